This design comes from an exercise in tuning for small area, a short achievable clock period and few clock cycles on the open sky130 flow, not from production work.
At most, simulation tests tie the RTL to the original design; equivalence was not proved.
Runs are listed by start time; runs that overlapped did not see each other's results, and the first one shown may already differ from the original design.
The series may have gaps, and a smaller design here may also do less where the tests do not look.
For runs 1 to 4, 6, 7 and 11, only the layout was checked, not whether the RTL still works.
No activity file was given, so power comes from the tool's default toggle rates.

### design/flow/constraint.sdc
create_clock -name core_clock -period 5.5 [get_ports {clk}]
set_input_delay 1.1000 -clock core_clock [delete_from_list [all_inputs] [get_ports {clk}]]
set_output_delay 1.1000 -clock core_clock [all_outputs]
set_load 0.01 [all_outputs]
### design/flow/design.v
package naas_dma_pkg;
    localparam int DATA_W           = 64;            
    localparam int STRB_W           = DATA_W / 8;
    localparam int ADDR_W           = 6;
    localparam int BUF_DEPTH        = 2 ** ADDR_W;
    localparam int PTR_W            = ADDR_W + 1;    
    localparam int MAX_BURST_QWORDS = 16;
    localparam int QCNT_W           = 5;             
    localparam int MAX_FRAME_QWORDS = 32;
    typedef logic [ADDR_W-1:0] addr_t;
    typedef logic [PTR_W-1:0]  ptr_t;
    typedef logic [QCNT_W-1:0] qcnt_t;
    typedef struct packed {
        logic [47:0] reserved;
        logic [15:0] byte_count;
    } rx_desc_t;
    typedef union packed {
        logic [DATA_W-1:0] data;
        rx_desc_t          desc;
    } buf_entry_u;
endpackage
`timescale 1ns/1ns
module naas_dma (
    input  logic                            clk,
    input  logic                            arst_n,
    input  logic [naas_dma_pkg::DATA_W-1:0] s_axis_tdata,
    input  logic [naas_dma_pkg::STRB_W-1:0] s_axis_tstrb,
    input  logic                            s_axis_tvalid,
    input  logic                            s_axis_tlast,
    output logic                            s_axis_tready,
    output logic [naas_dma_pkg::DATA_W-1:0] host_tdata,
    output logic                            host_tvalid,
    output logic                            host_tlast,
    input  logic                            host_tready
);
    localparam int N  = 31;                  
    localparam int S  = 8;                   
    localparam int D  = 4;                   
    localparam int PW = $clog2(N);
    localparam int CW = $clog2(N + 1);
    localparam int DW = $clog2(D + 1);
    localparam logic [PW-1:0] HOME = PW'(N - 1);    
    function automatic logic [PW-1:0] step(input logic [PW-1:0] p);
        step = (p == PW'(N - 1)) ? '0 : p + 1'b1;
    endfunction
    function automatic logic at_tap(input logic [PW-1:0] p);
        at_tap = 1'b0;
        for (int q = 0; q < N; q += S)
            if (p == PW'((q + N - 1) % N))
                at_tap = 1'b1;
    endfunction
    logic [63:0]   ring [0:N-1];
    logic [PW-1:0] tpos;                 
    logic [PW-1:0] rpos;                 
    logic [CW-1:0] cnt;                  
    logic          tready_q;
    logic [4:0]    ibeats;               
    logic [4:0]    d_bm1   [0:D-1];      
    logic [8:0]    d_bytes [0:D-1];      
    logic [DW-1:0] dcnt;
    logic [63:0]   od;                   
    logic          od_v;
    logic          phase;                
    logic [4:0]    rem;                  
    logic [3:0]    bcnt;                 
    logic          hv;
    logic          hl;
    assign s_axis_tready = tready_q;
    assign host_tvalid   = hv;
    assign host_tlast    = hl;
    assign host_tdata    = phase ? od : {55'd0, d_bytes[0]};
    logic          wr, push, pop_h, dpop, opop, rp;
    logic [8:0]    new_bytes;
    logic [3:0]    pc;
    logic [63:0]   rdata;
    logic          od_v_n, phase_n;
    logic [4:0]    rem_n;
    logic [DW-1:0] dcnt_n;
    logic [CW-1:0] cnt_n;
    logic [3:0]    bcnt_n;
    logic [PW-1:0] tpos_n, rpos_n;
    assign wr     = s_axis_tvalid && tready_q;
    assign push   = wr && s_axis_tlast;
    assign pop_h  = hv && host_tready;
    assign dpop   = pop_h && !phase;
    assign opop   = pop_h && phase;
    assign rp     = (cnt != '0) && (!od_v || opop);
    assign pc     = 4'($countones(s_axis_tstrb));
    assign new_bytes = {6'(ibeats) + 6'(pc[3]), pc[2:0]};    
    always_comb begin
        rdata = '0;
        for (int i = 0; i < N; i++)
            rdata = rdata | (ring[i] & {64{rpos == PW'(i)}});
    end
    always_comb begin
        od_v_n  = rp || (od_v && !opop);
        phase_n = phase;
        rem_n   = rem;
        if (dpop) begin
            phase_n = 1'b1;
            rem_n   = d_bm1[0];
        end else if (opop) begin
            if (rem == '0)
                phase_n = 1'b0;
            else
                rem_n = rem - 1'b1;
        end
        dcnt_n = dcnt + DW'(push) - DW'(dpop);
        cnt_n  = cnt + CW'(wr) - CW'(rp);
        bcnt_n = pop_h ? (hl ? 4'd0 : bcnt + 1'b1) : bcnt;
        tpos_n = wr ? tpos : step(tpos);
        rpos_n = rp ? rpos : step(rpos);
        if (cnt_n == '0) begin           
            tpos_n = HOME;
            rpos_n = HOME;
        end
    end
    always_ff @(posedge clk) begin
        for (int i = 0; i < N; i++) begin
            if (i % S == 0 && tready_q && tpos == PW'((i + N - 1) % N))
                ring[i] <= s_axis_tdata;
            else
                ring[i] <= ring[(i + N - 1) % N];
        end
        if (rp)
            od <= rdata;
        for (int i = 0; i < D; i++) begin
            if (push && DW'(i) == dcnt - DW'(dpop)) begin
                d_bm1[i]   <= ibeats;
                d_bytes[i] <= new_bytes;
            end else if (dpop && i < D - 1) begin
                d_bm1[i]   <= d_bm1[(i + 1) % D];
                d_bytes[i] <= d_bytes[(i + 1) % D];
            end
        end
    end
    always_ff @(posedge clk or negedge arst_n) begin
        if (!arst_n) begin
            tpos     <= HOME;
            rpos     <= HOME;
            cnt      <= '0;
            tready_q <= 1'b1;
            ibeats   <= '0;
            dcnt     <= '0;
            od_v     <= 1'b0;
            phase    <= 1'b0;
            rem      <= '0;
            bcnt     <= '0;
            hv       <= 1'b0;
            hl       <= 1'b0;
        end else begin
            tpos     <= tpos_n;
            rpos     <= rpos_n;
            cnt      <= cnt_n;
            tready_q <= at_tap(tpos_n) && (cnt_n != CW'(N)) && (dcnt_n != DW'(D));
            if (wr)
                ibeats <= s_axis_tlast ? 5'd0 : ibeats + 1'b1;
            dcnt     <= dcnt_n;
            od_v     <= od_v_n;
            phase    <= phase_n;
            rem      <= rem_n;
            bcnt     <= bcnt_n;
            hv       <= phase_n ? od_v_n : (dcnt_n != '0);
            if (!(hv && !host_tready))
                hl <= (bcnt_n == 4'd15) || (phase_n && rem_n == '0 && dcnt_n == '0);
        end
    end
endmodule
### design/flow/run.sh
#!/bin/bash
# synth_recipe.tcl (not shown) runs the flow's synth.tcl, then flattens the netlist and writes it again
# the make line also repeats each setting of config.mk as NAME=value (left out here)
make -C /OpenROAD-flow-scripts/flow DESIGN_CONFIG=/design/flow/config.mk WORK_HOME=/design/flow/orfs CLKGATE_MAP_FILE= SYNTH_SCRIPT=/design/flow/synth_recipe.tcl finish
### design/flow/config.mk
export PLATFORM = sky130hd
export DESIGN_NAME = naas_dma
export DESIGN_NICKNAME = naas_dma
export VERILOG_FILES = /design/flow/design.v
export SDC_FILE = /design/flow/constraint.sdc
export NUM_CORES = 4
export LEC_CHECK = 0
export CAP_MARGIN = 20
export CORE_MARGIN = 2
export CORE_UTILIZATION = 40
export SLEW_MARGIN = 20
export SYNTH_MEMORY_MAX_BITS = 8192
==> results_dict.tcl, run 1 <==
set metrics [dict create \
    status "no timing/DRC/antenna violations" \
    crit_path_end_kind "output port" \
    postSynthAreaPerCell_sq_um 13.7 \
    cts_resized 0 \
    top_layer_used "met5" \
    r2r_cells 7 \
    port_buffers 143 \
    ys.flop_type "dfxtp_1" \
    wl_met2_um 101000 \
    grt_usage 0.272 \
    reg2reg_to "od[28]" \
    maxCapViolCount 0 \
    final_cell_mix "dfxtp_1 (1,984), a22oi_1 (451), mux2_2 (339), clkbuf_16 (211), a221oi_1 (144)" \
    grt_max_degree 65 \
    num_rows 145 \
    reg2reg_slack_ns 1.54 \
    hold_viol_final 0 \
    final_antenna_net_count 0 \
    worstSetupPathType "flop to output port" \
    dpl.hpwl_um 131000 \
    period_needed_ns 4.12 \
    tightest_slew_ns 1.27 \
    nets 4863 \
    whs_endpoint "ring[22][44]" \
    wl_per_cell_um 32.0 \
    drt_iter0_markers 5308 \
    ios 144 \
    die_h_um 400 \
    start_util 0.402 \
    synth_cell_types 78 \
    vias 41800 \
    postCtsSetupBuffers 0 \
    period_share 0.750 \
    synth_edf_count 120 \
    area.growth.synth_to_final_pct 17.5 \
    required_ns 4.40 \
    m1WireLength_um 92900 \
    comb_power_share 0.190 \
    clock_latency_ns 0.85 \
    leakage_nw 28.2 \
    grt_pass1_vias 41400 \
    ctsHoldBuffers 0 \
    antenna_found_initial 12 \
    cp-start-kind "flop" \
    fmax_ghz 0.242 \
    fin_skew_ns 0.0272 \
    syn_area_sq_um 62700 \
    ys_ff_latch 2141 \
    setup_violations 0 \
    wl_um 224000 \
    slew_viol_final 0 \
    via_per_inst 5.98 \
    synth_fp_nets 4698 \
    crit_arrival_ns 3.02 \
    h-tree-depth 4 \
    netlist_instances 4589 \
    hp-class "flop to flop" \
    p_clk_frac 0.346 \
    crit_fanout 48 \
    die_area_sq_um 160000 \
    powerDensity_nw_per_um2 560 \
    drt_first_pass_iters 6 \
    clk_pin_slew_worst_paths_ns 0.07 \
    swShare 0.316 \
    vdd_drop_max_mv 0.436 \
    r2r_start "rpos[4]" \
    drive_above_1_share 0.175 \
    rsz0062_at_grt "false" \
    drcViolationCount 0 \
    worstHoldStart "ring[21][44]" \
    final_common_cell "dfxtp_1" \
    cts_tree "built" \
    synth-async-reset-ratio 0.0173 \
    fp.coreArea_sq_um 156000 \
    numCtsBuffers 199 \
    yosysSeqAreaShare 0.706 \
    intPower_w 0.0282 \
    globalplace.congestion 0.859 \
    fin_setup_tns_ns 0 \
    total_power_w 0.0413 \
    synth-warning-count 4 \
    grt_pass1_wl_um 310000 \
    clock_path_buffers 3 \
    dr_wl_met3_um 20500 \
    whs_path_depth 0 \
    cts_root_buf "clkbuf_16" \
    cp-startpoint "phase" \
    grt_overflow 0 \
    slew_headroom 0.149 \
    fillCellCount 13700 \
    cts_num_sinks 2141 \
    die_width_um 400 \
    p_sw_w 0.0131 \
    pwr-share-seq 0.464 \
]
==> worst max path at each step <==
stage                          to  slack [ns]  cells past startpoint
finish              host_tdata[7]        1.38                      3
global route        host_tdata[7]        1.14                      3
CTS                 host_tdata[7]        1.16                      3
detailed placement  d_bytes[0][7]        0.68                     14
global placement    d_bytes[0][7]        0.66                     14
floorplan                 rpos[3]        0.96                     14
==> routing by layer <==
layer,track usage,up-vias
li1,-,17500
met3,0.0530,530
met4,0.115,4
met5,0,-
met2,0.428,2521
met1,0.366,21200
==> worst max-delay path, stage by stage, from the launching register on <==
cell and delay (ns):
dfrtp_4 0.69, buf_4 0.54, mux2_2 0.43, clkdlybuf4s50_1 0.48
==> power by group through the flow <==
| stage | Sequential [W] | Combinational (W) | Clock (W) |
|---|---|---|---|
| CTS | 0.0191 | 0.00757 | 0.0143 |
| finish | 0.0191 | 0.00783 | 0.0143 |
| detailed placement | 0.0194 | 0.00755 | 0 |
| global placement | 0.0194 | 0.00754 | 0 |
| floorplan | 0.0186 | 0.00358 | 0 |
| global route | 0.0193 | 0.00786 | 0.0150 |
==> cells by family after synthesis <==
family                   share of synthesized area
buffers and inverters                       0.0239
XOR/XNOR                                   0.00140
adder cells (fa/ha/maj)                    0.00710
AO/OA/AOI/OAI                                0.135
AND/OR/NAND/NOR                             0.0501
flip-flops                                   0.706
multiplexers                                0.0767
==> synthesized netlist by cell type, types with 30 or more instances <==
| library cell | n | area share |
|---|---|---|
| a22oi_1 | 451 | 0.054 |
| nor3_1 | 30 | 0.0024 |
| inv_1 | 41 | 0.0025 |
| nand4_1 | 87 | 0.0087 |
| a222oi_1 | 35 | 0.0056 |
| mux2_2 | 339 | 0.061 |
| a22o_1 | 135 | 0.019 |
| o21ai_0 | 61 | 0.0049 |
| buf_2 | 113 | 0.0090 |
| nand2_1 | 107 | 0.0064 |
| nand3_1 | 49 | 0.0039 |
| clkbuf_1 | 140 | 0.0084 |
| mux2i_1 | 89 | 0.014 |
| nor2_1 | 67 | 0.0040 |
| dfxtp_1 | 1984 | 0.63 |
| edfxtp_1 | 120 | 0.057 |
| buf_1 | 30 | 0.0018 |
| a21oi_1 | 49 | 0.0039 |
| and2_1 | 63 | 0.0063 |
| a221oi_1 | 144 | 0.020 |
==> through the flow <==
stage               area [sq um]  std cells   util  setup slack (ns)  hold WS (ns)
finish                     73700       6987  0.472              1.38         0.332
global route               73700       6980  0.472              1.14         0.334
CTS                        73600       6978  0.472              1.16         0.334
detailed placement         66800       6609  0.428             0.678         0.333
global placement           66800       6608  0.428             0.662         0.327
floorplan                  62700       4589      -             0.964         0.324
==> sequential cells by signal, indices dropped and copies added (netlist names) <==
| signal | count |
|---|---|
| ring | 1984 |
| od | 64 |
| d_bytes | 36 |
| d_bm1 | 20 |
| cnt | 5 |
| ibeats | 5 |
| rem | 5 |
| rpos | 5 |
| tpos | 5 |
| bcnt | 4 |
| dcnt | 3 |
| hl | 1 |
| hv | 1 |
| od_v | 1 |
| phase | 1 |
| tready_q | 1 |
==> layout make-up <==
cell class,instances,area (sq um),share of cell area
multi-input cells,2106,17300,0.235
well taps,2058,2570,0.0349
clock buffers,302,6050,0.0821
inverters,44,165,0.00224
diodes,7,17.5,0.000238
clock inverters,67,806,0.0109
flip-flops and latches,2141,44300,0.601
repair buffers,262,2460,0.0333
==> run 2, diff against run 1 <==
--- a/design/flow/design.v
+++ b/design/flow/design.v
@@ -33,20 +33,20 @@
     output logic                            host_tlast,
     input  logic                            host_tready
 );
-    localparam int N  = 31;                  
+    localparam int N  = 32;                  
     localparam int S  = 8;                   
     localparam int D  = 4;                   
     localparam int PW = $clog2(N);
     localparam int CW = $clog2(N + 1);
     localparam int DW = $clog2(D + 1);
-    localparam logic [PW-1:0] HOME = PW'(N - 1);    
+    localparam logic [PW-1:0] HOME = '0;            
     function automatic logic [PW-1:0] step(input logic [PW-1:0] p);
         step = (p == PW'(N - 1)) ? '0 : p + 1'b1;
     endfunction
     function automatic logic at_tap(input logic [PW-1:0] p);
         at_tap = 1'b0;
-        for (int q = 0; q < N; q += S)
-            if (p == PW'((q + N - 1) % N))
+        for (int q = 1; q < N; q += S)
+            if (p == PW'(q - 1))
                 at_tap = 1'b1;
     endfunction
     logic [63:0]   ring [0:N-1];
@@ -58,8 +58,7 @@
     logic [4:0]    d_bm1   [0:D-1];      
     logic [8:0]    d_bytes [0:D-1];      
     logic [DW-1:0] dcnt;
-    logic [63:0]   od;                   
-    logic          od_v;
+    logic [63:0]   ho;                   
     logic          phase;                
     logic [4:0]    rem;                  
     logic [3:0]    bcnt;                 
@@ -68,12 +67,12 @@
     assign s_axis_tready = tready_q;
     assign host_tvalid   = hv;
     assign host_tlast    = hl;
-    assign host_tdata    = phase ? od : {55'd0, d_bytes[0]};
-    logic          wr, push, pop_h, dpop, opop, rp;
-    logic [8:0]    new_bytes;
+    assign host_tdata    = ho;
+    logic          wr, push, pop_h, dpop, opop, rp, adv;
+    logic [8:0]    new_bytes, head_bytes;
     logic [3:0]    pc;
     logic [63:0]   rdata;
-    logic          od_v_n, phase_n;
+    logic          phase_n;
     logic [4:0]    rem_n;
     logic [DW-1:0] dcnt_n;
     logic [CW-1:0] cnt_n;
@@ -84,16 +83,17 @@
     assign pop_h  = hv && host_tready;
     assign dpop   = pop_h && !phase;
     assign opop   = pop_h && phase;
-    assign rp     = (cnt != '0) && (!od_v || opop);
+    assign adv    = !hv || host_tready;             
+    assign rp     = adv && phase_n;                 
     assign pc     = 4'($countones(s_axis_tstrb));
     assign new_bytes = {6'(ibeats) + 6'(pc[3]), pc[2:0]};    
+    assign head_bytes = (dcnt == '0) ? new_bytes : d_bytes[0];
     always_comb begin
         rdata = '0;
         for (int i = 0; i < N; i++)
             rdata = rdata | (ring[i] & {64{rpos == PW'(i)}});
     end
     always_comb begin
-        od_v_n  = rp || (od_v && !opop);
         phase_n = phase;
         rem_n   = rem;
         if (dpop) begin
@@ -117,13 +117,13 @@
     end
     always_ff @(posedge clk) begin
         for (int i = 0; i < N; i++) begin
-            if (i % S == 0 && tready_q && tpos == PW'((i + N - 1) % N))
+            if (i % S == 1 && tready_q && tpos == PW'(i - 1))
                 ring[i] <= s_axis_tdata;
             else
                 ring[i] <= ring[(i + N - 1) % N];
         end
-        if (rp)
-            od <= rdata;
+        if (adv)
+            ho <= phase_n ? rdata : {55'd0, head_bytes};
         for (int i = 0; i < D; i++) begin
             if (push && DW'(i) == dcnt - DW'(dpop)) begin
                 d_bm1[i]   <= ibeats;
@@ -142,7 +142,6 @@
             tready_q <= 1'b1;
             ibeats   <= '0;
             dcnt     <= '0;
-            od_v     <= 1'b0;
             phase    <= 1'b0;
             rem      <= '0;
             bcnt     <= '0;
@@ -156,12 +155,11 @@
             if (wr)
                 ibeats <= s_axis_tlast ? 5'd0 : ibeats + 1'b1;
             dcnt     <= dcnt_n;
-            od_v     <= od_v_n;
             phase    <= phase_n;
             rem      <= rem_n;
             bcnt     <= bcnt_n;
-            hv       <= phase_n ? od_v_n : (dcnt_n != '0);
-            if (!(hv && !host_tready))
+            hv       <= phase_n || (dcnt_n != '0);
+            if (adv)
                 hl <= (bcnt_n == 4'd15) || (phase_n && rem_n == '0 && dcnt_n == '0);
         end
     end
--- a/design/flow/config.mk
+++ b/design/flow/config.mk
@@ -8,5 +8,7 @@
 export CAP_MARGIN = 20
 export CORE_MARGIN = 2
 export CORE_UTILIZATION = 40
+export CTS_CLUSTER_SIZE = 30
+export SETUP_SLACK_MARGIN = 2.5
 export SLEW_MARGIN = 20
 export SYNTH_MEMORY_MAX_BITS = 8192
==> results_dict.tcl, run 2 <==
set metrics [dict create \
    grt_max_degree 63 \
    cts_num_sinks 2205 \
    vdd_drop_max_mv 0.439 \
    final-seq-area_sq_um 45500 \
    setup_ws_ns 1.93 \
    clk_pin_slew_worst_paths_ns 0.07 \
    wl_um 248000 \
    synth_comb_area_leader "compound AO/OA/AOI/OAI gates" \
    dpl.hpwl_um 150000 \
    cp-startpoint "s_axis_tstrb[3]" \
    drt_iter0_markers 6106 \
    crit_family "adder cells" \
    largest_reg_flops 2048 \
    netlist_instances 4809 \
    cts_root_buf "clkbuf_16" \
    synth_top_area_cell "dfxtp_1" \
    cp-start-kind "primary input" \
    grt_usage 0.293 \
    grt_pass1_wl_um 340000 \
    comb_power_share 0.220 \
    die_area_sq_um 165000 \
    fp.coreArea_sq_um 161000 \
    start_util 0.403 \
    h-tree-depth 4 \
    utilization 0.488 \
    hp-class "flop to flop" \
    syn_area_sq_um 64800 \
    path_cells "buf_6, fa_1, inv_1, fa_1, fa_2, inv_2, ha_4, a21oi_2, nor2b_2, ha_4, ha_4, buf_6, xnor2_4, buf_6, buf_6, buf_6, o21ai_1" \
    nets 5281 \
    dp_slack_ns 0.588 \
    synth_area_leaders "dfxtp_1 (63%), edfxtp_1 (5.6%), mux2_2 (5.3%)" \
    clock_path_buffers 3 \
    crit_buf_inv 7 \
    max_flop_register "ring" \
    period_share 0.649 \
    drive_above_1_share 0.214 \
    reg_top3 "ring: 2048 flops, ho: 64 flops, d_bytes: 36 flops" \
    slew_headroom 0.211 \
    synth-warning-count 4 \
    num_rows 147 \
    fillCellCount 13900 \
    fin_skew_ns 0.0316 \
    tightest_slew_ns 1.18 \
    period_needed_ns 3.57 \
    synth-async-reset-ratio 0.0168 \
    r2r_start "rpos[0]" \
    synth_compound_area_frac 0.132 \
    globalplace.congestion 0.905 \
    leakage_nw 29.7 \
    yosysMostFrequentCell "dfxtp_1" \
    worstSetupPathType "primary input to flop" \
    muxShareOfSynthArea 0.0878 \
    antenna_found_initial 14 \
    status "no timing/DRC/antenna violations" \
    slew_viol_final 0 \
    endpoint "d_bytes[2][5]" \
    port_buffers 143 \
    yosys.area_share.adder 0.00707 \
    crit_arrival_ns 4.12 \
    grt_overflow 0 \
    wl_per_cell_um 33.0 \
    ys.flop_type "dfxtp_1" \
    pwr-share-seq 0.450 \
    crit_fanout 4 \
    cpPeakStageDelay_ns 0.54 \
    drt_first_pass_iters 10 \
    final_common_cell "dfxtp_1" \
    multi_input_area_sq_um 18900 \
    reg2reg_slack_ns 2.30 \
    hold_viol_final 0 \
    powerDensity_nw_per_um2 547 \
    final_cell_mix "dfxtp_1 (2,048), a22oi_1 (387), mux2_2 (304), buf_4 (233), clkbuf_16 (208)" \
    numCtsBuffers 201 \
    p_clk_frac 0.330 \
    yosysSeqAreaShare 0.703 \
    crit_path_end_kind "flop" \
    synth_edf_count 120 \
    grt_pass1_vias 44300 \
    rsz0062_at_grt "true" \
    drcViolationCount 0 \
    synth-simple-area-share 0.0440 \
    p_sw_w 0.0139 \
    setup_violations 0 \
    fin_setup_tns_ns 0 \
    ys_ff_latch 2205 \
    final_antenna_net_count 0 \
    slowest_stage "fa_2" \
    via_per_inst 6.01 \
    clock_latency_ns 0.84 \
    busiest_layer "met2" \
    synth-xor-area-share 0.00176 \
    fmax_ghz 0.280 \
    vias 45100 \
    required_ns 6.05 \
    crit_top_cell "buf_6" \
    grtUsageMet3 0.0788 \
    yosys-top-cells-count "dfxtp_1 (2,048), a22oi_1 (387), mux2_2 (306)" \
    reg2reg_to "ho[1]" \
    yosys.area.top_type_share 0.633 \
    swShare 0.323 \
    area.growth.synth_to_final_pct 21.1 \
    die_h_um 406 \
    die_width_um 406 \
    synth_fp_nets 4919 \
    r2r_cells 10 \
    synth_cell_types 78 \
    postSynthAreaPerCell_sq_um 13.5 \
    ios 144 \
    use_met2 0.438 \
    path_depth 17 \
    intPower_w 0.0290 \
    maxCapViolCount 0 \
    globalRouteMet1Util 0.388 \
    cts_tree "built" \
]
==> run 2: worst min-delay path by stage <==
| stage | from | end | cells after the start |
|---|---|---|---|
| floorplan | ring[4][40] | ring[5][40] | 0 |
| global placement | ring[9][17] | ring[10][17] | 0 |
| detailed placement | ring[22][34] | ring[23][34] | 0 |
| CTS | ring[31][40] | ring[0][40] | 0 |
| global route | ring[6][40] | ring[7][40] | 0 |
| finish | ring[15][2] | ring[16][2] | 0 |
==> run 2: cells by family (layout without fill, tap and decap cells) <==
group / count (synthesis) / count (layout)
XOR/XNOR: 13 / 13
multiplexers: 518 / 518
AND/OR/NAND/NOR: 565 / 568
other: 0 / 5
adder cells (fa/ha/maj): 33 / 33
AO/OA/AOI/OAI: 1135 / 1135
buffers and inverters: 340 / 866
flip-flops: 2205 / 2205
==> run 2: layer usage <==
metal  vias up  routed length, um
li1      18600                  -
met5         -                 82
met1     22800              99300
met4        14              13400
met2      3032             107000
met3       653              28200
==> run 2: timing repair <==
action / 4_1_cts / 5_1_grt
pin swaps: 46 / 32
setup endpoints to repair: 150 / 105
hold buffers: 0 / 0
setup buffers: 113 / 43
gates cloned: 3 / 1
gates resized for setup: 173 / 76
==> run 2: area by class of cell <==
type,instances,area share
inverters,42,0.00212
flip-flops and latches,2205,0.581
well taps,2160,0.0345
diodes,5,0.000160
multi-input cells,2267,0.240
repair buffers,454,0.0562
clock inverters,53,0.00750
clock buffers,317,0.0782
==> run 2: through the flow <==
stage / cell area, sq um / hold slack, ns / std cells / power [W]
finish: 78400 / 0.329 / 7503 / 0.0429
global route: 78400 / 0.345 / 7498 / 0.0437
CTS: 77700 / 0.329 / 7453 / 0.0421
detailed placement: 69300 / 0.331 / 6967 / 0.0273
global placement: 69300 / 0.329 / 6967 / 0.0273
floorplan: 65100 / 0.324 / 4809 / 0.0228
==> run 2: power by group through the flow <==
stage          clock network, W  registers [W]  logic, W
2_1_floorplan                 0         0.0191   0.00370
3_3_place_gp                  0         0.0197   0.00764
3_5_place_dp                  0         0.0197   0.00766
4_1_cts                  0.0142         0.0193   0.00862
5_1_grt                  0.0149         0.0194   0.00937
6_report                 0.0142         0.0193   0.00943
==> run 3, diff against run 2 <==
--- a/design/flow/design.v
+++ b/design/flow/design.v
@@ -39,7 +39,6 @@
     localparam int PW = $clog2(N);
     localparam int CW = $clog2(N + 1);
     localparam int DW = $clog2(D + 1);
-    localparam logic [PW-1:0] HOME = '0;            
     function automatic logic [PW-1:0] step(input logic [PW-1:0] p);
         step = (p == PW'(N - 1)) ? '0 : p + 1'b1;
     endfunction
@@ -51,12 +50,12 @@
     endfunction
     logic [63:0]   ring [0:N-1];
     logic [PW-1:0] tpos;                 
-    logic [PW-1:0] rpos;                 
+    logic [N-1:0]  rsel;                 
     logic [CW-1:0] cnt;                  
     logic          tready_q;
     logic [4:0]    ibeats;               
-    logic [4:0]    d_bm1   [0:D-1];      
-    logic [8:0]    d_bytes [0:D-1];      
+    logic [4:0]    d_bm1 [0:D-1];        
+    logic [3:0]    d_pc  [0:D-1];        
     logic [DW-1:0] dcnt;
     logic [63:0]   ho;                   
     logic          phase;                
@@ -68,53 +67,47 @@
     assign host_tvalid   = hv;
     assign host_tlast    = hl;
     assign host_tdata    = ho;
-    logic          wr, push, pop_h, dpop, opop, rp, adv;
-    logic [8:0]    new_bytes, head_bytes;
-    logic [3:0]    pc;
+    logic          wr, push, pop_h, dpop, opop, adv, rp;
+    logic          phase_n, last_n, full_n, empty_n, dfull_n, dnone_n, b16_n;
+    logic [4:0]    rem_n;
+    logic [8:0]    head_bytes;
     logic [63:0]   rdata;
-    logic          phase_n;
-    logic [4:0]    rem_n;
-    logic [DW-1:0] dcnt_n;
-    logic [CW-1:0] cnt_n;
-    logic [3:0]    bcnt_n;
-    logic [PW-1:0] tpos_n, rpos_n;
     assign wr     = s_axis_tvalid && tready_q;
     assign push   = wr && s_axis_tlast;
     assign pop_h  = hv && host_tready;
     assign dpop   = pop_h && !phase;
     assign opop   = pop_h && phase;
     assign adv    = !hv || host_tready;             
-    assign rp     = adv && phase_n;                 
-    assign pc     = 4'($countones(s_axis_tstrb));
-    assign new_bytes = {6'(ibeats) + 6'(pc[3]), pc[2:0]};    
-    assign head_bytes = (dcnt == '0) ? new_bytes : d_bytes[0];
+    assign head_bytes = {6'(d_bm1[0]) + 6'(d_pc[0][3]), d_pc[0][2:0]};
     always_comb begin
         rdata = '0;
         for (int i = 0; i < N; i++)
-            rdata = rdata | (ring[i] & {64{rpos == PW'(i)}});
+            rdata = rdata | (ring[i] & {64{rsel[i]}});
     end
     always_comb begin
         phase_n = phase;
         rem_n   = rem;
+        last_n  = phase && (rem == '0);             
         if (dpop) begin
             phase_n = 1'b1;
             rem_n   = d_bm1[0];
+            last_n  = (d_bm1[0] == '0);
         end else if (opop) begin
-            if (rem == '0)
+            if (rem == '0) begin
                 phase_n = 1'b0;
-            else
-                rem_n = rem - 1'b1;
-        end
-        dcnt_n = dcnt + DW'(push) - DW'(dpop);
-        cnt_n  = cnt + CW'(wr) - CW'(rp);
-        bcnt_n = pop_h ? (hl ? 4'd0 : bcnt + 1'b1) : bcnt;
-        tpos_n = wr ? tpos : step(tpos);
-        rpos_n = rp ? rpos : step(rpos);
-        if (cnt_n == '0) begin           
-            tpos_n = HOME;
-            rpos_n = HOME;
+                last_n  = 1'b0;
+            end else begin
+                rem_n  = rem - 1'b1;
+                last_n = (rem == 5'd1);
+            end
         end
     end
+    assign rp      = adv && phase_n;                
+    assign full_n  = !rp && ((cnt == CW'(N)) || (cnt == CW'(N - 1) && wr));
+    assign empty_n = !wr && ((cnt == '0) || (cnt == CW'(1) && rp));
+    assign dfull_n = !dpop && ((dcnt == DW'(D)) || (dcnt == DW'(D - 1) && push));
+    assign dnone_n = !push && ((dcnt == '0) || (dcnt == DW'(1) && dpop));
+    assign b16_n   = pop_h ? (!hl && bcnt == 4'd14) : (bcnt == 4'd15);
     always_ff @(posedge clk) begin
         for (int i = 0; i < N; i++) begin
             if (i % S == 1 && tready_q && tpos == PW'(i - 1))
@@ -126,18 +119,18 @@
             ho <= phase_n ? rdata : {55'd0, head_bytes};
         for (int i = 0; i < D; i++) begin
             if (push && DW'(i) == dcnt - DW'(dpop)) begin
-                d_bm1[i]   <= ibeats;
-                d_bytes[i] <= new_bytes;
+                d_bm1[i] <= ibeats;
+                d_pc[i]  <= 4'($countones(s_axis_tstrb));
             end else if (dpop && i < D - 1) begin
-                d_bm1[i]   <= d_bm1[(i + 1) % D];
-                d_bytes[i] <= d_bytes[(i + 1) % D];
+                d_bm1[i] <= d_bm1[(i + 1) % D];
+                d_pc[i]  <= d_pc[(i + 1) % D];
             end
         end
     end
     always_ff @(posedge clk or negedge arst_n) begin
         if (!arst_n) begin
-            tpos     <= HOME;
-            rpos     <= HOME;
+            tpos     <= '0;
+            rsel     <= N'(1);
             cnt      <= '0;
             tready_q <= 1'b1;
             ibeats   <= '0;
@@ -148,19 +141,32 @@
             hv       <= 1'b0;
             hl       <= 1'b0;
         end else begin
-            tpos     <= tpos_n;
-            rpos     <= rpos_n;
-            cnt      <= cnt_n;
-            tready_q <= at_tap(tpos_n) && (cnt_n != CW'(N)) && (dcnt_n != DW'(D));
+            if (empty_n)
+                tpos <= '0;
+            else if (!wr)
+                tpos <= step(tpos);
+            if (empty_n)
+                rsel <= N'(1);
+            else if (!rp)
+                rsel <= {rsel[N-2:0], rsel[N-1]};
+            if (wr && !rp)
+                cnt <= cnt + 1'b1;
+            else if (rp && !wr)
+                cnt <= cnt - 1'b1;
+            tready_q <= !full_n && !dfull_n && (empty_n || wr || at_tap(step(tpos)));
             if (wr)
                 ibeats <= s_axis_tlast ? 5'd0 : ibeats + 1'b1;
-            dcnt     <= dcnt_n;
+            if (push && !dpop)
+                dcnt <= dcnt + 1'b1;
+            else if (dpop && !push)
+                dcnt <= dcnt - 1'b1;
             phase    <= phase_n;
             rem      <= rem_n;
-            bcnt     <= bcnt_n;
-            hv       <= phase_n || (dcnt_n != '0);
+            if (pop_h)
+                bcnt <= hl ? 4'd0 : bcnt + 1'b1;
+            hv       <= phase_n || (dcnt != '0);
             if (adv)
-                hl <= (bcnt_n == 4'd15) || (phase_n && rem_n == '0 && dcnt_n == '0);
+                hl <= b16_n || (last_n && dnone_n);
         end
     end
 endmodule
--- a/design/flow/config.mk
+++ b/design/flow/config.mk
@@ -7,8 +7,7 @@
 export LEC_CHECK = 0
 export CAP_MARGIN = 20
 export CORE_MARGIN = 2
-export CORE_UTILIZATION = 40
-export CTS_CLUSTER_SIZE = 30
-export SETUP_SLACK_MARGIN = 2.5
+export CORE_UTILIZATION = 60
+export SETUP_SLACK_MARGIN = 3.0
 export SLEW_MARGIN = 20
 export SYNTH_MEMORY_MAX_BITS = 8192
==> results_dict.tcl, run 3 <==
set metrics [dict create \
    drt_iter0_markers 4636 \
    yosysSeqAreaShare 0.734 \
    wl_per_cell_um 32.3 \
    busiest_layer "met2" \
    synth_top_area_cell "dfxtp_1" \
    ys.flop_type "dfxtp_1" \
    utilization 0.702 \
    nets 4805 \
    ios 144 \
    clock_latency_ns 0.80 \
    synth_edf_count 100 \
    grt_usage 0.370 \
    drive_above_1_share 0.190 \
    whs_endpoint "ring[7][0]" \
    reg_top3 "ring: 2048 flops, ho: 64 flops, rsel: 32 flops" \
    vias 40800 \
    drcViolationCount 0 \
    use_met2 0.565 \
    wl_um 202000 \
    max_flop_register "ring" \
    hp-class "flop to flop" \
    fillCellCount 7423 \
    r2r_cells 5 \
    fmax_ghz 0.361 \
    synth-warning-count 4 \
    final_common_cell "dfxtp_1" \
    numCtsBuffers 199 \
    crit_arrival_ns 3.30 \
    slew_headroom 0.335 \
    reg2reg_slack_ns 2.98 \
    crit_fanout 3 \
    yosys-top-cells-count "dfxtp_1 (2,048), a22oi_1 (1,025), mux2_2 (284)" \
    h-tree-depth 4 \
    yosysMostFrequentCell "dfxtp_1" \
    period_share 0.504 \
    slew_viol_final 0 \
    fp.coreArea_sq_um 103000 \
    crit_path_end_kind "flop" \
    clk_pin_slew_worst_paths_ns 0.07 \
    drt_first_pass_iters 6 \
    grtUsageMet3 0.0803 \
    start_util 0.603 \
    synth_cell_types 57 \
    setup_violations 0 \
    leakage_nw 27.6 \
    maxCapViolCount 0 \
    cpPeakStageDelay_ns 0.55 \
    cts_tree "built" \
    final_cell_mix "dfxtp_1 (2,048), a22oi_1 (1,025), mux2_2 (271), nand4_1 (261), clkbuf_16 (207)" \
    clock_path_buffers 3 \
    path_cells "buf_6, fa_1, inv_2, fa_2, inv_2, ha_4, inv_2, fa_2, inv_2, mux2_4" \
    largest_reg_flops 2048 \
    netlist_instances 4528 \
    slowest_stage "fa_1" \
    hold_viol_final 0 \
    vdd_drop_max_mv 0.438 \
    powerDensity_nw_per_um2 599 \
    tightest_slew_ns 0.998 \
    cts_root_buf "clkbuf_16" \
    crit_top_cell "inv_2" \
    whs_path_depth 0 \
    final_antenna_net_count 0 \
    globalplace.congestion 0.825 \
    period_needed_ns 2.77 \
    yosys.area.top_type_share 0.660 \
    grt_overflow 0 \
    num_rows 118 \
    dpl.hpwl_um 95700 \
    worstSetupPathType "primary input to flop" \
    grt_max_degree 65 \
    synth_fp_nets 4635 \
    syn_area_sq_um 62100 \
    die_width_um 326 \
    cts_num_sinks 2212 \
    reg2reg_to "ho[31]" \
    die_h_um 326 \
    via_per_inst 6.53 \
    cp-start-kind "primary input" \
    ys_ff_latch 2212 \
    rsz0062_at_grt "true" \
    status "no timing/DRC/antenna violations" \
    area.growth.synth_to_final_pct 16.5 \
    die_area_sq_um 106000 \
    postSynthAreaPerCell_sq_um 13.7 \
    fin_skew_ns 0.0271 \
    synth-async-reset-ratio 0.0289 \
    globalRouteMet1Util 0.517 \
    worstHoldStart "ring[6][0]" \
    fin_setup_tns_ns 0 \
    ctsHoldBuffers 0 \
    required_ns 6.03 \
    r2r_start "rsel[7]" \
    grt_pass1_wl_um 285000 \
    synth_area_leaders "dfxtp_1 (66%), a22oi_1 (12%), mux2_2 (5.1%)" \
    antenna_found_initial 11 \
    grt_pass1_vias 40600 \
    port_buffers 143 \
]
==> run 3: cell types whose count changed in the layout (fill, tap and decap cells not counted), sizes merged, moves of 43 or more <==
cell / previous run / this run
a21oi: 105 / 59
a221oi: 114 / 1
a222oi: 72 / 0
a22o: 110 / 0
a22oi: 387 / 1025
buf: 314 / 181
clkdlybuf4s50: 129 / 68
mux2i: 201 / 2
nand2: 182 / 25
nand4: 43 / 261
nor3: 60 / 14
nor4: 18 / 65
o21ai: 90 / 47
o22ai: 80 / 7
==> run 3: cell type report <==
type	count	area, sq um	share of cell area
well taps	1380	1730	0.0239
clock inverters	61	463	0.00640
flip-flops and latches	2212	45700	0.632
repair buffers	252	2510	0.0348
clock buffers	301	6010	0.0831
multi-input cells	2005	15800	0.218
diodes	6	15.0	0.000208
inverters	28	119	0.00164
==> run 3: through the flow <==
| step | cell area (sq um) | total power (W) | instances | setup WS, ns | hold WS, ns |
|---|---|---|---|---|---|
| floorplan | 62300 | 0.0238 | 4528 | 2.10 | 0.331 |
| global placement | 64800 | 0.0284 | 5811 | 1.45 | 0.332 |
| detailed placement | 64800 | 0.0285 | 5811 | 1.38 | 0.335 |
| CTS | 72000 | 0.0428 | 6224 | 2.77 | 0.338 |
| global route | 72300 | 0.0442 | 6240 | 2.68 | 0.345 |
| finish | 72300 | 0.0433 | 6245 | 2.73 | 0.333 |
==> run 3: cells by family after synthesis <==
family / after synthesis / synth area share
DFF: 2212 / 0.734
muxes: 286 / 0.0518
and+or+nand+nor: 514 / 0.0474
AOI/OAI and AO/OA: 1158 / 0.138
xor gates and xnor gates: 14 / 0.00197
adders and majority gates: 30 / 0.00653
buffers and inverters: 314 / 0.0200
==> run 3: worst max path at each step <==
| stage | startpoint | end | slack (ns) |
|---|---|---|---|
| global route | s_axis_tstrb[3] | d_pc[1][1] | 2.68 |
| detailed placement | host_tready | d_pc[2][0] | 1.38 |
| CTS | s_axis_tstrb[5] | d_pc[1][1] | 2.77 |
| floorplan | s_axis_tstrb[4] | d_pc[1][1] | 2.10 |
| finish | s_axis_tstrb[3] | d_pc[1][1] | 2.73 |
| global placement | host_tready | d_pc[2][3] | 1.45 |
==> run 3: layer usage <==
layer	routed length [um]	vias to the layer above	part of all wire
met5	40	-	0.00020
met4	8380	6	0.042
met3	20600	525	0.10
met2	88900	2362	0.44
met1	83600	20500	0.41
li1	-	17400	-
==> run 3: worst max-delay path: cells and delay by family <==
family     cells  cell delay, ns
buf+inv        5            0.28
fa+ha+maj      4            1.64
mux            1            0.25
==> run 3: repair_timing <==
item,4_1_cts,5_1_grt
gates resized for setup,336,50
pin swaps,16,9
setup buffers,47,13
endpoints found under the setup margin,259,136
gates cloned,4,2
==> run 3: power breakdown <==
group	internal, W	switching [W]	total, W
clock	0.00776	0.00592	0.0137
sequential	0.0187	0.00338	0.0221
combinational	0.00229	0.00524	0.00752
==> run 4, diff against run 3 <==
--- a/design/flow/config.mk
+++ b/design/flow/config.mk
@@ -7,7 +7,7 @@
 export LEC_CHECK = 0
 export CAP_MARGIN = 20
 export CORE_MARGIN = 2
-export CORE_UTILIZATION = 60
+export CORE_UTILIZATION = 40
 export SETUP_SLACK_MARGIN = 3.0
 export SLEW_MARGIN = 20
 export SYNTH_MEMORY_MAX_BITS = 8192
==> results_dict.tcl, run 4 <==
set metrics [dict create \
    status "no timing/DRC/antenna violations" \
    cp-start-kind "primary input" \
    grt_overflow 0 \
    ys.flop_type "dfxtp_1" \
    fp.coreArea_sq_um 154000 \
    globalplace.congestion 0.828 \
    period_share 0.495 \
    synth-warning-count 4 \
    grt_max_degree 65 \
    drt_iter0_markers 4315 \
    postSynthAreaPerCell_sq_um 13.7 \
    r2r_cells 5 \
    clock_path_buffers 3 \
    use_met2 0.386 \
    required_ns 6.07 \
    largest_reg_flops 2048 \
    cts_root_buf "clkbuf_16" \
    r2r_start "rsel[3]" \
    drt_first_pass_iters 6 \
    max_flop_register "ring" \
    reg2reg_slack_ns 2.97 \
    hp-class "primary input to async pin" \
    whs_ns 0.294 \
    clk_pin_slew_worst_paths_ns 0.06 \
    grtUsageMet3 0.0471 \
    comb_power_share 0.182 \
    wl_per_cell_um 29.6 \
    final_antenna_net_count 0 \
    pwr-share-seq 0.492 \
    final_common_cell "dfxtp_1" \
    dpl.hpwl_um 105000 \
    synth_cell_types 57 \
    vias 40700 \
    drcViolationCount 0 \
    p_sw_w 0.0149 \
    swShare 0.336 \
    yosysMostFrequentCell "dfxtp_1" \
    busiest_layer "met2" \
    leakage_nw 27.9 \
    grt_usage 0.249 \
    tightest_slew_ns 0.966 \
    die_h_um 398 \
    die_width_um 398 \
    synth_top_area_cell "dfxtp_1" \
    setup_violations 0 \
    via_per_inst 5.88 \
    yosys-top-cells-count "dfxtp_1 (2,048), a22oi_1 (1,025), mux2_2 (284)" \
    drive_above_1_share 0.197 \
    globalRouteMet1Util 0.348 \
    slew_viol_final 0 \
    fin_setup_tns_ns 0 \
    wl_um 205000 \
    syn_area_sq_um 62100 \
    reg2reg_to "ho[4]" \
    grt_pass1_vias 40800 \
    yosysSeqAreaShare 0.734 \
    numCtsBuffers 201 \
    maxCapViolCount 0 \
    clock_latency_ns 0.83 \
    period_needed_ns 2.72 \
    synth_edf_count 100 \
    yosys.area.top_type_share 0.660 \
    ctsHoldBuffers 0 \
    start_util 0.403 \
    ios 144 \
    fillCellCount 13300 \
    endpoint "d_pc[1][1]" \
    cts_tree "built" \
    p_clk_frac 0.325 \
    port_buffers 143 \
    rsz0062_at_grt "true" \
    area.growth.synth_to_final_pct 18.7 \
    worstSetupPathType "primary input to flop" \
    intPower_w 0.0294 \
    synth_area_leaders "dfxtp_1 (66%), a22oi_1 (12%), mux2_2 (5.1%)" \
    fin_skew_ns 0.0304 \
    vdd_drop_max_mv 0.493 \
    final_cell_mix "dfxtp_1 (2,048), a22oi_1 (1,025), mux2_2 (274), nand4_1 (261), clkbuf_16 (215)" \
    cp-startpoint "s_axis_tstrb[4]" \
    synth-async-reset-ratio 0.0289 \
    h-tree-depth 4 \
    nets 4831 \
    reg_top3 "ring: 2048 flops, ho: 64 flops, rsel: 32 flops" \
    crit_fanout 3 \
    crit_arrival_ns 3.29 \
    crit_path_end_kind "flop" \
    cts_num_sinks 2212 \
    netlist_instances 4528 \
    die_area_sq_um 158000 \
    fmax_ghz 0.367 \
    hold_viol_final 0 \
    num_rows 144 \
    powerDensity_nw_per_um2 600 \
    ys_ff_latch 2212 \
    slew_headroom 0.356 \
    grt_pass1_wl_um 287000 \
    synth_fp_nets 4635 \
    antenna_found_initial 13 \
]
-- run 4: cell types whose count changed in the layout (fill, tap and decap cells not counted), sizes merged, moves of 2 or more --
| cell | previous run | this run |
|---|---|---|
| buf | 181 | 207 |
| clkbuf | 303 | 290 |
| clkinv | 50 | 52 |
| bufinv | 5 | 12 |
| diode | 6 | 3 |
| inv | 28 | 33 |
-- run 4: how the worst min path moves through the flow --
| stage | startpoint | endpoint |
|---|---|---|
| 2_1_floorplan | ring[31][0] | ring[0][0] |
| 3_3_place_gp | ring[2][56] | ring[3][56] |
| 3_5_place_dp | ring[30][13] | ring[31][13] |
| 4_1_cts | arst_n | tpos[2] |
| 5_1_grt | arst_n | tpos[2] |
| 6_report | arst_n | ibeats[0] |
-- run 4: repair_timing --
| action | CTS | global route |
|---|---|---|
| gates resized for setup | 353 | 36 |
| cloned | 5 | 0 |
| pin swaps | 18 | 7 |
| setup buffers | 39 | 19 |
| endpoints found under the setup margin | 292 | 138 |
-- run 4: worst max-delay path: stages --
cell and delay (ns):
buf_6 0.09, fa_1 0.55, inv_2 0.05, fa_2 0.45, inv_2 0.07, ha_4 0.12
inv_2 0.03, fa_2 0.53, inv_2 0.05, mux2_4 0.24
-- run 4: final cells by class --
type	instances	area, sq um	area share
repair buffers	275	2570	0.0348
clock inverters	74	827	0.0112
diodes	3	7.51	0.000102
well taps	2044	2560	0.0347
multi-input cells	2006	15800	0.215
flip-flops and latches	2212	45700	0.620
inverters	28	116	0.00158
clock buffers	290	6070	0.0824
-- run 4: power groups by stage --
stage                     registers [W]  logic (W)  clock network (W)
after global placement           0.0226    0.00628                  0
after CTS                        0.0219    0.00732             0.0145
after floorplan                  0.0200    0.00383                  0
after detailed placement         0.0226    0.00632                  0
final                            0.0218    0.00806             0.0144
after global routing             0.0219    0.00822             0.0152
-- run 4: metrics by stage --
stage	power, W	setup slack, ns	area [sq um]	utilization	instances
after floorplan	0.0238	2.10	62300	-	4528
after global placement	0.0289	1.47	65800	0.427	6502
after detailed placement	0.0289	1.38	65800	0.427	6502
after CTS	0.0437	2.82	73300	0.476	6910
after global routing	0.0453	2.75	73700	0.478	6930
final	0.0442	2.78	73700	0.479	6932
-- run 4: cell families (layout without fill, tap and decap cells) --
family          count (synthesis)  after routing  synth area share
flops                        2212           2212             0.734
compound gates               1158           1160             0.138
simple gates                  514            516            0.0474
buf+inv                       314            667            0.0200
mux                           286            286            0.0518
fa+ha+maj                      30             30           0.00653
xor+xnor                       14             14           0.00197
other cells                     0              3                 0
-- run 4: metal layers --
| layer | part of all wire | vias up |
|---|---|---|
| met5 | 0.00021 | - |
| met1 | 0.43 | 20700 |
| met2 | 0.44 | 2202 |
| met3 | 0.091 | 428 |
| met4 | 0.034 | 8 |
| li1 | - | 17400 |
==> run 5, diff against run 4 <==
--- a/design/flow/design.v
+++ b/design/flow/design.v
@@ -36,9 +36,9 @@
     localparam int N  = 32;                  
     localparam int S  = 8;                   
     localparam int D  = 4;                   
-    localparam int PW = $clog2(N);
-    localparam int CW = $clog2(N + 1);
-    localparam int DW = $clog2(D + 1);
+    localparam int PW = 5;                   
+    localparam int CW = 6;                   
+    localparam int DW = 3;                   
     function automatic logic [PW-1:0] step(input logic [PW-1:0] p);
         step = (p == PW'(N - 1)) ? '0 : p + 1'b1;
     endfunction
@@ -47,6 +47,25 @@
         for (int q = 1; q < N; q += S)
             if (p == PW'(q - 1))
                 at_tap = 1'b1;
+    endfunction
+    function automatic logic [2:0] pop4(input logic [3:0] v);
+        case (v)
+            4'h0:                                     pop4 = 3'd0;
+            4'h1, 4'h2, 4'h4, 4'h8:                   pop4 = 3'd1;
+            4'h3, 4'h5, 4'h6, 4'h9, 4'ha, 4'hc:       pop4 = 3'd2;
+            4'h7, 4'hb, 4'hd, 4'he:                   pop4 = 3'd3;
+            default:                                  pop4 = 3'd4;
+        endcase
+    endfunction
+    function automatic logic [3:0] pop8(input logic [7:0] v);
+        logic [2:0] a, b;
+        a = pop4(v[3:0]);
+        b = pop4(v[7:4]);
+        pop8 = '0;
+        for (int i = 0; i <= 4; i++)
+            for (int j = 0; j <= 4; j++)
+                if (a == 3'(i) && b == 3'(j))
+                    pop8 = 4'(i + j);
     endfunction
     logic [63:0]   ring [0:N-1];
     logic [PW-1:0] tpos;                 
@@ -120,7 +139,7 @@
         for (int i = 0; i < D; i++) begin
             if (push && DW'(i) == dcnt - DW'(dpop)) begin
                 d_bm1[i] <= ibeats;
-                d_pc[i]  <= 4'($countones(s_axis_tstrb));
+                d_pc[i]  <= pop8(s_axis_tstrb);
             end else if (dpop && i < D - 1) begin
                 d_bm1[i] <= d_bm1[(i + 1) % D];
                 d_pc[i]  <= d_pc[(i + 1) % D];
==> results_dict.tcl, run 5 <==
set metrics [dict create \
    clock_path_buffers 3 \
    drt_iter0_markers 4581 \
    yosys-top-cells-count "dfxtp_1 (2,048), a22oi_1 (1,003), mux2_2 (285)" \
    use_met2 0.397 \
    fin_skew_ns 0.0294 \
    yosysSeqAreaShare 0.731 \
    crit_arrival_ns 1.54 \
    via_per_inst 5.83 \
    vias 40800 \
    grt_max_degree 42 \
    slew_viol_final 0 \
    final_common_cell "dfxtp_1" \
    r2r_start "rem[1]" \
    reg2reg_slack_ns 2.93 \
    crit_family "flip-flops" \
    clock_latency_ns 0.82 \
    synth_edf_count 100 \
    setup_violations 0 \
    cp-startpoint "ho[11]" \
    period_needed_ns 2.64 \
    synth_cell_types 69 \
    rsz0062_at_grt "true" \
    cts_root_buf "clkbuf_16" \
    maxCapViolCount 0 \
    nets 4900 \
    reg2reg_to "rsel[19]" \
    h-tree-depth 4 \
    tightest_slew_ns 0.903 \
    globalplace.congestion 0.822 \
    grt_pass1_vias 40900 \
    die_width_um 399 \
    synth-warning-count 4 \
    die_h_um 399 \
    ys.flop_type "dfxtp_1" \
    r2r_cells 12 \
    crit_fanout 1 \
    cp-start-kind "flop" \
    placed_cell_area_sq_um 66300 \
    synth-async-reset-ratio 0.0289 \
    grt_pass1_wl_um 288000 \
    drt_first_pass_iters 6 \
    fp.coreArea_sq_um 154000 \
    status "no timing/DRC/antenna violations" \
    wl_per_cell_um 29.5 \
    vdd_drop_max_mv 0.406 \
    max_flop_register "ring" \
    final_cell_mix "dfxtp_1 (2,048), a22oi_1 (1,001), mux2_2 (267), nand4_1 (256), clkbuf_16 (211)" \
    yosys.area.top_type_share 0.658 \
    crit_path_end_kind "output port" \
    endpoint "host_tdata[11]" \
    yosysMostFrequentCell "dfxtp_1" \
    num_rows 144 \
    design_area_sq_um 74200 \
    cts_tree "built" \
    crit_buf_inv 1 \
    wl_um 206000 \
    synth_top_area_cell "dfxtp_1" \
    leakage_nw 28.1 \
    fmax_ghz 0.379 \
    postSynthAreaPerCell_sq_um 13.6 \
    drive_above_1_share 0.195 \
    port_buffers 143 \
    fin_setup_tns_ns 0 \
    worstSetupPathType "flop to output port" \
    syn_area_sq_um 62300 \
    period_share 0.479 \
    required_ns 4.40 \
    numCtsBuffers 203 \
    dpl.hpwl_um 108000 \
    clk_pin_slew_worst_paths_ns 0.07 \
    powerDensity_nw_per_um2 589 \
    cpPeakStageDelay_ns 0.53 \
    path_cells "buf_2" \
    start_util 0.404 \
    busiest_layer "met2" \
    synth_area_leaders "dfxtp_1 (66%), a22oi_1 (12%), mux2_2 (5.1%)" \
    ios 144 \
    final_antenna_net_count 0 \
    globalRouteMet1Util 0.342 \
    netlist_instances 4586 \
    drcViolationCount 0 \
    antenna_found_initial 13 \
    cts_num_sinks 2212 \
    hold_viol_final 0 \
    path_depth 1 \
    grtUsageMet3 0.0477 \
    grt_usage 0.249 \
    grt_overflow 0 \
    slowest_stage "edfxtp_1" \
    ys_ff_latch 2212 \
    area.growth.synth_to_final_pct 19.0 \
    die_area_sq_um 159000 \
    slew_headroom 0.398 \
    hp-class "primary input to async pin" \
    reg_top3 "ring: 2048 flops, ho: 64 flops, rsel: 32 flops" \
    largest_reg_flops 2048 \
    synth_fp_nets 4693 \
]
## run 5: how the worst min path moves through the flow
stage                 start     endpoint  slack [ns]  cells past startpoint
6_report             arst_n      bcnt[3]        0.33                      1
5_1_grt          ring[1][7]   ring[2][7]        0.34                      0
4_1_cts              arst_n      bcnt[2]        0.33                      1
3_5_place_dp   ring[31][45]  ring[0][45]        0.34                      0
3_3_place_gp   ring[31][47]  ring[0][47]        0.33                      0
2_1_floorplan   ring[10][6]  ring[11][6]        0.33                      0
## run 5: what timing repair did
item / 4_1_cts / 5_1_grt
endpoints found under the setup margin: 349 / 277
hold buffers: 0 / 0
pin swaps: 13 / 6
resized for setup: 355 / 71
gates cloned: 5 / 3
setup buffers: 35 / 26
## run 5: cells by family after synthesis
group                      share of synthesized area
muxes                                         0.0523
AOI/OAI and AO/OA                              0.136
adders and majority gates                    0.00602
and+or+nand+nor                               0.0515
buffers and inverters                         0.0193
DFF                                            0.731
xor gates and xnor gates                     0.00307
## run 5: cell type report
type / count / area (sq um)
Multi-Input combinational cell: 2067 / 16400
Sequential cell: 2212 / 45700
Inverter: 24 / 114
Clock inverter: 48 / 557
Antenna cell: 5 / 12.5
Timing Repair Buffer: 284 / 2720
Clock buffer: 315 / 6140
Tap cell: 2044 / 2560
Timing Repair inverter: 1 / 6.26
Fill cell: 13300 / 80200
## run 5: power by group
part | switching [W] | internal, W | total (W)
sequential | 0.00311 | 0.0190 | 0.0221
clock | 0.00606 | 0.00796 | 0.0140
combinational | 0.00533 | 0.00230 | 0.00762
## run 5: metal layers
metal | share of wire | wire length (um)
met2 | 0.45 | 93600
met1 | 0.43 | 87800
met5 | 0.00022 | 45
met4 | 0.033 | 6900
met3 | 0.086 | 17800
## run 5: stage by stage
stage          hold WS [ns]  cells  power (W)   util  setup slack, ns
6_report              0.329   7000     0.0437  0.480             2.86
5_1_grt               0.338   6996     0.0448  0.480             2.81
4_1_cts               0.329   6966     0.0432  0.476             2.83
3_5_place_dp          0.336   6563     0.0290  0.429             1.61
3_3_place_gp          0.333   6563     0.0289  0.429             1.65
2_1_floorplan         0.331   4586     0.0239      -             2.36
Testbench counts for the RTL of run 5, summed over its fixed seeds: cycles 7,862.
==> run 6, diff against run 5 <==
--- a/design/flow/design.v
+++ b/design/flow/design.v
@@ -90,6 +90,8 @@
     logic          phase_n, last_n, full_n, empty_n, dfull_n, dnone_n, b16_n;
     logic [4:0]    rem_n;
     logic [8:0]    head_bytes;
+    logic [4:0]    head_bm1;
+    logic [3:0]    head_pc, new_pc;
     logic [63:0]   rdata;
     assign wr     = s_axis_tvalid && tready_q;
     assign push   = wr && s_axis_tlast;
@@ -97,7 +99,10 @@
     assign dpop   = pop_h && !phase;
     assign opop   = pop_h && phase;
     assign adv    = !hv || host_tready;             
-    assign head_bytes = {6'(d_bm1[0]) + 6'(d_pc[0][3]), d_pc[0][2:0]};
+    assign new_pc     = pop8(s_axis_tstrb);
+    assign head_bm1   = (dcnt == '0) ? ibeats : d_bm1[0];
+    assign head_pc    = (dcnt == '0) ? new_pc : d_pc[0];
+    assign head_bytes = {6'(head_bm1) + 6'(head_pc[3]), head_pc[2:0]};
     always_comb begin
         rdata = '0;
         for (int i = 0; i < N; i++)
@@ -134,12 +139,18 @@
             else
                 ring[i] <= ring[(i + N - 1) % N];
         end
+        if (cnt == '0)
+            rsel <= wr ? N'(2) : N'(1);
+        else if (empty_n)
+            rsel <= N'(1);
+        else if (!rp)
+            rsel <= {rsel[N-2:0], rsel[N-1]};
         if (adv)
             ho <= phase_n ? rdata : {55'd0, head_bytes};
         for (int i = 0; i < D; i++) begin
             if (push && DW'(i) == dcnt - DW'(dpop)) begin
                 d_bm1[i] <= ibeats;
-                d_pc[i]  <= pop8(s_axis_tstrb);
+                d_pc[i]  <= new_pc;
             end else if (dpop && i < D - 1) begin
                 d_bm1[i] <= d_bm1[(i + 1) % D];
                 d_pc[i]  <= d_pc[(i + 1) % D];
@@ -149,7 +160,6 @@
     always_ff @(posedge clk or negedge arst_n) begin
         if (!arst_n) begin
             tpos     <= '0;
-            rsel     <= N'(1);
             cnt      <= '0;
             tready_q <= 1'b1;
             ibeats   <= '0;
@@ -164,10 +174,6 @@
                 tpos <= '0;
             else if (!wr)
                 tpos <= step(tpos);
-            if (empty_n)
-                rsel <= N'(1);
-            else if (!rp)
-                rsel <= {rsel[N-2:0], rsel[N-1]};
             if (wr && !rp)
                 cnt <= cnt + 1'b1;
             else if (rp && !wr)
@@ -183,7 +189,7 @@
             rem      <= rem_n;
             if (pop_h)
                 bcnt <= hl ? 4'd0 : bcnt + 1'b1;
-            hv       <= phase_n || (dcnt != '0);
+            hv       <= phase_n || !dnone_n;
             if (adv)
                 hl <= b16_n || (last_n && dnone_n);
         end
--- a/design/flow/config.mk
+++ b/design/flow/config.mk
@@ -8,6 +8,8 @@
 export CAP_MARGIN = 20
 export CORE_MARGIN = 2
 export CORE_UTILIZATION = 40
+export CTS_CLUSTER_DIAMETER = 120
+export CTS_CLUSTER_SIZE = 25
 export SETUP_SLACK_MARGIN = 3.0
 export SLEW_MARGIN = 20
 export SYNTH_MEMORY_MAX_BITS = 8192
==> results_dict.tcl, run 6 <==
set metrics [dict create \
    synth_comb_area_leader "compound AO/OA/AOI/OAI gates" \
    numCtsBuffers 99 \
    fillCellCount 13800 \
    wl_um 194000 \
    clock_latency_ns 0.76 \
    yosys.area.top_type_share 0.658 \
    h-tree-depth 3 \
    cp-start-kind "flop" \
    grt_pass1_vias 39000 \
    slowest_stage "edfxtp_1" \
    synth_edf_count 132 \
    netlist_instances 4478 \
    die_h_um 399 \
    ys_ff_latch 2212 \
    reg_top3 "ring: 2048 flops, ho: 64 flops, rsel: 32 flops" \
    synth_top_area_cell "dfxtp_1" \
    tightest_slew_ns 1.07 \
    wl_per_cell_um 29.0 \
    maxCapViolCount 0 \
    yosys-top-cells-count "dfxtp_1 (2,048), a22oi_1 (531), mux2_2 (271)" \
    dp_slack_ns 1.35 \
    ios 144 \
    max_flop_register "ring" \
    area.growth.synth_to_final_pct 11.8 \
    setup_ws_ns 2.92 \
    slew_headroom 0.287 \
    yosysMostFrequentCell "dfxtp_1" \
    crit_arrival_ns 1.48 \
    antenna_found_initial 9 \
    leakage_nw 26.4 \
    synth-simple-area-share 0.0448 \
    grt_max_degree 65 \
    fin_skew_ns 0.0563 \
    powerDensity_nw_per_um2 588 \
    postSynthAreaPerCell_sq_um 13.9 \
    synth_area_leaders "dfxtp_1 (66%), a22oi_1 (6.4%), edfxtp_1 (6.4%)" \
    clock_path_buffers 3 \
    period_needed_ns 2.58 \
    crit_buf_inv 1 \
    final_common_cell "dfxtp_1" \
    yosysSeqAreaShare 0.735 \
    port_buffers 143 \
    die_area_sq_um 159000 \
    largest_reg_flops 2048 \
    required_ns 4.40 \
    drcViolationCount 0 \
    die_width_um 399 \
    synth_compound_area_frac 0.143 \
    via_per_inst 5.85 \
    crit_family "flip-flops" \
    dpl.hpwl_um 104000 \
    vias 39100 \
    period_share 0.470 \
    cts_root_buf "clkbuf_16" \
    crit_fanout 2 \
    final_cell_mix "dfxtp_1 (2,048), a22oi_1 (531), mux2_2 (262), a22o_1 (251), a221oi_1 (248)" \
    synth-warning-count 4 \
    nets 4695 \
    synth_cell_types 60 \
    hold_viol_final 0 \
    synth_fp_nets 4584 \
    setup_violations 0 \
    hp-class "flop to flop" \
    fp.coreArea_sq_um 154000 \
    cts_tree "built" \
    worstSetupPathType "flop to output port" \
    vdd_drop_max_mv 0.609 \
    slew_viol_final 0 \
    ys.flop_type "dfxtp_1" \
    reg2reg_slack_ns 2.99 \
    grt_pass1_wl_um 277000 \
    drt_iter0_markers 4148 \
    yosys.area_share.adder 0.00600 \
    grt_usage 0.238 \
    start_util 0.403 \
    path_cells "buf_2" \
    drt_first_pass_iters 7 \
    ctsHoldBuffers 0 \
    syn_area_sq_um 62300 \
    cts_num_sinks 2212 \
    fin_setup_tns_ns 0 \
    num_rows 144 \
    synth-xor-area-share 0.00315 \
    grt_overflow 0 \
    synth-async-reset-ratio 0.0145 \
    crit_path_end_kind "output port" \
    cpPeakStageDelay_ns 0.55 \
    globalplace.congestion 0.810 \
    status "no timing/DRC/antenna violations" \
    muxShareOfSynthArea 0.0499 \
    rsz0062_at_grt "true" \
    final_antenna_net_count 0 \
    drive_above_1_share 0.146 \
    clk_pin_slew_worst_paths_ns 0.10 \
    fmax_ghz 0.387 \
]
## run 6: changes by cell type in the layout (fill, tap and decap cells not counted), sizes merged, moves of 56 or more
| cell | before | now |
|---|---|---|
| nor3 | 12 | 74 |
| nand4 | 256 | 192 |
| clkbuf | 319 | 154 |
| a22o | 15 | 251 |
| a221oi | 12 | 248 |
| nor4 | 67 | 11 |
| a22oi | 1003 | 531 |
## run 6: cell families after synthesis
kind of cell	after synthesis
DFF	2212
AOI/OAI and AO/OA	1116
and+or+nand+nor	521
buffers and inverters	303
muxes	277
adders and majority gates	30
xor gates and xnor gates	19
## run 6: power by group
part,leakage (nW),internal (W),switching (W)
sequential,18.3,0.0192,0.00172
combinational,6.69,0.00326,0.00832
clock,1.36,0.00346,0.00500
total,26.4,0.0259,0.0150
## run 6: layout make-up
type                       count  area, sq um  share of cell area
multi-input combinational   1964        15900               0.228
timing repair buffer         286         2470              0.0355
clock inverter                 7          161             0.00232
sequential                  2212        45800               0.657
tap                         2044         2560              0.0367
clock buffer                 144         2690              0.0386
timing repair inverter         1         7.51            0.000108
antenna                        1         2.50           0.0000359
inverter                      25          128             0.00183
## run 6: through the flow
stage | std cells | total power, W | util | instance area, sq um | hold slack, ns
floorplan | 4478 | 0.0260 | - | 62700 | 0.331
global placement | 6475 | 0.0322 | 0.429 | 66300 | 0.332
detailed placement | 6476 | 0.0323 | 0.430 | 66300 | 0.335
CTS | 6668 | 0.0407 | 0.450 | 69400 | 0.310
global route | 6683 | 0.0422 | 0.451 | 69700 | 0.311
finish | 6684 | 0.0409 | 0.451 | 69700 | 0.297
## run 6: path summary, 6_finish.rpt
path | end | startpoint | depth (start not counted)
min in group asynchronous | ibeats[3] | arst_n | 2
setup / recovery | host_tdata[63] | ho[63] | 1
setup reg to reg | ho[0] | rsel[1] | 6
max in group asynchronous | hv | arst_n | 2
hold / removal | ring[0][55] | ring[31][55] | 0
hold reg to reg | ring[0][55] | ring[31][55] | 0
## run 6: repair_timing
item | 4_1_cts | 5_1_grt
hold endpoints to repair | 0 | 0
cloned | 3 | 1
setup buffers | 38 | 14
gates resized for setup | 303 | 61
endpoints found under the setup margin | 401 | 224
pin swaps | 12 | 10
## run 6: per-layer routing
metal | global-route usage | vias up | share of wire
met3 | 0.0375 | 315 | 0.080
met4 | 0.0602 | 14 | 0.026
li1 | - | 17000 | -
met2 | 0.380 | 1805 | 0.45
met5 | 0 | - | 0.00053
met1 | 0.337 | 20000 | 0.44
==> run 7, diff against run 6 <==
--- a/design/flow/config.mk
+++ b/design/flow/config.mk
@@ -8,8 +8,8 @@
 export CAP_MARGIN = 20
 export CORE_MARGIN = 2
 export CORE_UTILIZATION = 40
-export CTS_CLUSTER_DIAMETER = 120
-export CTS_CLUSTER_SIZE = 25
+export CTS_CLUSTER_DIAMETER = 100
+export CTS_CLUSTER_SIZE = 30
 export SETUP_SLACK_MARGIN = 3.0
 export SLEW_MARGIN = 20
 export SYNTH_MEMORY_MAX_BITS = 8192
==> results_dict.tcl, run 7 <==
set metrics [dict create \
    nets 4682 \
    numCtsBuffers 85 \
    required_ns 4.40 \
    max_flop_register "ring" \
    ys_ff_latch 2212 \
    num_rows 144 \
    yosys-top-cells-count "dfxtp_1 (2,048), a22oi_1 (531), mux2_2 (271)" \
    cp-start-kind "flop" \
    cts_tree "built" \
    crit_fanout 1 \
    yosysMostFrequentCell "dfxtp_1" \
    crit_path_end_kind "output port" \
    grt_pass1_vias 38800 \
    vdd_drop_max_mv 0.616 \
    drive_above_1_share 0.144 \
    grt_max_degree 65 \
    drt_first_pass_iters 6 \
    die_width_um 399 \
    globalplace.congestion 0.810 \
    die_h_um 399 \
    final_common_cell "dfxtp_1" \
    r2r_start "rsel[1]" \
    status "no timing/DRC/antenna violations" \
    worstSetupPathType "flop to output port" \
    period_share 0.472 \
    layout.cells.non_filler 6672 \
    antenna_found_initial 8 \
    setup_violations 0 \
    clock_latency_ns 0.76 \
    fin_skew_ns 0.0559 \
    worstHoldStart "ring[23][30]" \
    postSynthAreaPerCell_sq_um 13.9 \
    synth-async-reset-ratio 0.0145 \
    dpl.hpwl_um 104000 \
    die_area_sq_um 159000 \
    ys.flop_type "dfxtp_1" \
    crit_family "flip-flops" \
    via_per_inst 5.87 \
    h-tree-depth 3 \
    maxCapViolCount 0 \
    grt_usage 0.236 \
    wl_um 193000 \
    crit_arrival_ns 1.49 \
    clock_path_buffers 3 \
    synth-warning-count 4 \
    start_util 0.403 \
    synth_fp_nets 4584 \
    hold_viol_final 0 \
    cts_root_buf "clkbuf_16" \
    whs_endpoint "ring[24][30]" \
    vias 39200 \
    dp.cells 6476 \
    reg_top3 "ring: 2048 flops, ho: 64 flops, rsel: 32 flops" \
    yosys.area.top_type_share 0.658 \
    slew_headroom 0.295 \
    cpPeakStageDelay_ns 0.55 \
    yosysSeqAreaShare 0.735 \
    final_antenna_net_count 0 \
    clk_pin_slew_worst_paths_ns 0.11 \
    synth_area_leaders "dfxtp_1 (66%), a22oi_1 (6.4%), edfxtp_1 (6.4%)" \
    rsz0062_at_grt "true" \
    syn_area_sq_um 62300 \
    fmax_ghz 0.385 \
    grt_pass1_wl_um 275000 \
    netlist_instances 4478 \
    area.growth.synth_to_final_pct 11.2 \
    path_cells "buf_2" \
    r2r_cells 6 \
    largest_reg_flops 2048 \
    synth_top_area_cell "dfxtp_1" \
    synth_cell_types 60 \
    whs_ns 0.333 \
    powerDensity_nw_per_um2 583 \
    placed_cell_area_sq_um 66300 \
    wl_per_cell_um 29.0 \
    drt_iter0_markers 4163 \
    reg2reg_to "ho[0]" \
    period_needed_ns 2.59 \
    port_buffers 143 \
    design_area_sq_um 69300 \
    hp-class "flop to flop" \
    synth_edf_count 132 \
    drcViolationCount 0 \
    reg2reg_slack_ns 3.03 \
    ios 144 \
    whs_path_depth 0 \
    cts_num_sinks 2212 \
    tightest_slew_ns 1.06 \
    leakage_nw 26.2 \
    final_cell_mix "dfxtp_1 (2,048), a22oi_1 (531), mux2_2 (262), a22o_1 (251), a221oi_1 (248)" \
    fin_setup_tns_ns 0 \
    fp.coreArea_sq_um 154000 \
    grt_overflow 0 \
    slew_viol_final 0 \
    slowest_stage "edfxtp_1" \
    crit_buf_inv 1 \
]
run 7: worst max-delay path by stage:
stage | start | to | slack [ns] | depth (start not counted)
2_1_floorplan | s_axis_tstrb[4] | ho[7] | 2.33 | 12
3_3_place_gp | host_tready | d_pc[0][0] | 1.42 | 10
3_5_place_dp | host_tready | d_pc[0][0] | 1.35 | 10
4_1_cts | s_axis_tstrb[5] | ho[7] | 2.83 | 13
5_1_grt | ho[63] | host_tdata[63] | 2.86 | 1
6_report | ho[63] | host_tdata[63] | 2.91 | 1
run 7: logic make-up (layout without fill, tap and decap cells):
group / after synthesis / count (layout) / synth area share
XOR/XNOR: 19 / 19 / 0.00315
flip-flops: 2212 / 2212 / 0.735
multiplexers: 277 / 277 / 0.0499
AO/OA/AOI/OAI: 1116 / 1116 / 0.143
other: 0 / 1 / 0
AND/OR/NAND/NOR: 521 / 522 / 0.0448
buffers and inverters: 303 / 451 / 0.0187
adder cells (fa/ha/maj): 30 / 30 / 0.00600
run 7: what timing repair did:
action	4_1_cts	5_1_grt
endpoints found under the hold margin	0	0
setup endpoints to repair	401	156
hold buffers	0	0
resized for setup	322	47
setup buffers	44	9
gates cloned	2	2
pin swaps	12	4
run 7: routing by layer:
layer / track usage / vias up / routed length, um
met5: 0 / - / 84
met4: 0.0596 / 12 / 5100
met3: 0.0358 / 337 / 15100
met2: 0.377 / 1799 / 87500
met1: 0.335 / 20100 / 85400
li1: - / 16900 / -
run 7: layout make-up:
cell class / count / area, sq um
diodes: 1 / 2.50
clock buffers: 129 / 2320
clock inverters: 9 / 174
fillers: 13800 / 85100
inverters: 25 / 131
multi-input cells: 1964 / 15900
flip-flops and latches: 2212 / 45800
well taps: 2044 / 2560
repair buffers: 287 / 2480
repair inverters: 1 / 5.00
run 7: per-stage QoR:
| step | total power [W] | setup slack, ns | util |
|---|---|---|---|
| global placement | 0.0322 | 1.42 | 0.429 |
| floorplan | 0.0260 | 2.33 | - |
| global route | 0.0416 | 2.86 | 0.449 |
| finish | 0.0404 | 2.91 | 0.449 |
| detailed placement | 0.0323 | 1.35 | 0.430 |
| CTS | 0.0401 | 2.83 | 0.447 |
run 7: power breakdown:
part / leakage, nW / internal, W / total, W / switching (W)
clock network: 1.19 / 0.00303 / 0.00795 / 0.00492
registers: 18.3 / 0.0192 / 0.0209 / 0.00172
logic: 6.66 / 0.00324 / 0.0116 / 0.00835
total: 26.2 / 0.0254 / 0.0404 / 0.0150
==> run 8, diff against run 7 <==
--- a/design/flow/design.v
+++ b/design/flow/design.v
@@ -71,15 +71,19 @@
     logic [PW-1:0] tpos;                 
     logic [N-1:0]  rsel;                 
     logic [CW-1:0] cnt;                  
+    logic          c0, c1, cn1, cn;      
     logic          tready_q;
     logic [4:0]    ibeats;               
     logic [4:0]    d_bm1 [0:D-1];        
     logic [3:0]    d_pc  [0:D-1];        
     logic [DW-1:0] dcnt;
+    logic          dz, d1, dd1, dd;      
     logic [63:0]   ho;                   
     logic          phase;                
     logic [4:0]    rem;                  
+    logic          rz, r1;               
     logic [3:0]    bcnt;                 
+    logic          b14, b15;             
     logic          hv;
     logic          hl;
     assign s_axis_tready = tready_q;
@@ -87,11 +91,15 @@
     assign host_tlast    = hl;
     assign host_tdata    = ho;
     logic          wr, push, pop_h, dpop, opop, adv, rp;
-    logic          phase_n, last_n, full_n, empty_n, dfull_n, dnone_n, b16_n;
+    logic          up, dn, dup, ddn;
+    logic          phase_n, rz_n, r1_n;
+    logic          c0_n, c1_n, cn1_n, cn_n;
+    logic          dz_n, d1_n, dd1_n, dd_n;
+    logic          b14_n, b15_n;
     logic [4:0]    rem_n;
-    logic [8:0]    head_bytes;
     logic [4:0]    head_bm1;
     logic [3:0]    head_pc, new_pc;
+    logic [8:0]    head_bytes;
     logic [63:0]   rdata;
     assign wr     = s_axis_tvalid && tready_q;
     assign push   = wr && s_axis_tlast;
@@ -100,8 +108,8 @@
     assign opop   = pop_h && phase;
     assign adv    = !hv || host_tready;             
     assign new_pc     = pop8(s_axis_tstrb);
-    assign head_bm1   = (dcnt == '0) ? ibeats : d_bm1[0];
-    assign head_pc    = (dcnt == '0) ? new_pc : d_pc[0];
+    assign head_bm1   = dz ? ibeats : d_bm1[0];
+    assign head_pc    = dz ? new_pc : d_pc[0];
     assign head_bytes = {6'(head_bm1) + 6'(head_pc[3]), head_pc[2:0]};
     always_comb begin
         rdata = '0;
@@ -111,27 +119,38 @@
     always_comb begin
         phase_n = phase;
         rem_n   = rem;
-        last_n  = phase && (rem == '0);             
+        rz_n    = rz;
+        r1_n    = r1;
         if (dpop) begin
             phase_n = 1'b1;
             rem_n   = d_bm1[0];
-            last_n  = (d_bm1[0] == '0);
+            rz_n    = (d_bm1[0] == 5'd0);
+            r1_n    = (d_bm1[0] == 5'd1);
         end else if (opop) begin
-            if (rem == '0) begin
+            if (rz) begin
                 phase_n = 1'b0;
-                last_n  = 1'b0;
             end else begin
-                rem_n  = rem - 1'b1;
-                last_n = (rem == 5'd1);
+                rem_n = rem - 1'b1;
+                rz_n  = r1;
+                r1_n  = (rem == 5'd2);
             end
         end
     end
-    assign rp      = adv && phase_n;                
-    assign full_n  = !rp && ((cnt == CW'(N)) || (cnt == CW'(N - 1) && wr));
-    assign empty_n = !wr && ((cnt == '0) || (cnt == CW'(1) && rp));
-    assign dfull_n = !dpop && ((dcnt == DW'(D)) || (dcnt == DW'(D - 1) && push));
-    assign dnone_n = !push && ((dcnt == '0) || (dcnt == DW'(1) && dpop));
-    assign b16_n   = pop_h ? (!hl && bcnt == 4'd14) : (bcnt == 4'd15);
+    assign rp  = adv && phase_n;                    
+    assign up  = wr && !rp;
+    assign dn  = rp && !wr;
+    assign dup = push && !dpop;
+    assign ddn = dpop && !push;
+    assign c0_n  = up ? 1'b0 : dn ? c1 : c0;
+    assign c1_n  = up ? c0 : dn ? (cnt == CW'(2)) : c1;
+    assign cn1_n = up ? (cnt == CW'(N - 2)) : dn ? cn : cn1;
+    assign cn_n  = up ? cn1 : dn ? 1'b0 : cn;
+    assign dz_n  = dup ? 1'b0 : ddn ? d1 : dz;
+    assign d1_n  = dup ? dz : ddn ? (dcnt == DW'(2)) : d1;
+    assign dd1_n = dup ? (dcnt == DW'(D - 2)) : ddn ? dd : dd1;
+    assign dd_n  = dup ? dd1 : ddn ? 1'b0 : dd;
+    assign b14_n = pop_h ? (!hl && bcnt == 4'd13) : b14;
+    assign b15_n = pop_h ? (!hl && b14) : b15;
     always_ff @(posedge clk) begin
         for (int i = 0; i < N; i++) begin
             if (i % S == 1 && tready_q && tpos == PW'(i - 1))
@@ -139,10 +158,8 @@
             else
                 ring[i] <= ring[(i + N - 1) % N];
         end
-        if (cnt == '0)
+        if (c0)
             rsel <= wr ? N'(2) : N'(1);
-        else if (empty_n)
-            rsel <= N'(1);
         else if (!rp)
             rsel <= {rsel[N-2:0], rsel[N-1]};
         if (adv)
@@ -156,42 +173,61 @@
                 d_pc[i]  <= d_pc[(i + 1) % D];
             end
         end
+        rem      <= rem_n;
+        rz       <= rz_n;
+        r1       <= r1_n;
+        tready_q <= !cn_n && !dd_n && (c0_n || wr || at_tap(step(tpos)));
+        if (adv)
+            hl <= b15_n || (phase_n && rz_n && dz_n);
     end
     always_ff @(posedge clk or negedge arst_n) begin
         if (!arst_n) begin
-            tpos     <= '0;
-            cnt      <= '0;
-            tready_q <= 1'b1;
-            ibeats   <= '0;
-            dcnt     <= '0;
-            phase    <= 1'b0;
-            rem      <= '0;
-            bcnt     <= '0;
-            hv       <= 1'b0;
-            hl       <= 1'b0;
+            tpos   <= '0;
+            cnt    <= '0;
+            c0     <= 1'b1;
+            c1     <= 1'b0;
+            cn1    <= 1'b0;
+            cn     <= 1'b0;
+            ibeats <= '0;
+            dcnt   <= '0;
+            dz     <= 1'b1;
+            d1     <= 1'b0;
+            dd1    <= 1'b0;
+            dd     <= 1'b0;
+            phase  <= 1'b0;
+            bcnt   <= '0;
+            b14    <= 1'b0;
+            b15    <= 1'b0;
+            hv     <= 1'b0;
         end else begin
-            if (empty_n)
+            if (c0_n)
                 tpos <= '0;
             else if (!wr)
                 tpos <= step(tpos);
-            if (wr && !rp)
+            if (up)
                 cnt <= cnt + 1'b1;
-            else if (rp && !wr)
+            else if (dn)
                 cnt <= cnt - 1'b1;
-            tready_q <= !full_n && !dfull_n && (empty_n || wr || at_tap(step(tpos)));
+            c0     <= c0_n;
+            c1     <= c1_n;
+            cn1    <= cn1_n;
+            cn     <= cn_n;
             if (wr)
                 ibeats <= s_axis_tlast ? 5'd0 : ibeats + 1'b1;
-            if (push && !dpop)
+            if (dup)
                 dcnt <= dcnt + 1'b1;
-            else if (dpop && !push)
+            else if (ddn)
                 dcnt <= dcnt - 1'b1;
-            phase    <= phase_n;
-            rem      <= rem_n;
+            dz     <= dz_n;
+            d1     <= d1_n;
+            dd1    <= dd1_n;
+            dd     <= dd_n;
+            phase  <= phase_n;
             if (pop_h)
                 bcnt <= hl ? 4'd0 : bcnt + 1'b1;
-            hv       <= phase_n || !dnone_n;
-            if (adv)
-                hl <= b16_n || (last_n && dnone_n);
+            b14    <= b14_n;
+            b15    <= b15_n;
+            hv     <= phase_n || !dz_n;
         end
     end
 endmodule
--- a/design/flow/config.mk
+++ b/design/flow/config.mk
@@ -8,8 +8,8 @@
 export CAP_MARGIN = 20
 export CORE_MARGIN = 2
 export CORE_UTILIZATION = 40
-export CTS_CLUSTER_DIAMETER = 100
-export CTS_CLUSTER_SIZE = 30
+export CTS_CLUSTER_DIAMETER = 120
+export CTS_CLUSTER_SIZE = 25
 export SETUP_SLACK_MARGIN = 3.0
 export SLEW_MARGIN = 20
 export SYNTH_MEMORY_MAX_BITS = 8192
==> results_dict.tcl, run 8 <==
set metrics [dict create \
    h-tree-depth 3 \
    period_needed_ns 2.62 \
    maxCapViolCount 0 \
    syn_area_sq_um 62700 \
    p_clk_frac 0.173 \
    drive_above_1_share 0.153 \
    num_rows 145 \
    synth_fp_nets 4589 \
    synth-async-reset-ratio 0.0157 \
    period_share 0.476 \
    slew_headroom 0.381 \
    start_util 0.402 \
    cp-startpoint "ho[33]" \
    clock_path_buffers 3 \
    synth_top_area_cell "dfxtp_1" \
    crit_buf_inv 1 \
    path_depth 1 \
    reg_top3 "ring: 2048 flops, ho: 64 flops, rsel: 32 flops" \
    wl_um 195000 \
    ys_ff_latch 2224 \
    yosysMostFrequentCell "dfxtp_1" \
    vias 39100 \
    r2r_start "hv" \
    max_flop_register "ring" \
    dp_slack_ns 0.973 \
    globalplace.congestion 0.821 \
    final_antenna_net_count 0 \
    pwr-share-seq 0.547 \
    worstSetupPathType "flop to output port" \
    antenna_found_initial 17 \
    reg2reg_to "d_bm1[2][3]" \
    final_common_cell "dfxtp_1" \
    hold_viol_final 0 \
    setup_violations 0 \
    cpPeakStageDelay_ns 0.54 \
    clk_pin_slew_worst_paths_ns 0.10 \
    leakage_nw 26.4 \
    swShare 0.362 \
    crit_fanout 2 \
    p_sw_w 0.0179 \
    grt_pass1_wl_um 277000 \
    rsz0062_at_grt "true" \
    path_cells "buf_2" \
    endpoint "host_tdata[33]" \
    fmax_ghz 0.382 \
    synth-warning-count 4 \
    drt_iter0_markers 4097 \
    wl_per_cell_um 29.0 \
    status "no timing/DRC/antenna violations" \
    postSynthAreaPerCell_sq_um 14.0 \
    cts_root_buf "clkbuf_16" \
    port_buffers 143 \
    synth_area_leaders "dfxtp_1 (65%), edfxtp_1 (6.7%), a22oi_1 (6.4%)" \
    die_width_um 400 \
    yosys-top-cells-count "dfxtp_1 (2,050), a22oi_1 (536), mux2_2 (290)" \
    crit_path_end_kind "output port" \
    netlist_instances 4484 \
    required_ns 4.40 \
    ys.flop_type "dfxtp_1" \
    fin_skew_ns 0.0452 \
    fin_setup_tns_ns 0 \
    cts_tree "built" \
    synth_cell_types 70 \
    via_per_inst 5.83 \
    grt_overflow 0 \
    vdd_drop_max_mv 0.663 \
    dpl.hpwl_um 107000 \
    design_area_sq_um 70200 \
    slowest_stage "edfxtp_1" \
    crit_arrival_ns 1.52 \
    grt_pass1_vias 38800 \
    cp-start-kind "flop" \
    slew_viol_final 0 \
    final_cell_mix "dfxtp_1 (2,049), a22oi_1 (536), mux2_2 (280), a22o_1 (245), a221oi_1 (244)" \
    die_area_sq_um 160000 \
    clock_latency_ns 0.77 \
    crit_family "flip-flops" \
    tightest_slew_ns 0.928 \
    largest_reg_flops 2048 \
    synth_edf_count 139 \
    r2r_cells 11 \
    ios 144 \
    yosys.area.top_type_share 0.654 \
    reg2reg_slack_ns 2.97 \
    hp-class "flop to flop" \
    comb_power_share 0.280 \
    grt_usage 0.237 \
    nets 4698 \
    yosysSeqAreaShare 0.735 \
    numCtsBuffers 100 \
    powerDensity_nw_per_um2 704 \
    placed_cell_area_sq_um 66800 \
    drcViolationCount 0 \
    die_h_um 400 \
    fp.coreArea_sq_um 156000 \
    setup_ws_ns 2.88 \
    intPower_w 0.0315 \
    grt_max_degree 66 \
    cts_num_sinks 2224 \
    drt_first_pass_iters 6 \
    area.growth.synth_to_final_pct 11.8 \
]
==> run 8: metrics by stage <==
| stage | power (W) | hold WS, ns | std cells | utilization |
|---|---|---|---|---|
| global route | 0.0513 | 0.338 | 6699 | 0.450 |
| global placement | 0.0405 | 0.333 | 6505 | 0.428 |
| detailed placement | 0.0406 | 0.336 | 6505 | 0.428 |
| floorplan | 0.0333 | 0.331 | 4484 | - |
| CTS | 0.0490 | 0.327 | 6681 | 0.447 |
| finish | 0.0494 | 0.327 | 6707 | 0.450 |
==> run 8: worst min path at each step <==
stage / depth (start not counted) / endpoint / from
CTS: 0 / ring[14][17] / ring[13][17]
detailed placement: 0 / ring[26][47] / ring[25][47]
global route: 0 / ring[13][29] / ring[12][29]
floorplan: 0 / ring[12][7] / ring[11][7]
global placement: 0 / ring[22][26] / ring[21][26]
finish: 0 / ring[13][29] / ring[12][29]
==> run 8: area by class of cell <==
type | instances | area, sq um
Inverter | 29 | 160
Multi-Input combinational cell | 1955 | 16000
Clock inverter | 8 | 180
Fill cell | 14000 | 85900
Clock buffer | 142 | 2700
Timing Repair Buffer | 283 | 2380
Antenna cell | 8 | 20.0
Tap cell | 2058 | 2570
Sequential cell | 2224 | 46100
==> run 8: power groups by stage <==
stage               clock network, W  registers (W)  logic, W
floorplan                          0         0.0257   0.00756
global placement                   0         0.0272    0.0133
detailed placement                 0         0.0273    0.0133
CTS                          0.00864         0.0269    0.0135
global route                 0.00921         0.0276    0.0145
finish                       0.00852         0.0270    0.0138
==> run 8: kinds of logic (layout without fill, tap and decap cells) <==
kind of cell / Yosys count / after routing / synth area share
xor+xnor: 20 / 20 / 0.00315
other cells: 0 / 8 / 0
simple gates: 487 / 489 / 0.0423
mux: 296 / 296 / 0.0531
fa+ha+maj: 28 / 28 / 0.00582
compound gates: 1122 / 1122 / 0.142
buf+inv: 307 / 462 / 0.0188
flops: 2224 / 2224 / 0.735
==> run 8: repair_timing <==
action | in CTS | in global routing
setup endpoints to repair | 364 | 201
hold buffers | 0 | 0
endpoints found under the hold margin | 0 | 0
setup buffers | 25 | 16
gates cloned | 1 | 2
resized for setup | 349 | 63
pin swaps | 17 | 23
==> run 8: metal layers <==
metal,part of all wire,vias to the layer above,track usage
met5,0.00043,-,0
met4,0.027,14,0.0557
met3,0.077,337,0.0406
met2,0.45,1757,0.376
met1,0.44,20000,0.336
li1,-,17000,-
Testbench counts for the RTL of run 8, summed over its fixed seeds: cycles 7,846.
==> run 9, diff against run 8 <==
--- a/design/flow/config.mk
+++ b/design/flow/config.mk
@@ -8,8 +8,8 @@
 export CAP_MARGIN = 20
 export CORE_MARGIN = 2
 export CORE_UTILIZATION = 40
-export CTS_CLUSTER_DIAMETER = 120
-export CTS_CLUSTER_SIZE = 25
-export SETUP_SLACK_MARGIN = 3.0
+export CTS_CLUSTER_DIAMETER = 90
+export CTS_CLUSTER_SIZE = 30
+export SETUP_SLACK_MARGIN = 3.3
 export SLEW_MARGIN = 20
 export SYNTH_MEMORY_MAX_BITS = 8192
==> results_dict.tcl, run 9 <==
set metrics [dict create \
    cts_num_sinks 2224 \
    cpPeakStageDelay_ns 0.56 \
    fillCellCount 13600 \
    postSynthAreaPerCell_sq_um 14.0 \
    ctsHoldBuffers 0 \
    endpoint "host_tdata[23]" \
    crit_arrival_ns 1.53 \
    tightest_slew_ns 0.858 \
    reg2reg_slack_ns 3.00 \
    die_width_um 400 \
    largest_reg_flops 2048 \
    synth_edf_count 139 \
    path_depth 1 \
    ys.flop_type "dfxtp_1" \
    grt_max_degree 49 \
    cts_tree "built" \
    ys_ff_latch 2224 \
    final_cell_mix "dfxtp_1 (2,049), a22oi_1 (533), mux2_2 (274), a22o_1 (245), a221oi_1 (216)" \
    wl_um 217000 \
    synth_area_leaders "dfxtp_1 (65%), edfxtp_1 (6.7%), a22oi_1 (6.4%)" \
    required_ns 4.40 \
    powerDensity_nw_per_um2 716 \
    period_share 0.479 \
    grt_pass1_wl_um 293000 \
    synth-warning-count 4 \
    port_buffers 143 \
    r2r_cells 16 \
    die_h_um 400 \
    comb_power_share 0.331 \
    grt_usage 0.254 \
    pwr-share-seq 0.516 \
    final_antenna_net_count 0 \
    syn_area_sq_um 62700 \
    intPower_w 0.0329 \
    netlist_instances 4484 \
    status "no timing/DRC/antenna violations" \
    synth-async-reset-ratio 0.0157 \
    leakage_nw 27.8 \
    cp-start-kind "flop" \
    area.growth.synth_to_final_pct 16.9 \
    dp.cells 6484 \
    rsz0062_at_grt "true" \
    max_flop_register "ring" \
    crit_fanout 1 \
    p_sw_w 0.0196 \
    period_needed_ns 2.63 \
    die_area_sq_um 160000 \
    h-tree-depth 3 \
    hold_viol_final 0 \
    numCtsBuffers 85 \
    wl_per_cell_um 31.7 \
    hp-class "flop to flop" \
    clock_latency_ns 0.76 \
    yosysSeqAreaShare 0.735 \
    antenna_found_initial 17 \
    vias 40900 \
    clk_pin_slew_worst_paths_ns 0.12 \
    slew_headroom 0.428 \
    clock_path_buffers 3 \
    reg_top3 "ring: 2048 flops, ho: 64 flops, rsel: 32 flops" \
    synth_top_area_cell "dfxtp_1" \
    drt_iter0_markers 5071 \
    slowest_stage "edfxtp_1" \
    grt_pass1_vias 39800 \
    drt_first_pass_iters 5 \
    utilization 0.470 \
    setup_violations 0 \
    crit_family "flip-flops" \
    swShare 0.373 \
    via_per_inst 5.99 \
    yosys.area.top_type_share 0.654 \
    fp.coreArea_sq_um 156000 \
    reg2reg_to "cnt[5]" \
    vdd_drop_max_mv 0.496 \
    worstSetupPathType "flop to output port" \
    grt_overflow 0 \
    cp-startpoint "ho[23]" \
    fin_setup_tns_ns 0 \
    crit_path_end_kind "output port" \
    globalplace.congestion 0.821 \
    dpl.hpwl_um 102000 \
    fmax_ghz 0.380 \
    cts_root_buf "clkbuf_16" \
    final_common_cell "dfxtp_1" \
    yosys-top-cells-count "dfxtp_1 (2,050), a22oi_1 (536), mux2_2 (290)" \
    drcViolationCount 0 \
    path_cells "buf_2" \
    slew_viol_final 0 \
    start_util 0.402 \
    fin_skew_ns 0.0624 \
    yosysMostFrequentCell "dfxtp_1" \
    num_rows 145 \
    maxCapViolCount 0 \
    drive_above_1_share 0.196 \
    p_clk_frac 0.152 \
    nets 4823 \
    layout.cells.non_filler 6830 \
    ios 144 \
    crit_buf_inv 1 \
    r2r_start "hv" \
    synth_fp_nets 4589 \
    synth_cell_types 70 \
]
[run 9: cell counts after synthesis]
Identical to the previous run, type by type.
[run 9: routing by layer]
layer  up-vias  share of wire  GRT usage
met4        20          0.037     0.0804
li1      17300              -          -
met5         -        0.00061          0
met1     20900           0.42      0.347
met2      2250           0.45      0.406
met3       431          0.092     0.0502
[run 9: how the worst min path moves through the flow]
stage / start / end / slack [ns] / cells past startpoint
detailed placement: ring[17][59] / ring[18][59] / 0.34 / 0
floorplan: ring[11][7] / ring[12][7] / 0.33 / 0
global placement: ring[3][36] / ring[4][36] / 0.33 / 0
CTS: ring[12][7] / ring[13][7] / 0.30 / 0
finish: ring[12][7] / ring[13][7] / 0.31 / 0
global route: ring[12][7] / ring[13][7] / 0.31 / 0
[run 9: power by group through the flow]
stage | registers [W] | clock network, W | logic (W)
2_1_floorplan | 0.0257 | 0 | 0.00757
3_3_place_gp | 0.0272 | 0 | 0.0132
3_5_place_dp | 0.0273 | 0 | 0.0133
4_1_cts | 0.0269 | 0.00803 | 0.0156
5_1_grt | 0.0276 | 0.00859 | 0.0179
6_report | 0.0271 | 0.00799 | 0.0174
[run 9: through the flow]
step / hold slack, ns / power (W) / cell area (sq um) / setup slack (ns)
detailed placement: 0.335 / 0.0405 / 66800 / 0.988
floorplan: 0.331 / 0.0333 / 63100 / 1.59
global placement: 0.331 / 0.0404 / 66800 / 1.06
CTS: 0.299 / 0.0505 / 71600 / 2.84
global route: 0.310 / 0.0541 / 73300 / 2.84
finish: 0.308 / 0.0525 / 73300 / 2.87
[run 9: timing repair]
| item | CTS | global route |
|---|---|---|
| cloned | 30 | 18 |
| setup buffers | 93 | 64 |
| setup endpoints to repair | 548 | 359 |
| resized for setup | 554 | 176 |
| pin swaps | 71 | 67 |
[run 9: logic make-up after synthesis]
group / count (synthesis) / share of synthesized area
AOI/OAI and AO/OA: 1122 / 0.142
xor gates and xnor gates: 20 / 0.00315
adders and majority gates: 28 / 0.00582
buffers and inverters: 307 / 0.0188
DFF: 2224 / 0.735
muxes: 296 / 0.0531
and+or+nand+nor: 487 / 0.0423
[run 9: final cells by class]
class / instances / area [sq um] / area share
diodes: 8 / 20.0 / 0.000273
inverters: 29 / 165 / 0.00225
clock buffers: 123 / 2310 / 0.0315
multi-input cells: 1960 / 16800 / 0.229
repair buffers: 418 / 5190 / 0.0707
well taps: 2058 / 2570 / 0.0351
clock inverters: 10 / 163 / 0.00222
flip-flops and latches: 2224 / 46100 / 0.628
==> run 10, diff against run 9 <==
--- a/design/flow/design.v
+++ b/design/flow/design.v
@@ -39,6 +39,12 @@
     localparam int PW = 5;                   
     localparam int CW = 6;                   
     localparam int DW = 3;                   
+    function automatic logic [N-1:0] rmask();
+        rmask = '0;
+        for (int i = 1; i < N; i += 2)
+            rmask[i] = 1'b1;
+    endfunction
+    localparam logic [N-1:0] RMASK = rmask();
     function automatic logic [PW-1:0] step(input logic [PW-1:0] p);
         step = (p == PW'(N - 1)) ? '0 : p + 1'b1;
     endfunction
@@ -70,6 +76,7 @@
     logic [63:0]   ring [0:N-1];
     logic [PW-1:0] tpos;                 
     logic [N-1:0]  rsel;                 
+    logic          hrd;                  
     logic [CW-1:0] cnt;                  
     logic          c0, c1, cn1, cn;      
     logic          tready_q;
@@ -79,6 +86,8 @@
     logic [DW-1:0] dcnt;
     logic          dz, d1, dd1, dd;      
     logic [63:0]   ho;                   
+    logic [63:0]   hp;                   
+    logic          hpv;
     logic          phase;                
     logic [4:0]    rem;                  
     logic          rz, r1;               
@@ -90,7 +99,7 @@
     assign host_tvalid   = hv;
     assign host_tlast    = hl;
     assign host_tdata    = ho;
-    logic          wr, push, pop_h, dpop, opop, adv, rp;
+    logic          wr, push, pop_h, dpop, opop, adv, rp, rok, need;
     logic          up, dn, dup, ddn;
     logic          phase_n, rz_n, r1_n;
     logic          c0_n, c1_n, cn1_n, cn_n;
@@ -113,8 +122,8 @@
     assign head_bytes = {6'(head_bm1) + 6'(head_pc[3]), head_pc[2:0]};
     always_comb begin
         rdata = '0;
-        for (int i = 0; i < N; i++)
-            rdata = rdata | (ring[i] & {64{rsel[i]}});
+        for (int i = 1; i < N; i += 2)
+            rdata = rdata | (ring[i] & {64{rsel[i]}});    
     end
     always_comb begin
         phase_n = phase;
@@ -136,7 +145,9 @@
             end
         end
     end
-    assign rp  = adv && phase_n;                    
+    assign need = adv && phase_n;                   
+    assign rok  = hrd && !c0;                       
+    assign rp   = rok && (need || !hpv);            
     assign up  = wr && !rp;
     assign dn  = rp && !wr;
     assign dup = push && !dpop;
@@ -162,8 +173,14 @@
             rsel <= wr ? N'(2) : N'(1);
         else if (!rp)
             rsel <= {rsel[N-2:0], rsel[N-1]};
+        if (c0)
+            hrd <= wr && RMASK[1];
+        else if (!rp)
+            hrd <= |(rsel & {RMASK[0], RMASK[N-1:1]});
         if (adv)
-            ho <= phase_n ? rdata : {55'd0, head_bytes};
+            ho <= !phase_n ? {55'd0, head_bytes} : hpv ? hp : rdata;
+        if (rok && (need == hpv))
+            hp <= rdata;
         for (int i = 0; i < D; i++) begin
             if (push && DW'(i) == dcnt - DW'(dpop)) begin
                 d_bm1[i] <= ibeats;
@@ -199,6 +216,7 @@
             b14    <= 1'b0;
             b15    <= 1'b0;
             hv     <= 1'b0;
+            hpv    <= 1'b0;
         end else begin
             if (c0_n)
                 tpos <= '0;
@@ -227,7 +245,9 @@
                 bcnt <= hl ? 4'd0 : bcnt + 1'b1;
             b14    <= b14_n;
             b15    <= b15_n;
-            hv     <= phase_n || !dz_n;
+            if (adv)
+                hv <= phase_n ? (hpv || rok) : !dz_n;
+            hpv    <= need ? (hpv && rok) : (hpv || rok);
         end
     end
 endmodule
--- a/design/flow/config.mk
+++ b/design/flow/config.mk
@@ -8,8 +8,8 @@
 export CAP_MARGIN = 20
 export CORE_MARGIN = 2
 export CORE_UTILIZATION = 40
-export CTS_CLUSTER_DIAMETER = 90
-export CTS_CLUSTER_SIZE = 30
-export SETUP_SLACK_MARGIN = 3.3
+export CTS_CLUSTER_DIAMETER = 120
+export CTS_CLUSTER_SIZE = 25
+export SETUP_SLACK_MARGIN = 3.0
 export SLEW_MARGIN = 20
 export SYNTH_MEMORY_MAX_BITS = 8192
==> results_dict.tcl, run 10 <==
set metrics [dict create \
    status "no timing/DRC/antenna violations" \
    pwr-share-seq 0.595 \
    p_clk_frac 0.190 \
    drt_iter0_markers 2261 \
    setup_violations 0 \
    fin_setup_tns_ns 0 \
    final_antenna_net_count 0 \
    synth-warning-count 4 \
    synth_area_leaders "dfxtp_1 (68%), edfxtp_1 (10%), mux2_2 (5.3%)" \
    dp_slack_ns 1.33 \
    comb_power_share 0.215 \
    leakage_nw 26.3 \
    intPower_w 0.0309 \
    yosysSeqAreaShare 0.798 \
    synth-async-reset-ratio 0.0157 \
    cpPeakStageDelay_ns 0.24 \
    fin_skew_ns 0.0406 \
    crit_top_cell "ha_4" \
    tightest_slew_ns 0.881 \
    vias 30600 \
    period_needed_ns 2.68 \
    synth_top_area_cell "dfxtp_1" \
    fmax_ghz 0.374 \
    final_common_cell "dfxtp_1" \
    path_cells "buf_2, nand2_8, mux2i_4, inv_2, nand2_4, ha_4, nand2b_4, ha_4, inv_8, ha_4, a21o_1, a21oi_2, o21bai_1, a21oi_1, mux2i_1, xnor2_1" \
    grt_max_degree 67 \
    synth_cell_types 61 \
    ys.flop_type "dfxtp_1" \
    synth_fp_nets 4014 \
    slew_headroom 0.412 \
    period_share 0.487 \
    drcViolationCount 0 \
    nets 4195 \
    dpl.hpwl_um 76000 \
    required_ns 6.15 \
    yosys.area.top_type_share 0.681 \
    drive_above_1_share 0.165 \
    grt_pass1_vias 30500 \
    wl_per_cell_um 22.8 \
    grt_pass1_wl_um 203000 \
    slew_viol_final 0 \
    clk_pin_slew_worst_paths_ns 0.10 \
    worstSetupPathType "primary input to flop" \
    die_area_sq_um 154000 \
    crit_buf_inv 3 \
    swShare 0.307 \
    largest_reg_flops 2048 \
    crit_family "compound AO/OA/AOI/OAI gates" \
    clock_path_buffers 3 \
    powerDensity_nw_per_um2 656 \
    ys_ff_latch 2290 \
    via_per_inst 4.97 \
    cp-start-kind "primary input" \
    antenna_found_initial 12 \
    grt_overflow 0 \
    crit_path_end_kind "flop" \
    max_flop_register "ring" \
    cts_root_buf "clkbuf_16" \
    crit_arrival_ns 3.33 \
    clock_latency_ns 0.75 \
    maxCapViolCount 0 \
    numCtsBuffers 101 \
    postSynthAreaPerCell_sq_um 15.4 \
    fp.coreArea_sq_um 150000 \
    final_cell_mix "dfxtp_1 (2,049), mux2_2 (265), a22o_1 (254), a221oi_1 (252), edfxtp_1 (204)" \
    vdd_drop_max_mv 0.471 \
    ios 144 \
    ctsHoldBuffers 0 \
    hold_viol_final 0 \
    num_rows 142 \
    yosysMostFrequentCell "dfxtp_1" \
    grt_usage 0.178 \
    crit_fanout 6 \
    port_buffers 143 \
    h-tree-depth 3 \
    die_h_um 392 \
    start_util 0.402 \
    syn_area_sq_um 60300 \
    drt_first_pass_iters 6 \
    hp-class "flop to flop" \
    setup_ws_ns 2.82 \
    wl_um 140000 \
    netlist_instances 3907 \
    yosys-top-cells-count "dfxtp_1 (2,050), mux2_2 (281), a22o_1 (254)" \
    cts_num_sinks 2290 \
    die_width_um 392 \
    reg_top3 "ring: 2048 flops, ho: 64 flops, hp: 64 flops" \
    globalplace.congestion 0.757 \
    cts_tree "built" \
    rsz0062_at_grt "true" \
    area.growth.synth_to_final_pct 12.7 \
    p_sw_w 0.0137 \
    slowest_stage "mux2i_1" \
    synth_edf_count 204 \
]
-- run 10: stage by stage --
step	instances	hold WS, ns	total power (W)	cell area, sq um	util
2_1_floorplan	3907	0.310	0.0313	60900	-
3_3_place_gp	5936	0.310	0.0361	64500	0.431
3_5_place_dp	5937	0.312	0.0363	64500	0.431
4_1_cts	6132	0.306	0.0448	67600	0.451
5_1_grt	6158	0.314	0.0467	67900	0.453
6_report	6159	0.306	0.0446	67900	0.453
-- run 10: routing by layer --
metal  track usage  share of wire  vias to the layer above
li1              -              -                    14300
met2         0.285           0.46                      627
met4        0.0408          0.020                       10
met5             0        0.00051                        -
met1         0.255           0.48                    15500
met3        0.0247          0.041                      176
-- run 10: kinds of logic after synthesis --
| family | synth area share |
|---|---|
| AOI/OAI and AO/OA | 0.0862 |
| xor gates and xnor gates | 0.00274 |
| adders and majority gates | 0.00664 |
| buffers and inverters | 0.0140 |
| DFF | 0.798 |
| muxes | 0.0543 |
| and+or+nand+nor | 0.0385 |
-- run 10: layout make-up --
cell class	count	area [sq um]
fill	13100	81900
sequential	2290	48100
multi-input combinational	1413	12100
clock buffer	146	2700
tap	2016	2520
timing repair buffer	250	2120
clock inverter	9	165
inverter	32	161
antenna	3	7.51
-- run 10: worst register-to-register path: stages (launching register included) --
cell      delay (ns)
dfrtp_2         0.44
buf_6           0.13
nand2_8         0.06
mux2i_4         0.22
inv_2           0.07
nand2_4         0.09
ha_4            0.13
nand2b_4        0.13
ha_4            0.16
inv_8           0.05
ha_4            0.20
a21o_1          0.16
a21oi_2         0.14
o21bai_1        0.08
a21oi_1         0.16
mux2i_1         0.24
xnor2_1         0.13
-- run 10: what timing repair did --
action                                  4_1_cts  5_1_grt
endpoints found under the setup margin      422      174
cloned                                        4        3
pin swaps                                    18       22
gates resized for setup                     324       54
setup buffers                                36       21
-- run 10: final timing paths --
| path | start | end | slack (ns) | depth (start not counted) |
|---|---|---|---|---|
| max | host_tready | cnt[5] | 2.82 | 16 |
| max in group asynchronous | arst_n | hpv | 4.38 | 1 |
| min reg2reg | ring[10][55] | ring[11][55] | 0.31 | 0 |
| min | ring[10][55] | ring[11][55] | 0.31 | 0 |
| max reg2reg | hv | cnt[5] | 2.84 | 16 |
| min in group asynchronous | arst_n | bcnt[0] | 0.47 | 1 |
-- run 10: power by group through the flow --
| stage | combinational, W | sequential, W | clock, W |
|---|---|---|---|
| 6_report | 0.00961 | 0.0265 | 0.00845 |
| 5_1_grt | 0.0103 | 0.0272 | 0.00922 |
| 4_1_cts | 0.00953 | 0.0266 | 0.00865 |
| 3_5_place_dp | 0.00932 | 0.0270 | 0 |
| 3_3_place_gp | 0.00919 | 0.0269 | 0 |
| 2_1_floorplan | 0.00554 | 0.0258 | 0 |
Testbench counts for the RTL of run 10, summed over its fixed seeds: cycles 7,795.
==> run 11, diff against run 10 <==
--- a/design/flow/design.v
+++ b/design/flow/design.v
@@ -33,8 +33,8 @@
     output logic                            host_tlast,
     input  logic                            host_tready
 );
-    localparam int N  = 32;                  
-    localparam int S  = 8;                   
+    localparam int N  = 31;                  
+    localparam int S  = 6;                   
     localparam int D  = 4;                   
     localparam int PW = 5;                   
     localparam int CW = 6;                   
==> results_dict.tcl, run 11 <==
set metrics [dict create \
    status "no timing/DRC/antenna violations" \
    vias 30500 \
    drive_above_1_share 0.181 \
    maxCapViolCount 0 \
    netlist_instances 3830 \
    ctsHoldBuffers 0 \
    num_rows 141 \
    drt_first_pass_iters 7 \
    h-tree-depth 3 \
    fin_skew_ns 0.0357 \
    cts_num_sinks 2225 \
    synth_edf_count 203 \
    reg2reg_slack_ns 2.88 \
    setup_violations 0 \
    drcViolationCount 0 \
    synth-warning-count 4 \
    grt_usage 0.183 \
    yosys.area.top_type_share 0.669 \
    rsz0062_at_grt "true" \
    numCtsBuffers 99 \
    final_cell_mix "dfxtp_1 (1,985), mux2_2 (335), a22oi_1 (256), edfxtp_1 (203), clkbuf_16 (103)" \
    max_flop_register "ring" \
    slew_headroom 0.405 \
    synth_fp_nets 3938 \
    postSynthAreaPerCell_sq_um 15.5 \
    p_clk_frac 0.205 \
    ios 144 \
    reg2reg_to "cnt[5]" \
    hold_viol_final 0 \
    hp-class "flop to flop" \
    final_antenna_net_count 0 \
    period_needed_ns 2.66 \
    grt_overflow 0 \
    whs_path_depth 0 \
    leakage_nw 26.0 \
    dpl.hpwl_um 74600 \
    swShare 0.307 \
    cp-start-kind "primary input" \
    cts_root_buf "clkbuf_16" \
    die_area_sq_um 152000 \
    yosysSeqAreaShare 0.787 \
    globalplace.congestion 0.734 \
    reg_top3 "ring: 1984 flops, ho: 64 flops, hp: 64 flops" \
    wl_per_cell_um 24.0 \
    via_per_inst 5.09 \
    ys_ff_latch 2225 \
    yosys-top-cells-count "dfxtp_1 (1,986), mux2_2 (353), a22oi_1 (257)" \
    drt_iter0_markers 2465 \
    syn_area_sq_um 59400 \
    clock_path_buffers 3 \
    cts_tree "built" \
    start_util 0.403 \
    worstSetupPathType "primary input to flop" \
    antenna_found_initial 14 \
    synth-async-reset-ratio 0.0162 \
    synth_top_area_cell "dfxtp_1" \
    vdd_drop_max_mv 0.442 \
    crit_fanout 7 \
    grt_pass1_wl_um 206000 \
    period_share 0.484 \
    intPower_w 0.0281 \
    synth_cell_types 79 \
    worstHoldStart "ring[28][53]" \
    port_buffers 143 \
    wl_um 144000 \
    fin_setup_tns_ns 0 \
    nets 4108 \
    area.growth.synth_to_final_pct 12.5 \
    layout.cells.non_filler 5992 \
    synth_area_leaders "dfxtp_1 (67%), edfxtp_1 (10%), mux2_2 (6.7%)" \
    whs_ns 0.313 \
    clk_pin_slew_worst_paths_ns 0.10 \
    comb_power_share 0.221 \
    die_h_um 389 \
    required_ns 6.14 \
    fmax_ghz 0.375 \
    yosysMostFrequentCell "dfxtp_1" \
    p_sw_w 0.0125 \
    largest_reg_flops 1984 \
    crit_path_end_kind "flop" \
    grt_pass1_vias 30300 \
    whs_endpoint "ring[29][53]" \
    grt_max_degree 60 \
    powerDensity_nw_per_um2 607 \
    crit_arrival_ns 3.30 \
    fp.coreArea_sq_um 148000 \
    die_width_um 389 \
    slew_viol_final 0 \
    clock_latency_ns 0.74 \
    r2r_cells 17 \
    cp-startpoint "host_tready" \
    tightest_slew_ns 0.892 \
    final_common_cell "dfxtp_1" \
    ys.flop_type "dfxtp_1" \
    pwr-share-seq 0.575 \
    r2r_start "hv" \
    dp.cells 5771 \
]
## run 11: changes by cell type after synthesis, moves of 67 or more
cell,previous run,this run
a22oi_1,8,257
a221oi_1,252,64
a22o_1,254,66
mux2_2,281,353
nor2_1,91,24
## run 11: worst max-delay path by stage
stage / end / depth (start not counted) / slack, ns
finish: cnt[5] / 18 / 2.84
global placement: cnt[5] / 16 / 0.88
global route: cnt[5] / 17 / 2.73
detailed placement: cnt[5] / 16 / 0.86
CTS: cnt[5] / 18 / 2.77
floorplan: cnt[5] / 15 / 1.93
## run 11: cells by family (layout without fill, tap and decap cells)
logic type	Yosys count	count (layout)	synth area share
AOI/OAI and AO/OA	617	617	0.0840
xor gates and xnor gates	21	21	0.00309
muxes	367	367	0.0694
and+or+nand+nor	369	372	0.0366
DFF	2225	2225	0.787
other	0	3	0
adders and majority gates	32	32	0.00695
buffers and inverters	199	425	0.0133
## run 11: per-stage QoR
step	power (W)	util	instance area [sq um]	setup WS (ns)
after floorplan	0.0278	-	59900	1.93
after global placement	0.0321	0.430	63500	0.876
after detailed placement	0.0322	0.430	63500	0.855
after CTS	0.0406	0.450	66500	2.77
after global routing	0.0424	0.453	66900	2.73
final	0.0406	0.453	66900	2.84
## run 11: repair_timing
action / 4_1_cts / 5_1_grt
cloned: 5 / 3
setup endpoints to repair: 554 / 200
pin swaps: 12 / 20
setup buffers: 29 / 21
resized for setup: 344 / 46
## run 11: power groups by stage
stage	combinational (W)	sequential, W	clock (W)
global route	0.00953	0.0238	0.00904
finish	0.00895	0.0233	0.00830
global placement	0.00828	0.0238	0
detailed placement	0.00837	0.0238	0
floorplan	0.00495	0.0229	0
CTS	0.00879	0.0234	0.00847
## run 11: cell type report
type                            count  area, sq um
Antenna cell                        3         7.51
Inverter                           24          133
Timing Repair Buffer              240         2170
Timing Repair inverter              1         6.26
Multi-Input combinational cell   1409        12600
Fill cell                       12900        80800
Sequential cell                  2225        46800
Clock inverter                      8         87.6
Tap cell                         1930         2410
Clock buffer                      152         2720
## run 11: critical path: stages
cell and delay (ns):
buf_6 0.10, and2_4 0.17, nand3_4 0.09, o21ai_4 0.09
inv_8 0.07, nand2_4 0.05, ha_4 0.15, nand2b_4 0.14
ha_4 0.19, inv_8 0.08, ha_4 0.19, a21o_1 0.16
a21oi_2 0.13, o21bai_1 0.10, a21oi_2 0.13, xnor2_1 0.13
nor2_1 0.07, xor2_1 0.15
## run 11: metal layers
metal | GRT usage | wire length [um] | up-vias
met5 | 0 | 96 | -
li1 | - | - | 14100
met3 | 0.0286 | 7960 | 189
met4 | 0.0487 | 2930 | 14
met2 | 0.291 | 64600 | 736
met1 | 0.261 | 67900 | 15500
==> run 12, diff against run 11 <==
--- a/design/flow/design.v
+++ b/design/flow/design.v
@@ -33,12 +33,11 @@
     output logic                            host_tlast,
     input  logic                            host_tready
 );
-    localparam int N  = 31;                  
-    localparam int S  = 6;                   
+    localparam int N  = 32;                  
+    localparam int S  = 8;                   
     localparam int D  = 4;                   
     localparam int PW = 5;                   
     localparam int CW = 6;                   
-    localparam int DW = 3;                   
     function automatic logic [N-1:0] rmask();
         rmask = '0;
         for (int i = 1; i < N; i += 2)
@@ -78,13 +77,13 @@
     logic [N-1:0]  rsel;                 
     logic          hrd;                  
     logic [CW-1:0] cnt;                  
+    logic [CW-1:0] cnt_up, cnt_dn;       
     logic          c0, c1, cn1, cn;      
     logic          tready_q;
     logic [4:0]    ibeats;               
     logic [4:0]    d_bm1 [0:D-1];        
     logic [3:0]    d_pc  [0:D-1];        
-    logic [DW-1:0] dcnt;
-    logic          dz, d1, dd1, dd;      
+    logic [D:0]    dcnt;                 
     logic [63:0]   ho;                   
     logic [63:0]   hp;                   
     logic          hpv;
@@ -103,7 +102,8 @@
     logic          up, dn, dup, ddn;
     logic          phase_n, rz_n, r1_n;
     logic          c0_n, c1_n, cn1_n, cn_n;
-    logic          dz_n, d1_n, dd1_n, dd_n;
+    logic          dz, dd, dz_n, dd_n;
+    logic [D:0]    dcnt_n;
     logic          b14_n, b15_n;
     logic [4:0]    rem_n;
     logic [4:0]    head_bm1;
@@ -153,13 +153,14 @@
     assign dup = push && !dpop;
     assign ddn = dpop && !push;
     assign c0_n  = up ? 1'b0 : dn ? c1 : c0;
-    assign c1_n  = up ? c0 : dn ? (cnt == CW'(2)) : c1;
-    assign cn1_n = up ? (cnt == CW'(N - 2)) : dn ? cn : cn1;
+    assign c1_n  = up ? c0 : dn ? (cnt_dn == CW'(1)) : c1;
+    assign cn1_n = up ? (cnt_up == CW'(N - 1)) : dn ? cn : cn1;
     assign cn_n  = up ? cn1 : dn ? 1'b0 : cn;
-    assign dz_n  = dup ? 1'b0 : ddn ? d1 : dz;
-    assign d1_n  = dup ? dz : ddn ? (dcnt == DW'(2)) : d1;
-    assign dd1_n = dup ? (dcnt == DW'(D - 2)) : ddn ? dd : dd1;
-    assign dd_n  = dup ? dd1 : ddn ? 1'b0 : dd;
+    assign dcnt_n = dup ? {dcnt[D-1:0], 1'b0} : ddn ? {1'b0, dcnt[D:1]} : dcnt;
+    assign dz     = dcnt[0];
+    assign dd     = dcnt[D];
+    assign dz_n   = dcnt_n[0];
+    assign dd_n   = dcnt_n[D];
     assign b14_n = pop_h ? (!hl && bcnt == 4'd13) : b14;
     assign b15_n = pop_h ? (!hl && b14) : b15;
     always_ff @(posedge clk) begin
@@ -182,7 +183,7 @@
         if (rok && (need == hpv))
             hp <= rdata;
         for (int i = 0; i < D; i++) begin
-            if (push && DW'(i) == dcnt - DW'(dpop)) begin
+            if (push && (dpop ? dcnt[i + 1] : dcnt[i])) begin
                 d_bm1[i] <= ibeats;
                 d_pc[i]  <= new_pc;
             end else if (dpop && i < D - 1) begin
@@ -201,16 +202,14 @@
         if (!arst_n) begin
             tpos   <= '0;
             cnt    <= '0;
+            cnt_up <= CW'(1);
+            cnt_dn <= '1;
             c0     <= 1'b1;
             c1     <= 1'b0;
             cn1    <= 1'b0;
             cn     <= 1'b0;
             ibeats <= '0;
-            dcnt   <= '0;
-            dz     <= 1'b1;
-            d1     <= 1'b0;
-            dd1    <= 1'b0;
-            dd     <= 1'b0;
+            dcnt   <= (D + 1)'(1);
             phase  <= 1'b0;
             bcnt   <= '0;
             b14    <= 1'b0;
@@ -222,24 +221,22 @@
                 tpos <= '0;
             else if (!wr)
                 tpos <= step(tpos);
-            if (up)
-                cnt <= cnt + 1'b1;
-            else if (dn)
-                cnt <= cnt - 1'b1;
+            if (up) begin
+                cnt    <= cnt_up;
+                cnt_up <= cnt_up + 1'b1;
+                cnt_dn <= cnt;
+            end else if (dn) begin
+                cnt    <= cnt_dn;
+                cnt_up <= cnt;
+                cnt_dn <= cnt_dn - 1'b1;
+            end
             c0     <= c0_n;
             c1     <= c1_n;
             cn1    <= cn1_n;
             cn     <= cn_n;
             if (wr)
                 ibeats <= s_axis_tlast ? 5'd0 : ibeats + 1'b1;
-            if (dup)
-                dcnt <= dcnt + 1'b1;
-            else if (ddn)
-                dcnt <= dcnt - 1'b1;
-            dz     <= dz_n;
-            d1     <= d1_n;
-            dd1    <= dd1_n;
-            dd     <= dd_n;
+            dcnt   <= dcnt_n;
             phase  <= phase_n;
             if (pop_h)
                 bcnt <= hl ? 4'd0 : bcnt + 1'b1;
==> results_dict.tcl, run 12 <==
set metrics [dict create \
    comb_power_share 0.212 \
    fillCellCount 13500 \
    ys.flop_type "dfxtp_1" \
    wl_per_cell_um 23.1 \
    synth-warning-count 4 \
    powerDensity_nw_per_um2 646 \
    area.growth.synth_to_final_pct 11.8 \
    tightest_slew_ns 0.948 \
    fp.coreArea_sq_um 152000 \
    p_sw_w 0.0135 \
    reg2reg_slack_ns 3.09 \
    total_power_w 0.0439 \
    largest_reg_flops 2048 \
    die_area_sq_um 155000 \
    fin_setup_tns_ns 0 \
    fmax_ghz 0.390 \
    whs_ns 0.303 \
    r2r_cells 6 \
    synth_area_leaders "dfxtp_1 (67%), edfxtp_1 (10%), mux2_2 (5.3%)" \
    antenna_found_initial 17 \
    maxCapViolCount 0 \
    setup_violations 0 \
    grt_max_degree 77 \
    worstHoldStart "ring[4][37]" \
    wl_um 144000 \
    grt_usage 0.179 \
    pwr-share-seq 0.596 \
    cpPeakStageDelay_ns 0.53 \
    r2r_start "rsel[31]" \
    drt_first_pass_iters 5 \
    crit_fanout 1 \
    grt_pass1_vias 30900 \
    crit_buf_inv 1 \
    synth_fp_nets 4071 \
    grt_overflow 0 \
    clock_latency_ns 0.75 \
    synth_cell_types 69 \
    swShare 0.307 \
    max_flop_register "ring" \
    dpl.hpwl_um 77600 \
    yosysMostFrequentCell "dfxtp_1" \
    slowest_stage "edfxtp_1" \
    final_cell_mix "dfxtp_1 (2,049), mux2_2 (271), a221oi_1 (255), a22o_1 (252), edfxtp_1 (204)" \
    ctsHoldBuffers 0 \
    h-tree-depth 3 \
    vias 31300 \
    yosys.area.top_type_share 0.674 \
    final_common_cell "dfxtp_1" \
    clk_pin_slew_worst_paths_ns 0.10 \
    reg2reg_to "ho[44]" \
    leakage_nw 26.2 \
    drt_iter0_markers 2556 \
    fin_skew_ns 0.0365 \
    die_width_um 394 \
    vdd_drop_max_mv 0.428 \
    syn_area_sq_um 60800 \
    ys_ff_latch 2300 \
    whs_path_depth 0 \
    cp-start-kind "flop" \
    required_ns 4.40 \
    via_per_inst 5.04 \
    period_needed_ns 2.56 \
    globalplace.congestion 0.751 \
    final_antenna_net_count 0 \
    crit_arrival_ns 1.46 \
    synth_edf_count 204 \
    p_clk_frac 0.193 \
    intPower_w 0.0304 \
    numCtsBuffers 101 \
    die_h_um 394 \
    yosysSeqAreaShare 0.794 \
    crit_path_end_kind "output port" \
    num_rows 143 \
    synth_top_area_cell "dfxtp_1" \
    slew_viol_final 0 \
    grt_pass1_wl_um 208000 \
    status "no timing/DRC/antenna violations" \
    hold_viol_final 0 \
    drive_above_1_share 0.155 \
    crit_family "flip-flops" \
    whs_endpoint "ring[5][37]" \
    worstSetupPathType "flop to output port" \
    nets 4224 \
    period_share 0.466 \
    ios 144 \
    slew_headroom 0.368 \
    reg_top3 "ring: 2048 flops, ho: 64 flops, hp: 64 flops" \
    cts_tree "built" \
    port_buffers 143 \
    postSynthAreaPerCell_sq_um 15.3 \
    path_cells "buf_2" \
    drcViolationCount 0 \
    synth-async-reset-ratio 0.0200 \
    yosys-top-cells-count "dfxtp_1 (2,050), mux2_2 (288), a221oi_1 (255)" \
    cts_root_buf "clkbuf_16" \
    netlist_instances 3969 \
    start_util 0.401 \
    cts_num_sinks 2300 \
    clock_path_buffers 3 \
    hp-class "flop to flop" \
    rsz0062_at_grt "true" \
]
-- run 12: changes by cell type after synthesis, moves of 64 or more --
cell	delta
a22oi_1	-242
dfxtp_1	+64
a222oi_1	-64
a221oi_1	+191
mux2_2	-65
nor3_1	+65
nor2_1	+66
a22o_1	+186
-- run 12: power groups by stage --
stage,Combinational [W],Sequential (W),Clock [W]
floorplan,0.00535,0.0254,0
global placement,0.00887,0.0265,0
detailed placement,0.00899,0.0265,0
CTS,0.00921,0.0262,0.00863
global route,0.00996,0.0268,0.00926
finish,0.00929,0.0262,0.00847
-- run 12: worst register-to-register path, stage by stage (launching register included) --
cell and delay [ns]:
edfxtp_1 0.70, buf_4 0.41, a22o_1 0.24, a221oi_1 0.32
nand4_1 0.28, nor2_1 0.17, nor3_1 0.05
-- run 12: cell families after synthesis --
family | synth area share
DFF | 0.794
buffers and inverters | 0.0141
xor gates and xnor gates | 0.00234
AOI/OAI and AO/OA | 0.0893
muxes | 0.0558
adders and majority gates | 0.00531
and+or+nand+nor | 0.0389
-- run 12: worst max-delay path by stage --
stage	start	to	cells past startpoint
2_1_floorplan	host_tready	cnt_dn[4]	10
3_3_place_gp	host_tready	cnt_dn[4]	14
3_5_place_dp	host_tready	cnt_dn[4]	14
4_1_cts	ho[50]	host_tdata[50]	1
5_1_grt	ho[31]	host_tdata[31]	1
6_report	ho[12]	host_tdata[12]	1
-- run 12: per-layer routing --
| layer | share of wire | GRT usage |
|---|---|---|
| met1 | 0.48 | 0.261 |
| met2 | 0.44 | 0.277 |
| met5 | 0.00078 | 0 |
| met4 | 0.021 | 0.0385 |
| met3 | 0.053 | 0.0328 |
-- run 12: through the flow --
step	area [sq um]	worst slack [ns]	std cells	util
floorplan	61300	2.36	3969	-
global placement	64900	1.11	6003	0.428
detailed placement	64900	1.06	6004	0.428
CTS	67800	2.87	6189	0.448
global route	68000	2.87	6207	0.449
finish	68000	2.94	6208	0.449
-- run 12: layout make-up --
cell class / count / area [sq um] / share of cell area
antenna: 2 / 5.00 / 0.0000736
clock buffer: 152 / 2720 / 0.0400
clock inverter: 5 / 106 / 0.00156
inverter: 29 / 131 / 0.00193
multi-input combinational: 1459 / 12200 / 0.179
sequential: 2300 / 48300 / 0.711
tap: 2030 / 2540 / 0.0373
timing repair buffer: 231 / 1990 / 0.0292
-- run 12: repair_timing --
action,CTS,global route
pin swaps,3,6
setup buffers,24,15
gates resized for setup,319,29
endpoints found under the hold margin,0,0
setup endpoints to repair,460,205
cloned,4,2
Testbench counts for the RTL of run 12, summed over its fixed seeds: cycles 7,795.
==> run 13, diff against run 12 <==
--- a/design/flow/design.v
+++ b/design/flow/design.v
@@ -33,8 +33,8 @@
     output logic                            host_tlast,
     input  logic                            host_tready
 );
-    localparam int N  = 32;                  
-    localparam int S  = 8;                   
+    localparam int N  = 31;                  
+    localparam int S  = 6;                   
     localparam int D  = 4;                   
     localparam int PW = 5;                   
     localparam int CW = 6;                   
==> results_dict.tcl, run 13 <==
set metrics [dict create \
    p_clk_frac 0.189 \
    final_antenna_net_count 0 \
    worstSetupPathType "primary input to flop" \
    port_buffers 143 \
    synth_area_leaders "dfxtp_1 (67%), edfxtp_1 (10%), mux2_2 (6.5%)" \
    dpl.hpwl_um 76900 \
    total_power_w 0.0444 \
    hold_viol_final 0 \
    setup_ws_ns 2.89 \
    via_per_inst 5.10 \
    maxCapViolCount 0 \
    final_cell_mix "dfxtp_1 (1,985), mux2_2 (343), a22oi_1 (267), edfxtp_1 (203), clkbuf_16 (99)" \
    powerDensity_nw_per_um2 661 \
    path_cells "clkbuf_4, inv_8, ha_4, inv_4, nand3b_1, nor3_4, mux2_4, ha_4, ha_4, nand2_2, or3_1, nand3_1, o21ai_1" \
    whs_ns 0.309 \
    leakage_nw 25.9 \
    slowest_stage "or3_1" \
    p_sw_w 0.0136 \
    dp_slack_ns 1.44 \
    die_area_sq_um 152000 \
    vias 31100 \
    antenna_found_initial 21 \
    ios 144 \
    netlist_instances 3914 \
    num_rows 141 \
    cpPeakStageDelay_ns 0.32 \
    nets 4194 \
    synth_fp_nets 4018 \
    fillCellCount 13000 \
    synth_edf_count 203 \
    cp-start-kind "primary input" \
    fp.coreArea_sq_um 148000 \
    h-tree-depth 3 \
    whs_path_depth 0 \
    grt_max_degree 66 \
    fmax_ghz 0.383 \
    synth_top_area_cell "dfxtp_1" \
    crit_buf_inv 3 \
    ys_ff_latch 2235 \
    wl_per_cell_um 23.6 \
    worstHoldStart "ring[10][60]" \
    vdd_drop_max_mv 0.414 \
    grt_usage 0.185 \
    final_common_cell "dfxtp_1" \
    clk_pin_slew_worst_paths_ns 0.10 \
    setup_violations 0 \
    status "no timing/DRC/antenna violations" \
    reg2reg_slack_ns 3.01 \
    tightest_slew_ns 0.932 \
    crit_top_cell "ha_4" \
    max_flop_register "ring" \
    fin_setup_tns_ns 0 \
    globalplace.congestion 0.796 \
    swShare 0.306 \
    ctsHoldBuffers 0 \
    die_width_um 390 \
    reg2reg_to "tready_q" \
    wl_um 144000 \
    start_util 0.403 \
    required_ns 5.97 \
    cp-startpoint "s_axis_tstrb[0]" \
    largest_reg_flops 1984 \
    crit_path_end_kind "flop" \
    multi_input_area_sq_um 12600 \
    crit_arrival_ns 3.08 \
    pwr-share-seq 0.592 \
    cts_num_sinks 2235 \
    yosysSeqAreaShare 0.787 \
    yosys-top-cells-count "dfxtp_1 (1,986), mux2_2 (345), a22oi_1 (267)" \
    r2r_cells 16 \
    drt_first_pass_iters 6 \
    grt_pass1_vias 30800 \
    numCtsBuffers 99 \
    whs_endpoint "ring[11][60]" \
    yosys.area.top_type_share 0.666 \
    slew_viol_final 0 \
    clock_path_buffers 3 \
    r2r_start "hv" \
    crit_fanout 7 \
    crit_family "simple AND/OR/NAND/NOR gates" \
    synth-warning-count 4 \
    area.growth.synth_to_final_pct 12.5 \
    reg_top3 "ring: 1984 flops, ho: 64 flops, hp: 64 flops" \
    comb_power_share 0.219 \
    synth_cell_types 67 \
    cts_root_buf "clkbuf_16" \
    final-seq-area_sq_um 47000 \
    period_share 0.475 \
    fin_skew_ns 0.0386 \
    die_h_um 390 \
    clock_latency_ns 0.76 \
    synth-async-reset-ratio 0.0206 \
    slew_headroom 0.379 \
    intPower_w 0.0308 \
    yosysMostFrequentCell "dfxtp_1" \
    hp-class "flop to flop" \
    period_needed_ns 2.61 \
    syn_area_sq_um 59700 \
    drcViolationCount 0 \
    rsz0062_at_grt "true" \
    ys.flop_type "dfxtp_1" \
    grt_overflow 0 \
    drt_iter0_markers 2649 \
    drive_above_1_share 0.178 \
    postSynthAreaPerCell_sq_um 15.3 \
    cts_tree "built" \
    grt_pass1_wl_um 209000 \
]
[run 13: cell types whose count changed in the layout (fill, tap and decap cells not counted), sizes merged, moves of 16 or more]
| cell | delta |
|---|---|
| a221oi | -189 |
| a222oi | +64 |
| a22o | -188 |
| a22oi | +252 |
| and3 | +66 |
| buf | +16 |
| dfxtp | -64 |
| mux2 | +60 |
| mux2i | +61 |
| nor2b | -54 |
| nor3 | -58 |
[run 13: metrics by stage]
stage / cell area (sq um) / utilization / instances
3_3_place_gp: 63800 / 0.431 / 5861
6_report: 67200 / 0.454 / 6088
4_1_cts: 66900 / 0.452 / 6070
5_1_grt: 67200 / 0.454 / 6087
2_1_floorplan: 60200 / - / 3914
3_5_place_dp: 63800 / 0.431 / 5862
[run 13: final cells by class]
class | count | share of cell area
Sequential cell | 2235 | 0.700
Multi-Input combinational cell | 1480 | 0.187
Clock buffer | 158 | 0.0402
Tap cell | 1930 | 0.0360
Timing Repair Buffer | 245 | 0.0316
Clock inverter | 10 | 0.00255
Inverter | 29 | 0.00253
Antenna cell | 1 | 0.0000373
[run 13: logic make-up after synthesis]
group,after synthesis,synth area share
buffers and inverters,203,0.0130
muxes,424,0.0784
xor gates and xnor gates,9,0.00145
AOI/OAI and AO/OA,601,0.0778
adders and majority gates,28,0.00583
and+or+nand+nor,414,0.0360
DFF,2235,0.787
[run 13: power by group through the flow]
stage               logic (W)  clock network (W)  registers, W
floorplan             0.00558                  0        0.0255
global placement      0.00918                  0        0.0266
detailed placement    0.00931                  0        0.0266
CTS                   0.00960            0.00856        0.0263
global route           0.0104            0.00914        0.0269
finish                0.00973            0.00839        0.0263
[run 13: metal layers]
| metal | global-route usage | vias to the layer above | part of all wire |
|---|---|---|---|
| met2 | 0.290 | 708 | 0.45 |
| met4 | 0.0368 | 22 | 0.017 |
| met3 | 0.0345 | 180 | 0.054 |
| met5 | 0 | - | 0.00094 |
| li1 | - | 14400 | - |
| met1 | 0.267 | 15800 | 0.48 |
[run 13: worst max path at each step]
stage | end | slack [ns] | depth (start not counted)
after floorplan | tready_q | 2.49 | 11
after global placement | ho[7] | 1.47 | 12
after detailed placement | ho[7] | 1.44 | 12
after CTS | ho[7] | 2.89 | 12
after global routing | ho[7] | 2.85 | 12
final | ho[7] | 2.89 | 13
[run 13: timing repair]
| item | 4_1_cts | 5_1_grt |
|---|---|---|
| gates resized for setup | 345 | 48 |
| pin swaps | 13 | 15 |
| endpoints found under the setup margin | 445 | 145 |
| setup buffers | 36 | 17 |
| hold endpoints to repair | 0 | 0 |
| gates cloned | 4 | 0 |
Testbench counts for the RTL of run 13, summed over its fixed seeds: cycles 7,818.
==> run 14, diff against run 13 <==
--- a/design/flow/design.v
+++ b/design/flow/design.v
@@ -33,8 +33,8 @@
     output logic                            host_tlast,
     input  logic                            host_tready
 );
-    localparam int N  = 31;                  
-    localparam int S  = 6;                   
+    localparam int N  = 32;                  
+    localparam int S  = 8;                   
     localparam int D  = 4;                   
     localparam int PW = 5;                   
     localparam int CW = 6;                   
--- a/design/flow/config.mk
+++ b/design/flow/config.mk
@@ -10,6 +10,6 @@
 export CORE_UTILIZATION = 40
 export CTS_CLUSTER_DIAMETER = 120
 export CTS_CLUSTER_SIZE = 25
-export SETUP_SLACK_MARGIN = 3.0
+export SETUP_SLACK_MARGIN = 2.85
 export SLEW_MARGIN = 20
 export SYNTH_MEMORY_MAX_BITS = 8192
==> results_dict.tcl, run 14 <==
set metrics [dict create \
    tightest_slew_ns 1.05 \
    grt_pass1_vias 30800 \
    numCtsBuffers 102 \
    synth_top_area_cell "dfxtp_1" \
    synth_edf_count 204 \
    nets 4207 \
    ys.flop_type "dfxtp_1" \
    area.growth.synth_to_final_pct 11.9 \
    synth_cell_types 69 \
    fillCellCount 13400 \
    yosys-top-cells-count "dfxtp_1 (2,050), mux2_2 (288), a221oi_1 (255)" \
    layout.cells.non_filler 6193 \
    drt_first_pass_iters 5 \
    grt_overflow 0 \
    die_area_sq_um 155000 \
    grt_usage 0.178 \
    maxCapViolCount 0 \
    status "no timing/DRC/antenna violations" \
    setup_violations 0 \
    vdd_drop_max_mv 0.414 \
    yosysMostFrequentCell "dfxtp_1" \
    busiest_layer "met2" \
    cts_tree "built" \
    final_antenna_net_count 0 \
    crit_fanout 8 \
    required_ns 6.16 \
    synth_fp_nets 4071 \
    slew_viol_final 0 \
    cp-start-kind "primary input" \
    netlist_instances 3969 \
    drcViolationCount 0 \
    fin_skew_ns 0.0463 \
    reg_top3 "ring: 2048 flops, ho: 64 flops, hp: 64 flops" \
    clock_latency_ns 0.76 \
    port_buffers 143 \
    hp-class "flop to flop" \
    period_share 0.475 \
    syn_area_sq_um 60800 \
    wl_um 142000 \
    dp.cells 5999 \
    fp.coreArea_sq_um 152000 \
    cpPeakStageDelay_ns 0.33 \
    die_width_um 394 \
    synth-async-reset-ratio 0.0200 \
    antenna_found_initial 22 \
    yosysSeqAreaShare 0.794 \
    hold_viol_final 0 \
    drt_iter0_markers 2321 \
    slew_headroom 0.303 \
    h-tree-depth 3 \
    globalRouteMet1Util 0.259 \
    rsz0062_at_grt "false" \
    ios 144 \
    whs_ns 0.302 \
    grt_max_degree 73 \
    via_per_inst 5.00 \
    max_flop_register "ring" \
    worstSetupPathType "primary input to flop" \
    vias 31000 \
    synth_area_leaders "dfxtp_1 (67%), edfxtp_1 (10%), mux2_2 (5.3%)" \
    wl_per_cell_um 22.9 \
    crit_arrival_ns 3.27 \
    postSynthAreaPerCell_sq_um 15.3 \
    clk_pin_slew_worst_paths_ns 0.10 \
    yosys.area.top_type_share 0.674 \
    cts_root_buf "clkbuf_16" \
    largest_reg_flops 2048 \
    slowest_stage "ha_4" \
    fin_setup_tns_ns 0 \
    use_met2 0.277 \
    fmax_ghz 0.383 \
    cts_num_sinks 2300 \
    die_h_um 394 \
    ys_ff_latch 2300 \
    drive_above_1_share 0.137 \
    leakage_nw 26.1 \
    globalplace.congestion 0.754 \
    synth-warning-count 4 \
    grt_pass1_wl_um 207000 \
    path_cells "clkbuf_4, and2_4, nand3_1, o21ai_4, clkinvlp_4, nand2_4, ha_4, nand2b_4, inv_2, ha_4, inv_2, a31oi_1, a311oi_1, a221o_1" \
    ctsHoldBuffers 0 \
    final_cell_mix "dfxtp_1 (2,049), mux2_2 (281), a221oi_1 (255), a22o_1 (252), edfxtp_1 (204)" \
    num_rows 143 \
    grtUsageMet3 0.0328 \
    dpl.hpwl_um 76100 \
    period_needed_ns 2.61 \
    final_common_cell "dfxtp_1" \
    crit_path_end_kind "flop" \
    utilization 0.449 \
    clock_path_buffers 3 \
    start_util 0.401 \
    powerDensity_nw_per_um2 645 \
]
==> run 14: changes by cell type after synthesis, moves of 64 or more <==
cell,change
a22oi_1,-252
a221oi_1,+189
a22o_1,+188
and3_1,-65
a222oi_1,-64
dfxtp_1,+64
==> run 14: cell type report <==
type	count	area (sq um)	area share
Tap cell	2030	2540	0.0373
Sequential cell	2300	48300	0.710
Timing Repair Buffer	214	2070	0.0304
Antenna cell	1	2.50	0.0000368
Multi-Input combinational cell	1458	12000	0.177
Clock buffer	154	2770	0.0407
Inverter	29	129	0.00189
Clock inverter	7	169	0.00248
==> run 14: timing repair <==
item                                    4_1_cts  5_1_grt
pin swaps                                     3        2
cloned                                        3        0
resized for setup                           151       40
endpoints found under the setup margin      378       70
setup buffers                                26        3
==> run 14: power by group <==
| part | switching, W | total, W | internal, W |
|---|---|---|---|
| logic | 0.00573 | 0.00918 | 0.00345 |
| clock network | 0.00503 | 0.00858 | 0.00355 |
| registers | 0.00263 | 0.0261 | 0.0235 |
| total | 0.0134 | 0.0439 | 0.0305 |
==> run 14: layer usage <==
layer	wire length, um	share of wire
met1	67900	0.48
met5	131	0.00092
met4	2740	0.019
met2	63000	0.44
met3	7880	0.056
==> run 14: final timing paths <==
check	from	to	slack, ns	cells after the start
max	host_tready	cnt_dn[4]	2.89	14
min	ring[22][37]	ring[23][37]	0.30	0
max reg2reg	rsel[13]	ho[16]	2.90	6
min reg2reg	ring[22][37]	ring[23][37]	0.30	0
max in group asynchronous	arst_n	hpv	4.66	1
min in group asynchronous	arst_n	b15	0.38	1
==> run 14: cell families (layout without fill, tap and decap cells) <==
| logic type | after synthesis | in the layout | synth area share |
|---|---|---|---|
| AO/OA/AOI/OAI | 659 | 659 | 0.0893 |
| multiplexers | 303 | 303 | 0.0558 |
| flip-flops | 2300 | 2300 | 0.794 |
| buffers and inverters | 214 | 404 | 0.0141 |
| AND/OR/NAND/NOR | 455 | 458 | 0.0389 |
| XOR/XNOR | 12 | 12 | 0.00234 |
| other | 0 | 1 | 0 |
| adder cells (fa/ha/maj) | 26 | 26 | 0.00531 |
==> run 14: through the flow <==
stage,total power [W],cell area [sq um],setup slack [ns]
final,0.0439,68100,2.89
after global routing,0.0459,68100,2.85
after CTS,0.0441,68000,2.83
after detailed placement,0.0355,64800,1.10
after global placement,0.0353,64700,1.14
after floorplan,0.0307,61200,2.36
==> run 14: worst max-delay path, delay by kind of cell <==
family	cells	cell delay [ns]
fa+ha+maj	2	0.52
simple gates	4	0.57
compound gates	4	0.58
buf+inv	4	0.47
Testbench counts for the RTL of run 14, summed over its fixed seeds: cycles 7,795.
==> run 15, diff against run 14 <==
--- a/design/flow/config.mk
+++ b/design/flow/config.mk
@@ -7,9 +7,10 @@
 export LEC_CHECK = 0
 export CAP_MARGIN = 20
 export CORE_MARGIN = 2
-export CORE_UTILIZATION = 40
+export CORE_UTILIZATION = 65
 export CTS_CLUSTER_DIAMETER = 120
 export CTS_CLUSTER_SIZE = 25
-export SETUP_SLACK_MARGIN = 2.85
+export PLACE_DENSITY = 0.72
+export SETUP_SLACK_MARGIN = 3.0
 export SLEW_MARGIN = 20
 export SYNTH_MEMORY_MAX_BITS = 8192
==> results_dict.tcl, run 15 <==
set metrics [dict create \
    drt_iter0_markers 2661 \
    utilization 0.721 \
    crit_buf_inv 2 \
    required_ns 5.98 \
    vdd_drop_max_mv 0.455 \
    dr_wl_met3_um 6840 \
    largest_reg_flops 2048 \
    final_cell_mix "dfxtp_1 (2,049), mux2_2 (271), a221oi_1 (255), a22o_1 (252), edfxtp_1 (204)" \
    fin_skew_ns 0.0349 \
    comb_power_share 0.209 \
    yosys.area.top_type_share 0.674 \
    multi_input_area_sq_um 12200 \
    h-tree-depth 3 \
    crit_path_end_kind "flop" \
    drcViolationCount 0 \
    final-seq-area_sq_um 48300 \
    tightest_slew_ns 1.14 \
    synth_edf_count 204 \
    wl_um 132000 \
    synth_top_area_cell "dfxtp_1" \
    p_clk_frac 0.192 \
    clk_pin_slew_worst_paths_ns 0.10 \
    hold_viol_final 0 \
    die_width_um 310 \
    intPower_w 0.0305 \
    fillCellCount 6214 \
    vias 31200 \
    worstSetupPathType "flop to flop" \
    clock_path_buffers 3 \
    hp-class "flop to flop" \
    slowest_stage "edfxtp_1" \
    final_antenna_net_count 0 \
    crit_family "compound AO/OA/AOI/OAI gates" \
    layout.cells.non_filler 5442 \
    total_power_w 0.0436 \
    m1WireLength_um 61300 \
    yosysSeqAreaShare 0.794 \
    globalplace.congestion 0.806 \
    grt_overflow 0 \
    cts_num_sinks 2300 \
    grt_usage 0.275 \
    yosysMostFrequentCell "dfxtp_1" \
    synth_fp_nets 4071 \
    pwr-share-seq 0.599 \
    crit_top_cell "buf_4" \
    ctsHoldBuffers 0 \
    status "no timing/DRC/antenna violations" \
    crit_fanout 15 \
    powerDensity_nw_per_um2 649 \
    grt_pass1_vias 30500 \
    max_flop_register "ring" \
    yosys-top-cells-count "dfxtp_1 (2,050), mux2_2 (288), a221oi_1 (255)" \
    p_sw_w 0.0131 \
    ys.flop_type "dfxtp_1" \
    cts_tree "built" \
    dp.cells 5221 \
    setup_violations 0 \
    area.growth.synth_to_final_pct 10.3 \
    ys_ff_latch 2300 \
    synth-async-reset-ratio 0.0200 \
    antenna_found_initial 7 \
    fmax_ghz 0.402 \
    drt_first_pass_iters 5 \
    path_cells "buf_4, buf_4, a22o_1, a221oi_1, nand4_1, mux2i_1, o21ai_0, a31o_2" \
    crit_arrival_ns 2.96 \
    maxCapViolCount 0 \
    grt_pass1_wl_um 196000 \
    cts_root_buf "clkbuf_16" \
    top_layer_used "met5" \
    postSynthAreaPerCell_sq_um 15.3 \
    ios 144 \
    fin_setup_tns_ns 0 \
    leakage_nw 26.2 \
    numCtsBuffers 101 \
    slew_viol_final 0 \
    netlist_instances 3969 \
    synth-warning-count 4 \
    dpl.hpwl_um 70900 \
    synth_area_leaders "dfxtp_1 (67%), edfxtp_1 (10%), mux2_2 (5.3%)" \
    num_rows 112 \
    synth_cell_types 69 \
    die_h_um 310 \
    period_share 0.452 \
    cp-start-kind "flop" \
    syn_area_sq_um 60800 \
    nets 4231 \
    start_util 0.654 \
    clock_latency_ns 0.72 \
    via_per_inst 5.73 \
    final_common_cell "dfxtp_1" \
    reg_top3 "ring: 2048 flops, ho: 64 flops, hp: 64 flops" \
    slew_headroom 0.241 \
    swShare 0.300 \
    fp.coreArea_sq_um 93000 \
    wl_met2_um 61500 \
    drive_above_1_share 0.156 \
    wl_per_cell_um 24.3 \
    port_buffers 143 \
    period_needed_ns 2.49 \
    die_area_sq_um 96100 \
    rsz0062_at_grt "true" \
    cpPeakStageDelay_ns 0.49 \
    grt_max_degree 90 \
]
[run 15: cell counts after synthesis]
No cell type changed its count.
[run 15: path summary, 6_finish.rpt]
path                             start          end  slack, ns  depth (start not counted)
max in group asynchronous       arst_n          hpv       4.66                          1
hold / removal             ring[26][3]  ring[27][3]       0.31                          0
setup / recovery               rsel[1]        ho[1]       3.01                          8
hold reg to reg            ring[26][3]  ring[27][3]       0.31                          0
min in group asynchronous       arst_n      bcnt[3]       0.37                          1
setup reg to reg               rsel[1]        ho[1]       3.01                          8
[run 15: final cells by class]
type	instances	share of cell area
tap	1254	0.0234
sequential	2300	0.720
clock inverter	4	0.000802
inverter	29	0.00199
clock buffer	156	0.0411
antenna	2	0.0000746
timing repair buffer	238	0.0300
multi-input combinational	1459	0.182
[run 15: what timing repair did]
action                     in CTS  in global routing
gates resized for setup       300                 38
cloned                          4                  0
setup endpoints to repair     518                106
setup buffers                  36                 19
pin swaps                       6                  6
[run 15: cell families (layout without fill, tap and decap cells)]
group / count (synthesis) / after routing / synth area share
buffers and inverters: 214 / 427 / 0.0141
AND/OR/NAND/NOR: 455 / 459 / 0.0389
multiplexers: 303 / 303 / 0.0558
adder cells (fa/ha/maj): 26 / 26 / 0.00531
AO/OA/AOI/OAI: 659 / 659 / 0.0893
XOR/XNOR: 12 / 12 / 0.00234
flip-flops: 2300 / 2300 / 0.794
other: 0 / 2 / 0
[run 15: power groups by stage]
| stage | combinational [W] | clock, W | sequential (W) |
|---|---|---|---|
| 4_1_cts | 0.00906 | 0.00844 | 0.0261 |
| 3_3_place_gp | 0.00843 | 0 | 0.0264 |
| 5_1_grt | 0.00974 | 0.00903 | 0.0267 |
| 3_5_place_dp | 0.00857 | 0 | 0.0266 |
| 6_report | 0.00912 | 0.00835 | 0.0261 |
| 2_1_floorplan | 0.00535 | 0 | 0.0254 |
[run 15: per-layer routing]
layer / GRT usage / vias to the layer above
li1: - / 14500
met1: 0.403 / 15700
met2: 0.440 / 784
met3: 0.0375 / 175
met4: 0.0597 / 10
met5: 0 / -
[run 15: stage by stage]
stage	setup slack, ns	cell area [sq um]	hold slack, ns
floorplan	2.36	61300	0.310
global placement	1.18	63900	0.310
detailed placement	1.11	63900	0.312
CTS	2.98	67000	0.308
global route	2.94	67100	0.314
finish	3.01	67100	0.312
==> run 16, diff against run 15 <==
--- a/design/flow/design.v
+++ b/design/flow/design.v
@@ -33,7 +33,7 @@
     output logic                            host_tlast,
     input  logic                            host_tready
 );
-    localparam int N  = 32;                  
+    localparam int N  = 31;                  
     localparam int S  = 8;                   
     localparam int D  = 4;                   
     localparam int PW = 5;                   
@@ -42,6 +42,7 @@
         rmask = '0;
         for (int i = 1; i < N; i += 2)
             rmask[i] = 1'b1;
+        rmask[N-1] = 1'b1;
     endfunction
     localparam logic [N-1:0] RMASK = rmask();
     function automatic logic [PW-1:0] step(input logic [PW-1:0] p);
@@ -122,8 +123,9 @@
     assign head_bytes = {6'(head_bm1) + 6'(head_pc[3]), head_pc[2:0]};
     always_comb begin
         rdata = '0;
-        for (int i = 1; i < N; i += 2)
-            rdata = rdata | (ring[i] & {64{rsel[i]}});    
+        for (int i = 0; i < N; i++)
+            if (RMASK[i])
+                rdata = rdata | (ring[i] & {64{rsel[i]}});
     end
     always_comb begin
         phase_n = phase;
--- a/design/flow/config.mk
+++ b/design/flow/config.mk
@@ -7,10 +7,9 @@
 export LEC_CHECK = 0
 export CAP_MARGIN = 20
 export CORE_MARGIN = 2
-export CORE_UTILIZATION = 65
+export CORE_UTILIZATION = 40
 export CTS_CLUSTER_DIAMETER = 120
 export CTS_CLUSTER_SIZE = 25
-export PLACE_DENSITY = 0.72
 export SETUP_SLACK_MARGIN = 3.0
 export SLEW_MARGIN = 20
 export SYNTH_MEMORY_MAX_BITS = 8192
==> results_dict.tcl, run 16 <==
set metrics [dict create \
    synth-simple-area-share 0.0400 \
    grt_usage 0.177 \
    slowest_stage "edfxtp_1" \
    slew_headroom 0.261 \
    postSynthAreaPerCell_sq_um 15.3 \
    status "no timing/DRC/antenna violations" \
    final_antenna_net_count 0 \
    synth_comb_area_leader "compound AO/OA/AOI/OAI gates" \
    nets 4153 \
    path_cells "buf_2" \
    grt_overflow 0 \
    crit_buf_inv 1 \
    synth_top_area_cell "dfxtp_1" \
    h-tree-depth 3 \
    muxShareOfSynthArea 0.0568 \
    yosys-top-cells-count "dfxtp_1 (1,986), mux2_2 (291), a221oi_1 (260)" \
    total_power_w 0.0429 \
    rsz0062_at_grt "true" \
    tightest_slew_ns 1.11 \
    synth_fp_nets 3997 \
    worstSetupPathType "flop to output port" \
    area.growth.synth_to_final_pct 12.0 \
    syn_area_sq_um 59400 \
    numCtsBuffers 100 \
    period_share 0.478 \
    reg_top3 "ring: 1984 flops, ho: 64 flops, hp: 64 flops" \
    fin_skew_ns 0.0393 \
    ios 144 \
    crit_fanout 1 \
    period_needed_ns 2.63 \
    drcViolationCount 0 \
    grt_pass1_wl_um 201000 \
    swShare 0.305 \
    yosysSeqAreaShare 0.791 \
    cts_num_sinks 2235 \
    hp-class "flop to flop" \
    setup_ws_ns 2.87 \
    path_depth 1 \
    intPower_w 0.0298 \
    ys.flop_type "dfxtp_1" \
    wl_per_cell_um 22.7 \
    die_h_um 390 \
    via_per_inst 5.04 \
    drt_first_pass_iters 5 \
    maxCapViolCount 0 \
    cp-start-kind "flop" \
    grt_pass1_vias 30500 \
    fmax_ghz 0.380 \
    synth_area_leaders "dfxtp_1 (67%), edfxtp_1 (10%), mux2_2 (5.5%)" \
    antenna_found_initial 14 \
    p_sw_w 0.0131 \
    synth_edf_count 203 \
    crit_family "flip-flops" \
    cpPeakStageDelay_ns 0.56 \
    crit_path_end_kind "output port" \
    ctsHoldBuffers 0 \
    port_buffers 143 \
    dp_slack_ns 1.13 \
    cts_root_buf "clkbuf_16" \
    cts_tree "built" \
    crit_arrival_ns 1.53 \
    drive_above_1_share 0.161 \
    synth-xor-area-share 0.00232 \
    clock_path_buffers 3 \
    yosysMostFrequentCell "dfxtp_1" \
    whs_path_depth 0 \
    required_ns 4.40 \
    leakage_nw 25.7 \
    vdd_drop_max_mv 0.477 \
    synth_compound_area_frac 0.0903 \
    pwr-share-seq 0.595 \
    synth-warning-count 4 \
    yosys.area.top_type_share 0.669 \
    ys_ff_latch 2235 \
    dp.cells 5831 \
    final_common_cell "dfxtp_1" \
    clock_latency_ns 0.74 \
    synth_cell_types 66 \
    dpl.hpwl_um 74000 \
    r2r_cells 15 \
    globalplace.congestion 0.748 \
    hold_viol_final 0 \
    fin_setup_tns_ns 0 \
    fp.coreArea_sq_um 148000 \
    start_util 0.403 \
    utilization 0.451 \
    grt_max_degree 65 \
    max_flop_register "ring" \
    die_width_um 390 \
    drt_iter0_markers 2107 \
    powerDensity_nw_per_um2 644 \
    final_cell_mix "dfxtp_1 (1,985), mux2_2 (279), a22o_1 (258), a221oi_1 (258), edfxtp_1 (203)" \
    fillCellCount 13100 \
    p_clk_frac 0.195 \
    synth-async-reset-ratio 0.0206 \
    vias 30400 \
    slew_viol_final 0 \
    yosys.area_share.adder 0.00564 \
    comb_power_share 0.210 \
    clk_pin_slew_worst_paths_ns 0.10 \
    wl_um 137000 \
    num_rows 141 \
    die_area_sq_um 152000 \
    layout.cells.non_filler 6032 \
    setup_violations 0 \
    largest_reg_flops 1984 \
    netlist_instances 3894 \
]
run 16: per-layer routing:
layer  vias up  part of all wire  GRT usage
met5         -           0.00080          0
met4        18             0.022     0.0407
met3       197             0.051     0.0337
met2       588              0.45      0.278
met1     15400              0.48      0.253
li1      14200                 -          -
run 16: power groups by stage:
stage | Clock [W] | Sequential [W] | Combinational [W]
after floorplan | 0 | 0.0248 | 0.00537
after CTS | 0.00856 | 0.0255 | 0.00897
after detailed placement | 0 | 0.0259 | 0.00883
after global routing | 0.00913 | 0.0261 | 0.00968
final | 0.00837 | 0.0255 | 0.00900
after global placement | 0 | 0.0259 | 0.00875
run 16: what timing repair did:
action                     CTS  global route
cloned                       1             0
setup endpoints to repair  425           195
pin swaps                    9            10
hold endpoints to repair     0             0
gates resized for setup    334            42
setup buffers               30            16
run 16: worst paths after layout:
| kind | from | endpoint | slack (ns) |
|---|---|---|---|
| worst max register to register | hv | tpos[4] | 2.95 |
| max in group asynchronous | arst_n | hpv | 4.59 |
| worst max-delay path | ho[11] | host_tdata[11] | 2.87 |
| worst min register to register | ring[2][0] | ring[3][0] | 0.31 |
| worst min-delay path | ring[2][0] | ring[3][0] | 0.31 |
| min in group asynchronous | arst_n | b15 | 0.45 |
run 16: cell families after synthesis:
group / count (synthesis)
fa+ha+maj: 27
xor+xnor: 14
buf+inv: 214
compound gates: 650
mux: 301
flops: 2235
simple gates: 453
run 16: layout make-up:
class,instances,area [sq um],share of cell area
Antenna cell,4,10.0,0.000150
Clock buffer,143,2710,0.0407
Clock inverter,7,153,0.00229
Inverter,30,154,0.00231
Multi-Input combinational cell,1446,12100,0.182
Sequential cell,2235,47000,0.706
Tap cell,1930,2410,0.0363
Timing Repair Buffer,237,1970,0.0295
run 16: worst register-to-register path: cells and delay by family, from the launching register on:
family                   cells  cell delay (ns)
AO/OA/AOI/OAI                4             0.62
buffers and inverters        4             0.49
AND/OR/NAND/NOR              4             0.45
flip-flops                   1             0.41
adder cells (fa/ha/maj)      2             0.29
multiplexers                 1             0.15
run 16: through the flow:
step	area [sq um]	hold WS [ns]
2_1_floorplan	59900	0.310
3_3_place_gp	63300	0.310
3_5_place_dp	63300	0.312
4_1_cts	66300	0.314
5_1_grt	66600	0.316
6_report	66600	0.310
Testbench counts for the RTL of run 16, summed over its fixed seeds: cycles 7,833.
==> run 17, diff against run 16 <==
--- a/design/flow/config.mk
+++ b/design/flow/config.mk
@@ -7,9 +7,10 @@
 export LEC_CHECK = 0
 export CAP_MARGIN = 20
 export CORE_MARGIN = 2
-export CORE_UTILIZATION = 40
-export CTS_CLUSTER_DIAMETER = 120
-export CTS_CLUSTER_SIZE = 25
+export CORE_UTILIZATION = 65
+export CTS_CLUSTER_DIAMETER = 100
+export CTS_CLUSTER_SIZE = 30
+export PLACE_DENSITY = 0.72
 export SETUP_SLACK_MARGIN = 3.0
 export SLEW_MARGIN = 20
 export SYNTH_MEMORY_MAX_BITS = 8192
==> results_dict.tcl, run 17 <==
set metrics [dict create \
    status "no timing/DRC/antenna violations" \
    netlist_instances 3894 \
    drt_iter0_markers 2645 \
    multi_input_area_sq_um 12200 \
    wl_per_cell_um 24.5 \
    final_cell_mix "dfxtp_1 (1,985), mux2_2 (278), a22o_1 (258), a221oi_1 (258), edfxtp_1 (203)" \
    period_needed_ns 2.65 \
    max_flop_register "ring" \
    crit_arrival_ns 3.10 \
    synth_area_leaders "dfxtp_1 (67%), edfxtp_1 (10%), mux2_2 (5.5%)" \
    cts_num_sinks 2235 \
    die_width_um 306 \
    cp-start-kind "primary input" \
    crit_fanout 5 \
    cts_tree "built" \
    ios 144 \
    syn_area_sq_um 59400 \
    drcViolationCount 0 \
    yosys.area.top_type_share 0.669 \
    ys_ff_latch 2235 \
    port_buffers 143 \
    numCtsBuffers 84 \
    die_area_sq_um 93900 \
    final_antenna_net_count 0 \
    synth-warning-count 4 \
    fp.coreArea_sq_um 90300 \
    worstSetupPathType "primary input to flop" \
    grt_usage 0.273 \
    grt_overflow 0 \
    final-seq-area_sq_um 47000 \
    fillCellCount 5969 \
    reg2reg_slack_ns 2.92 \
    dpl.hpwl_um 71200 \
    synth_edf_count 203 \
    synth-async-reset-ratio 0.0206 \
    slew_headroom 0.341 \
    clk_pin_slew_worst_paths_ns 0.11 \
    cts_root_buf "clkbuf_16" \
    clock_latency_ns 0.68 \
    yosysMostFrequentCell "dfxtp_1" \
    vdd_drop_max_mv 0.458 \
    grt_pass1_wl_um 193000 \
    final_common_cell "dfxtp_1" \
    die_h_um 306 \
    num_rows 110 \
    drt_first_pass_iters 5 \
    start_util 0.658 \
    area.growth.synth_to_final_pct 10.2 \
    largest_reg_flops 1984 \
    reg_top3 "ring: 1984 flops, ho: 64 flops, hp: 64 flops" \
    via_per_inst 5.81 \
    h-tree-depth 3 \
    hp-class "flop to flop" \
    maxCapViolCount 0 \
    powerDensity_nw_per_um2 643 \
    synth_top_area_cell "dfxtp_1" \
    crit_path_end_kind "flop" \
    slew_viol_final 0 \
    wl_um 129000 \
    tightest_slew_ns 0.989 \
    vias 30700 \
    period_share 0.481 \
    synth_cell_types 66 \
    antenna_found_initial 10 \
    clock_path_buffers 3 \
    globalplace.congestion 0.803 \
    setup_violations 0 \
    grt_max_degree 79 \
    postSynthAreaPerCell_sq_um 15.3 \
    yosysSeqAreaShare 0.791 \
    whs_ns 0.317 \
    synth_fp_nets 3997 \
    drive_above_1_share 0.154 \
    leakage_nw 25.5 \
    grt_pass1_vias 30400 \
    fin_skew_ns 0.0175 \
    rsz0062_at_grt "true" \
    fin_setup_tns_ns 0 \
    required_ns 5.95 \
    fmax_ghz 0.378 \
    nets 4149 \
    ys.flop_type "dfxtp_1" \
    yosys-top-cells-count "dfxtp_1 (1,986), mux2_2 (291), a221oi_1 (260)" \
    hold_viol_final 0 \
]
[run 17: through the flow]
| stage | total power (W) | worst slack, ns | area, sq um | utilization | instances |
|---|---|---|---|---|---|
| final | 0.0421 | 2.85 | 65500 | 0.725 | 5280 |
| after global routing | 0.0439 | 2.79 | 65500 | 0.725 | 5280 |
| after floorplan | 0.0301 | 2.30 | 59900 | - | 3894 |
| after CTS | 0.0421 | 2.84 | 65200 | 0.722 | 5250 |
| after global placement | 0.0342 | 1.18 | 62400 | 0.691 | 5077 |
| after detailed placement | 0.0345 | 1.13 | 62400 | 0.691 | 5079 |
[run 17: cells by family (layout without fill, tap and decap cells)]
kind of cell / after synthesis / after routing / share of synthesized area
buffers and inverters: 214 / 418 / 0.0141
other: 0 / 3 / 0
AO/OA/AOI/OAI: 650 / 650 / 0.0903
multiplexers: 301 / 301 / 0.0568
AND/OR/NAND/NOR: 453 / 456 / 0.0400
XOR/XNOR: 14 / 14 / 0.00232
flip-flops: 2235 / 2235 / 0.791
adder cells (fa/ha/maj): 27 / 27 / 0.00564
[run 17: final timing paths]
| path | startpoint | cells after the start | end |
|---|---|---|---|
| min | ring[4][62] | 0 | ring[5][62] |
| max | s_axis_tstrb[1] | 9 | ho[1] |
| max in group asynchronous | arst_n | 1 | hpv |
| min in group asynchronous | arst_n | 1 | b15 |
| max reg2reg | hv | 15 | tpos[4] |
| min reg2reg | ring[4][62] | 0 | ring[5][62] |
[run 17: worst max-delay path: stages]
cell	delay [ns]
buf_12	0.10
ha_4	0.14
or3b_4	0.37
and3b_4	0.19
a21o_1	0.18
buf_6	0.12
a21o_1	0.16
a221o_2	0.40
a221o_1	0.32
[run 17: report_power, final]
part,switching (W),leakage [nW],internal (W)
Clock,0.00459,1.15,0.00302
Sequential,0.00262,18.9,0.0229
Combinational,0.00547,5.46,0.00351
Total,0.0127,25.5,0.0294
[run 17: cell type report]
cell class              count  area share
diodes                      3    0.000115
inverters                  30     0.00241
flip-flops and latches   2235       0.718
well taps                1176      0.0225
clock buffers             139      0.0364
clock inverters             2    0.000382
repair buffers            247      0.0340
multi-input cells        1448       0.186
[run 17: layer usage]
| layer | vias to the layer above | GRT usage | routed length, um |
|---|---|---|---|
| li1 | 14200 | - | - |
| met3 | 136 | 0.0355 | 6990 |
| met1 | 15500 | 0.403 | 60600 |
| met5 | - | 0 | 100 |
| met4 | 14 | 0.0539 | 1730 |
| met2 | 793 | 0.439 | 59900 |
[run 17: timing repair]
| item | 4_1_cts | 5_1_grt |
|---|---|---|
| gates cloned | 3 | 0 |
| pin swaps | 9 | 18 |
| hold buffers | 0 | 0 |
| endpoints found under the setup margin | 471 | 207 |
| resized for setup | 259 | 50 |
| setup buffers | 27 | 27 |
==> run 18, diff against run 17 <==
--- a/design/flow/design.v
+++ b/design/flow/design.v
@@ -33,7 +33,7 @@
     output logic                            host_tlast,
     input  logic                            host_tready
 );
-    localparam int N  = 31;                  
+    localparam int N  = 32;                  
     localparam int S  = 8;                   
     localparam int D  = 4;                   
     localparam int PW = 5;                   
@@ -42,7 +42,6 @@
         rmask = '0;
         for (int i = 1; i < N; i += 2)
             rmask[i] = 1'b1;
-        rmask[N-1] = 1'b1;
     endfunction
     localparam logic [N-1:0] RMASK = rmask();
     function automatic logic [PW-1:0] step(input logic [PW-1:0] p);
@@ -54,24 +53,17 @@
             if (p == PW'(q - 1))
                 at_tap = 1'b1;
     endfunction
-    function automatic logic [2:0] pop4(input logic [3:0] v);
-        case (v)
-            4'h0:                                     pop4 = 3'd0;
-            4'h1, 4'h2, 4'h4, 4'h8:                   pop4 = 3'd1;
-            4'h3, 4'h5, 4'h6, 4'h9, 4'ha, 4'hc:       pop4 = 3'd2;
-            4'h7, 4'hb, 4'hd, 4'he:                   pop4 = 3'd3;
-            default:                                  pop4 = 3'd4;
-        endcase
-    endfunction
     function automatic logic [3:0] pop8(input logic [7:0] v);
-        logic [2:0] a, b;
-        a = pop4(v[3:0]);
-        b = pop4(v[7:4]);
-        pop8 = '0;
-        for (int i = 0; i <= 4; i++)
-            for (int j = 0; j <= 4; j++)
-                if (a == 3'(i) && b == 3'(j))
-                    pop8 = 4'(i + j);
+        logic a0, a1, a2, b0, b1, b2, c0, c1;
+        a0 = ^v[3:0];
+        b0 = ^v[7:4];
+        a2 = &v[3:0];
+        b2 = &v[7:4];
+        a1 = ((v[0] & v[1]) | (v[2] & v[3]) | ((v[0] | v[1]) & (v[2] | v[3]))) & !a2;
+        b1 = ((v[4] & v[5]) | (v[6] & v[7]) | ((v[4] | v[5]) & (v[6] | v[7]))) & !b2;
+        c0 = a0 & b0;
+        c1 = (a1 & b1) | ((a1 | b1) & c0);
+        pop8 = {a2 & b2, a2 ^ b2 ^ c1, a1 ^ b1 ^ c0, a0 ^ b0};
     endfunction
     logic [63:0]   ring [0:N-1];
     logic [PW-1:0] tpos;                 
@@ -123,9 +115,8 @@
     assign head_bytes = {6'(head_bm1) + 6'(head_pc[3]), head_pc[2:0]};
     always_comb begin
         rdata = '0;
-        for (int i = 0; i < N; i++)
-            if (RMASK[i])
-                rdata = rdata | (ring[i] & {64{rsel[i]}});
+        for (int i = 1; i < N; i += 2)
+            rdata = rdata | (ring[i] & {64{rsel[i]}});    
     end
     always_comb begin
         phase_n = phase;
==> design/flow/config.mk (replaced) <==
export PLATFORM = sky130hd
export DESIGN_NAME = naas_dma
export DESIGN_NICKNAME = naas_dma
export VERILOG_FILES = /design/flow/design.v
export SDC_FILE = /design/flow/constraint.sdc
export NUM_CORES = 4
export LEC_CHECK = 0
export CAP_MARGIN = 20
export CORE_MARGIN = 2
export CORE_UTILIZATION = 40
export CTS_CLUSTER_DIAMETER = 120
export CTS_CLUSTER_SIZE = 25
export SETUP_SLACK_MARGIN = 3.0
export SLEW_MARGIN = 20
export SYNTH_MEMORY_MAX_BITS = 8192
==> results_dict.tcl, run 18 <==
set metrics [dict create \
    globalplace.congestion 0.756 \
    synth_edf_count 204 \
    path_cells "buf_6" \
    fin_setup_tns_ns 0 \
    dpl.hpwl_um 75900 \
    antenna_found_initial 12 \
    vias 30500 \
    clock_path_buffers 3 \
    die_area_sq_um 154000 \
    cpPeakStageDelay_ns 0.53 \
    grt_pass1_wl_um 207000 \
    ys_ff_latch 2300 \
    crit_arrival_ns 1.47 \
    synth_top_area_cell "dfxtp_1" \
    yosys-top-cells-count "dfxtp_1 (2,050), mux2_2 (283), a221oi_1 (258)" \
    final_cell_mix "dfxtp_1 (2,049), mux2_2 (275), a22o_1 (256), a221oi_1 (256), edfxtp_1 (204)" \
    crit_family "flip-flops" \
    fp.coreArea_sq_um 150000 \
    dp_slack_ns 1.40 \
    r2r_cells 6 \
    start_util 0.403 \
    slowest_stage "edfxtp_1" \
    setup_ws_ns 2.93 \
    vdd_drop_max_mv 0.449 \
    hp-class "flop to flop" \
    die_h_um 392 \
    cts_num_sinks 2300 \
    largest_reg_flops 2048 \
    period_needed_ns 2.57 \
    drt_first_pass_iters 5 \
    hold_viol_final 0 \
    multi_input_area_sq_um 11600 \
    crit_buf_inv 1 \
    fmax_ghz 0.389 \
    period_share 0.467 \
    synth-async-reset-ratio 0.0200 \
    status "no timing/DRC/antenna violations" \
    grt_pass1_vias 30700 \
    grt_max_degree 66 \
    die_width_um 392 \
    synth-warning-count 4 \
    worstSetupPathType "flop to output port" \
    ios 144 \
    drive_above_1_share 0.158 \
    numCtsBuffers 103 \
    yosysSeqAreaShare 0.801 \
    synth_comb_area_leader "compound AO/OA/AOI/OAI gates" \
    slew_headroom 0.234 \
    r2r_start "tpos[0]" \
    crit_fanout 1 \
    layout.cells.non_filler 6134 \
    powerDensity_nw_per_um2 656 \
    cp-start-kind "flop" \
    yosysMostFrequentCell "dfxtp_1" \
    whs_endpoint "ring[29][8]" \
    clock_latency_ns 0.76 \
    fin_skew_ns 0.0615 \
    synth_area_leaders "dfxtp_1 (68%), edfxtp_1 (10%), mux2_2 (5.3%)" \
    synth_fp_nets 3998 \
    ctsHoldBuffers 0 \
    synth_cell_types 59 \
    ys.flop_type "dfxtp_1" \
    area.growth.synth_to_final_pct 12.0 \
    final_common_cell "dfxtp_1" \
    postSynthAreaPerCell_sq_um 15.5 \
    nets 4158 \
    cts_tree "built" \
    grt_usage 0.183 \
    setup_violations 0 \
    reg2reg_slack_ns 3.06 \
    fillCellCount 13300 \
    yosys.area.top_type_share 0.680 \
    whs_path_depth 0 \
    synth-xor-area-share 0.00160 \
    muxShareOfSynthArea 0.0559 \
    wl_per_cell_um 23.3 \
    clk_pin_slew_worst_paths_ns 0.10 \
    synth_compound_area_frac 0.0900 \
    required_ns 4.40 \
    total_power_w 0.0443 \
    h-tree-depth 3 \
    yosys.area_share.adder 0.00630 \
    max_flop_register "ring" \
    dp.cells 5921 \
    wl_um 143000 \
    final_antenna_net_count 0 \
    netlist_instances 3892 \
    syn_area_sq_um 60300 \
    num_rows 142 \
    final-seq-area_sq_um 48300 \
    tightest_slew_ns 1.15 \
    maxCapViolCount 0 \
    reg_top3 "ring: 2048 flops, ho: 64 flops, hp: 64 flops" \
    crit_path_end_kind "output port" \
    drt_iter0_markers 2315 \
    worstHoldStart "ring[28][8]" \
    leakage_nw 26.1 \
    whs_ns 0.311 \
    via_per_inst 4.97 \
    reg2reg_to "ring[17][14]" \
    slew_viol_final 0 \
    synth-simple-area-share 0.0291 \
    port_buffers 143 \
    cts_root_buf "clkbuf_16" \
    drcViolationCount 0 \
    grt_overflow 0 \
    rsz0062_at_grt "true" \
]
[run 18: how the worst max path moves through the flow]
stage | startpoint | to | cells after the start
floorplan | host_tready | hp[0] | 4
global placement | host_tready | hp[26] | 8
detailed placement | host_tready | hp[26] | 8
finish | ho[63] | host_tdata[63] | 1
global route | ho[41] | host_tdata[41] | 1
CTS | ho[54] | host_tdata[54] | 1
[run 18: area by class of cell]
cell class,count,share of cell area
inverter,32,0.00265
sequential,2300,0.716
timing repair buffer,229,0.0284
clock inverter,8,0.00250
multi-input combinational,1386,0.171
tap,2016,0.0373
clock buffer,158,0.0418
antenna,5,0.000185
[run 18: repair_timing]
action / 4_1_cts / 5_1_grt
setup buffers: 23 / 15
setup endpoints to repair: 443 / 281
hold endpoints to repair: 0 / 0
pin swaps: 4 / 4
gates cloned: 3 / 1
gates resized for setup: 304 / 32
[run 18: cell families (layout without fill, tap and decap cells)]
group | count (synthesis) | after routing
xor gates and xnor gates | 11 | 11
muxes | 301 | 301
other | 0 | 5
DFF | 2300 | 2300
adders and majority gates | 30 | 30
AOI/OAI and AO/OA | 678 | 678
buffers and inverters | 210 | 427
and+or+nand+nor | 362 | 366
[run 18: layer usage]
metal	global-route usage	wire, um	vias to the layer above
met1	0.265	68300	15500
met5	0	27	-
met3	0.0282	6890	170
met2	0.290	65100	663
met4	0.0371	2560	4
li1	-	-	14200
[run 18: power by group]
part / switching, W / internal, W / leakage, nW / total, W
registers: 0.00272 / 0.0238 / 19.4 / 0.0265
logic: 0.00578 / 0.00331 / 5.19 / 0.00909
clock network: 0.00506 / 0.00362 / 1.43 / 0.00869
total: 0.0136 / 0.0308 / 26.1 / 0.0443
[run 18: per-stage QoR]
stage          utilization  instance area [sq um]
2_1_floorplan            -                  60800
3_3_place_gp         0.429                  64300
3_5_place_dp         0.429                  64300
4_1_cts              0.449                  67300
5_1_grt              0.451                  67500
6_report             0.451                  67500
Testbench counts for the RTL of run 18, summed over its fixed seeds: cycles 7,795.
==> run 19, diff against run 18 <==
--- a/design/flow/design.v
+++ b/design/flow/design.v
@@ -33,7 +33,7 @@
     output logic                            host_tlast,
     input  logic                            host_tready
 );
-    localparam int N  = 32;                  
+    localparam int N  = 31;                  
     localparam int S  = 8;                   
     localparam int D  = 4;                   
     localparam int PW = 5;                   
@@ -42,6 +42,7 @@
         rmask = '0;
         for (int i = 1; i < N; i += 2)
             rmask[i] = 1'b1;
+        rmask[N-1] = 1'b1;
     endfunction
     localparam logic [N-1:0] RMASK = rmask();
     function automatic logic [PW-1:0] step(input logic [PW-1:0] p);
@@ -115,8 +116,9 @@
     assign head_bytes = {6'(head_bm1) + 6'(head_pc[3]), head_pc[2:0]};
     always_comb begin
         rdata = '0;
-        for (int i = 1; i < N; i += 2)
-            rdata = rdata | (ring[i] & {64{rsel[i]}});    
+        for (int i = 0; i < N; i++)
+            if (RMASK[i])
+                rdata = rdata | (ring[i] & {64{rsel[i]}});
     end
     always_comb begin
         phase_n = phase;
==> results_dict.tcl, run 19 <==
set metrics [dict create \
    status "no timing/DRC/antenna violations" \
    start_util 0.401 \
    clk_pin_slew_worst_paths_ns 0.10 \
    yosysMostFrequentCell "dfxtp_1" \
    grt_overflow 0 \
    fin_setup_tns_ns 0 \
    synth_area_leaders "dfxtp_1 (67%), edfxtp_1 (10%), mux2_2 (5.4%)" \
    postSynthAreaPerCell_sq_um 15.4 \
    syn_area_sq_um 59100 \
    via_per_inst 5.05 \
    total_power_w 0.0425 \
    dp.cells 5763 \
    crit_buf_inv 1 \
    layout.cells.non_filler 5952 \
    antenna_found_initial 13 \
    wl_per_cell_um 23.4 \
    nets 4076 \
    dpl.hpwl_um 73800 \
    reg_top3 "ring: 1984 flops, ho: 64 flops, hp: 64 flops" \
    clock_latency_ns 0.72 \
    required_ns 4.40 \
    final_antenna_net_count 0 \
    r2r_cells 6 \
    cp-startpoint "ho[34]" \
    vdd_drop_max_mv 0.491 \
    num_rows 141 \
    clock_path_buffers 3 \
    port_buffers 143 \
    ys_ff_latch 2235 \
    cts_root_buf "clkbuf_16" \
    cpPeakStageDelay_ns 0.55 \
    synth-async-reset-ratio 0.0206 \
    cts_num_sinks 2235 \
    wl_um 139000 \
    max_flop_register "ring" \
    drcViolationCount 0 \
    period_needed_ns 2.56 \
    worstSetupPathType "flop to output port" \
    crit_path_end_kind "output port" \
    final_cell_mix "dfxtp_1 (1,985), a221oi_1 (258), a22o_1 (257), mux2_2 (254), edfxtp_1 (203)" \
    reg2reg_slack_ns 3.02 \
    period_share 0.466 \
    fp.coreArea_sq_um 147000 \
    hp-class "flop to flop" \
    grt_pass1_wl_um 204000 \
    hold_viol_final 0 \
    slew_headroom 0.281 \
    fin_skew_ns 0.0480 \
    die_width_um 388 \
    netlist_instances 3826 \
    setup_violations 0 \
    drt_iter0_markers 2374 \
    crit_family "flip-flops" \
    grt_max_degree 65 \
    yosysSeqAreaShare 0.796 \
    tightest_slew_ns 1.08 \
    synth_edf_count 203 \
    grt_pass1_vias 30100 \
    ios 144 \
    worstHoldStart "ring[22][7]" \
    ys.flop_type "dfxtp_1" \
    whs_path_depth 0 \
    whs_endpoint "ring[23][7]" \
    ctsHoldBuffers 0 \
    cts_tree "built" \
    drive_above_1_share 0.158 \
    leakage_nw 25.5 \
    largest_reg_flops 1984 \
    h-tree-depth 3 \
    yosys.area.top_type_share 0.673 \
    maxCapViolCount 0 \
    synth_fp_nets 3933 \
    vias 30100 \
    die_area_sq_um 151000 \
    crit_fanout 1 \
    globalplace.congestion 0.753 \
    synth_cell_types 65 \
    slowest_stage "edfxtp_1" \
    powerDensity_nw_per_um2 645 \
    synth-warning-count 4 \
    path_cells "buf_2" \
    rsz0062_at_grt "true" \
    die_h_um 388 \
    r2r_start "tpos[0]" \
    synth_top_area_cell "dfxtp_1" \
    grt_usage 0.181 \
    utilization 0.448 \
    area.growth.synth_to_final_pct 11.5 \
    numCtsBuffers 99 \
    fmax_ghz 0.390 \
    final_common_cell "dfxtp_1" \
    drt_first_pass_iters 5 \
    reg2reg_to "ring[9][35]" \
    slew_viol_final 0 \
    cp-start-kind "flop" \
    yosys-top-cells-count "dfxtp_1 (1,986), mux2_2 (282), a221oi_1 (258)" \
    crit_arrival_ns 1.46 \
    whs_ns 0.288 \
]
## run 19: changes by cell type in the layout (fill, tap and decap cells not counted), moves of 8 or more
| cell | previous run | this run |
|---|---|---|
| mux2_4 | 8 | 28 |
| o21ai_0 | 31 | 40 |
| o21ai_1 | 17 | 7 |
| buf_6 | 15 | 7 |
| dfxtp_1 | 2049 | 1985 |
| clkbuf_1 | 53 | 43 |
| buf_4 | 71 | 54 |
| mux2_2 | 275 | 254 |
## run 19: layout make-up
| cell class | count | area [sq um] |
|---|---|---|
| antenna | 5 | 12.5 |
| clock buffer | 145 | 2700 |
| clock inverter | 4 | 37.5 |
| fill | 13100 | 81300 |
| inverter | 33 | 171 |
| multi-input combinational | 1384 | 11700 |
| sequential | 2235 | 47000 |
| tap | 1930 | 2410 |
| timing repair buffer | 216 | 1820 |
## run 19: repair_timing
action,in CTS,in global routing
pin swaps,6,3
resized for setup,303,31
setup endpoints to repair,473,204
setup buffers,24,7
gates cloned,4,0
## run 19: stage by stage
step                cell area [sq um]  setup slack (ns)
finish                          65900              2.94
global route                    65900              2.91
CTS                             65800              2.91
detailed placement              63000              1.16
global placement                63000              1.21
floorplan                       59600              2.47
## run 19: power breakdown
group	internal (W)	leakage [nW]	switching (W)
Clock	0.00343	1.32	0.00480
Combinational	0.00318	5.30	0.00557
Sequential	0.0229	18.9	0.00262
Total	0.0295	25.5	0.0130
## run 19: metal layers
layer,vias up,GRT usage,wire (um)
li1,13900,-,-
met1,15300,0.261,66700
met2,632,0.289,63400
met3,154,0.0243,6430
met4,8,0.0441,2540
met5,-,0,54
## run 19: cells by family after synthesis
| kind of cell | Yosys count | share of synthesized area |
|---|---|---|
| fa+ha+maj | 31 | 0.00665 |
| buf+inv | 211 | 0.0167 |
| compound gates | 679 | 0.0923 |
| xor+xnor | 11 | 0.00163 |
| mux | 303 | 0.0574 |
| simple gates | 356 | 0.0294 |
| flops | 2235 | 0.796 |
## run 19: worst max path at each step
stage	to	slack, ns	cells past startpoint
after global routing	host_tdata[34]	2.91	1
final	host_tdata[34]	2.94	1
after floorplan	tpos[2]	2.47	10
after CTS	host_tdata[34]	2.91	1
after global placement	cnt[1]	1.21	11
after detailed placement	cnt[3]	1.16	11
Testbench counts for the RTL of run 19, summed over its fixed seeds: cycles 7,833.
==> run 20, diff against run 19 <==
--- a/design/flow/config.mk
+++ b/design/flow/config.mk
@@ -8,8 +8,8 @@
 export CAP_MARGIN = 20
 export CORE_MARGIN = 2
 export CORE_UTILIZATION = 40
-export CTS_CLUSTER_DIAMETER = 120
-export CTS_CLUSTER_SIZE = 25
+export CTS_CLUSTER_DIAMETER = 100
+export CTS_CLUSTER_SIZE = 30
 export SETUP_SLACK_MARGIN = 3.0
 export SLEW_MARGIN = 20
 export SYNTH_MEMORY_MAX_BITS = 8192
==> results_dict.tcl, run 20 <==
set metrics [dict create \
    status "no timing/DRC/antenna violations" \
    pwr-share-seq 0.605 \
    clock_path_buffers 3 \
    synth_cell_types 65 \
    comb_power_share 0.208 \
    muxShareOfSynthArea 0.0574 \
    cts_tree "built" \
    drive_above_1_share 0.155 \
    fp.coreArea_sq_um 147000 \
    synth_compound_area_frac 0.0923 \
    placed_cell_area_sq_um 63000 \
    final-seq-area_sq_um 47000 \
    grt_usage 0.181 \
    maxCapViolCount 0 \
    ys_ff_latch 2235 \
    rsz0062_at_grt "true" \
    synth_top_area_cell "dfxtp_1" \
    tightest_slew_ns 1.05 \
    utilization 0.446 \
    via_per_inst 5.02 \
    slew_headroom 0.297 \
    die_h_um 388 \
    numCtsBuffers 86 \
    crit_buf_inv 1 \
    ios 144 \
    reg_top3 "ring: 1984 flops, ho: 64 flops, hp: 64 flops" \
    num_rows 141 \
    clk_pin_slew_worst_paths_ns 0.11 \
    ys.flop_type "dfxtp_1" \
    slew_viol_final 0 \
    yosys.area_share.adder 0.00665 \
    period_share 0.464 \
    whs_ns 0.321 \
    largest_reg_flops 1984 \
    vdd_drop_max_mv 0.493 \
    grt_pass1_vias 29800 \
    synth-async-reset-ratio 0.0206 \
    globalplace.congestion 0.753 \
    clock_latency_ns 0.71 \
    final_antenna_net_count 0 \
    area.growth.synth_to_final_pct 11.0 \
    yosys-top-cells-count "dfxtp_1 (1,986), mux2_2 (282), a221oi_1 (258)" \
    wl_per_cell_um 23.4 \
    synth-xor-area-share 0.00163 \
    yosysSeqAreaShare 0.796 \
    cts_num_sinks 2235 \
    crit_arrival_ns 1.45 \
    start_util 0.401 \
    reg2reg_slack_ns 3.04 \
    synth_fp_nets 3933 \
    wl_um 139000 \
    synth-warning-count 4 \
    vias 29800 \
    cp-startpoint "ho[34]" \
    hp-class "flop to flop" \
    intPower_w 0.0291 \
    final_common_cell "dfxtp_1" \
    r2r_cells 6 \
    endpoint "host_tdata[34]" \
    path_cells "buf_2" \
    fmax_ghz 0.392 \
    grt_pass1_wl_um 203000 \
    fillCellCount 13100 \
    die_width_um 388 \
    multi_input_area_sq_um 11700 \
    grt_overflow 0 \
    synth_edf_count 203 \
    antenna_found_initial 12 \
    final_cell_mix "dfxtp_1 (1,985), a221oi_1 (258), a22o_1 (257), mux2_2 (254), edfxtp_1 (203)" \
    dpl.hpwl_um 73800 \
    port_buffers 143 \
    leakage_nw 25.4 \
    drcViolationCount 0 \
    drt_first_pass_iters 5 \
    netlist_instances 3826 \
    synth_area_leaders "dfxtp_1 (67%), edfxtp_1 (10%), mux2_2 (5.4%)" \
    slowest_stage "edfxtp_1" \
    fin_setup_tns_ns 0 \
    swShare 0.308 \
    fin_skew_ns 0.0554 \
    cp-start-kind "flop" \
    crit_fanout 1 \
    r2r_start "tpos[0]" \
    cpPeakStageDelay_ns 0.55 \
    powerDensity_nw_per_um2 642 \
    hold_viol_final 0 \
    yosysMostFrequentCell "dfxtp_1" \
    cts_root_buf "clkbuf_16" \
    crit_family "flip-flops" \
    synth_comb_area_leader "compound AO/OA/AOI/OAI gates" \
    setup_violations 0 \
    max_flop_register "ring" \
    synth-simple-area-share 0.0294 \
    h-tree-depth 3 \
    p_sw_w 0.0130 \
    crit_path_end_kind "output port" \
    reg2reg_to "ring[9][39]" \
    p_clk_frac 0.188 \
    design_area_sq_um 65600 \
    ctsHoldBuffers 0 \
    path_depth 1 \
    required_ns 4.40 \
    yosys.area.top_type_share 0.673 \
    postSynthAreaPerCell_sq_um 15.4 \
    drt_iter0_markers 2353 \
    worstSetupPathType "flop to output port" \
    period_needed_ns 2.55 \
    die_area_sq_um 151000 \
    grt_max_degree 65 \
    nets 4060 \
    syn_area_sq_um 59100 \
]
-- run 20: cell families after synthesis --
kind of cell               count (synthesis)
xor gates and xnor gates                  11
DFF                                     2235
adders and majority gates                 31
buffers and inverters                    211
and+or+nand+nor                          356
muxes                                    303
AOI/OAI and AO/OA                        679
-- run 20: final cells by class --
type / instances / share of cell area
tap: 1930 / 0.0368
inverter: 33 / 0.00261
multi-input combinational: 1384 / 0.178
clock inverter: 8 / 0.00195
antenna: 1 / 0.0000382
sequential: 2235 / 0.717
timing repair buffer: 213 / 0.0272
clock buffer: 128 / 0.0365
-- run 20: how the worst min path moves through the flow --
stage                      start            to  slack [ns]  cells past startpoint
floorplan            ring[10][0]   ring[11][0]        0.31                      0
global placement     ring[4][45]   ring[5][45]        0.31                      0
detailed placement  ring[22][15]  ring[23][15]        0.31                      0
CTS                  ring[2][54]   ring[3][54]        0.33                      0
global route         ring[2][54]   ring[3][54]        0.32                      0
finish              ring[20][49]  ring[21][49]        0.32                      0
-- run 20: through the flow --
stage	power, W	worst slack, ns	cells
final	0.0421	2.95	5932
after global routing	0.0441	2.90	5931
after floorplan	0.0300	2.47	3826
after detailed placement	0.0346	1.16	5763
after global placement	0.0344	1.21	5763
after CTS	0.0423	2.90	5921
-- run 20: timing repair --
| action | CTS | global route |
|---|---|---|
| cloned | 4 | 0 |
| pin swaps | 5 | 3 |
| gates resized for setup | 299 | 26 |
| setup buffers | 18 | 10 |
| endpoints found under the setup margin | 467 | 129 |
-- run 20: power groups by stage --
stage	logic, W	clock network (W)	registers, W
4_1_cts	0.00879	0.00804	0.0255
3_5_place_dp	0.00874	0	0.0258
2_1_floorplan	0.00527	0	0.0247
3_3_place_gp	0.00864	0	0.0258
6_report	0.00874	0.00789	0.0255
5_1_grt	0.00938	0.00864	0.0260
-- run 20: metal layers --
metal / track usage / part of all wire / vias to the layer above
met3: 0.0266 / 0.048 / 138
met1: 0.261 / 0.48 / 15100
li1: - / - / 13900
met5: 0 / 0.00044 / -
met4: 0.0393 / 0.017 / 10
met2: 0.287 / 0.45 / 608
==> run 21, diff against run 20 <==
--- a/design/flow/design.v
+++ b/design/flow/design.v
@@ -34,7 +34,7 @@
     input  logic                            host_tready
 );
     localparam int N  = 31;                  
-    localparam int S  = 8;                   
+    localparam int S  = 10;                  
     localparam int D  = 4;                   
     localparam int PW = 5;                   
     localparam int CW = 6;                   
--- a/design/flow/config.mk
+++ b/design/flow/config.mk
@@ -8,8 +8,8 @@
 export CAP_MARGIN = 20
 export CORE_MARGIN = 2
 export CORE_UTILIZATION = 40
-export CTS_CLUSTER_DIAMETER = 100
-export CTS_CLUSTER_SIZE = 30
+export CTS_CLUSTER_DIAMETER = 120
+export CTS_CLUSTER_SIZE = 25
 export SETUP_SLACK_MARGIN = 3.0
 export SLEW_MARGIN = 20
 export SYNTH_MEMORY_MAX_BITS = 8192
==> results_dict.tcl, run 21 <==
set metrics [dict create \
    synth_edf_count 203 \
    h-tree-depth 3 \
    postSynthAreaPerCell_sq_um 15.5 \
    max_flop_register "ring" \
    yosysSeqAreaShare 0.806 \
    port_buffers 143 \
    crit_arrival_ns 1.45 \
    period_share 0.464 \
    drive_above_1_share 0.141 \
    cpPeakStageDelay_ns 0.43 \
    clk_pin_slew_worst_paths_ns 0.11 \
    wl_um 135000 \
    netlist_instances 3772 \
    reg2reg_to "ring[11][0]" \
    syn_area_sq_um 58300 \
    crit_fanout 2 \
    yosys.area.top_type_share 0.681 \
    die_h_um 386 \
    hp-class "flop to flop" \
    synth-async-reset-ratio 0.0206 \
    cts_tree "built" \
    ios 144 \
    final_cell_mix "dfxtp_1 (1,985), a22o_1 (257), a221oi_1 (256), edfxtp_1 (203), mux2_2 (195)" \
    largest_reg_flops 1984 \
    clock_latency_ns 0.72 \
    numCtsBuffers 99 \
    start_util 0.402 \
    grt_usage 0.180 \
    fp.coreArea_sq_um 145000 \
    final_antenna_net_count 0 \
    clock_path_buffers 3 \
    maxCapViolCount 0 \
    powerDensity_nw_per_um2 660 \
    fin_skew_ns 0.0223 \
    tightest_slew_ns 1.07 \
    vias 29400 \
    total_power_w 0.0429 \
    cp-start-kind "flop" \
    synth_fp_nets 3879 \
    intPower_w 0.0298 \
    slew_viol_final 0 \
    area.growth.synth_to_final_pct 11.5 \
    cts_root_buf "clkbuf_16" \
    drt_first_pass_iters 5 \
    yosys-top-cells-count "dfxtp_1 (1,986), a221oi_1 (257), a22o_1 (257)" \
    die_area_sq_um 149000 \
    required_ns 4.40 \
    utilization 0.448 \
    grt_overflow 0 \
    dpl.hpwl_um 71500 \
    synth_top_area_cell "dfxtp_1" \
    cp-startpoint "hv" \
    r2r_cells 3 \
    endpoint "host_tvalid" \
    status "no timing/DRC/antenna violations" \
    wl_per_cell_um 23.0 \
    synth-warning-count 4 \
    leakage_nw 25.3 \
    path_cells "buf_4, buf_2" \
    period_needed_ns 2.55 \
    die_width_um 386 \
    crit_path_end_kind "output port" \
    ys_ff_latch 2235 \
    grt_pass1_wl_um 198000 \
    pwr-share-seq 0.600 \
    hold_viol_final 0 \
    p_sw_w 0.0131 \
    reg2reg_slack_ns 2.99 \
    num_rows 140 \
    rsz0062_at_grt "true" \
    synth_cell_types 62 \
    antenna_found_initial 6 \
    p_clk_frac 0.191 \
    worstSetupPathType "flop to output port" \
    grt_pass1_vias 29500 \
    reg_top3 "ring: 1984 flops, ho: 64 flops, hp: 64 flops" \
    vdd_drop_max_mv 0.477 \
    comb_power_share 0.208 \
    synth_area_leaders "dfxtp_1 (68%), edfxtp_1 (10%), mux2_2 (4.3%)" \
    fmax_ghz 0.392 \
    ys.flop_type "dfxtp_1" \
    slowest_stage "dfrtp_2" \
    cts_num_sinks 2235 \
    r2r_start "tpos[4]" \
    setup_violations 0 \
    final_common_cell "dfxtp_1" \
    via_per_inst 5.01 \
    nets 4016 \
    slew_headroom 0.286 \
    swShare 0.306 \
    drcViolationCount 0 \
    yosysMostFrequentCell "dfxtp_1" \
    globalplace.congestion 0.754 \
    fin_setup_tns_ns 0 \
    ctsHoldBuffers 0 \
    grt_max_degree 66 \
    drt_iter0_markers 1898 \
]
-- run 21: layout make-up --
cell class / count / area, sq um
inverters: 31 / 161
well taps: 1917 / 2400
clock buffers: 143 / 2660
repair buffers: 205 / 1690
fillers: 12700 / 80200
multi-input cells: 1337 / 11000
clock inverters: 5 / 70.1
diodes: 6 / 15.0
flip-flops and latches: 2235 / 47000
-- run 21: how the worst min path moves through the flow --
stage	startpoint	end	slack [ns]	cells after the start
after floorplan	ring[12][0]	ring[13][0]	0.31	0
after global placement	ring[4][42]	ring[5][42]	0.31	0
after detailed placement	ring[12][7]	ring[13][7]	0.31	0
after CTS	ring[18][4]	ring[19][4]	0.33	0
after global routing	ring[22][61]	ring[23][61]	0.33	0
final	ring[16][9]	ring[17][9]	0.32	0
-- run 21: critical path, delay by kind of cell (launching register included) --
| family | cells | cell delay (ns) |
|---|---|---|
| DFF | 1 | 0.43 |
| buffers and inverters | 2 | 0.29 |
-- run 21: power groups by stage --
stage / combinational (W) / clock [W] / sequential (W)
finish: 0.00893 / 0.00821 / 0.0258
floorplan: 0.00533 / 0 / 0.0250
global placement: 0.00872 / 0 / 0.0260
global route: 0.00957 / 0.00896 / 0.0264
detailed placement: 0.00884 / 0 / 0.0261
CTS: 0.00895 / 0.00840 / 0.0258
-- run 21: metrics by stage --
stage | area, sq um | hold slack (ns) | worst slack (ns) | instances
after global placement | 62300 | 0.310 | 1.53 | 5699
after CTS | 64900 | 0.326 | 2.89 | 5864
final | 65000 | 0.323 | 2.95 | 5879
after global routing | 65000 | 0.331 | 2.91 | 5873
after floorplan | 58900 | 0.310 | 2.46 | 3772
after detailed placement | 62300 | 0.312 | 1.51 | 5700
-- run 21: repair_timing --
action / 4_1_cts / 5_1_grt
endpoints found under the setup margin: 427 / 130
resized for setup: 301 / 37
cloned: 5 / 0
setup buffers: 11 / 9
pin swaps: 4 / 5
-- run 21: per-layer routing --
layer,vias up,GRT usage,part of all wire,routed length [um]
li1,13700,-,-,-
met1,14900,0.260,0.48,64700
met2,680,0.282,0.45,60800
met3,169,0.0243,0.052,7050
met4,4,0.0499,0.021,2840
met5,-,0,0.00016,22
-- run 21: logic make-up after synthesis --
family,count (synthesis),synth area share
AO/OA/AOI/OAI,681,0.0936
XOR/XNOR,12,0.00180
adder cells (fa/ha/maj),31,0.00673
buffers and inverters,205,0.0155
flip-flops,2235,0.806
multiplexers,239,0.0458
AND/OR/NAND/NOR,369,0.0308
Testbench counts for the RTL of run 21, summed over its fixed seeds: cycles 7,883.
==> run 22, diff against run 21 <==
--- a/design/flow/config.mk
+++ b/design/flow/config.mk
@@ -8,8 +8,8 @@
 export CAP_MARGIN = 20
 export CORE_MARGIN = 2
 export CORE_UTILIZATION = 40
-export CTS_CLUSTER_DIAMETER = 120
-export CTS_CLUSTER_SIZE = 25
+export CTS_CLUSTER_DIAMETER = 110
+export CTS_CLUSTER_SIZE = 28
 export SETUP_SLACK_MARGIN = 3.0
 export SLEW_MARGIN = 20
 export SYNTH_MEMORY_MAX_BITS = 8192
==> results_dict.tcl, run 22 <==
set metrics [dict create \
    status "no timing/DRC/antenna violations" \
    drt_first_pass_iters 5 \
    die_width_um 386 \
    largest_reg_flops 1984 \
    crit_buf_inv 1 \
    yosys.area_share.adder 0.00673 \
    die_h_um 386 \
    synth-xor-area-share 0.00180 \
    powerDensity_nw_per_um2 657 \
    cts_num_sinks 2235 \
    numCtsBuffers 90 \
    crit_family "flip-flops" \
    synth_fp_nets 3879 \
    tightest_slew_ns 1.09 \
    ctsHoldBuffers 0 \
    clock_path_buffers 3 \
    drcViolationCount 0 \
    start_util 0.402 \
    period_needed_ns 2.55 \
    drt_iter0_markers 2048 \
    crit_fanout 1 \
    yosysMostFrequentCell "dfxtp_1" \
    muxShareOfSynthArea 0.0458 \
    grt_overflow 0 \
    slew_headroom 0.276 \
    postSynthAreaPerCell_sq_um 15.5 \
    vdd_drop_max_mv 0.565 \
    port_buffers 143 \
    synth-simple-area-share 0.0308 \
    period_share 0.463 \
    yosysSeqAreaShare 0.806 \
    ys.flop_type "dfxtp_1" \
    netlist_instances 3772 \
    num_rows 140 \
    worstSetupPathType "flop to output port" \
    cpPeakStageDelay_ns 0.53 \
    grt_usage 0.180 \
    ios 144 \
    utilization 0.447 \
    synth-async-reset-ratio 0.0206 \
    grt_pass1_wl_um 199000 \
    cp-startpoint "ho[33]" \
    fin_setup_tns_ns 0 \
    max_flop_register "ring" \
    path_cells "buf_2" \
    worstHoldStart "ring[24][1]" \
    dpl.hpwl_um 71500 \
    reg2reg_slack_ns 3.04 \
    r2r_cells 13 \
    path_depth 1 \
    reg2reg_to "tpos[3]" \
    yosys-top-cells-count "dfxtp_1 (1,986), a221oi_1 (257), a22o_1 (257)" \
    globalplace.congestion 0.754 \
    design_area_sq_um 64900 \
    required_ns 4.40 \
    final_common_cell "dfxtp_1" \
    synth_area_leaders "dfxtp_1 (68%), edfxtp_1 (10%), mux2_2 (4.3%)" \
    synth_edf_count 203 \
    fp.coreArea_sq_um 145000 \
    crit_arrival_ns 1.45 \
    fin_skew_ns 0.0442 \
    grt_max_degree 66 \
    synth_top_area_cell "dfxtp_1" \
    wl_per_cell_um 23.1 \
    r2r_start "hv" \
    drive_above_1_share 0.141 \
    clock_latency_ns 0.74 \
    fmax_ghz 0.392 \
    total_power_w 0.0426 \
    synth_compound_area_frac 0.0936 \
    cts_tree "built" \
    die_area_sq_um 149000 \
    leakage_nw 25.2 \
    crit_path_end_kind "output port" \
    cts_root_buf "clkbuf_16" \
    hp-class "flop to flop" \
    placed_cell_area_sq_um 62300 \
    grt_pass1_vias 29500 \
    via_per_inst 5.03 \
    wl_um 136000 \
    slowest_stage "edfxtp_1" \
    h-tree-depth 3 \
    syn_area_sq_um 58300 \
    slew_viol_final 0 \
    yosys.area.top_type_share 0.681 \
    setup_violations 0 \
    final_antenna_net_count 0 \
    ys_ff_latch 2235 \
    nets 4009 \
    endpoint "host_tdata[33]" \
    clk_pin_slew_worst_paths_ns 0.11 \
    reg_top3 "ring: 1984 flops, ho: 64 flops, hp: 64 flops" \
    synth-warning-count 4 \
    maxCapViolCount 0 \
    cp-start-kind "flop" \
    synth_comb_area_leader "compound AO/OA/AOI/OAI gates" \
    synth_cell_types 62 \
    antenna_found_initial 8 \
    final_cell_mix "dfxtp_1 (1,985), a22o_1 (257), a221oi_1 (256), edfxtp_1 (203), mux2_2 (195)" \
    rsz0062_at_grt "true" \
    area.growth.synth_to_final_pct 11.2 \
    hold_viol_final 0 \
    vias 29500 \
]
run 22: cell counts after synthesis:
Identical to the previous run, type by type.
run 22: layer usage:
layer,wire [um],part of all wire,global-route usage
met3,6270,0.046,0.0232
met5,23,0.00017,0
met2,61300,0.45,0.285
met1,65900,0.49,0.262
met4,2150,0.016,0.0425
run 22: report_power, final:
part	internal (W)	total, W	switching [W]
clock network	0.00314	0.00789	0.00475
registers	0.0231	0.0258	0.00267
logic	0.00326	0.00897	0.00570
total	0.0295	0.0426	0.0131
run 22: cell type report:
type | instances | area, sq um
fillers | 12800 | 80400
flip-flops and latches | 2235 | 47000
multi-input cells | 1337 | 11000
clock buffers | 129 | 2430
well taps | 1917 | 2400
repair buffers | 207 | 1730
inverters | 31 | 161
clock inverters | 9 | 104
diodes | 2 | 5.00
run 22: how the worst min path moves through the flow:
stage | to | slack [ns] | cells past startpoint
floorplan | ring[13][0] | 0.31 | 0
global placement | ring[5][42] | 0.31 | 0
detailed placement | ring[13][7] | 0.31 | 0
CTS | ring[25][1] | 0.31 | 0
global route | ring[5][45] | 0.31 | 0
finish | ring[25][1] | 0.31 | 0
run 22: cells by family after synthesis:
family / Yosys count
AOI/OAI and AO/OA: 681
xor gates and xnor gates: 12
adders and majority gates: 31
buffers and inverters: 205
DFF: 2235
muxes: 239
and+or+nand+nor: 369
run 22: what timing repair did:
| action | 4_1_cts | 5_1_grt |
|---|---|---|
| gates cloned | 5 | 0 |
| setup endpoints to repair | 431 | 180 |
| gates resized for setup | 305 | 39 |
| pin swaps | 4 | 2 |
| setup buffers | 14 | 8 |
run 22: metrics by stage:
stage	cells	hold slack [ns]	worst slack [ns]
global route	5865	0.313	2.88
detailed placement	5700	0.312	1.51
finish	5867	0.307	2.95
global placement	5699	0.310	1.53
floorplan	3772	0.310	2.46
CTS	5857	0.305	2.78
==> run 23, diff against run 22 <==
--- a/design/flow/config.mk
+++ b/design/flow/config.mk
@@ -7,9 +7,10 @@
 export LEC_CHECK = 0
 export CAP_MARGIN = 20
 export CORE_MARGIN = 2
-export CORE_UTILIZATION = 40
-export CTS_CLUSTER_DIAMETER = 110
-export CTS_CLUSTER_SIZE = 28
+export CORE_UTILIZATION = 60
+export CTS_CLUSTER_DIAMETER = 120
+export CTS_CLUSTER_SIZE = 25
+export PLACE_DENSITY = 0.7
 export SETUP_SLACK_MARGIN = 3.0
 export SLEW_MARGIN = 20
 export SYNTH_MEMORY_MAX_BITS = 8192
==> results_dict.tcl, run 23 <==
set metrics [dict create \
    globalRouteMet1Util 0.374 \
    fp.coreArea_sq_um 96600 \
    netlist_instances 3772 \
    synth_area_leaders "dfxtp_1 (68%), edfxtp_1 (10%), mux2_2 (4.3%)" \
    grt_pass1_vias 29200 \
    globalplace.congestion 0.758 \
    ctsHoldBuffers 0 \
    fmax_ghz 0.397 \
    cts_root_buf "clkbuf_16" \
    grt_max_degree 68 \
    yosysMostFrequentCell "dfxtp_1" \
    port_buffers 143 \
    yosysSeqAreaShare 0.806 \
    drcViolationCount 0 \
    hold_viol_final 0 \
    slowest_stage "nor2_1" \
    dpl.hpwl_um 68000 \
    status "no timing/DRC/antenna violations" \
    max_flop_register "ring" \
    path_cells "nor2_1, nand4_4, mux2_2" \
    busiest_layer "met2" \
    die_area_sq_um 99800 \
    ios 144 \
    largest_reg_flops 1984 \
    clock_path_buffers 3 \
    rsz0062_at_grt "true" \
    final_common_cell "dfxtp_1" \
    clk_pin_slew_worst_paths_ns 0.09 \
    die_width_um 316 \
    antenna_found_initial 6 \
    synth_fp_nets 3879 \
    leakage_nw 25.3 \
    fin_setup_tns_ns 0 \
    slew_viol_final 0 \
    numCtsBuffers 99 \
    period_share 0.458 \
    required_ns 6.07 \
    slew_headroom 0.356 \
    clock_latency_ns 0.70 \
    drt_first_pass_iters 7 \
    nets 4024 \
    synth_edf_count 203 \
    ys.flop_type "dfxtp_1" \
    vias 30000 \
    vdd_drop_max_mv 0.598 \
    area.growth.synth_to_final_pct 10.5 \
    total_power_w 0.0429 \
    period_needed_ns 2.52 \
    final_cell_mix "dfxtp_1 (1,985), a22o_1 (257), a221oi_1 (256), edfxtp_1 (203), mux2_2 (195)" \
    setup_violations 0 \
    maxCapViolCount 0 \
    drt_iter0_markers 2804 \
    synth_top_area_cell "dfxtp_1" \
    yosys-top-cells-count "dfxtp_1 (1,986), a221oi_1 (257), a22o_1 (257)" \
    hp-class "flop to flop" \
    wl_per_cell_um 24.8 \
    num_rows 114 \
    fin_skew_ns 0.0360 \
    drive_above_1_share 0.139 \
    yosys.area.top_type_share 0.681 \
    via_per_inst 5.71 \
    synth-warning-count 4 \
    tightest_slew_ns 0.966 \
    grt_usage 0.256 \
    synth-async-reset-ratio 0.0206 \
    h-tree-depth 3 \
    ys_ff_latch 2235 \
    use_met2 0.405 \
    worstSetupPathType "flop to flop" \
    final_antenna_net_count 0 \
    crit_fanout 13 \
    grtUsageMet3 0.0386 \
    cpPeakStageDelay_ns 0.65 \
    cts_tree "built" \
    layout.cells.non_filler 5248 \
    cts_num_sinks 2235 \
    grt_pass1_wl_um 189000 \
    grt_overflow 0 \
    wl_um 130000 \
    crit_path_end_kind "flop" \
    reg_top3 "ring: 1984 flops, ho: 64 flops, hp: 64 flops" \
    postSynthAreaPerCell_sq_um 15.5 \
    start_util 0.604 \
    crit_arrival_ns 3.09 \
    synth_cell_types 62 \
    die_h_um 316 \
    powerDensity_nw_per_um2 666 \
    syn_area_sq_um 58300 \
    cp-start-kind "flop" \
    dp.cells 5055 \
    utilization 0.667 \
]
==> run 23: area by class of cell <==
| class | count | area, sq um |
|---|---|---|
| Multi-Input combinational cell | 1339 | 11000 |
| Fill cell | 6740 | 32100 |
| Inverter | 31 | 161 |
| Clock buffer | 153 | 2740 |
| Sequential cell | 2235 | 47000 |
| Antenna cell | 1 | 2.50 |
| Tap cell | 1276 | 1600 |
| Clock inverter | 2 | 32.5 |
| Timing Repair Buffer | 211 | 1840 |
==> run 23: routing by layer <==
metal	vias up	wire length, um
met5	-	16
met3	155	7960
li1	13700	-
met4	2	2360
met1	15200	61000
met2	893	59000
==> run 23: critical path: cells and delay by family (launching register included) <==
family | cells | cell delay (ns)
DFF | 1 | 0.63
muxes | 1 | 0.51
and+or+nand+nor | 2 | 1.27
==> run 23: where the power goes <==
part | switching, W | internal [W]
registers | 0.00264 | 0.0231
clock network | 0.00472 | 0.00347
logic | 0.00570 | 0.00330
==> run 23: repair_timing <==
item,4_1_cts,5_1_grt
gates resized for setup,261,34
pin swaps,4,4
setup endpoints to repair,440,87
cloned,5,2
setup buffers,16,14
==> run 23: kinds of logic (layout without fill, tap and decap cells) <==
logic type,Yosys count,count (layout),share of synthesized area
AO/OA/AOI/OAI,681,682,0.0936
XOR/XNOR,12,12,0.00180
adder cells (fa/ha/maj),31,31,0.00673
buffers and inverters,205,397,0.0155
flip-flops,2235,2235,0.806
multiplexers,239,239,0.0458
other,0,1,0
AND/OR/NAND/NOR,369,375,0.0308
==> run 23: worst paths after layout <==
path                                   start      endpoint  slack (ns)  cells after the start
worst max-delay path                 tpos[4]  ring[11][56]        2.98                      3
worst min-delay path            ring[24][23]  ring[25][23]        0.31                      0
worst max register to register       tpos[4]  ring[11][56]        2.98                      3
worst min register to register  ring[24][23]  ring[25][23]        0.31                      0
max in group asynchronous             arst_n           hpv        4.66                      1
min in group asynchronous             arst_n     cnt_up[4]        0.41                      1
==> run 23: stage by stage <==
step	instance area [sq um]	hold WS [ns]	setup slack, ns
4_1_cts	64300	0.315	2.73
6_report	64400	0.314	2.98
3_5_place_dp	61400	0.312	1.41
2_1_floorplan	58900	0.310	2.46
3_3_place_gp	61400	0.310	1.43
5_1_grt	64400	0.315	2.91

port drivers added, routing unchanged:
In the flow no input, the clock included, has a driving cell. The finished layouts below were timed again as built, in two steps.
Step 1 assumes that a clkbuf_16 drives the clock port and a buf_2 every other input.
Step 2, shift: input delay + t, output delay - t, t = (earliest + latest rising clock arrival at the registers) / 2. This alone moves slack from input paths to output paths.
Three values: no drivers, after step 1, after step 2; two values: the first two.
run | shift t [ns] | setup slack, ns | worst data-port slew with drivers (ns) | pins driven straight from the clock port
run 1 | 0.915 | 1.376 / 1.298 / 0.686 | 0.16 | 1
run 2 | 0.907 | 1.930 / 1.982 / 1.075 | 0.10 | 1
run 3 | 0.861 | 2.728 / 2.769 / 1.908 | 0.17 | 1
run 4 | 0.896 | 2.775 / 2.810 / 1.922 | 0.18 | 1
run 5 | 0.877 | 2.864 / 2.789 / 2.108 | 0.14 | 1
run 6 | 0.812 | 2.917 / 2.836 / 2.193 | 0.17 | 1
run 7 | 0.812 | 2.906 / 2.825 / 2.208 | 0.16 | 1
run 8 | 0.827 | 2.884 / 2.806 / 2.150 | 0.17 | 1
run 9 | 0.816 | 2.865 / 2.781 / 2.104 | 0.18 | 1
run 10 | 0.806 | 2.824 / 2.773 / 2.055 | 0.17 | 1
run 11 | 0.798 | 2.836 / 2.846 / 2.048 | 0.15 | 1
run 12 | 0.799 | 2.937 / 2.867 / 2.276 | 0.14 | 1
run 13 | 0.805 | 2.888 / 2.886 / 2.125 | 0.19 | 1
run 14 | 0.806 | 2.887 / 2.827 / 2.123 | 0.15 | 1
run 15 | 0.776 | 3.013 / 2.967 / 2.312 | 0.12 | 1
run 16 | 0.797 | 2.870 / 2.799 / 2.074 | 0.14 | 1
run 17 | 0.742 | 2.854 / 2.854 / 2.112 | 0.12 | 1
run 18 | 0.798 | 2.932 / 2.861 / 2.249 | 0.17 | 1
run 19 | 0.770 | 2.938 / 2.864 / 2.348 | 0.15 | 1
run 20 | 0.754 | 2.949 / 2.878 / 2.315 | 0.14 | 1
run 21 | 0.796 | 2.950 / 2.868 / 2.242 | 0.16 | 1
run 22 | 0.794 | 2.952 / 2.874 / 2.260 | 0.16 | 1
run 23 | 0.741 | 2.979 / 2.956 / 2.353 | 0.12 | 1
After both steps setup and hold are still met in every run listed. The setup slack of run 2, which loses most, moves by +0.052 ns with the drivers and by -0.855 ns with both steps.
